Background: an optimization exercise with open tools, aiming at small area and a short achievable clock period. Do not read the settings as production practice.
At most, simulation tests tie the RTL to the original design; equivalence was not proved.
The runs stand in the order in which they began. Some may have run side by side, so a run need not build on the results above it, and the first need not be the original design.
Some runs may be left out. An edit can pass the tests and still lose a function that they never use.
No functional check of the RTL was part of runs 2 to 4, 6, 7, 9 to 11, 14 and 17.
Power and IR drop assume default switching activity.

### design/flow/config.mk
export PLATFORM = sky130hd
export DESIGN_NAME = execute_top
export DESIGN_NICKNAME = execute_top
export VERILOG_FILES = /design/flow/design.v
export SDC_FILE = /design/flow/constraint.sdc
export NUM_CORES = 4
export LEC_CHECK = 0
export CAP_MARGIN = 20
export CORE_MARGIN = 2
export CORE_UTILIZATION = 40
export SLEW_MARGIN = 20
### design/flow/constraint.sdc
create_clock -name core_clock -period 6.0 [get_ports {i_clk}]
set_input_delay 1.2000 -clock core_clock [delete_from_list [all_inputs] [get_ports {i_clk}]]
set_output_delay 1.2000 -clock core_clock [all_outputs]
set_load 0.01 [all_outputs]
### design/flow/design.v
`default_nettype none
package exec_pkg;
    localparam int DATA_W   = 32;
    localparam int REG_W    = 5;
    localparam int FUNCT_W  = 6;
    localparam int SHAMT_W  = 5;
    localparam int ALUOP_W  = 4;
    localparam int ALUCTL_W = 4;
    localparam int WB_W     = 2;
    localparam int MEM_W    = 3;
    localparam logic [ALUOP_W-1:0] ALUOP_RTYPE = 4'h0;    
    localparam logic [ALUOP_W-1:0] ALUOP_ADD   = 4'h1;
    localparam logic [ALUOP_W-1:0] ALUOP_SUB   = 4'h2;
    localparam logic [ALUOP_W-1:0] ALUOP_AND   = 4'h3;
    localparam logic [ALUOP_W-1:0] ALUOP_OR    = 4'h4;
    localparam logic [ALUOP_W-1:0] ALUOP_XOR   = 4'h5;
    localparam logic [ALUOP_W-1:0] ALUOP_SLT   = 4'h6;
    localparam logic [ALUOP_W-1:0] ALUOP_LUI   = 4'h7;
    localparam logic [ALUCTL_W-1:0] ALU_AND = 4'b0000;
    localparam logic [ALUCTL_W-1:0] ALU_OR  = 4'b0001;
    localparam logic [ALUCTL_W-1:0] ALU_ADD = 4'b0010;
    localparam logic [ALUCTL_W-1:0] ALU_XOR = 4'b0011;
    localparam logic [ALUCTL_W-1:0] ALU_SLL = 4'b0100;
    localparam logic [ALUCTL_W-1:0] ALU_SRL = 4'b0101;
    localparam logic [ALUCTL_W-1:0] ALU_SUB = 4'b0110;
    localparam logic [ALUCTL_W-1:0] ALU_SLT = 4'b0111;
    localparam logic [ALUCTL_W-1:0] ALU_SRA = 4'b1000;
    localparam logic [ALUCTL_W-1:0] ALU_LUI = 4'b1001;
    localparam logic [ALUCTL_W-1:0] ALU_NOR = 4'b1100;
    localparam logic [FUNCT_W-1:0] FN_SLL = 6'h00;
    localparam logic [FUNCT_W-1:0] FN_SRL = 6'h02;
    localparam logic [FUNCT_W-1:0] FN_SRA = 6'h03;
    localparam logic [FUNCT_W-1:0] FN_ADD = 6'h20;
    localparam logic [FUNCT_W-1:0] FN_SUB = 6'h22;
    localparam logic [FUNCT_W-1:0] FN_AND = 6'h24;
    localparam logic [FUNCT_W-1:0] FN_OR  = 6'h25;
    localparam logic [FUNCT_W-1:0] FN_XOR = 6'h26;
    localparam logic [FUNCT_W-1:0] FN_NOR = 6'h27;
    localparam logic [FUNCT_W-1:0] FN_SLT = 6'h2A;
    typedef struct packed {
        logic               alu_src;     
        logic [ALUOP_W-1:0] alu_op;
        logic               reg_dst;     
    } ex_ctrl_t;
    typedef struct packed {
        logic [15:0]        upper;       
        logic [REG_W-1:0]   rd;
        logic [SHAMT_W-1:0] shamt;
        logic [FUNCT_W-1:0] funct;
    } imm_rtype_t;
    typedef union packed {
        logic signed [DATA_W-1:0] word;
        imm_rtype_t               rtype;
    } imm_word_u;
endpackage
`default_nettype wire
`timescale 1ns/1ns
`default_nettype none
import exec_pkg::*;
module alu_control
(
    input  wire logic [ALUOP_W-1:0]  i_alu_op,
    input  wire logic [FUNCT_W-1:0]  i_funct,
    output logic      [ALUCTL_W-1:0] o_alu_ctl
);
    logic [ALUCTL_W-1:0] funct_ctl;
    always_comb begin
        case (i_funct)
            FN_ADD:  funct_ctl = ALU_ADD;
            FN_SUB:  funct_ctl = ALU_SUB;
            FN_AND:  funct_ctl = ALU_AND;
            FN_OR:   funct_ctl = ALU_OR;
            FN_XOR:  funct_ctl = ALU_XOR;
            FN_NOR:  funct_ctl = ALU_NOR;
            FN_SLT:  funct_ctl = ALU_SLT;
            FN_SLL:  funct_ctl = ALU_SLL;
            FN_SRL:  funct_ctl = ALU_SRL;
            FN_SRA:  funct_ctl = ALU_SRA;
            default: funct_ctl = ALU_ADD;    
        endcase
    end
    always_comb begin
        case (i_alu_op)
            ALUOP_RTYPE: o_alu_ctl = funct_ctl;
            ALUOP_ADD:   o_alu_ctl = ALU_ADD;    
            ALUOP_SUB:   o_alu_ctl = ALU_SUB;    
            ALUOP_AND:   o_alu_ctl = ALU_AND;
            ALUOP_OR:    o_alu_ctl = ALU_OR;
            ALUOP_XOR:   o_alu_ctl = ALU_XOR;
            ALUOP_SLT:   o_alu_ctl = ALU_SLT;
            ALUOP_LUI:   o_alu_ctl = ALU_LUI;
            default:     o_alu_ctl = ALU_ADD;
        endcase
    end
endmodule
`default_nettype wire
`timescale 1ns/1ns
`default_nettype none
import exec_pkg::*;
module alu
(
    input  wire logic [ALUCTL_W-1:0] i_alu_ctl,
    input  wire logic [DATA_W-1:0]   i_a,
    input  wire logic [DATA_W-1:0]   i_b,
    input  wire logic [SHAMT_W-1:0]  i_shamt,
    output logic      [DATA_W-1:0]   o_result,
    output logic                     o_zero
);
    logic slt_bit;
    assign slt_bit = $signed(i_a) < $signed(i_b);
    always_comb begin
        case (i_alu_ctl)
            ALU_AND: o_result = i_a & i_b;
            ALU_OR:  o_result = i_a | i_b;
            ALU_XOR: o_result = i_a ^ i_b;
            ALU_NOR: o_result = ~(i_a | i_b);
            ALU_ADD: o_result = i_a + i_b;
            ALU_SUB: o_result = i_a - i_b;
            ALU_SLT: o_result = {{(DATA_W-1){1'b0}}, slt_bit};
            ALU_SLL: o_result = i_b << i_shamt;
            ALU_SRL: o_result = i_b >> i_shamt;
            ALU_SRA: o_result = $unsigned($signed(i_b) >>> i_shamt);
            ALU_LUI: o_result = i_b << 16;    
            default: o_result = '0;
        endcase
    end
    assign o_zero = (o_result == '0);
endmodule
`default_nettype wire
`timescale 1ns/1ns
`default_nettype none
import exec_pkg::*;
module id_ex_reg
(
    input  wire logic              i_clk,
    input  wire logic              i_rst,
    input  wire logic              i_flush,
    input  wire logic [DATA_W-1:0] i_pc,
    input  wire logic [DATA_W-1:0] i_rs_data,
    input  wire logic [DATA_W-1:0] i_rt_data,
    input  wire logic [DATA_W-1:0] i_imm,        
    input  wire logic [REG_W-1:0]  i_rt,
    input  wire logic [REG_W-1:0]  i_rd,
    input  wire logic [WB_W-1:0]   i_wb_ctrl,
    input  wire logic [MEM_W-1:0]  i_mem_ctrl,
    input  wire logic [5:0]        i_ex_ctrl,    
    output logic [DATA_W-1:0]      o_pc,
    output logic [DATA_W-1:0]      o_rs_data,
    output logic [DATA_W-1:0]      o_rt_data,
    output logic [DATA_W-1:0]      o_imm,        
    output logic [REG_W-1:0]       o_rt,
    output logic [REG_W-1:0]       o_rd,
    output logic [WB_W-1:0]        o_wb_ctrl,
    output logic [MEM_W-1:0]       o_mem_ctrl,
    output logic [5:0]             o_ex_ctrl     
);
    always_ff @(posedge i_clk) begin
        if (!i_rst) begin
            o_pc       <= '0;
            o_rs_data  <= '0;
            o_rt_data  <= '0;
            o_imm      <= '0;
            o_rt       <= '0;
            o_rd       <= '0;
            o_wb_ctrl  <= '0;
            o_mem_ctrl <= '0;
            o_ex_ctrl  <= '0;
        end else begin
            o_pc      <= i_pc;
            o_rs_data <= i_rs_data;
            o_rt_data <= i_rt_data;
            o_imm     <= i_imm;
            o_rt      <= i_rt;
            o_rd      <= i_rd;
            if (i_flush) begin
                o_wb_ctrl  <= '0;
                o_mem_ctrl <= '0;
                o_ex_ctrl  <= '0;
            end else begin
                o_wb_ctrl  <= i_wb_ctrl;
                o_mem_ctrl <= i_mem_ctrl;
                o_ex_ctrl  <= i_ex_ctrl;
            end
        end
    end
endmodule
`default_nettype wire
`timescale 1ns/1ns
`default_nettype none
import exec_pkg::*;
module execute_stage
(
    input  wire logic              i_clk,
    input  wire logic              i_rst,
    input  wire logic [DATA_W-1:0] i_pc,
    input  wire logic [DATA_W-1:0] i_rs_data,
    input  wire logic [DATA_W-1:0] i_rt_data,
    input  wire logic [DATA_W-1:0] i_imm,        
    input  wire logic [REG_W-1:0]  i_rt,
    input  wire logic [REG_W-1:0]  i_rd,
    input  wire logic [WB_W-1:0]   i_wb_ctrl,
    input  wire logic [MEM_W-1:0]  i_mem_ctrl,
    input  wire logic [5:0]        i_ex_ctrl,    
    output logic [DATA_W-1:0]      o_alu_result,
    output logic                   o_alu_zero,
    output logic [DATA_W-1:0]      o_write_data,    
    output logic [REG_W-1:0]       o_write_reg,
    output logic [WB_W-1:0]        o_wb_ctrl,
    output logic [MEM_W-1:0]       o_mem_ctrl,
    output logic [DATA_W-1:0]      o_pc_branch
);
    exec_pkg::ex_ctrl_t  ex_ctrl;
    exec_pkg::imm_word_u imm;
    logic [DATA_W-1:0]   operand_b;
    logic [FUNCT_W-1:0]  funct;
    logic [SHAMT_W-1:0]  shamt;
    logic [ALUCTL_W-1:0] alu_ctl;
    logic [DATA_W-1:0]   branch_offset;
    logic [DATA_W-1:0]   pc_branch_q;
    assign ex_ctrl = i_ex_ctrl;
    assign imm     = i_imm;
    assign funct = imm.rtype.funct;
    assign shamt = imm.rtype.shamt;
    assign operand_b   = ex_ctrl.alu_src ? imm.word : i_rt_data;
    assign o_write_reg = ex_ctrl.reg_dst ? i_rd : i_rt;
    assign o_write_data = i_rt_data;    
    assign o_wb_ctrl    = i_wb_ctrl;
    assign o_mem_ctrl   = i_mem_ctrl;
    assign branch_offset = imm.word << 2;
    always_ff @(posedge i_clk) begin
        if (!i_rst) begin
            pc_branch_q <= '0;
        end else begin
            pc_branch_q <= i_pc + branch_offset;
        end
    end
    assign o_pc_branch = pc_branch_q;
    alu_control u_alu_control (
        .i_alu_op  (ex_ctrl.alu_op),
        .i_funct   (funct),
        .o_alu_ctl (alu_ctl)
    );
    alu u_alu (
        .i_alu_ctl (alu_ctl),
        .i_a       (i_rs_data),
        .i_b       (operand_b),
        .i_shamt   (shamt),
        .o_result  (o_alu_result),
        .o_zero    (o_alu_zero)
    );
endmodule
`default_nettype wire
`timescale 1ns/1ns
`default_nettype none
import exec_pkg::*;
module ex_mem_reg
(
    input  wire logic              i_clk,
    input  wire logic              i_rst,
    input  wire logic [DATA_W-1:0] i_alu_result,
    input  wire logic              i_alu_zero,
    input  wire logic [DATA_W-1:0] i_write_data,
    input  wire logic [REG_W-1:0]  i_write_reg,
    input  wire logic [WB_W-1:0]   i_wb_ctrl,
    input  wire logic [MEM_W-1:0]  i_mem_ctrl,
    output logic      [DATA_W-1:0] o_alu_result,
    output logic                   o_alu_zero,
    output logic      [DATA_W-1:0] o_write_data,
    output logic      [REG_W-1:0]  o_write_reg,
    output logic      [WB_W-1:0]   o_wb_ctrl,
    output logic      [MEM_W-1:0]  o_mem_ctrl
);
    always_ff @(posedge i_clk) begin
        if (!i_rst) begin
            o_alu_result <= '0;
            o_alu_zero   <= 1'b0;
            o_write_data <= '0;
            o_write_reg  <= '0;
            o_wb_ctrl    <= '0;    
            o_mem_ctrl   <= '0;    
        end else begin
            o_alu_result <= i_alu_result;
            o_alu_zero   <= i_alu_zero;
            o_write_data <= i_write_data;
            o_write_reg  <= i_write_reg;
            o_wb_ctrl    <= i_wb_ctrl;
            o_mem_ctrl   <= i_mem_ctrl;
        end
    end
endmodule
`default_nettype wire
`timescale 1ns/1ns
`default_nettype none
import exec_pkg::*;
module execute_top
(
    input  wire logic              i_clk,
    input  wire logic              i_rst,
    input  wire logic              i_flush,
    input  wire logic [DATA_W-1:0] i_pc,
    input  wire logic [DATA_W-1:0] i_rs_data,
    input  wire logic [DATA_W-1:0] i_rt_data,
    input  wire logic [DATA_W-1:0] i_imm,        
    input  wire logic [REG_W-1:0]  i_rt,
    input  wire logic [REG_W-1:0]  i_rd,
    input  wire logic [WB_W-1:0]   i_wb_ctrl,
    input  wire logic [MEM_W-1:0]  i_mem_ctrl,
    input  wire logic [5:0]        i_ex_ctrl,    
    output logic      [DATA_W-1:0] o_alu_result,
    output logic                   o_alu_zero,
    output logic      [DATA_W-1:0] o_write_data,
    output logic      [REG_W-1:0]  o_write_reg,
    output logic      [WB_W-1:0]   o_wb_ctrl,
    output logic      [MEM_W-1:0]  o_mem_ctrl,
    output logic      [DATA_W-1:0] o_pc_branch
);
    logic [DATA_W-1:0] idex_pc;
    logic [DATA_W-1:0] idex_rs_data;
    logic [DATA_W-1:0] idex_rt_data;
    logic [DATA_W-1:0] idex_imm;
    logic [REG_W-1:0]  idex_rt;
    logic [REG_W-1:0]  idex_rd;
    logic [WB_W-1:0]   idex_wb_ctrl;
    logic [MEM_W-1:0]  idex_mem_ctrl;
    logic [5:0]        idex_ex_ctrl;
    logic [DATA_W-1:0] exmem_alu_result;
    logic              exmem_alu_zero;
    logic [DATA_W-1:0] exmem_write_data;
    logic [REG_W-1:0]  exmem_write_reg;
    logic [WB_W-1:0]   exmem_wb_ctrl;
    logic [MEM_W-1:0]  exmem_mem_ctrl;
    id_ex_reg u_id_ex_reg (
        .i_clk      (i_clk),
        .i_rst      (i_rst),
        .i_flush    (i_flush),
        .i_pc       (i_pc),
        .i_rs_data  (i_rs_data),
        .i_rt_data  (i_rt_data),
        .i_imm      (i_imm),
        .i_rt       (i_rt),
        .i_rd       (i_rd),
        .i_wb_ctrl  (i_wb_ctrl),
        .i_mem_ctrl (i_mem_ctrl),
        .i_ex_ctrl  (i_ex_ctrl),
        .o_pc       (idex_pc),
        .o_rs_data  (idex_rs_data),
        .o_rt_data  (idex_rt_data),
        .o_imm      (idex_imm),
        .o_rt       (idex_rt),
        .o_rd       (idex_rd),
        .o_wb_ctrl  (idex_wb_ctrl),
        .o_mem_ctrl (idex_mem_ctrl),
        .o_ex_ctrl  (idex_ex_ctrl)
    );
    execute_stage u_execute_stage (
        .i_clk        (i_clk),
        .i_rst        (i_rst),
        .i_pc         (idex_pc),
        .i_rs_data    (idex_rs_data),
        .i_rt_data    (idex_rt_data),
        .i_imm        (idex_imm),
        .i_rt         (idex_rt),
        .i_rd         (idex_rd),
        .i_wb_ctrl    (idex_wb_ctrl),
        .i_mem_ctrl   (idex_mem_ctrl),
        .i_ex_ctrl    (idex_ex_ctrl),
        .o_alu_result (exmem_alu_result),
        .o_alu_zero   (exmem_alu_zero),
        .o_write_data (exmem_write_data),
        .o_write_reg  (exmem_write_reg),
        .o_wb_ctrl    (exmem_wb_ctrl),
        .o_mem_ctrl   (exmem_mem_ctrl),
        .o_pc_branch  (o_pc_branch)
    );
    ex_mem_reg u_ex_mem_reg (
        .i_clk        (i_clk),
        .i_rst        (i_rst),
        .i_alu_result (exmem_alu_result),
        .i_alu_zero   (exmem_alu_zero),
        .i_write_data (exmem_write_data),
        .i_write_reg  (exmem_write_reg),
        .i_wb_ctrl    (exmem_wb_ctrl),
        .i_mem_ctrl   (exmem_mem_ctrl),
        .o_alu_result (o_alu_result),
        .o_alu_zero   (o_alu_zero),
        .o_write_data (o_write_data),
        .o_write_reg  (o_write_reg),
        .o_wb_ctrl    (o_wb_ctrl),
        .o_mem_ctrl   (o_mem_ctrl)
    );
endmodule
`default_nettype wire
### design/flow/run.sh
#!/bin/bash
# synth_recipe.tcl (not shown) runs the flow's synth.tcl, then flattens the netlist and writes it again
# the make line also repeats each setting of config.mk as NAME=value (left out here)
make -C /OpenROAD-flow-scripts/flow DESIGN_CONFIG=/design/flow/config.mk WORK_HOME=/design/flow/orfs CLKGATE_MAP_FILE= SYNTH_SCRIPT=/design/flow/synth_recipe.tcl finish
==> results of run 1 <==
-- metal layers --
metal	global-route usage (%)	wire, um	vias to the layer above
met2	51.8	40200	1085
li1	-	-	9574
met1	44.3	38400	10200
met3	5.72	7300	209
met5	0	0	-
met4	15.3	4880	0
-- layout by cell type, fill, tap and decap left out, types with 22 or more instances in the layout --
master / count
clkdlybuf4s50_1: 257
dfxtp_1: 250
and2_1: 222
nor2_1: 220
nand2_1: 188
a21oi_1: 141
ha_1: 125
o21ai_0: 110
mux2i_1: 109
inv_1: 107
buf_4: 81
mux4_2: 78
nor3_1: 68
nand3_1: 63
a211oi_1: 51
o211ai_1: 50
mux2_2: 30
xnor2_1: 28
clkbuf_16: 28
a21o_1: 22
-- power groups by stage --
stage	Combinational, mW	Sequential, mW	Clock, mW
2_1_floorplan	1.07	1.94	0
3_3_place_gp	1.81	1.97	0
3_5_place_dp	1.81	1.97	0
4_1_cts	1.82	1.93	1.82
5_1_grt	1.97	1.95	1.89
6_report	1.86	1.94	1.77
-- worst paths after layout --
kind	from	to	slack [ns]	cells after the start
hold reg to reg	u_id_ex_reg.o_wb_ctrl[1]$_SDFF_PP0_	u_ex_mem_reg.o_wb_ctrl[1]$_SDFF_PN0_	0.44	1
setup / recovery	u_id_ex_reg.o_ex_ctrl[5]$_SDFF_PP0_	u_ex_mem_reg.o_alu_zero$_SDFF_PN0_	0.76	17
hold / removal	u_id_ex_reg.o_wb_ctrl[1]$_SDFF_PP0_	u_ex_mem_reg.o_wb_ctrl[1]$_SDFF_PN0_	0.44	1
setup reg to reg	u_id_ex_reg.o_ex_ctrl[5]$_SDFF_PP0_	u_ex_mem_reg.o_alu_zero$_SDFF_PN0_	0.76	17
-- cell families after synthesis --
logic type / after synthesis / synth area share, %
adder cells (fa/ha/maj): 128 / 7.84
flip-flops: 256 / 24.7
buffers and inverters: 294 / 5.94
AO/OA/AOI/OAI: 647 / 21.6
AND/OR/NAND/NOR: 920 / 22.4
XOR/XNOR: 39 / 1.65
multiplexers: 225 / 15.8
-- layout make-up --
type	count	share of cell area (%)
diodes	2	0.0200
clock buffers	38	3.27
clock inverters	12	0.559
inverters	117	1.75
multi-input cells	1959	57.5
flip-flops and latches	256	20.5
well taps	680	3.40
repair buffers	342	13.0
-- through the flow --
step | area [um2] | hold WS (ns)
6_report | 25100 | 0.437
5_1_grt | 25100 | 0.451
4_1_cts | 25000 | 0.441
3_5_place_dp | 24100 | 0.425
3_3_place_gp | 24100 | 0.417
2_1_floorplan | 20700 | 0.412
-- critical path: cells and delay by family, from the launching register on --
kind                       cells  cell delay, ns
AOI/OAI and AO/OA              5            1.62
adders and majority gates      1            0.51
buffers and inverters          2            0.56
DFF                            1            0.70
muxes                          1            0.07
and+or+nand+nor                8            1.68
==> flow_summary.toml, run 1 <==
[clock_tree]
tritoncts = "built"
post-cts-setup-buffers = 0
cts-root-buf = "clkbuf_16"
holdBufCountCts = 0
cts_buffer_depth = 3
cts.htree.levels = 1
cts_buffers = 27
cts.sinks = 256
cts_resized = 0
insertion_delay_ns = 0.60
clk_pin_slew_ns = 0.06

[die]
row_count = 83
die-width_um = 232
die_y_um = 232
initial_utilization_pct = 40.4
core_um2 = 51300
die_area_um2 = 53600
io_pins = 259

[cells_and_area]
multi_input_area_um2 = 14400
seq_area_um2 = 5140
utilization_pct = 48.8
nNetsFinal = 2983
n_fill_cell = 5058
syn2layout_area_growth_pct = 20.9
fin_cells = 3406
drive_above_1_share_pct = 10.8

[power_and_ir_drop]
p_per_area_nw_per_um2 = 222
p_total_mw = 5.57
peakVddDrop_v = 0.000205
p_switching_mw = 1.93
p_sw_share_pct = 34.7
pwr-share-seq_pct = 34.8
p_leak_nw = 9.81
pwr-share-comb_pct = 33.4
internal_power_mw = 3.63
clock_power_share_pct = 31.8

[placed_design]
dp_hpwl_um = 70400
gp_congestion = 1.02
dp_slack_ns = 0.797
port_buffers = 258
placedCellCount = 3354

[global_routing]
antenna_found_initial = 1
grt_use_total_pct = 33.1
grt_pass1_vias = 20500
grt_max_degree = 121
overflow = 0
grt_pass1_wl_um = 134000

[sta]
tns_ns = 0
min_period_ns = 5.24
fin_ws_ns = 0.762
setup_violations = 0
max_freq_mhz = 191
rsz0062_at_grt = "false"
drv_slew = 0
fin_skew_ns = 0.0264
hold_viol = 0
post-route-period-util_pct = 87.3
tightestPinTransition_ns = 1.19
slew_headroom_pct = 20.4

[synthesis]
syn_nets = 2789
synth-main-ff-cell = "dfxtp_1"
yosysSeqAreaShare_pct = 24.7
synth.most_common_cell = "dfxtp_1"
syn_avg_cell_area_um2 = 8.26
synth.distinct_cells = 98
synthArstFlopShare_pct = 0
netlist_top_cells_count = "dfxtp_1 (256), and2_1 (222), nor2_1 (222)"
synth-edff-count = 0
ys_warn_count = 5
synth_cells = 2509
ys_seq_elements = 256
synth_area_um2 = 20700
netlist_top_cells_area = "dfxtp_1 (25%), mux4_2 (8.5%), ha_1 (7.5%)"
synth.top_cell.area_share_pct = 24.7
yosys.area.top_type = "dfxtp_1"

[critical_path]
crit_type = "flip-flop to flip-flop"
cpMaxStageDelayCell = "dfxtp_4"
critPathMaxFanout = 66
startpoint_type = "flip-flop"
max_stage_delay_ns = 0.70
cp.required_ns = 6.52
endpoint_kind = "flip-flop"
arrival_ns = 5.76
path_cells = "buf_12 -> and2_1 -> a21oi_1 -> ha_1 -> and3_1 -> nand2_1 -> a21oi_1 -> nor2_1 -> o311ai_0 -> a221o_1 -> mux2i_1 -> a221oi_1 -> nand4_1 -> nor4_1 -> buf_4 -> nand4_1 -> nor4_2"

[job]
maxCapViolCount = 0

[drt]
antenna_left = 0
firstDrtPassIters = 6
drt-initial-drc-count = 2191
route.vias.total = 21100
routedWlPerCell_um = 26.7
wirelength_um = 90800
drcViolationCount = 0
via_per_inst = 6.20

[outcome]
status = "no timing/DRC/antenna violations"

[worst_hold_path]
min_path_type = "flip-flop to flip-flop"
==> run 2: changes to the inputs <==
==> design/flow/design.v (replaced) <==
`default_nettype none
package exec_pkg;
    localparam int DATA_W   = 32;
    localparam int REG_W    = 5;
    localparam int FUNCT_W  = 6;
    localparam int SHAMT_W  = 5;
    localparam int ALUOP_W  = 4;
    localparam int ALUCTL_W = 4;
    localparam int WB_W     = 2;
    localparam int MEM_W    = 3;
    localparam logic [ALUOP_W-1:0] ALUOP_RTYPE = 4'h0;    
    localparam logic [ALUOP_W-1:0] ALUOP_ADD   = 4'h1;
    localparam logic [ALUOP_W-1:0] ALUOP_SUB   = 4'h2;
    localparam logic [ALUOP_W-1:0] ALUOP_AND   = 4'h3;
    localparam logic [ALUOP_W-1:0] ALUOP_OR    = 4'h4;
    localparam logic [ALUOP_W-1:0] ALUOP_XOR   = 4'h5;
    localparam logic [ALUOP_W-1:0] ALUOP_SLT   = 4'h6;
    localparam logic [ALUOP_W-1:0] ALUOP_LUI   = 4'h7;
    localparam logic [ALUCTL_W-1:0] ALU_AND = 4'b0000;
    localparam logic [ALUCTL_W-1:0] ALU_OR  = 4'b0001;
    localparam logic [ALUCTL_W-1:0] ALU_ADD = 4'b0010;
    localparam logic [ALUCTL_W-1:0] ALU_XOR = 4'b0011;
    localparam logic [ALUCTL_W-1:0] ALU_SLL = 4'b0100;
    localparam logic [ALUCTL_W-1:0] ALU_SRL = 4'b0101;
    localparam logic [ALUCTL_W-1:0] ALU_SUB = 4'b0110;
    localparam logic [ALUCTL_W-1:0] ALU_SLT = 4'b0111;
    localparam logic [ALUCTL_W-1:0] ALU_SRA = 4'b1000;
    localparam logic [ALUCTL_W-1:0] ALU_LUI = 4'b1001;
    localparam logic [ALUCTL_W-1:0] ALU_NOR = 4'b1100;
    localparam logic [FUNCT_W-1:0] FN_SLL = 6'h00;
    localparam logic [FUNCT_W-1:0] FN_SRL = 6'h02;
    localparam logic [FUNCT_W-1:0] FN_SRA = 6'h03;
    localparam logic [FUNCT_W-1:0] FN_ADD = 6'h20;
    localparam logic [FUNCT_W-1:0] FN_SUB = 6'h22;
    localparam logic [FUNCT_W-1:0] FN_AND = 6'h24;
    localparam logic [FUNCT_W-1:0] FN_OR  = 6'h25;
    localparam logic [FUNCT_W-1:0] FN_XOR = 6'h26;
    localparam logic [FUNCT_W-1:0] FN_NOR = 6'h27;
    localparam logic [FUNCT_W-1:0] FN_SLT = 6'h2A;
    typedef struct packed {
        logic               alu_src;     
        logic [ALUOP_W-1:0] alu_op;
        logic               reg_dst;     
    } ex_ctrl_t;
    typedef struct packed {
        logic [15:0]        upper;       
        logic [REG_W-1:0]   rd;
        logic [SHAMT_W-1:0] shamt;
        logic [FUNCT_W-1:0] funct;
    } imm_rtype_t;
    typedef union packed {
        logic signed [DATA_W-1:0] word;
        imm_rtype_t               rtype;
    } imm_word_u;
endpackage
`default_nettype wire
`timescale 1ns/1ns
`default_nettype none
import exec_pkg::*;
module alu_control
(
    input  wire logic [ALUOP_W-1:0] i_alu_op,
    input  wire logic [FUNCT_W-1:0] i_funct,
    output logic                    o_add,
    output logic                    o_sub,     
    output logic                    o_slt,
    output logic                    o_and,
    output logic                    o_or,
    output logic                    o_xor,
    output logic                    o_nor,
    output logic                    o_lui,
    output logic                    o_sll,
    output logic                    o_srl,
    output logic                    o_sra
);
    always_comb begin
        o_add = 1'b0; o_sub = 1'b0; o_slt = 1'b0; o_and = 1'b0;
        o_or  = 1'b0; o_xor = 1'b0; o_nor = 1'b0; o_lui = 1'b0;
        o_sll = 1'b0; o_srl = 1'b0; o_sra = 1'b0;
        case (i_alu_op)
            ALUOP_RTYPE: begin
                case (i_funct)
                    FN_SUB:  o_sub = 1'b1;
                    FN_AND:  o_and = 1'b1;
                    FN_OR:   o_or  = 1'b1;
                    FN_XOR:  o_xor = 1'b1;
                    FN_NOR:  o_nor = 1'b1;
                    FN_SLT:  begin o_sub = 1'b1; o_slt = 1'b1; end
                    FN_SLL:  o_sll = 1'b1;
                    FN_SRL:  o_srl = 1'b1;
                    FN_SRA:  o_sra = 1'b1;
                    default: o_add = 1'b1;    
                endcase
            end
            ALUOP_SUB: o_sub = 1'b1;
            ALUOP_AND: o_and = 1'b1;
            ALUOP_OR:  o_or  = 1'b1;
            ALUOP_XOR: o_xor = 1'b1;
            ALUOP_SLT: begin o_sub = 1'b1; o_slt = 1'b1; end
            ALUOP_LUI: o_lui = 1'b1;
            default:   o_add = 1'b1;          
        endcase
    end
endmodule
`default_nettype wire
`timescale 1ns/1ns
`default_nettype none
import exec_pkg::*;
module alu
(
    input  wire logic [DATA_W-1:0] i_p,
    input  wire logic [DATA_W-1:0] i_g,
    input  wire logic              i_cin,
    input  wire logic              i_slt,
    input  wire logic              i_shl,
    input  wire logic              i_shr,
    input  wire logic [2:0]        i_shamt_lo,
    input  wire logic              i_fill,
    output logic [DATA_W-1:0]      o_sum,       
    output logic                   o_slt_bit,
    output logic                   o_zero
);
    logic [DATA_W:0] gt [0:5];
    logic [DATA_W:0] pt [0:5];
    logic [DATA_W-1:0] c, w, sh, pp, t;
    always_comb begin
        gt[0] = {i_g, i_cin};
        pt[0] = {i_p, 1'b0};
        for (int l = 0; l < 5; l++) begin
            for (int i = 0; i <= DATA_W; i++) begin
                if (i >= (1 << l)) begin
                    gt[l+1][i] = gt[l][i] | (pt[l][i] & gt[l][i - (1 << l)]);
                    pt[l+1][i] = pt[l][i] & pt[l][i - (1 << l)];
                end else begin
                    gt[l+1][i] = gt[l][i];
                    pt[l+1][i] = pt[l][i];
                end
            end
        end
    end
    assign c = gt[5][DATA_W-1:0];    
    always_comb begin
        for (int i = 0; i < DATA_W; i++) begin
            if (i >= i_shamt_lo) w[i] = i_p[i - i_shamt_lo];
            else                 w[i] = i_fill;
        end
        for (int i = 0; i < DATA_W; i++) sh[i] = i_shr ? w[DATA_W-1-i] : w[i];
    end
    assign pp    = (i_shl | i_shr) ? sh : i_p;
    assign o_sum = pp ^ c;
    assign o_slt_bit = i_p[DATA_W-1] ? !c[DATA_W-1] : i_g[DATA_W-1];
    always_comb begin
        t[0] = i_cin;
        for (int i = 1; i < DATA_W; i++)
            t[i] = (i_p[i-1] | i_g[i-1]) & !(i_shl | i_shr);
    end
    assign o_zero = i_slt ? !o_slt_bit : (pp == t);
endmodule
`default_nettype wire
`timescale 1ns/1ns
`default_nettype none
import exec_pkg::*;
module id_ex_reg
(
    input  wire logic              i_clk,
    input  wire logic              i_rst,
    input  wire logic [DATA_W-1:0] i_p,
    input  wire logic [DATA_W-1:0] i_g,
    input  wire logic              i_cin,
    input  wire logic              i_slt,
    input  wire logic              i_shl,
    input  wire logic              i_shr,
    input  wire logic [2:0]        i_shamt_lo,
    input  wire logic              i_fill,
    input  wire logic [DATA_W-1:0] i_rt_data,
    input  wire logic [REG_W-1:0]  i_write_reg,
    input  wire logic [WB_W-1:0]   i_wb_ctrl,
    input  wire logic [MEM_W-1:0]  i_mem_ctrl,
    input  wire logic [1:0]        i_pc_lo,
    input  wire logic [15:0]       i_pcb_lo,
    input  wire logic              i_pcb_co,
    input  wire logic [13:0]       i_pcb_hi,
    output logic                   o_rst_flag,
    output logic [DATA_W-1:0]      o_p,
    output logic [DATA_W-1:0]      o_g,
    output logic                   o_cin,
    output logic                   o_slt,
    output logic                   o_shl,
    output logic                   o_shr,
    output logic [2:0]             o_shamt_lo,
    output logic                   o_fill,
    output logic [DATA_W-1:0]      o_rt_data,
    output logic [REG_W-1:0]       o_write_reg,
    output logic [WB_W-1:0]        o_wb_ctrl,
    output logic [MEM_W-1:0]       o_mem_ctrl,
    output logic [1:0]             o_pc_lo,
    output logic [15:0]            o_pcb_lo,
    output logic                   o_pcb_co,
    output logic [13:0]            o_pcb_hi
);
    always_ff @(posedge i_clk) begin
        o_rst_flag  <= !i_rst;
        o_p         <= i_p;
        o_g         <= i_g;
        o_cin       <= i_cin;
        o_slt       <= i_slt;
        o_shl       <= i_shl;
        o_shr       <= i_shr;
        o_shamt_lo  <= i_shamt_lo;
        o_fill      <= i_fill;
        o_rt_data   <= i_rt_data;
        o_write_reg <= i_write_reg;
        o_wb_ctrl   <= i_wb_ctrl;
        o_mem_ctrl  <= i_mem_ctrl;
        o_pc_lo     <= i_pc_lo;
        o_pcb_lo    <= i_pcb_lo;
        o_pcb_co    <= i_pcb_co;
        o_pcb_hi    <= i_pcb_hi;
    end
endmodule
`default_nettype wire
`timescale 1ns/1ns
`default_nettype none
import exec_pkg::*;
module execute_stage
(
    input  wire logic              i_flush,
    input  wire logic [DATA_W-1:0] i_pc,
    input  wire logic [DATA_W-1:0] i_rs_data,
    input  wire logic [DATA_W-1:0] i_rt_data,
    input  wire logic [DATA_W-1:0] i_imm,
    input  wire logic [REG_W-1:0]  i_rt,
    input  wire logic [REG_W-1:0]  i_rd,
    input  wire logic [WB_W-1:0]   i_wb_ctrl,
    input  wire logic [MEM_W-1:0]  i_mem_ctrl,
    input  wire logic [5:0]        i_ex_ctrl,
    output logic [DATA_W-1:0]      o_p,
    output logic [DATA_W-1:0]      o_g,
    output logic                   o_cin,
    output logic                   o_slt,
    output logic                   o_shl,        
    output logic                   o_shr,        
    output logic [2:0]             o_shamt_lo,
    output logic                   o_fill,       
    output logic [REG_W-1:0]       o_write_reg,
    output logic [WB_W-1:0]        o_wb_ctrl,
    output logic [MEM_W-1:0]       o_mem_ctrl,
    output logic [15:0]            o_pcb_lo,     
    output logic                   o_pcb_co,     
    output logic [13:0]            o_pcb_hi      
);
    exec_pkg::ex_ctrl_t ex_ctrl;
    logic [DATA_W-1:0]  a, b, bx, rb, v, coarse;
    logic [1:0]         k;
    logic op_add, op_sub, op_slt, op_and, op_or, op_xor, op_nor, op_lui;
    logic op_sll, op_srl, op_sra, op_right, fill;
    assign ex_ctrl     = i_flush ? 6'd0 : i_ex_ctrl;
    assign o_wb_ctrl   = i_flush ? '0 : i_wb_ctrl;
    assign o_mem_ctrl  = i_flush ? '0 : i_mem_ctrl;
    assign o_write_reg = ex_ctrl.reg_dst ? i_rd : i_rt;
    alu_control u_alu_control (
        .i_alu_op (ex_ctrl.alu_op),
        .i_funct  (i_imm[5:0]),
        .o_add    (op_add),
        .o_sub    (op_sub),
        .o_slt    (op_slt),
        .o_and    (op_and),
        .o_or     (op_or),
        .o_xor    (op_xor),
        .o_nor    (op_nor),
        .o_lui    (op_lui),
        .o_sll    (op_sll),
        .o_srl    (op_srl),
        .o_sra    (op_sra)
    );
    assign a  = i_rs_data;
    assign b  = ex_ctrl.alu_src ? i_imm : i_rt_data;
    assign bx = op_sub ? ~b : b;
    assign op_right = op_srl | op_sra;
    assign fill     = op_sra & b[DATA_W-1];
    assign k        = i_imm[10:9];
    always_comb begin
        for (int i = 0; i < DATA_W; i++) rb[i] = b[DATA_W-1-i];
    end
    assign v = op_right ? rb : b;
    always_comb begin
        for (int i = 0; i < DATA_W; i++) begin
            if (i >= 8 * k) coarse[i] = v[i - 8 * k];
            else            coarse[i] = fill;
        end
    end
    always_comb begin
        o_p = '0;
        o_g = '0;
        if (op_add | op_sub) begin
            o_p = a ^ bx;
            o_g = a & bx;
        end
        if (op_and) o_p = a & b;
        if (op_or)  o_p = a | b;
        if (op_xor) o_p = a ^ b;
        if (op_nor) o_p = ~(a | b);
        if (op_lui) o_p = {b[15:0], 16'h0};
        if (op_sll | op_right) o_p = coarse;
    end
    assign o_cin      = op_sub;
    assign o_slt      = op_slt;
    assign o_shl      = op_sll;
    assign o_shr      = op_right;
    assign o_shamt_lo = i_imm[8:6];
    assign o_fill     = fill;
    assign {o_pcb_co, o_pcb_lo} = {1'b0, i_pc[17:2]} + {1'b0, i_imm[15:0]};
    assign o_pcb_hi = i_pc[31:18] + i_imm[29:16];
endmodule
`default_nettype wire
`timescale 1ns/1ns
`default_nettype none
import exec_pkg::*;
module ex_mem_reg
(
    input  wire logic              i_clk,
    input  wire logic              i_rst,
    input  wire logic              i_rst_flag,    
    input  wire logic              i_slt,
    input  wire logic [DATA_W-1:0] i_sum,
    input  wire logic              i_slt_bit,
    input  wire logic              i_zero,
    input  wire logic [DATA_W-1:0] i_write_data,
    input  wire logic [REG_W-1:0]  i_write_reg,
    input  wire logic [WB_W-1:0]   i_wb_ctrl,
    input  wire logic [MEM_W-1:0]  i_mem_ctrl,
    input  wire logic [DATA_W-1:0] i_pc_branch,
    output logic      [DATA_W-1:0] o_alu_result,
    output logic                   o_alu_zero,
    output logic      [DATA_W-1:0] o_write_data,
    output logic      [REG_W-1:0]  o_write_reg,
    output logic      [WB_W-1:0]   o_wb_ctrl,
    output logic      [MEM_W-1:0]  o_mem_ctrl,
    output logic      [DATA_W-1:0] o_pc_branch
);
    logic kill;
    assign kill = !i_rst || i_rst_flag;
    always_ff @(posedge i_clk) begin
        if (kill) begin
            o_alu_result <= '0;
            o_alu_zero   <= i_rst;    
            o_write_data <= '0;
            o_write_reg  <= '0;
            o_wb_ctrl    <= '0;
            o_mem_ctrl   <= '0;
            o_pc_branch  <= '0;
        end else begin
            o_alu_result <= i_slt ? {{(DATA_W-1){1'b0}}, i_slt_bit} : i_sum;
            o_alu_zero   <= i_zero;
            o_write_data <= i_write_data;
            o_write_reg  <= i_write_reg;
            o_wb_ctrl    <= i_wb_ctrl;
            o_mem_ctrl   <= i_mem_ctrl;
            o_pc_branch  <= i_pc_branch;
        end
    end
endmodule
`default_nettype wire
`timescale 1ns/1ns
`default_nettype none
import exec_pkg::*;
module execute_top
(
    input  wire logic              i_clk,
    input  wire logic              i_rst,
    input  wire logic              i_flush,
    input  wire logic [DATA_W-1:0] i_pc,
    input  wire logic [DATA_W-1:0] i_rs_data,
    input  wire logic [DATA_W-1:0] i_rt_data,
    input  wire logic [DATA_W-1:0] i_imm,        
    input  wire logic [REG_W-1:0]  i_rt,
    input  wire logic [REG_W-1:0]  i_rd,
    input  wire logic [WB_W-1:0]   i_wb_ctrl,
    input  wire logic [MEM_W-1:0]  i_mem_ctrl,
    input  wire logic [5:0]        i_ex_ctrl,    
    output logic      [DATA_W-1:0] o_alu_result,
    output logic                   o_alu_zero,
    output logic      [DATA_W-1:0] o_write_data,
    output logic      [REG_W-1:0]  o_write_reg,
    output logic      [WB_W-1:0]   o_wb_ctrl,
    output logic      [MEM_W-1:0]  o_mem_ctrl,
    output logic      [DATA_W-1:0] o_pc_branch
);
    logic [DATA_W-1:0] s1_p, s1_g;
    logic              s1_cin, s1_slt, s1_shl, s1_shr, s1_fill, s1_pcb_co;
    logic [2:0]        s1_shamt_lo;
    logic [REG_W-1:0]  s1_write_reg;
    logic [WB_W-1:0]   s1_wb_ctrl;
    logic [MEM_W-1:0]  s1_mem_ctrl;
    logic [15:0]       s1_pcb_lo;
    logic [13:0]       s1_pcb_hi;
    logic              idex_rst_flag;
    logic [DATA_W-1:0] idex_p, idex_g, idex_rt_data;
    logic              idex_cin, idex_slt, idex_shl, idex_shr, idex_fill, idex_pcb_co;
    logic [2:0]        idex_shamt_lo;
    logic [REG_W-1:0]  idex_write_reg;
    logic [WB_W-1:0]   idex_wb_ctrl;
    logic [MEM_W-1:0]  idex_mem_ctrl;
    logic [1:0]        idex_pc_lo;
    logic [15:0]       idex_pcb_lo;
    logic [13:0]       idex_pcb_hi;
    logic [DATA_W-1:0] ex_sum, ex_pc_branch;
    logic              ex_slt_bit, ex_zero;
    execute_stage u_execute_stage (
        .i_flush     (i_flush),
        .i_pc        (i_pc),
        .i_rs_data   (i_rs_data),
        .i_rt_data   (i_rt_data),
        .i_imm       (i_imm),
        .i_rt        (i_rt),
        .i_rd        (i_rd),
        .i_wb_ctrl   (i_wb_ctrl),
        .i_mem_ctrl  (i_mem_ctrl),
        .i_ex_ctrl   (i_ex_ctrl),
        .o_p         (s1_p),
        .o_g         (s1_g),
        .o_cin       (s1_cin),
        .o_slt       (s1_slt),
        .o_shl       (s1_shl),
        .o_shr       (s1_shr),
        .o_shamt_lo  (s1_shamt_lo),
        .o_fill      (s1_fill),
        .o_write_reg (s1_write_reg),
        .o_wb_ctrl   (s1_wb_ctrl),
        .o_mem_ctrl  (s1_mem_ctrl),
        .o_pcb_lo    (s1_pcb_lo),
        .o_pcb_co    (s1_pcb_co),
        .o_pcb_hi    (s1_pcb_hi)
    );
    id_ex_reg u_id_ex_reg (
        .i_clk       (i_clk),
        .i_rst       (i_rst),
        .i_p         (s1_p),
        .i_g         (s1_g),
        .i_cin       (s1_cin),
        .i_slt       (s1_slt),
        .i_shl       (s1_shl),
        .i_shr       (s1_shr),
        .i_shamt_lo  (s1_shamt_lo),
        .i_fill      (s1_fill),
        .i_rt_data   (i_rt_data),
        .i_write_reg (s1_write_reg),
        .i_wb_ctrl   (s1_wb_ctrl),
        .i_mem_ctrl  (s1_mem_ctrl),
        .i_pc_lo     (i_pc[1:0]),
        .i_pcb_lo    (s1_pcb_lo),
        .i_pcb_co    (s1_pcb_co),
        .i_pcb_hi    (s1_pcb_hi),
        .o_rst_flag  (idex_rst_flag),
        .o_p         (idex_p),
        .o_g         (idex_g),
        .o_cin       (idex_cin),
        .o_slt       (idex_slt),
        .o_shl       (idex_shl),
        .o_shr       (idex_shr),
        .o_shamt_lo  (idex_shamt_lo),
        .o_fill      (idex_fill),
        .o_rt_data   (idex_rt_data),
        .o_write_reg (idex_write_reg),
        .o_wb_ctrl   (idex_wb_ctrl),
        .o_mem_ctrl  (idex_mem_ctrl),
        .o_pc_lo     (idex_pc_lo),
        .o_pcb_lo    (idex_pcb_lo),
        .o_pcb_co    (idex_pcb_co),
        .o_pcb_hi    (idex_pcb_hi)
    );
    alu u_alu (
        .i_p        (idex_p),
        .i_g        (idex_g),
        .i_cin      (idex_cin),
        .i_slt      (idex_slt),
        .i_shl      (idex_shl),
        .i_shr      (idex_shr),
        .i_shamt_lo (idex_shamt_lo),
        .i_fill     (idex_fill),
        .o_sum      (ex_sum),
        .o_slt_bit  (ex_slt_bit),
        .o_zero     (ex_zero)
    );
    assign ex_pc_branch = {idex_pcb_hi + {13'd0, idex_pcb_co}, idex_pcb_lo, idex_pc_lo};
    ex_mem_reg u_ex_mem_reg (
        .i_clk        (i_clk),
        .i_rst        (i_rst),
        .i_rst_flag   (idex_rst_flag),
        .i_slt        (idex_slt),
        .i_sum        (ex_sum),
        .i_slt_bit    (ex_slt_bit),
        .i_zero       (ex_zero),
        .i_write_data (idex_rt_data),
        .i_write_reg  (idex_write_reg),
        .i_wb_ctrl    (idex_wb_ctrl),
        .i_mem_ctrl   (idex_mem_ctrl),
        .i_pc_branch  (ex_pc_branch),
        .o_alu_result (o_alu_result),
        .o_alu_zero   (o_alu_zero),
        .o_write_data (o_write_data),
        .o_write_reg  (o_write_reg),
        .o_wb_ctrl    (o_wb_ctrl),
        .o_mem_ctrl   (o_mem_ctrl),
        .o_pc_branch  (o_pc_branch)
    );
endmodule
`default_nettype wire
==> run 2 against run 1 <==
Compared with the run above:
- still clean on timing, DRC and antenna
- via count down 26%
- total power up 5.6%
- clock skew up 0.0060 ns
- worst hold slack worse by 0.018 ns
- register-to-register slack better by 0.32 ns
==> flow_summary.toml, run 2 <==
[cells_and_area]
final_area_um2 = 21400
seq_area_um2 = 5110
final_cell_mix = "clkdlybuf4s50_1 (258), dfxtp_1 (252), nor2_1 (169), ha_1 (142), mux2i_1 (113)"
multi_input_area_um2 = 11100
nNetsFinal = 2361
layout_commonest_cell = "clkdlybuf4s50_1"
n_fill_cell = 3904
drive_above_1_share_pct = 10.7
syn2layout_area_growth_pct = 25.2

[critical_path]
timing.rr.start = "u_id_ex_reg.o_shamt_lo[1]$_DFF_P_"
r2r_end = "u_ex_mem_reg.o_alu_zero$_DFF_P_"
arrival_ns = 5.45
endpoint_kind = "flip-flop"
max_stage_delay_ns = 0.82
cpMaxStageDelayCell = "ha_1"
crit_type = "flip-flop to flip-flop"
path_cells = "buf_4 -> ha_1 -> inv_1 -> ha_1 -> mux4_2 -> mux2i_1 -> o31ai_1 -> a221o_1 -> o41ai_1 -> nand4_1 -> or4_1 -> nor4b_2 -> a211o_1"
cp_top_family = "adder cells"
cp.required_ns = 6.53
cpMostUsedCell = "ha_1"
critPathBufInv = 2
r2r_cells = 13
startpoint_type = "flip-flop"
critPathMaxFanout = 37
reg2reg_slack_ns = 1.08

[sta]
drv_slew = 0
fin_skew_ns = 0.0325
min_period_ns = 4.92
slew_headroom_pct = 28.2
fin_ws_ns = 1.08
setup_violations = 0
tns_ns = 0
tightestPinTransition_ns = 1.07
rsz0062_at_grt = "false"
max_freq_mhz = 203
post-route-period-util_pct = 82.0
hold_viol = 0

[clock_tree]
cts.sinks = 255
clk_pin_slew_ns = 0.06
cts.htree.levels = 1
holdBufCountCts = 0
cts-root-buf = "clkbuf_16"
insertion_delay_ns = 0.61
tritoncts = "built"
post-cts-setup-buffers = 0
cts_buffers = 30
cts_resized = 0
cts_buffer_depth = 3

[drt]
drcViolationCount = 0
drt-initial-drc-count = 1506
route.vias.total = 15600
antenna_left = 0
via_per_inst = 5.92
wirelength_um = 65800
routedWlPerCell_um = 25.1
firstDrtPassIters = 6

[synthesis]
netlist_top_cells_area = "dfxtp_1 (30%), ha_1 (10%), mux4_2 (8.6%)"
synth.most_common_cell = "dfxtp_1"
synth.top_cell.area_share_pct = 29.9
synthArstFlopShare_pct = 0
synth_area_um2 = 17100
synth_cells = 1846
syn_nets = 2143
synth-edff-count = 0
synth.distinct_cells = 80
synth-main-ff-cell = "dfxtp_1"
netlist_top_cells_count = "dfxtp_1 (255), nor2_1 (170), ha_1 (143)"
ys_seq_elements = 255
ys_warn_count = 7
yosys.area.top_type = "dfxtp_1"
yosysSeqAreaShare_pct = 29.9
syn_avg_cell_area_um2 = 9.25

[outcome]
status = "no timing/DRC/antenna violations"

[die]
row_count = 75
io_pins = 259
initial_utilization_pct = 40.6
die-width_um = 211
die_area_um2 = 44300
core_um2 = 42000
die_y_um = 211

[power_and_ir_drop]
peakVddDrop_v = 0.000219
p_leak_nw = 8.99
p_per_area_nw_per_um2 = 275

[worst_hold_path]
hold_start = "u_id_ex_reg.o_rt_data[4]$_DFF_P_"
min_path_type = "flip-flop to flip-flop"
hold_end = "u_ex_mem_reg.o_write_data[4]$_SDFF_PP0_"
hold_depth = 1

[global_routing]
grt_pass1_wl_um = 98300
antenna_found_initial = 4
grt_max_degree = 64
grt_use_total_pct = 29.3
grt_pass1_vias = 15700
overflow = 0

[placed_design]
gp_congestion = 1.02
place_area_um2 = 20300
dp_slack_ns = 1.17
port_buffers = 258
dp_hpwl_um = 49100

[job]
maxCapViolCount = 0
==> run 2: changes by cell type after synthesis, sizes merged, moves of 52 or more <==
cell / delta
nor2: -53
nor3: -52
buf: -54
nand2: -121
and2: -118
==> run 2: routing by layer <==
metal	vias to the layer above	track usage (%)	share of wire [%]
met5	-	0	0.035
met4	4	17.4	6.9
met3	224	6.56	8.6
met2	855	47.4	45
met1	7389	35.8	39
li1	7089	-	-
==> run 2: report_power, final <==
| part | internal, mW | switching, mW | leakage [nW] |
|---|---|---|---|
| clock | 1.11 | 0.806 | 0.498 |
| combinational | 0.877 | 0.970 | 6.37 |
| sequential | 1.86 | 0.252 | 2.12 |
==> run 2: layout make-up <==
type	count	area share, %
repair buffers	311	14.0
clock buffers	35	3.79
diodes	1	0.0117
inverters	113	1.99
flip-flops and latches	255	23.9
multi-input cells	1353	52.0
well taps	539	3.16
clock inverters	21	1.16
==> run 2: logic make-up (layout without fill, tap and decap cells) <==
group           count (synthesis)  in the layout  synth area share [%]
other cells                     0              1                     0
buf+inv                       238            480                  5.57
compound gates                387            387                  15.5
mux                           211            211                  18.0
fa+ha+maj                     145            145                  10.7
simple gates                  504            504                  14.8
flops                         255            255                  29.9
xor+xnor                      106            106                  5.44
==> run 2: worst max path at each step <==
stage / start / end / slack [ns] / cells past startpoint
finish: u_id_ex_reg.o_shamt_lo[1]$_DFF_P_ / u_ex_mem_reg.o_alu_zero$_DFF_P_ / 1.08 / 13
global route: u_id_ex_reg.o_shamt_lo[1]$_DFF_P_ / u_ex_mem_reg.o_alu_zero$_DFF_P_ / 0.82 / 13
CTS: u_id_ex_reg.o_shamt_lo[1]$_DFF_P_ / u_ex_mem_reg.o_alu_zero$_DFF_P_ / 1.15 / 13
detailed placement: u_id_ex_reg.o_shamt_lo[1]$_DFF_P_ / u_ex_mem_reg.o_alu_zero$_DFF_P_ / 1.17 / 13
global placement: u_id_ex_reg.o_shamt_lo[1]$_DFF_P_ / u_ex_mem_reg.o_alu_zero$_DFF_P_ / 1.15 / 13
floorplan: u_id_ex_reg.o_shamt_lo[1]$_DFF_P_ / u_ex_mem_reg.o_alu_zero$_DFF_P_ / 1.45 / 17
==> run 2: through the flow <==
stage | power (mW) | utilization [%] | instances | hold slack, ns
3_3_place_gp | 3.93 | 48.3 | 2571 | 0.407
6_report | 5.88 | 50.8 | 2628 | 0.419
3_5_place_dp | 3.95 | 48.3 | 2571 | 0.410
4_1_cts | 5.88 | 50.8 | 2627 | 0.421
2_1_floorplan | 3.17 | - | 1846 | 0.406
5_1_grt | 6.12 | 50.8 | 2627 | 0.430
==> run 2: worst reg2reg max path, stage by stage (launching register included) <==
cell and delay [ns]:
dfxtp_2 0.33, buf_4 0.48, ha_1 0.36, inv_1 0.07, ha_1 0.82, mux4_2 0.42
mux2i_1 0.33, o31ai_1 0.25, a221o_1 0.41, o41ai_1 0.09, nand4_1 0.18, or4_1 0.54
nor4b_2 0.44, a211o_1 0.15
==> run 3: changes to the inputs <==
--- a/design/flow/design.v
+++ b/design/flow/design.v
@@ -140,9 +140,9 @@
     end
     assign c = gt[5][DATA_W-1:0];    
+    logic [DATA_W-1:0] w1, w2;
+    assign w1 = i_shamt_lo[0] ? {i_p[DATA_W-2:0], i_fill}      : i_p;
+    assign w2 = i_shamt_lo[1] ? {w1[DATA_W-3:0], {2{i_fill}}}  : w1;
+    assign w  = i_shamt_lo[2] ? {w2[DATA_W-5:0], {4{i_fill}}}  : w2;
     always_comb begin
-        for (int i = 0; i < DATA_W; i++) begin
-            if (i >= i_shamt_lo) w[i] = i_p[i - i_shamt_lo];
-            else                 w[i] = i_fill;
-        end
         for (int i = 0; i < DATA_W; i++) sh[i] = i_shr ? w[DATA_W-1-i] : w[i];
     end
@@ -251,5 +251,5 @@
 );
     exec_pkg::ex_ctrl_t ex_ctrl;
-    logic [DATA_W-1:0]  a, b, bx, rb, v, coarse;
+    logic [DATA_W-1:0]  a, b, rb, v, coarse;
     logic [1:0]         k;
     logic op_add, op_sub, op_slt, op_and, op_or, op_xor, op_nor, op_lui;
@@ -276,5 +276,4 @@
     assign a  = i_rs_data;
     assign b  = ex_ctrl.alu_src ? i_imm : i_rt_data;
-    assign bx = op_sub ? ~b : b;
     assign op_right = op_srl | op_sra;
     assign fill     = op_sra & b[DATA_W-1];
@@ -285,22 +284,26 @@
     assign v = op_right ? rb : b;
     always_comb begin
-        for (int i = 0; i < DATA_W; i++) begin
-            if (i >= 8 * k) coarse[i] = v[i - 8 * k];
-            else            coarse[i] = fill;
-        end
-    end
+        case (k)
+            2'd0: coarse = v;
+            2'd1: coarse = {v[DATA_W-9:0],  {8{fill}}};
+            2'd2: coarse = {v[DATA_W-17:0], {16{fill}}};
+            default: coarse = {v[DATA_W-25:0], {24{fill}}};
+        endcase
+    end
+    logic [DATA_W-1:0] x, n, o, gs;
+    assign x  = a ^ b;
+    assign n  = a & b;
+    assign o  = a | b;
+    assign gs = a & ~b;
     always_comb begin
-        o_p = '0;
-        o_g = '0;
-        if (op_add | op_sub) begin
-            o_p = a ^ bx;
-            o_g = a & bx;
-        end
-        if (op_and) o_p = a & b;
-        if (op_or)  o_p = a | b;
-        if (op_xor) o_p = a ^ b;
-        if (op_nor) o_p = ~(a | b);
-        if (op_lui) o_p = {b[15:0], 16'h0};
-        if (op_sll | op_right) o_p = coarse;
+        o_p = ({DATA_W{op_add | op_xor}} & x)
+            | ({DATA_W{op_sub}}          & ~x)
+            | ({DATA_W{op_and}}          & n)
+            | ({DATA_W{op_or}}           & o)
+            | ({DATA_W{op_nor}}          & ~o)
+            | ({DATA_W{op_lui}}          & {b[15:0], 16'h0})
+            | ({DATA_W{op_sll | op_right}} & coarse);
+        o_g = ({DATA_W{op_add}} & n)
+            | ({DATA_W{op_sub}} & gs);
     end
     assign o_cin      = op_sub;
==> run 3 against run 2 <==
Compared with the run above:
- still clean
- non-clock buffer count fell by 22
- cell count fell by 4.2%
- design area fell by 8.6%
- clock skew fell by 0.018 ns
- critical endpoint is now u_id_ex_reg.o_p[13]$_DFF_P_
- largest cell class unchanged
- largest power group is now the clock network
==> flow_summary.toml, run 3 <==
[outcome]
status = "no timing/DRC/antenna violations"

[clock_tree]
clk_pin_slew_ns = 0.07
cts.sinks = 255
cts-root-buf = "clkbuf_16"
cts_buffer_depth = 3
post-cts-setup-buffers = 0
holdBufCountCts = 0
insertion_delay_ns = 0.58
tritoncts = "built"
cts_resized = 0
cts_buffers = 30
cts.htree.levels = 1

[cells_and_area]
syn2layout_area_growth_pct = 26.8
fin_cells = 2518
utilization_pct = 51.7
layout_commonest_cell = "clkdlybuf4s50_1"
nNetsFinal = 2264
n_fill_cell = 3527
drive_above_1_share_pct = 7.83
final_cell_mix = "clkdlybuf4s50_1 (258), dfxtp_1 (252), nor2_1 (147), nand2_1 (141), ha_1 (127)"

[worst_hold_path]
hold_start = "u_id_ex_reg.o_write_reg[1]$_DFF_P_"
hold_depth = 1
min_path_type = "flip-flop to flip-flop"
hold_end = "u_ex_mem_reg.o_write_reg[1]$_SDFF_PP0_"

[synthesis]
synth.most_common_cell = "dfxtp_1"
yosys.area.top_type = "dfxtp_1"
synth.top_cell.area_share_pct = 33.2
ys_warn_count = 7
syn_nets = 2057
synth_cells = 1776
synthArstFlopShare_pct = 0
netlist_top_cells_count = "dfxtp_1 (255), nor2_1 (149), nand2_1 (141)"
ys_seq_elements = 255
synth-main-ff-cell = "dfxtp_1"
syn_avg_cell_area_um2 = 8.67
synth.distinct_cells = 85
netlist_top_cells_area = "dfxtp_1 (33%), ha_1 (10%), mux2i_1 (5.9%)"
synth_area_um2 = 15400
synth-edff-count = 0
yosysSeqAreaShare_pct = 33.2

[critical_path]
timing.rr.start = "u_id_ex_reg.o_shamt_lo[1]$_DFF_P_"
endpoint_kind = "flip-flop"
cp_top_family = "multiplexers"
path_cells = "clkdlybuf4s50_1 -> nor2b_4 -> buf_4 -> mux2i_1 -> mux2i_1 -> mux2i_1 -> nand2_1 -> a211oi_1 -> nand2_1"
reg2reg_slack_ns = 2.35
cp.required_ns = 6.46
r2r_end = "u_ex_mem_reg.o_alu_zero$_DFF_P_"
cpMaxStageDelayCell = "mux2i_1"
arrival_ns = 4.56
startpoint_type = "input pin"
crit_type = "input pin to flip-flop"
critPathBufInv = 2
r2r_cells = 9
max_stage_delay_ns = 0.73
path_depth = 9
cpMostUsedCell = "mux2i_1"
critPathMaxFanout = 14

[drt]
met2WireLength_um = 27000
drcViolationCount = 0
wirelength_um = 57900
wl_met1_um = 24200
top_layer = "met4"
routedWlPerCell_um = 23.0
via_per_inst = 5.68
drt-initial-drc-count = 1197
firstDrtPassIters = 8
antenna_left = 0
wl_met3_um = 4590
route.vias.total = 14300

[sta]
slew_headroom_pct = 18.7
hold_ws_ns = 0.417
hold_viol = 0
setup_violations = 0
rsz0062_at_grt = "false"
tightestPinTransition_ns = 1.22
min_period_ns = 4.10
fin_ws_ns = 1.90
max_freq_mhz = 244
post-route-period-util_pct = 68.3
drv_slew = 0
tns_ns = 0
fin_skew_ns = 0.0148

[die]
die_area_um2 = 40100
die-width_um = 200
io_pins = 259
core_um2 = 37800
row_count = 71
die_y_um = 200
initial_utilization_pct = 40.8

[global_routing]
overflow = 0
antenna_found_initial = 1
grt_pass1_vias = 13900
grt_pass1_wl_um = 86700
grt_use_total_pct = 28.0
grt_max_degree = 66

[placed_design]
dp_slack_ns = 1.40
gp_congestion = 0.978
placedCellCount = 2461
dp_hpwl_um = 44600
port_buffers = 258

[power_and_ir_drop]
p_per_area_nw_per_um2 = 291
p_leak_nw = 8.33
peakVddDrop_v = 0.000296

[job]
maxCapViolCount = 0
-- run 3: cell types whose count changed in the layout (fill, tap and decap cells not counted), moves of 25 or more --
| cell | before | now |
|---|---|---|
| and2_1 | 107 | 66 |
| a22o_1 | 4 | 37 |
| a222oi_1 | 26 | 1 |
| mux4_2 | 65 | 9 |
| nand2_1 | 68 | 141 |
-- run 3: worst max path at each step --
stage | start | to
after floorplan | i_imm[1] | u_id_ex_reg.o_pcb_lo[14]$_DFF_P_
after global placement | i_flush | u_id_ex_reg.o_p[13]$_DFF_P_
after detailed placement | i_flush | u_id_ex_reg.o_p[13]$_DFF_P_
after CTS | i_flush | u_id_ex_reg.o_p[13]$_DFF_P_
after global routing | i_flush | u_id_ex_reg.o_p[14]$_DFF_P_
final | i_flush | u_id_ex_reg.o_p[13]$_DFF_P_
-- run 3: cell type report --
cell class / instances / area (um2) / share of cell area [%]
Clock buffer: 40 / 890 / 4.56
Clock inverter: 15 / 267 / 1.37
Antenna cell: 1 / 2.50 / 0.0128
Sequential cell: 255 / 5110 / 26.2
Inverter: 101 / 379 / 1.94
Multi-Input combinational cell: 1306 / 9420 / 48.2
Tap cell: 511 / 639 / 3.28
Timing Repair Buffer: 289 / 2820 / 14.4
-- run 3: cells by family after synthesis --
kind of cell	count (synthesis)	share of synthesized area [%]
AO/OA/AOI/OAI	474	21.0
XOR/XNOR	89	5.06
adder cells (fa/ha/maj)	130	10.6
buffers and inverters	215	6.06
flip-flops	255	33.2
multiplexers	119	8.98
AND/OR/NAND/NOR	494	15.1
-- run 3: power breakdown --
group | switching, mW | internal (mW)
logic | 0.822 | 0.688
clock network | 0.754 | 1.34
registers | 0.216 | 1.87
total | 1.79 | 3.89
-- run 3: worst reg2reg max path, stage by stage (launching register included) --
cell	delay [ns]
dfxtp_1	0.81
buf_4	0.38
and2_1	0.57
a221oi_1	0.40
a22oi_1	0.27
o221a_2	0.22
nand3_1	0.08
nor4b_1	0.42
nand4_1	0.22
o31ai_2	0.21
-- run 3: metal layers --
metal,track usage (%),vias to the layer above
met5,0,-
met4,9.99,0
met3,4.73,111
met2,47.5,639
met1,35.8,6855
li1,-,6691
-- run 3: through the flow --
step           power [mW]  instance area, um2
2_1_floorplan        2.99               15400
3_3_place_gp         3.59               18400
3_5_place_dp         3.60               18400
4_1_cts              5.69               19500
5_1_grt              5.92               19500
6_report             5.68               19500
==> run 4: changes to the inputs <==
--- a/design/flow/config.mk
+++ b/design/flow/config.mk
@@ -9,3 +9,4 @@
 export CORE_MARGIN = 2
 export CORE_UTILIZATION = 40
+export SETUP_SLACK_MARGIN = 3.5
 export SLEW_MARGIN = 20
==> run 4 against run 3 <==
Compared with the run above:
- sequential power about the same
- largest cell class unchanged
- non-clock buffer count up 164
- design area up 20%
- still clean on timing, DRC and antenna
- global-route usage up 1.5 points
- clock power down 14%
- total power up 2.8%
- maximum frequency up 51%
- utilization up 10 points
- largest power group is now registers
- synthesized cell count unchanged
- worst hold slack worse by 0.0057 ns
- combinational power up 28%
==> flow_summary.toml, run 4 <==
[die]
die-width_um = 200
io_pins = 259
core_um2 = 37800
initial_utilization_pct = 40.8
die_area_um2 = 40100
row_count = 71
die_y_um = 200

[job]
maxCapViolCount = 0

[critical_path]
r2r_end = "u_ex_mem_reg.o_alu_zero$_DFF_P_"
path_cells = "buf_16 -> ha_4 -> inv_2 -> fa_2 -> nor2b_2 -> o21ai_2 -> a21boi_2 -> o211ai_1 -> a21o_1 -> a31oi_4 -> a21o_1 -> a21oi_2 -> xnor2_1"
cpMaxStageDelayCell = "fa_2"
r2r_cells = 10
timing.rr.start = "u_id_ex_reg.o_shamt_lo[2]$_DFF_P_"
crit_type = "input pin to flip-flop"
endpoint_kind = "flip-flop"
max_stage_delay_ns = 0.36
cpMostUsedCell = "a21o_1"
critPathMaxFanout = 2
cp.required_ns = 6.47
startpoint_type = "input pin"
arrival_ns = 3.19
reg2reg_slack_ns = 3.30

[cells_and_area]
layout_commonest_cell = "dfxtp_1"
fin_cells = 2683
utilization_pct = 61.9
final_cell_mix = "dfxtp_1 (224), nor2_1 (136), nand2_1 (132), dlygate4sd2_1 (119), buf_4 (118)"
nNetsFinal = 2432
syn2layout_area_growth_pct = 51.8
final_area_um2 = 23400
drive_above_1_share_pct = 28.9
n_fill_cell = 3250

[clock_tree]
cts-root-buf = "clkbuf_16"
cts.sinks = 255
holdBufCountCts = 0
cts.htree.levels = 1
clk_pin_slew_ns = 0.07
cts_buffers = 29
cts_buffer_depth = 3
insertion_delay_ns = 0.60
tritoncts = "built"

[global_routing]
grt_use_total_pct = 29.5
grt_max_degree = 63
antenna_found_initial = 3
grt_pass1_vias = 14800
grt_pass1_wl_um = 91400
overflow = 0

[synthesis]
yosysSeqAreaShare_pct = 33.2
synth-edff-count = 0
synth-main-ff-cell = "dfxtp_1"
netlist_top_cells_count = "dfxtp_1 (255), nor2_1 (149), nand2_1 (141)"
syn_nets = 2057
netlist_top_cells_area = "dfxtp_1 (33%), ha_1 (10%), mux2i_1 (5.9%)"
synth.most_common_cell = "dfxtp_1"
synth.distinct_cells = 85
syn_avg_cell_area_um2 = 8.67
yosys.area.top_type = "dfxtp_1"
synth.top_cell.area_share_pct = 33.2
ys_seq_elements = 255
synthArstFlopShare_pct = 0
synth_cells = 1776
synth_area_um2 = 15400
ys_warn_count = 7

[sta]
max_freq_mhz = 368
fin_ws_ns = 3.28
rsz0062_at_grt = "true"
tns_ns = 0
setup_violations = 0
hold_ws_ns = 0.411
tightestPinTransition_ns = 0.760
drv_slew = 0
min_period_ns = 2.72
fin_skew_ns = 0.0253
slew_headroom_pct = 49.3
post-route-period-util_pct = 45.3
hold_viol = 0

[drt]
antenna_left = 0
routedWlPerCell_um = 23.5
firstDrtPassIters = 8
drcViolationCount = 0
wirelength_um = 63200
route.vias.total = 15300
via_per_inst = 5.70
drt-initial-drc-count = 1489

[placed_design]
dp_hpwl_um = 43600
dp_slack_ns = 1.44
place_area_um2 = 19000
placedCellCount = 2449
port_buffers = 258
gp_congestion = 0.963

[worst_hold_path]
hold_end = "u_ex_mem_reg.o_write_data[31]$_SDFF_PP0_"
hold_start = "u_id_ex_reg.o_rt_data[31]$_DFF_P_"
min_path_type = "flip-flop to flip-flop"
hold_depth = 1

[power_and_ir_drop]
p_leak_nw = 9.96
p_total_mw = 5.84
p_per_area_nw_per_um2 = 250
peakVddDrop_v = 0.000231

[outcome]
status = "no timing/DRC/antenna violations"
## run 4: cell counts after synthesis
No cell type changed its count.
## run 4: logic make-up after synthesis
kind of cell / share of synthesized area (%)
XOR/XNOR: 5.06
AO/OA/AOI/OAI: 21.0
multiplexers: 8.98
adder cells (fa/ha/maj): 10.6
buffers and inverters: 6.06
AND/OR/NAND/NOR: 15.1
flip-flops: 33.2
## run 4: critical path, delay by kind of cell
family                     cells  cell delay (ns)
AOI/OAI and AO/OA              7             1.10
and+or+nand+nor                1             0.14
buffers and inverters          2             0.12
xor gates and xnor gates       1             0.12
adders and majority gates      2             0.50
## run 4: area by class of cell
type / count / area, um2 / share of cell area, %
Tap cell: 511 / 639 / 2.74
Inverter: 101 / 415 / 1.78
Timing Repair Buffer: 453 / 4740 / 20.3
Clock inverter: 13 / 178 / 0.760
Clock buffer: 37 / 776 / 3.32
Multi-Input combinational cell: 1311 / 11400 / 48.9
Sequential cell: 255 / 5180 / 22.2
Antenna cell: 2 / 5.00 / 0.0214
## run 4: worst max path at each step
stage,from,end,slack (ns),depth (start not counted)
after floorplan,i_pc[19],u_id_ex_reg.o_pcb_hi[13]$_DFF_P_,2.92,10
after global placement,i_flush,u_id_ex_reg.o_p[29]$_DFF_P_,1.53,11
after detailed placement,i_flush,u_id_ex_reg.o_p[29]$_DFF_P_,1.44,11
after CTS,i_imm[17],u_id_ex_reg.o_pcb_hi[13]$_DFF_P_,3.12,11
after global routing,u_id_ex_reg.o_shamt_lo[2]$_DFF_P_,u_ex_mem_reg.o_alu_zero$_DFF_P_,3.20,11
final,i_imm[0],u_id_ex_reg.o_pcb_lo[14]$_DFF_P_,3.28,13
## run 4: repair_timing
| item | 4_1_cts | 5_1_grt |
|---|---|---|
| setup endpoints to repair | 229 | 78 |
| resized for setup | 419 | 202 |
| pin swaps | 77 | 112 |
| setup buffers | 102 | 62 |
| gates cloned | 11 | 7 |
## run 4: power by group
group	internal, mW	leakage (nW)	switching (mW)
combinational	0.939	7.37	0.996
clock	1.05	0.456	0.758
sequential	1.87	2.13	0.229
total	3.86	9.96	1.98
## run 4: per-layer routing
layer / routed length (um) / up-vias / track usage, %
li1: - / 7043 / -
met1: 25200 / 7334 / 37.1
met2: 30100 / 757 / 50.7
met3: 4890 / 168 / 4.47
met4: 2910 / 0 / 11.7
met5: 0 / - / 0
==> run 5: changes to the inputs <==
--- a/design/flow/design.v
+++ b/design/flow/design.v
@@ -150,10 +150,16 @@
     assign o_sum = pp ^ c;
     assign o_slt_bit = i_p[DATA_W-1] ? !c[DATA_W-1] : i_g[DATA_W-1];
+    logic z_sum, z_shift;
     always_comb begin
         t[0] = i_cin;
-        for (int i = 1; i < DATA_W; i++)
-            t[i] = (i_p[i-1] | i_g[i-1]) & !(i_shl | i_shr);
+        for (int i = 1; i < DATA_W; i++) t[i] = i_p[i-1] | i_g[i-1];
     end
-    assign o_zero = i_slt ? !o_slt_bit : (pp == t);
+    assign z_sum = (i_p == t);
+    logic [6:0] keep_hi;
+    always_comb begin
+        for (int i = 0; i < 7; i++) keep_hi[i] = (i_shamt_lo <= 3'(6 - i));    
+    end
+    assign z_shift = ~|i_p[24:0] & ~|(i_p[31:25] & keep_hi) & !(i_fill && i_shamt_lo != 3'd0);
+    assign o_zero = i_slt ? !o_slt_bit : (i_shl | i_shr) ? z_shift : z_sum;
 endmodule
 `default_nettype wire
@@ -178,7 +184,6 @@
     input  wire logic [MEM_W-1:0]  i_mem_ctrl,
     input  wire logic [1:0]        i_pc_lo,
-    input  wire logic [15:0]       i_pcb_lo,
-    input  wire logic              i_pcb_co,
-    input  wire logic [13:0]       i_pcb_hi,
+    input  wire logic [29:0]       i_pcb_sum,
+    input  wire logic [1:0]        i_pcb_co,
     output logic                   o_rst_flag,
     output logic [DATA_W-1:0]      o_p,
@@ -195,7 +200,6 @@
     output logic [MEM_W-1:0]       o_mem_ctrl,
     output logic [1:0]             o_pc_lo,
-    output logic [15:0]            o_pcb_lo,
-    output logic                   o_pcb_co,
-    output logic [13:0]            o_pcb_hi
+    output logic [29:0]            o_pcb_sum,
+    output logic [1:0]             o_pcb_co
 );
     always_ff @(posedge i_clk) begin
@@ -214,7 +218,6 @@
         o_mem_ctrl  <= i_mem_ctrl;
         o_pc_lo     <= i_pc_lo;
-        o_pcb_lo    <= i_pcb_lo;
+        o_pcb_sum   <= i_pcb_sum;
         o_pcb_co    <= i_pcb_co;
-        o_pcb_hi    <= i_pcb_hi;
     end
 endmodule
@@ -246,7 +249,6 @@
     output logic [WB_W-1:0]        o_wb_ctrl,
     output logic [MEM_W-1:0]       o_mem_ctrl,
-    output logic [15:0]            o_pcb_lo,     
-    output logic                   o_pcb_co,     
-    output logic [13:0]            o_pcb_hi      
+    output logic [29:0]            o_pcb_sum,    
+    output logic [1:0]             o_pcb_co      
 );
     exec_pkg::ex_ctrl_t ex_ctrl;
@@ -313,6 +315,7 @@
     assign o_shamt_lo = i_imm[8:6];
     assign o_fill     = fill;
-    assign {o_pcb_co, o_pcb_lo} = {1'b0, i_pc[17:2]} + {1'b0, i_imm[15:0]};
-    assign o_pcb_hi = i_pc[31:18] + i_imm[29:16];
+    assign {o_pcb_co[0], o_pcb_sum[9:0]}   = {1'b0, i_pc[11:2]}  + {1'b0, i_imm[9:0]};
+    assign {o_pcb_co[1], o_pcb_sum[19:10]} = {1'b0, i_pc[21:12]} + {1'b0, i_imm[19:10]};
+    assign o_pcb_sum[29:20]                = i_pc[31:22] + i_imm[29:20];
 endmodule
 `default_nettype wire
@@ -391,14 +394,14 @@
 );
     logic [DATA_W-1:0] s1_p, s1_g;
-    logic              s1_cin, s1_slt, s1_shl, s1_shr, s1_fill, s1_pcb_co;
+    logic              s1_cin, s1_slt, s1_shl, s1_shr, s1_fill;
     logic [2:0]        s1_shamt_lo;
     logic [REG_W-1:0]  s1_write_reg;
     logic [WB_W-1:0]   s1_wb_ctrl;
     logic [MEM_W-1:0]  s1_mem_ctrl;
-    logic [15:0]       s1_pcb_lo;
-    logic [13:0]       s1_pcb_hi;
+    logic [29:0]       s1_pcb_sum;
+    logic [1:0]        s1_pcb_co;
     logic              idex_rst_flag;
     logic [DATA_W-1:0] idex_p, idex_g, idex_rt_data;
-    logic              idex_cin, idex_slt, idex_shl, idex_shr, idex_fill, idex_pcb_co;
+    logic              idex_cin, idex_slt, idex_shl, idex_shr, idex_fill;
     logic [2:0]        idex_shamt_lo;
     logic [REG_W-1:0]  idex_write_reg;
@@ -406,6 +409,7 @@
     logic [MEM_W-1:0]  idex_mem_ctrl;
     logic [1:0]        idex_pc_lo;
-    logic [15:0]       idex_pcb_lo;
-    logic [13:0]       idex_pcb_hi;
+    logic [29:0]       idex_pcb_sum;
+    logic [1:0]        idex_pcb_co;
+    logic [1:0]        pcb_cin;
     logic [DATA_W-1:0] ex_sum, ex_pc_branch;
     logic              ex_slt_bit, ex_zero;
@@ -432,7 +436,6 @@
         .o_wb_ctrl   (s1_wb_ctrl),
         .o_mem_ctrl  (s1_mem_ctrl),
-        .o_pcb_lo    (s1_pcb_lo),
-        .o_pcb_co    (s1_pcb_co),
-        .o_pcb_hi    (s1_pcb_hi)
+        .o_pcb_sum   (s1_pcb_sum),
+        .o_pcb_co    (s1_pcb_co)
     );
     id_ex_reg u_id_ex_reg (
@@ -452,7 +455,6 @@
         .i_mem_ctrl  (s1_mem_ctrl),
         .i_pc_lo     (i_pc[1:0]),
-        .i_pcb_lo    (s1_pcb_lo),
+        .i_pcb_sum   (s1_pcb_sum),
         .i_pcb_co    (s1_pcb_co),
-        .i_pcb_hi    (s1_pcb_hi),
         .o_rst_flag  (idex_rst_flag),
         .o_p         (idex_p),
@@ -469,7 +471,6 @@
         .o_mem_ctrl  (idex_mem_ctrl),
         .o_pc_lo     (idex_pc_lo),
-        .o_pcb_lo    (idex_pcb_lo),
-        .o_pcb_co    (idex_pcb_co),
-        .o_pcb_hi    (idex_pcb_hi)
+        .o_pcb_sum   (idex_pcb_sum),
+        .o_pcb_co    (idex_pcb_co)
     );
     alu u_alu (
@@ -486,5 +487,9 @@
         .o_zero     (ex_zero)
     );
-    assign ex_pc_branch = {idex_pcb_hi + {13'd0, idex_pcb_co}, idex_pcb_lo, idex_pc_lo};
+    assign pcb_cin[0] = idex_pcb_co[0];
+    assign pcb_cin[1] = idex_pcb_co[1] | (&idex_pcb_sum[19:10] & idex_pcb_co[0]);
+    assign ex_pc_branch = {idex_pcb_sum[29:20] + {9'd0, pcb_cin[1]},
+                           idex_pcb_sum[19:10] + {9'd0, pcb_cin[0]},
+                           idex_pcb_sum[9:0], idex_pc_lo};
     ex_mem_reg u_ex_mem_reg (
         .i_clk        (i_clk),
--- a/design/flow/config.mk
+++ b/design/flow/config.mk
@@ -8,5 +8,5 @@
 export CAP_MARGIN = 20
 export CORE_MARGIN = 2
-export CORE_UTILIZATION = 40
+export CORE_UTILIZATION = 65
 export SETUP_SLACK_MARGIN = 3.5
 export SLEW_MARGIN = 20
==> run 5 against run 4 <==
Compared with the run above:
- area after synthesis is 1.3% lower
- synthesized cell count shrank 2.8%
- the flow now stops in global routing
==> flow_summary.toml, run 5 <==
[outcome]
status = "stopped before the end"
lastStage = "global routing"
tool.error = "[ERROR GRT-0116] Global routing finished with congestion. Check the congestion regions in the DRC Viewer."

[synthesis]
synth-edff-count = 0
netlist_top_cells_count = "dfxtp_1 (256), nor2_1 (168), nand2_1 (138)"
syn_avg_cell_area_um2 = 8.80
synth.top_cell.area_share_pct = 33.7
synth_cells = 1727
ys_warn_count = 7
yosysSeqAreaShare_pct = 33.7
ys_seq_elements = 256
synth.distinct_cells = 77
yosys.area.top_type = "dfxtp_1"
synthArstFlopShare_pct = 0
synth.most_common_cell = "dfxtp_1"
syn_nets = 2012
synth-main-ff-cell = "dfxtp_1"
synth_area_um2 = 15200
netlist_top_cells_area = "dfxtp_1 (34%), ha_1 (11%), mux2i_1 (6.1%)"

[die]
io_pins = 259
row_count = 55
die_y_um = 157
die-width_um = 157
initial_utilization_pct = 66.7

[clock_tree]
holdBufCountCts = 0
cts_buffer_depth = 3
cts.htree.levels = 1
cts.sinks = 256
cts-root-buf = "clkbuf_16"
cts_buffers = 27

[placed_design]
place_area_um2 = 18200
placedCellCount = 2200
gp_congestion = 1.01
dp_hpwl_um = 39600
port_buffers = 258

[global_routing]
grt_pass1_vias = 19300
grt_pass1_wl_um = 118000
grt_max_degree = 57
overflow = 3
grt_use_total_pct = 63.8
==> run 5: logic make-up after synthesis <==
group / synth area share [%]
AND/OR/NAND/NOR: 15.4
adder cells (fa/ha/maj): 11.2
XOR/XNOR: 4.61
multiplexers: 10.7
buffers and inverters: 5.62
flip-flops: 33.7
AO/OA/AOI/OAI: 18.8
==> run 5: worst max path at each step <==
| stage | cells after the start | from | slack, ns | endpoint |
|---|---|---|---|---|
| 2_1_floorplan | 10 | i_ex_ctrl[5] | 3.08 | u_id_ex_reg.o_p[13]$_DFF_P_ |
| 3_3_place_gp | 9 | i_flush | 1.40 | u_id_ex_reg.o_p[24]$_DFF_P_ |
| 3_5_place_dp | 9 | i_flush | 1.29 | u_id_ex_reg.o_p[0]$_DFF_P_ |
| 4_1_cts | 4 | i_rst | 3.37 | u_ex_mem_reg.o_mem_ctrl[0]$_SDFF_PP0_ |
==> run 5: timing repair <==
item | CTS
setup buffers | 69
pin swaps | 70
gates cloned | 15
setup endpoints to repair | 245
resized for setup | 432
==> run 5: per-layer routing <==
layer  GRT overflow  GRT usage (%)
met5              0           10.4
met4              2           64.4
met3              0           42.4
met2              1           87.7
met1              0           61.7
==> run 5: stage by stage <==
step / util, % / hold slack [ns] / setup slack (ns)
detailed placement: 80.0 / 0.411 / 1.29
CTS: 91.3 / 0.425 / 3.37
global placement: 80.0 / 0.407 / 1.40
floorplan: - / 0.406 / 3.08
==> run 5: power by group through the flow <==
stage / logic (mW) / clock network, mW / registers [mW]
3_5_place_dp: 1.33 / 0 / 2.14
3_3_place_gp: 1.27 / 0 / 2.13
2_1_floorplan: 0.921 / 0 / 2.00
4_1_cts: 1.47 / 1.74 / 2.11
==> run 6: changes to the inputs <==
--- a/design/flow/design.v
+++ b/design/flow/design.v
@@ -293,9 +293,8 @@
         endcase
     end
-    logic [DATA_W-1:0] x, n, o, gs;
-    assign x  = a ^ b;
-    assign n  = a & b;
-    assign o  = a | b;
-    assign gs = a & ~b;
+    logic [DATA_W-1:0] x, n, o;
+    assign x = a ^ b;
+    assign n = a & b;
+    assign o = x | n;
     always_comb begin
         o_p = ({DATA_W{op_add | op_xor}} & x)
@@ -306,6 +305,5 @@
             | ({DATA_W{op_lui}}          & {b[15:0], 16'h0})
             | ({DATA_W{op_sll | op_right}} & coarse);
-        o_g = ({DATA_W{op_add}} & n)
-            | ({DATA_W{op_sub}} & gs);
+        o_g = {DATA_W{op_add | op_sub}} & a & (n ^ {DATA_W{op_sub}});
     end
     assign o_cin      = op_sub;
--- a/design/flow/config.mk
+++ b/design/flow/config.mk
@@ -8,5 +8,5 @@
 export CAP_MARGIN = 20
 export CORE_MARGIN = 2
-export CORE_UTILIZATION = 65
+export CORE_UTILIZATION = 50
 export SETUP_SLACK_MARGIN = 3.5
 export SLEW_MARGIN = 20
==> run 6 against run 5 <==
Compared with the run above:
- the run now finishes clean
- area after synthesis shrank 1.3%
- synthesized cell count rose by 2.5%
==> flow_summary.toml, run 6 <==
[sta]
hold_viol = 0
tightestPinTransition_ns = 0.779
fin_skew_ns = 0.0257
min_period_ns = 2.79
slew_headroom_pct = 47.9
drv_slew = 0
hold_ws_ns = 0.461
rsz0062_at_grt = "true"
post-route-period-util_pct = 46.4
tns_ns = 0
fin_ws_ns = 3.21
setup_violations = 0
max_freq_mhz = 359

[synthesis]
yosys.area.top_type = "dfxtp_1"
synth-edff-count = 0
ys_warn_count = 7
synth.distinct_cells = 76
netlist_top_cells_count = "dfxtp_1 (256), nor2_1 (213), nand2_1 (122)"
synth_area_um2 = 15000
synthArstFlopShare_pct = 0
syn_nets = 2024
synth.top_cell.area_share_pct = 34.1
ys_seq_elements = 256
netlist_top_cells_area = "dfxtp_1 (34%), ha_1 (8.2%), nor2_1 (5.3%)"
synth_cells = 1771
yosysSeqAreaShare_pct = 34.1
synth.most_common_cell = "dfxtp_1"
synth-main-ff-cell = "dfxtp_1"
syn_avg_cell_area_um2 = 8.47

[cells_and_area]
nNetsFinal = 2338
fin_cells = 2497
final_area_um2 = 21600
utilization_pct = 73.1
final_cell_mix = "dfxtp_1 (238), nor2_1 (204), clkdlybuf4s50_1 (118), dlygate4sd2_1 (115), nand2_1 (114)"
drive_above_1_share_pct = 24.1
diodes = 0
layout_commonest_cell = "dfxtp_1"
syn2layout_area_growth_pct = 44.0

[drt]
wirelength_um = 60000
routedWlPerCell_um = 24.0
drcViolationCount = 0
antenna_left = 0
firstDrtPassIters = 7
via_per_inst = 6.19
drt-initial-drc-count = 1710
route.vias.total = 15500

[placed_design]
placedCellCount = 2319
dp_hpwl_um = 38300
dp_slack_ns = 1.63
port_buffers = 258
place_area_um2 = 18200
gp_congestion = 1.01

[critical_path]
path_cells = "buf_12 -> nor4_4 -> o211ai_1 -> buf_4 -> clkbuf_16 -> buf_4 -> nand2_1 -> o21ai_2 -> nor3_1 -> o21ai_2 -> o2111ai_1"
cp_top_family = "simple AND/OR/NAND/NOR gates"
timing.rr.start = "u_id_ex_reg.o_p[15]$_DFF_P_"
arrival_ns = 3.24
crit_type = "input pin to flip-flop"
path_depth = 11
endpoint_kind = "flip-flop"
r2r_cells = 7
cp.required_ns = 6.45
critPathBufInv = 4
critPathMaxFanout = 6
max_stage_delay_ns = 0.60
cpMaxStageDelayCell = "nor3_1"
startpoint_type = "input pin"
cp-startpoint = "i_imm[2]"

[clock_tree]
cts.htree.levels = 1
cts-root-buf = "clkbuf_16"
cts_buffer_depth = 3
tritoncts = "built"
clk_pin_slew_ns = 0.06
cts_buffers = 28
holdBufCountCts = 0
cts.sinks = 256
insertion_delay_ns = 0.56

[die]
io_pins = 259
initial_utilization_pct = 50.8
die_area_um2 = 31400
die_y_um = 177
die-width_um = 177
row_count = 63
core_um2 = 29600

[power_and_ir_drop]
p_total_mw = 5.60
p_leak_nw = 9.50
p_per_area_nw_per_um2 = 259
peakVddDrop_v = 0.000266

[job]
maxCapViolCount = 0

[outcome]
status = "no timing/DRC/antenna violations"

[worst_hold_path]
hold_start = "u_id_ex_reg.o_rt_data[0]$_DFF_P_"
min_path_type = "flip-flop to flip-flop"
hold_depth = 1

[global_routing]
grt_use_total_pct = 35.1
grt_pass1_vias = 14400
grt_max_degree = 61
antenna_found_initial = 0
grt_pass1_wl_um = 84500
overflow = 0
-- run 6: cells by family (layout without fill, tap and decap cells) --
logic type	count (synthesis)	after routing	synth area share, %
xor gates and xnor gates	73	73	4.26
adders and majority gates	102	102	8.64
DFF	256	256	34.1
AOI/OAI and AO/OA	447	448	19.9
buffers and inverters	219	552	5.67
and+or+nand+nor	556	558	17.5
muxes	118	118	9.95
-- run 6: metal layers --
layer,wire length [um],GRT usage (%),vias to the layer above
met5,0,0,-
met4,4330,20.2,0
met3,5720,6.85,271
met2,26700,56.0,969
met1,23200,44.3,7234
li1,-,-,6977
-- run 6: what timing repair did --
action | 4_1_cts | 5_1_grt
cloned | 11 | 7
setup buffers | 55 | 53
pin swaps | 43 | 83
endpoints found under the setup margin | 205 | 79
resized for setup | 360 | 167
-- run 6: final cells by class --
cell class | instances | area, um2
fillers | 2235 | 7940
clock buffers | 31 | 753
clock inverters | 21 | 293
repair buffers | 400 | 4030
flip-flops and latches | 256 | 5160
multi-input cells | 1299 | 10500
well taps | 390 | 488
inverters | 100 | 419
-- run 6: final timing paths --
check	endpoint	slack [ns]
worst min-delay path	u_ex_mem_reg.o_write_data[0]$_SDFF_PP0_	0.46
worst min register to register	u_ex_mem_reg.o_write_data[0]$_SDFF_PP0_	0.46
worst max register to register	u_ex_mem_reg.o_alu_zero$_DFF_P_	3.50
worst max-delay path	u_id_ex_reg.o_p[3]$_DFF_P_	3.21
-- run 6: where the power goes --
part | internal [mW] | leakage [nW] | switching [mW]
Sequential | 1.87 | 2.13 | 0.244
Combinational | 0.732 | 6.86 | 0.817
Clock | 1.17 | 0.512 | 0.762
-- run 6: worst register-to-register path: cells and delay by family, from the launching register on --
| kind | cells | cell delay (ns) |
|---|---|---|
| DFF | 1 | 0.56 |
| and+or+nand+nor | 2 | 0.64 |
| AOI/OAI and AO/OA | 4 | 0.94 |
| muxes | 1 | 0.28 |
==> run 7: changes to the inputs <==
--- a/design/flow/config.mk
+++ b/design/flow/config.mk
@@ -8,5 +8,5 @@
 export CAP_MARGIN = 20
 export CORE_MARGIN = 2
-export CORE_UTILIZATION = 50
-export SETUP_SLACK_MARGIN = 3.5
+export CORE_UTILIZATION = 40
+export SETUP_SLACK_MARGIN = 4.0
 export SLEW_MARGIN = 20
==> run 7 against run 6 <==
Compared with the run above:
- still clean on timing, DRC and antenna
- worst hold slack about the same
- synthesized cell count is the same
- sequential power about the same
- die area up 24%
- total power is 8.1% higher
- maximum frequency shrank 2.7%
- wire length is 11% higher
- cell count is 7.8% higher
- global-route usage down 3.5 points
- register-to-register slack barely moved
- critical path type unchanged
- highest routed layer unchanged
==> flow_summary.toml, run 7 <==
[outcome]
status = "no timing/DRC/antenna violations"

[placed_design]
placedCellCount = 2398
dp_hpwl_um = 42300
place_area_um2 = 18400
port_buffers = 258
gp_congestion = 0.910

[die]
io_pins = 259
row_count = 70
core_um2 = 36800
die_area_um2 = 39100
die_y_um = 198
die-width_um = 198
initial_utilization_pct = 40.8

[global_routing]
grt_pass1_vias = 15400
grt_pass1_wl_um = 93800
overflow = 0
grt_max_degree = 61
grt_use_total_pct = 31.6
antenna_found_initial = 3

[clock_tree]
cts.htree.levels = 1
insertion_delay_ns = 0.58
clk_pin_slew_ns = 0.07
tritoncts = "built"
cts.sinks = 256
holdBufCountCts = 0
cts-root-buf = "clkbuf_16"
cts_buffer_depth = 3
cts_buffers = 29

[sta]
tns_ns = 0
drv_slew = 0
tightestPinTransition_ns = 0.868
post-route-period-util_pct = 47.7
max_freq_mhz = 349
min_period_ns = 2.86
setup_violations = 0
slew_headroom_pct = 42.1
fin_skew_ns = 0.0222
rsz0062_at_grt = "true"
hold_viol = 0

[power_and_ir_drop]
p_per_area_nw_per_um2 = 250
internal_power_mw = 4.09
p_switching_mw = 1.97
pwr-share-comb_pct = 31.6
p_sw_share_pct = 32.5
p_leak_nw = 10.2
p_total_mw = 6.06
pwr-share-seq_pct = 35.1
peakVddDrop_v = 0.000296
clock_power_share_pct = 33.3

[critical_path]
endpoint = "u_id_ex_reg.o_p[24]$_DFF_P_"
cp-startpoint = "i_ex_ctrl[4]"
r2r_cells = 9
critPathMaxFanout = 7
reg2reg_slack_ns = 3.49
r2r_end = "u_ex_mem_reg.o_alu_zero$_DFF_P_"
startpoint_type = "input pin"
arrival_ns = 3.32
cp.required_ns = 6.46
crit_type = "input pin to flip-flop"
endpoint_kind = "flip-flop"
timing.rr.start = "u_id_ex_reg.o_p[0]$_DFF_P_"

[synthesis]
netlist_top_cells_area = "dfxtp_1 (34%), ha_1 (8.2%), nor2_1 (5.3%)"
yosys.area.top_type = "dfxtp_1"
syn_avg_cell_area_um2 = 8.47
synth-edff-count = 0
ys_seq_elements = 256
ys_warn_count = 7
synthArstFlopShare_pct = 0
synth_cells = 1771
synth.top_cell.area_share_pct = 34.1
synth-main-ff-cell = "dfxtp_1"
synth.distinct_cells = 76
synth_area_um2 = 15000
yosysSeqAreaShare_pct = 34.1
syn_nets = 2024
netlist_top_cells_count = "dfxtp_1 (256), nor2_1 (213), nand2_1 (122)"
synth.most_common_cell = "dfxtp_1"

[drt]
route.vias.total = 16200
via_per_inst = 6.02
drt-initial-drc-count = 1648
routedWlPerCell_um = 24.7
wirelength_um = 66500
firstDrtPassIters = 6
antenna_left = 0
drcViolationCount = 0

[cells_and_area]
nNetsFinal = 2454
final_cell_mix = "nor2_1 (175), dfxtp_1 (174), buf_4 (146), buf_6 (112), nand2_1 (110)"
final_area_um2 = 24300
syn2layout_area_growth_pct = 61.6
drive_above_1_share_pct = 43.3
utilization_pct = 65.9
fin_cells = 2693
layout_commonest_cell = "nor2_1"

[worst_hold_path]
min_path_type = "flip-flop to flip-flop"

[job]
maxCapViolCount = 0
-- run 7: power groups by stage --
stage | sequential, mW | combinational, mW | clock (mW)
6_report | 2.13 | 1.91 | 2.02
4_1_cts | 2.11 | 1.69 | 2.04
5_1_grt | 2.14 | 2.02 | 2.11
3_5_place_dp | 2.15 | 1.34 | 0
3_3_place_gp | 2.15 | 1.32 | 0
2_1_floorplan | 2.01 | 0.917 | 0
-- run 7: what timing repair did --
| action | in CTS | in global routing |
|---|---|---|
| pin swaps | 171 | 140 |
| gates cloned | 14 | 8 |
| setup buffers | 150 | 68 |
| endpoints found under the setup margin | 256 | 226 |
| resized for setup | 1094 | 204 |
-- run 7: logic make-up (layout without fill, tap and decap cells) --
group / Yosys count / after routing / share of synthesized area (%)
AND/OR/NAND/NOR: 556 / 556 / 17.5
AO/OA/AOI/OAI: 447 / 449 / 19.9
flip-flops: 256 / 256 / 34.1
buffers and inverters: 219 / 669 / 5.67
multiplexers: 118 / 118 / 9.95
adder cells (fa/ha/maj): 102 / 102 / 8.64
XOR/XNOR: 73 / 73 / 4.26
other: 0 / 2 / 0
-- run 7: worst min-delay path by stage --
stage / start / endpoint / slack [ns] / cells past startpoint
after floorplan: u_id_ex_reg.o_mem_ctrl[0]$_SDFF_PP0_ / u_ex_mem_reg.o_mem_ctrl[0]$_SDFF_PP0_ / 0.44 / 1
after global placement: u_id_ex_reg.o_rt_data[13]$_DFF_P_ / u_ex_mem_reg.o_write_data[13]$_SDFF_PP0_ / 0.45 / 1
after detailed placement: u_id_ex_reg.o_mem_ctrl[0]$_SDFF_PP0_ / u_ex_mem_reg.o_mem_ctrl[0]$_SDFF_PP0_ / 0.45 / 1
after CTS: u_id_ex_reg.o_rt_data[17]$_DFF_P_ / u_ex_mem_reg.o_write_data[17]$_SDFF_PP0_ / 0.46 / 1
after global routing: u_id_ex_reg.o_rt_data[24]$_DFF_P_ / u_ex_mem_reg.o_write_data[24]$_SDFF_PP0_ / 0.47 / 1
final: u_id_ex_reg.o_rt_data[17]$_DFF_P_ / u_ex_mem_reg.o_write_data[17]$_SDFF_PP0_ / 0.46 / 1
-- run 7: metal layers --
metal / global-route usage (%) / share of wire, %
met1: 38.9 / 37
met5: 0 / 0
met4: 16.7 / 6.9
met3: 5.91 / 10
met2: 52.6 / 46
-- run 7: per-stage QoR --
stage	setup WS [ns]	hold WS, ns
finish	3.14	0.461
global route	3.08	0.472
CTS	3.46	0.461
detailed placement	1.84	0.451
global placement	1.82	0.446
floorplan	3.23	0.444
-- run 7: layout make-up --
cell class / count / area [um2]
Fill cell: 2842 / 12500
Multi-Input combinational cell: 1298 / 11600
Timing Repair Buffer: 514 / 5320
Sequential cell: 256 / 5270
Clock buffer: 36 / 772
Tap cell: 468 / 586
Inverter: 100 / 423
Clock inverter: 17 / 307
Timing Repair inverter: 2 / 27.5
Antenna cell: 2 / 5.00
-- run 7: critical path, stage by stage --
cell and delay, ns:
buf_8 0.10, nor4_4 0.29, o211ai_1 0.25, buf_4 0.24, buf_4 0.16, clkbuf_16 0.17, nand2_1 0.12, o21ai_4 0.09
mux2i_1 0.20, nand3_1 0.25, o2111ai_1 0.25
==> run 8: changes to the inputs <==
--- a/design/flow/design.v
+++ b/design/flow/design.v
@@ -293,8 +293,9 @@
         endcase
     end
-    logic [DATA_W-1:0] x, n, o;
-    assign x = a ^ b;
-    assign n = a & b;
-    assign o = x | n;
+    logic [DATA_W-1:0] x, n, o, gs;
+    assign x  = a ^ b;
+    assign n  = a & b;
+    assign o  = a | b;
+    assign gs = a & ~b;
     always_comb begin
         o_p = ({DATA_W{op_add | op_xor}} & x)
@@ -305,5 +306,6 @@
             | ({DATA_W{op_lui}}          & {b[15:0], 16'h0})
             | ({DATA_W{op_sll | op_right}} & coarse);
-        o_g = {DATA_W{op_add | op_sub}} & a & (n ^ {DATA_W{op_sub}});
+        o_g = ({DATA_W{op_add}} & n)
+            | ({DATA_W{op_sub}} & gs);
     end
     assign o_cin      = op_sub;
--- a/design/flow/config.mk
+++ b/design/flow/config.mk
@@ -9,4 +9,4 @@
 export CORE_MARGIN = 2
 export CORE_UTILIZATION = 40
-export SETUP_SLACK_MARGIN = 4.0
+export SETUP_SLACK_MARGIN = 3.5
 export SLEW_MARGIN = 20
==> run 8 against run 7 <==
Compared with the run above:
- non-clock buffer count is 125 lower
- critical path depth is 1 higher
- cell count is 4.3% lower
- worst setup slack better by 0.27 ns
==> flow_summary.toml, run 8 <==
[critical_path]
max_stage_delay_ns = 0.28
startpoint_type = "input pin"
cpMaxStageDelayCell = "nor4_4"
critPathMaxFanout = 16
crit_type = "input pin to flip-flop"
arrival_ns = 3.09
endpoint_kind = "flip-flop"
cp.required_ns = 6.50
path_cells = "buf_8 -> nor4_4 -> buf_4 -> or2_4 -> nand4b_4 -> buf_6 -> inv_8 -> nand3_4 -> buf_12 -> a21oi_1 -> a221oi_2 -> o2111ai_1"

[placed_design]
dp_slack_ns = 1.19
gp_congestion = 0.923
placedCellCount = 2401
port_buffers = 258
place_area_um2 = 18500
dp_hpwl_um = 40700

[clock_tree]
cts.htree.levels = 1
tritoncts = "built"
cts.sinks = 256
clk_pin_slew_ns = 0.06
cts-root-buf = "clkbuf_16"
insertion_delay_ns = 0.61
cts_buffer_depth = 3
holdBufCountCts = 0
cts_buffers = 30

[synthesis]
netlist_top_cells_area = "dfxtp_1 (34%), ha_1 (11%), mux2i_1 (6.1%)"
ys_seq_elements = 256
syn_nets = 2012
synth.top_cell.area_share_pct = 33.7
ys_warn_count = 7
yosys.area.top_type = "dfxtp_1"
synth-edff-count = 0
netlist_top_cells_count = "dfxtp_1 (256), nor2_1 (168), nand2_1 (138)"
synth_area_um2 = 15200
synth_cells = 1727
synth-main-ff-cell = "dfxtp_1"
synth.distinct_cells = 77
yosysSeqAreaShare_pct = 33.7
syn_avg_cell_area_um2 = 8.80
synth.most_common_cell = "dfxtp_1"
synthArstFlopShare_pct = 0

[drt]
via_per_inst = 5.72
antenna_left = 0
routedWlPerCell_um = 23.0
drcViolationCount = 0
wirelength_um = 59400
drt-initial-drc-count = 1283
firstDrtPassIters = 7
route.vias.total = 14800

[die]
die_y_um = 199
initial_utilization_pct = 40.4
core_um2 = 37600
row_count = 71
io_pins = 259
die_area_um2 = 39600
die-width_um = 199

[cells_and_area]
nNetsFinal = 2327
utilization_pct = 58.0
layout_commonest_cell = "dfxtp_1"
syn2layout_area_growth_pct = 43.3
n_fill_cell = 3312
drive_above_1_share_pct = 22.8
final_cell_mix = "dfxtp_1 (230), nor2_1 (158), nand2_1 (136), clkdlybuf4s50_1 (121), dlygate4sd2_1 (113)"
fin_cells = 2578
final_area_um2 = 21800

[global_routing]
grt_pass1_vias = 14400
grt_pass1_wl_um = 88300
antenna_found_initial = 4
grt_use_total_pct = 29.6
grt_max_degree = 59
overflow = 0

[power_and_ir_drop]
peakVddDrop_v = 0.000235
p_total_mw = 5.65
p_per_area_nw_per_um2 = 259
p_leak_nw = 9.51

[sta]
hold_ws_ns = 0.423
fin_ws_ns = 3.40
tightestPinTransition_ns = 1.27
slew_headroom_pct = 15.3
setup_violations = 0
rsz0062_at_grt = "true"
drv_slew = 0
min_period_ns = 2.60
max_freq_mhz = 385
tns_ns = 0
hold_viol = 0
post-route-period-util_pct = 43.3
fin_skew_ns = 0.0410

[outcome]
status = "no timing/DRC/antenna violations"

[worst_hold_path]
min_path_type = "flip-flop to flip-flop"

[job]
maxCapViolCount = 0
==> run 8: cell types whose count changed after synthesis, sizes merged, moves of 16 or more <==
cell	change
clkbuf	-23
a22o	+32
o21ai	-25
a211oi	-43
and2	+54
xnor2	+19
nor2	-45
and3	-61
mux2i	+17
a221oi	+17
nand2	+16
ha	+32
==> run 8: critical path, delay by kind of cell <==
family	cells	cell delay [ns]
compound gates	3	0.51
buf+inv	5	0.69
simple gates	4	0.66
==> run 8: cell type report <==
cell class              instances  area (um2)  share of cell area (%)
flip-flops and latches        256        5170                    23.7
clock inverters                16         250                    1.15
diodes                          1        2.50                  0.0115
repair buffers                389        3880                    17.8
multi-input cells            1262       10600                    48.5
clock buffers                  40         858                    3.94
well taps                     511         639                    2.93
inverters                     103         429                    1.97
==> run 8: repair_timing <==
action	CTS	global route
endpoints found under the setup margin	222	85
setup buffers	74	33
resized for setup	367	124
pin swaps	31	55
cloned	10	3
==> run 8: per-layer routing <==
layer  global-route usage [%]  up-vias  wire length, um
met5                        0        -               15
met1                     37.0     7025            23500
met4                     14.3        2             3260
li1                         -     6770                -
met2                     49.6      779            27800
met3                     4.66      180             4790
==> run 8: kinds of logic (layout without fill, tap and decap cells) <==
group           count (synthesis)  count (layout)  share of synthesized area, %
flops                         256             256                          33.7
other cells                     0               1                             0
buf+inv                       213             548                          5.62
fa+ha+maj                     134             134                          11.2
mux                           133             133                          10.7
simple gates                  496             496                          15.4
compound gates                415             419                          18.8
xor+xnor                       80              80                          4.61
==> run 8: final timing paths <==
| kind | slack (ns) | cells after the start | endpoint | startpoint |
|---|---|---|---|---|
| max | 3.40 | 12 | u_id_ex_reg.o_p[28]$_DFF_P_ | i_ex_ctrl[2] |
| min | 0.42 | 1 | u_ex_mem_reg.o_mem_ctrl[2]$_SDFF_PP0_ | u_id_ex_reg.o_mem_ctrl[2]$_SDFF_PP0_ |
| max reg2reg | 3.56 | 9 | u_ex_mem_reg.o_alu_result[31]$_SDFF_PP0_ | u_id_ex_reg.o_p[11]$_DFF_P_ |
| min reg2reg | 0.42 | 1 | u_ex_mem_reg.o_mem_ctrl[2]$_SDFF_PP0_ | u_id_ex_reg.o_mem_ctrl[2]$_SDFF_PP0_ |
==> run 8: report_power, final <==
part	leakage, nW	switching, mW	internal, mW
sequential	2.13	0.255	1.88
combinational	6.84	0.780	0.721
clock	0.539	0.792	1.23
==> run 9: changes to the inputs <==
--- a/design/flow/design.v
+++ b/design/flow/design.v
@@ -293,9 +293,8 @@
         endcase
     end
-    logic [DATA_W-1:0] x, n, o, gs;
-    assign x  = a ^ b;
-    assign n  = a & b;
-    assign o  = a | b;
-    assign gs = a & ~b;
+    logic [DATA_W-1:0] x, n, o;
+    assign x = a ^ b;
+    assign n = a & b;
+    assign o = x | n;
     always_comb begin
         o_p = ({DATA_W{op_add | op_xor}} & x)
@@ -306,6 +305,5 @@
             | ({DATA_W{op_lui}}          & {b[15:0], 16'h0})
             | ({DATA_W{op_sll | op_right}} & coarse);
-        o_g = ({DATA_W{op_add}} & n)
-            | ({DATA_W{op_sub}} & gs);
+        o_g = {DATA_W{op_add | op_sub}} & a & (n ^ {DATA_W{op_sub}});
     end
     assign o_cin      = op_sub;
==> design/flow/flow/run.sh (new file) <==
#!/bin/bash
# The standard layout (standard.sh: standard synthesis, floorplan,
# placement, CTS, routing), with one change: the buffers placed on the
# ports are the platform's smallest plain buffer, sky130_fd_sc_hd__buf_1,
# instead of the resizer's default pick (a 10 um2 delay buffer). Timing
# repair still upsizes any port buffer on a critical path.
set -euo pipefail
export BUFFER_PORTS_ARGS="-buffer_cell sky130_fd_sc_hd__buf_1"
bash standard.sh > standard.log 2>&1
==> design/flow/standard.sh (new file) <==
#!/bin/bash
# synth_recipe.tcl (not shown) runs the flow's synth.tcl, then flattens the netlist and writes it again
# the make line also repeats each setting of config.mk as NAME=value (left out here)
make -C /OpenROAD-flow-scripts/flow DESIGN_CONFIG=/design/flow/config.mk WORK_HOME=/design/flow/orfs CLKGATE_MAP_FILE= SYNTH_SCRIPT=/design/flow/synth_recipe.tcl "${@:-finish}"
removed: design/flow/run.sh
==> run 9 against run 8 <==
Compared with the run above:
- still clean
- global-route usage decreased by 1.2 points
- critical path depth decreased by 3
- design area decreased by 7.1%
- via count increased by 1.1%
- clock skew decreased by 0.0034 ns
- first-iteration DRC count increased by 6.6%
- wire length decreased by 2.5%
- sequential share of layout area increased by 1.8 points
- register-to-register slack improved by 0.05 ns
- critical path type unchanged
- largest cell class unchanged
- highest routed layer unchanged
==> flow_summary.toml, run 9 <==
[die]
initial_utilization_pct = 40.8
io_pins = 259
row_count = 70
die-width_um = 198
core_um2 = 36800
die_area_um2 = 39100
die_y_um = 198

[critical_path]
arrival_ns = 3.12
startpoint_type = "input pin"
critPathMaxFanout = 7
max_stage_delay_ns = 0.33
cpMaxStageDelayCell = "o21ai_2"
endpoint_kind = "flip-flop"
cp.required_ns = 6.40
crit_type = "input pin to flip-flop"
path_cells = "clkbuf_4 -> nor4_4 -> o211ai_1 -> clkbuf_16 -> buf_6 -> o21ai_2 -> mux2i_1 -> o21ai_1 -> o2111ai_1"

[cells_and_area]
n_fill_cell = 3339
fin_cells = 2565
multi_input_area_um2 = 10400
syn2layout_area_growth_pct = 34.9
seq_area_um2 = 5170
layout_commonest_cell = "buf_1"
nNetsFinal = 2326
final_cell_mix = "buf_1 (243), dfxtp_1 (235), nor2_1 (205), nand2_1 (118), a21oi_1 (89)"
drive_above_1_share_pct = 22.3

[synthesis]
synth.distinct_cells = 76
synth-edff-count = 0
netlist_top_cells_area = "dfxtp_1 (34%), ha_1 (8.2%), nor2_1 (5.3%)"
syn_avg_cell_area_um2 = 8.47
yosysSeqAreaShare_pct = 34.1
synth_area_um2 = 15000
synth.most_common_cell = "dfxtp_1"
yosys.area.top_type = "dfxtp_1"
synth_cells = 1771
netlist_top_cells_count = "dfxtp_1 (256), nor2_1 (213), nand2_1 (122)"
synthArstFlopShare_pct = 0
ys_seq_elements = 256
synth.top_cell.area_share_pct = 34.1
syn_nets = 2024
synth-main-ff-cell = "dfxtp_1"
ys_warn_count = 7

[clock_tree]
cts-root-buf = "clkbuf_16"
holdBufCountCts = 0
cts.htree.levels = 1
cts.sinks = 256
insertion_delay_ns = 0.60
tritoncts = "built"
cts_buffers = 29
clk_pin_slew_ns = 0.06
cts_buffer_depth = 3

[sta]
post-route-period-util_pct = 45.3
setup_violations = 0
slew_headroom_pct = 47.9
hold_viol = 0
drv_slew = 0
min_period_ns = 2.72
tightestPinTransition_ns = 0.772
rsz0062_at_grt = "true"
tns_ns = 0
fin_skew_ns = 0.0376
max_freq_mhz = 368

[placed_design]
dp_hpwl_um = 40200
gp_congestion = 0.930
port_buffers = 258
placedCellCount = 2396

[power_and_ir_drop]
p_leak_nw = 8.39
p_per_area_nw_per_um2 = 278
p_total_mw = 5.63
peakVddDrop_v = 0.000193

[job]
maxCapViolCount = 0

[global_routing]
antenna_found_initial = 2
grt_pass1_vias = 14100
grt_max_degree = 53
grt_use_total_pct = 28.4
overflow = 0
grt_pass1_wl_um = 84700

[drt]
firstDrtPassIters = 5
drt-initial-drc-count = 1368
antenna_left = 0
wirelength_um = 57900
drcViolationCount = 0
route.vias.total = 14900
routedWlPerCell_um = 22.6
via_per_inst = 5.82

[outcome]
status = "no timing/DRC/antenna violations"

[worst_hold_path]
min_path_type = "flip-flop to flip-flop"
[run 9: per-layer routing]
metal | share of wire [%] | vias up | GRT usage [%]
li1 | - | 6944 | -
met1 | 41 | 7076 | 37.3
met2 | 45 | 736 | 45.2
met3 | 8.2 | 165 | 4.75
met4 | 5.5 | 2 | 14.2
met5 | 0.012 | - | 0
[run 9: final cells by class]
| type | count | share of cell area (%) |
|---|---|---|
| Inverter | 100 | 2.01 |
| Clock buffer | 34 | 3.87 |
| Multi-Input combinational cell | 1296 | 51.2 |
| Tap cell | 468 | 2.89 |
| Timing Repair Buffer | 390 | 12.7 |
| Sequential cell | 256 | 25.5 |
| Clock inverter | 20 | 1.73 |
| Antenna cell | 1 | 0.0124 |
[run 9: critical path: cells and delay by family]
family / cells / cell delay [ns]
compound gates: 4 / 0.91
simple gates: 1 / 0.26
mux: 1 / 0.20
buf+inv: 3 / 0.53
[run 9: kinds of logic (layout without fill, tap and decap cells)]
group                      after synthesis  after routing  share of synthesized area (%)
and+or+nand+nor                        556            556                           17.5
xor gates and xnor gates                73             73                           4.26
buffers and inverters                  219            544                           5.67
DFF                                    256            256                           34.1
adders and majority gates              102            102                           8.64
AOI/OAI and AO/OA                      447            447                           19.9
muxes                                  118            118                           9.95
other                                    0              1                              0
[run 9: final timing paths]
check | startpoint | end | slack (ns) | depth (start not counted)
min reg2reg | u_id_ex_reg.o_rt_data[14]$_DFF_P_ | u_ex_mem_reg.o_write_data[14]$_SDFF_PP0_ | 0.44 | 1
max reg2reg | u_id_ex_reg.o_p[2]$_DFF_P_ | u_ex_mem_reg.o_alu_zero$_DFF_P_ | 3.61 | 8
min | u_id_ex_reg.o_rt_data[14]$_DFF_P_ | u_ex_mem_reg.o_write_data[14]$_SDFF_PP0_ | 0.44 | 1
max | i_imm[4] | u_id_ex_reg.o_p[12]$_DFF_P_ | 3.28 | 9
[run 9: through the flow]
step / util [%] / setup WS (ns) / instance area [um2] / hold slack, ns
3_5_place_dp: 45.4 / 1.81 / 16700 / 0.450
6_report: 55.0 / 3.28 / 20200 / 0.445
2_1_floorplan: - / 3.23 / 15600 / 0.444
4_1_cts: 51.6 / 3.33 / 19000 / 0.463
5_1_grt: 55.0 / 3.27 / 20200 / 0.468
3_3_place_gp: 45.4 / 1.94 / 16700 / 0.445
[run 9: repair_timing]
item,CTS,global route
gates cloned,6,4
hold endpoints to repair,0,0
setup buffers,42,62
gates resized for setup,165,152
pin swaps,25,80
setup endpoints to repair,82,51
[run 9: report_power, final]
| part | internal (mW) | total [mW] | leakage (nW) | switching [mW] |
|---|---|---|---|---|
| clock network | 1.32 | 2.10 | 0.556 | 0.777 |
| registers | 1.87 | 2.13 | 2.13 | 0.259 |
| logic | 0.636 | 1.40 | 5.70 | 0.765 |
==> run 10: changes to the inputs <==
--- a/design/flow/design.v
+++ b/design/flow/design.v
@@ -279,10 +279,10 @@
     assign b  = ex_ctrl.alu_src ? i_imm : i_rt_data;
     assign op_right = op_srl | op_sra;
-    assign fill     = op_sra & b[DATA_W-1];
+    assign fill     = i_imm[0] & b[DATA_W-1];
     assign k        = i_imm[10:9];
     always_comb begin
         for (int i = 0; i < DATA_W; i++) rb[i] = b[DATA_W-1-i];
     end
-    assign v = op_right ? rb : b;
+    assign v = i_imm[1] ? rb : b;
     always_comb begin
         case (k)
@@ -293,15 +293,16 @@
         endcase
     end
-    logic [DATA_W-1:0] x, n, o;
+    logic              t_ne, t_11, t_00;
+    logic [DATA_W-1:0] x, n;
+    assign t_ne = op_add | op_xor | op_or;
+    assign t_11 = op_sub | op_and | op_or;
+    assign t_00 = op_sub | op_nor;
     assign x = a ^ b;
     assign n = a & b;
-    assign o = x | n;
     always_comb begin
-        o_p = ({DATA_W{op_add | op_xor}} & x)
-            | ({DATA_W{op_sub}}          & ~x)
-            | ({DATA_W{op_and}}          & n)
-            | ({DATA_W{op_or}}           & o)
-            | ({DATA_W{op_nor}}          & ~o)
-            | ({DATA_W{op_lui}}          & {b[15:0], 16'h0})
+        o_p = ({DATA_W{t_ne}} & x)
+            | ({DATA_W{t_11}} & n)
+            | ({DATA_W{t_00}} & ~(x | n))
+            | ({DATA_W{op_lui}} & {b[15:0], 16'h0})
             | ({DATA_W{op_sll | op_right}} & coarse);
         o_g = {DATA_W{op_add | op_sub}} & a & (n ^ {DATA_W{op_sub}});
@@ -313,7 +314,24 @@
     assign o_shamt_lo = i_imm[8:6];
     assign o_fill     = fill;
-    assign {o_pcb_co[0], o_pcb_sum[9:0]}   = {1'b0, i_pc[11:2]}  + {1'b0, i_imm[9:0]};
-    assign {o_pcb_co[1], o_pcb_sum[19:10]} = {1'b0, i_pc[21:12]} + {1'b0, i_imm[19:10]};
-    assign o_pcb_sum[29:20]                = i_pc[31:22] + i_imm[29:20];
+    logic [29:0] pa, pb, pg, pp, pgt, ppt, pc_c;
+    assign pa = i_pc[31:2];
+    assign pb = i_imm[29:0];
+    assign pg = pa & pb;
+    assign pp = pa ^ pb;
+    always_comb begin
+        pgt = pg;
+        ppt = pp;
+        for (int l = 0; l < 4; l++) begin
+            for (int i = 29; i >= 0; i--) begin
+                if ((i % 10) >= (1 << l)) begin
+                    pgt[i] = pgt[i] | (ppt[i] & pgt[i - (1 << l)]);
+                    ppt[i] = ppt[i] & ppt[i - (1 << l)];
+                end
+            end
+        end
+        for (int i = 0; i < 30; i++) pc_c[i] = ((i % 10) == 0) ? 1'b0 : pgt[i-1];
+    end
+    assign o_pcb_sum = pp ^ pc_c;
+    assign o_pcb_co  = {pgt[19], pgt[9]};
 endmodule
 `default_nettype wire
==> run 10 against run 9 <==
Compared with the run above:
- highest routed layer is now met4
- clock power decreased by 11%
- critical path type unchanged
- die area decreased by 3.1%
- non-clock buffer count increased by 34
- largest cell class unchanged
- worst setup slack worse by 0.25 ns
- critical path depth is 3 higher
==> flow_summary.toml, run 10 <==
[die]
die_area_um2 = 37900
core_um2 = 35700
die_y_um = 195
initial_utilization_pct = 40.8
die-width_um = 195
row_count = 69
io_pins = 259

[global_routing]
antenna_found_initial = 3
grt_use_total_pct = 26.8
busiest_layer = "met2"
grtUsageMet1_pct = 32.9
grt_pass1_wl_um = 78800
grt_max_degree = 59
met2_usage_pct = 44.9
grt_pass1_vias = 13500
gr-usage-met3_pct = 5.24
overflow = 0

[sta]
min_period_ns = 2.96
hold_viol = 0
tns_ns = 0
fin_skew_ns = 0.0202
max_freq_mhz = 338
fin_ws_ns = 3.04
rsz0062_at_grt = "true"
post-route-period-util_pct = 49.4
drv_slew = 0
setup_violations = 0
tightestPinTransition_ns = 0.914
hold_ws_ns = 0.418
slew_headroom_pct = 39.1

[worst_hold_path]
hold_depth = 1
min_path_type = "flip-flop to flip-flop"
hold_start = "u_id_ex_reg.o_rt_data[27]$_DFF_P_"
hold_end = "u_ex_mem_reg.o_write_data[27]$_SDFF_PP0_"

[drt]
antenna_left = 0
routedWlPerCell_um = 22.1
drt-initial-drc-count = 1225
firstDrtPassIters = 5
wirelength_um = 55300
route.vias.total = 14400
via_per_inst = 5.74
drcViolationCount = 0

[synthesis]
syn_nets = 1913
ys_warn_count = 7
yosysSeqAreaShare_pct = 35.3
synth.most_common_cell = "dfxtp_1"
synth.distinct_cells = 73
netlist_top_cells_area = "dfxtp_1 (35%), ha_1 (8.4%), mux2i_1 (5.8%)"
synth_cells = 1660
synth_area_um2 = 14500
synth-edff-count = 0
synthArstFlopShare_pct = 0
yosys.area.top_type = "dfxtp_1"
netlist_top_cells_count = "dfxtp_1 (256), nor2_1 (166), nand2_1 (121)"
ys_seq_elements = 256
synth.top_cell.area_share_pct = 35.3
syn_avg_cell_area_um2 = 8.75
synth-main-ff-cell = "dfxtp_1"

[placed_design]
dp_slack_ns = 1.75
place_area_um2 = 16300
dp_hpwl_um = 37300
placedCellCount = 2292
port_buffers = 258
gp_congestion = 0.930

[critical_path]
cp.required_ns = 6.44
critPathMaxFanout = 5
timing.rr.start = "u_id_ex_reg.o_p[2]$_DFF_P_"
reg2reg_slack_ns = 3.46
r2r_cells = 9
arrival_ns = 3.41
crit_type = "input pin to flip-flop"
startpoint_type = "input pin"
r2r_end = "u_ex_mem_reg.o_alu_result[28]$_SDFF_PP0_"
endpoint_kind = "flip-flop"

[power_and_ir_drop]
p_leak_nw = 8.26
p_total_mw = 5.43
p_per_area_nw_per_um2 = 271
peakVddDrop_v = 0.000235

[clock_tree]
clk_pin_slew_ns = 0.07
insertion_delay_ns = 0.57
cts.htree.levels = 1
tritoncts = "built"
cts-root-buf = "clkbuf_16"
cts_buffer_depth = 3
cts_buffers = 30
holdBufCountCts = 0
cts.sinks = 256

[job]
maxCapViolCount = 0

[cells_and_area]
layout_commonest_cell = "buf_1"
utilization_pct = 56.2
syn2layout_area_growth_pct = 37.8
drive_above_1_share_pct = 25.5
final_cell_mix = "buf_1 (238), dfxtp_1 (230), nor2_1 (157), buf_4 (119), nand2_1 (108)"
final_area_um2 = 20000
nNetsFinal = 2266
fin_cells = 2502

[outcome]
status = "no timing/DRC/antenna violations"
-- run 10: cell families after synthesis --
logic type | count (synthesis) | share of synthesized area (%)
muxes | 130 | 11.4
adders and majority gates | 102 | 8.92
buffers and inverters | 211 | 5.67
DFF | 256 | 35.3
xor gates and xnor gates | 73 | 4.40
AOI/OAI and AO/OA | 417 | 19.1
and+or+nand+nor | 471 | 15.3
-- run 10: cell type report --
type / count / area (um2)
fillers: 3118 / 15600
repair buffers: 424 / 2880
repair inverters: 1 / 8.76
flip-flops and latches: 256 / 5180
clock buffers: 37 / 838
multi-input cells: 1193 / 9910
inverters: 107 / 430
diodes: 4 / 10.0
clock inverters: 19 / 186
well taps: 461 / 577
-- run 10: metal layers --
metal	part of all wire, %	up-vias
li1	-	6561
met1	39	6793
met2	47	793
met3	8.8	218
met4	5.9	0
met5	0	-
-- run 10: critical path: stages --
cell	delay [ns]
buf_1	0.07
nor2b_4	0.28
buf_6	0.16
buf_16	0.14
mux2i_4	0.28
mux2i_1	0.15
nor2_1	0.15
nor2b_1	0.08
a221oi_1	0.30
o22ai_1	0.16
a221oi_2	0.28
nand2_1	0.15
-- run 10: how the worst max path moves through the flow --
| stage | start | endpoint | cells after the start |
|---|---|---|---|
| finish | i_ex_ctrl[5] | u_id_ex_reg.o_p[27]$_DFF_P_ | 12 |
| global route | i_ex_ctrl[5] | u_id_ex_reg.o_p[27]$_DFF_P_ | 11 |
| CTS | i_ex_ctrl[5] | u_id_ex_reg.o_p[28]$_DFF_P_ | 12 |
| detailed placement | i_flush | u_id_ex_reg.o_p[26]$_DFF_P_ | 11 |
| global placement | i_flush | u_id_ex_reg.o_p[26]$_DFF_P_ | 11 |
| floorplan | i_imm[1] | u_id_ex_reg.o_pcb_co[0]$_DFF_P_ | 14 |
-- run 10: report_power, final --
| part | switching, mW | internal (mW) | total [mW] |
|---|---|---|---|
| sequential | 0.221 | 1.87 | 2.09 |
| combinational | 0.790 | 0.682 | 1.47 |
| clock | 0.781 | 1.09 | 1.87 |
| total | 1.79 | 3.64 | 5.43 |
-- run 10: repair_timing --
| item | in CTS | in global routing |
|---|---|---|
| gates cloned | 11 | 2 |
| resized for setup | 141 | 173 |
| pin swaps | 36 | 95 |
| endpoints found under the setup margin | 92 | 78 |
| setup buffers | 79 | 58 |
==> run 11: changes to the inputs <==
--- a/design/flow/config.mk
+++ b/design/flow/config.mk
@@ -9,4 +9,6 @@
 export CORE_MARGIN = 2
 export CORE_UTILIZATION = 40
+export CTS_CLUSTER_DIAMETER = 100
+export CTS_CLUSTER_SIZE = 30
 export SETUP_SLACK_MARGIN = 3.5
 export SLEW_MARGIN = 20
==> run 11 against run 10 <==
Compared with the run above:
- worst hold slack barely moved
- wire length fell by 0.33%
- largest cell class unchanged
- critical path type unchanged
- sequential power barely moved
- clock-buffer cell count fell by 22
- die area did not move
- still clean on timing, DRC and antenna
- critical endpoint is now u_id_ex_reg.o_p[25]$_DFF_P_
==> flow_summary.toml, run 11 <==
[die]
row_count = 69
initial_utilization_pct = 40.8
die_y_um = 195
core_um2 = 35700
io_pins = 259
die_area_um2 = 37900
die-width_um = 195

[sta]
post-route-period-util_pct = 47.3
max_freq_mhz = 352
min_period_ns = 2.84
setup_violations = 0
tightestPinTransition_ns = 0.929
tns_ns = 0
slew_headroom_pct = 37.3
rsz0062_at_grt = "true"
hold_viol = 0
drv_slew = 0
fin_skew_ns = 0.0480

[synthesis]
ys_seq_elements = 256
yosysSeqAreaShare_pct = 35.3
yosys.area.top_type = "dfxtp_1"
synth_cells = 1660
synth.distinct_cells = 73
synth.most_common_cell = "dfxtp_1"
synth-main-ff-cell = "dfxtp_1"
syn_avg_cell_area_um2 = 8.75
synth.top_cell.area_share_pct = 35.3
synth-edff-count = 0
netlist_top_cells_area = "dfxtp_1 (35%), ha_1 (8.4%), mux2i_1 (5.8%)"
netlist_top_cells_count = "dfxtp_1 (256), nor2_1 (166), nand2_1 (121)"
ys_warn_count = 7
synth_area_um2 = 14500
syn_nets = 1913
synthArstFlopShare_pct = 0

[clock_tree]
cts_buffers = 15
tritoncts = "built"
cts.sinks = 256
clk_pin_slew_ns = 0.12
cts_buffer_depth = 3
cts.htree.levels = 1
cts-root-buf = "clkbuf_16"
insertion_delay_ns = 0.54

[placed_design]
place_area_um2 = 16300
gp_congestion = 0.930
placedCellCount = 2292
dp_hpwl_um = 37300
port_buffers = 258

[cells_and_area]
nNetsFinal = 2245
syn2layout_area_growth_pct = 34.5
final_area_um2 = 19500
fin_cells = 2463
drive_above_1_share_pct = 24.0
final_cell_mix = "buf_1 (237), dfxtp_1 (232), nor2_1 (157), nand2_1 (114), buf_4 (105)"
layout_commonest_cell = "buf_1"
utilization_pct = 54.8

[drt]
drt-initial-drc-count = 1363
route.vias.total = 14300
antenna_left = 0
routedWlPerCell_um = 22.4
firstDrtPassIters = 6
drcViolationCount = 0
via_per_inst = 5.80
wirelength_um = 55100

[critical_path]
critPathMaxFanout = 8
startpoint_type = "input pin"
crit_type = "input pin to flip-flop"
arrival_ns = 3.27
cp.required_ns = 6.43
endpoint_kind = "flip-flop"

[job]
maxCapViolCount = 0

[power_and_ir_drop]
p_total_mw = 4.79
p_per_area_nw_per_um2 = 245
peakVddDrop_v = 0.000158
p_leak_nw = 7.98

[global_routing]
grt_use_total_pct = 26.7
grt_max_degree = 59
overflow = 0
antenna_found_initial = 4
grt_pass1_wl_um = 78400
grt_pass1_vias = 13400

[outcome]
status = "no timing/DRC/antenna violations"

[worst_hold_path]
min_path_type = "flip-flop to flip-flop"
==> run 11: cell counts after synthesis <==
No cell type changed its count.
==> run 11: timing repair <==
action / in CTS / in global routing
pin swaps: 37 / 68
gates resized for setup: 147 / 165
setup endpoints to repair: 93 / 85
setup buffers: 75 / 54
hold buffers: 0 / 0
endpoints found under the hold margin: 0 / 0
gates cloned: 11 / 4
==> run 11: area by class of cell <==
type / count / area [um2]
Antenna cell: 3 / 7.51
Fill cell: 3192 / 16100
Clock inverter: 9 / 138
Multi-Input combinational cell: 1193 / 9930
Timing Repair Buffer: 418 / 2900
Tap cell: 461 / 577
Timing Repair inverter: 1 / 8.76
Sequential cell: 256 / 5180
Clock buffer: 15 / 375
Inverter: 107 / 425
==> run 11: critical path: stages <==
cell and delay (ns):
buf_1 0.09, nor2b_4 0.22, buf_6 0.14, buf_12 0.15, buf_8 0.13, mux2i_4 0.31
nand2_1 0.12, o21ai_2 0.12, nand3_1 0.15, nand3_1 0.16, o21ai_0 0.16, a221oi_1 0.24
nand2_1 0.08
==> run 11: kinds of logic (layout without fill, tap and decap cells) <==
| logic type | after synthesis | in the layout | synth area share, % |
|---|---|---|---|
| AND/OR/NAND/NOR | 471 | 471 | 15.3 |
| flip-flops | 256 | 256 | 35.3 |
| buffers and inverters | 211 | 550 | 5.67 |
| AO/OA/AOI/OAI | 417 | 417 | 19.1 |
| XOR/XNOR | 73 | 73 | 4.40 |
| adder cells (fa/ha/maj) | 102 | 102 | 8.92 |
| other | 0 | 3 | 0 |
| multiplexers | 130 | 130 | 11.4 |
==> run 11: power breakdown <==
group          internal [mW]  total, mW  switching [mW]
clock                  0.541       1.22           0.680
sequential              1.87       2.09           0.222
combinational          0.686       1.48           0.794
total                   3.09       4.79            1.70
==> run 11: worst paths after layout <==
kind / end / depth (start not counted) / startpoint / slack, ns
min reg2reg: u_ex_mem_reg.o_write_data[27]$_SDFF_PP0_ / 1 / u_id_ex_reg.o_rt_data[27]$_DFF_P_ / 0.42
max reg2reg: u_ex_mem_reg.o_alu_zero$_DFF_P_ / 9 / u_id_ex_reg.o_p[16]$_DFF_P_ / 3.47
min: u_ex_mem_reg.o_write_data[27]$_SDFF_PP0_ / 1 / u_id_ex_reg.o_rt_data[27]$_DFF_P_ / 0.42
max: u_id_ex_reg.o_p[25]$_DFF_P_ / 13 / i_ex_ctrl[5] / 3.16
==> run 11: layer usage <==
metal	track usage, %	vias to the layer above	share of wire, %
li1	-	6507	-
met1	33.4	6754	39
met2	44.1	808	46
met3	4.58	214	8.4
met4	13.8	0	6.0
met5	0	-	0
==> run 11: per-stage QoR <==
step,setup WS (ns),hold WS [ns]
after floorplan,3.00,0.406
after global placement,1.79,0.407
after detailed placement,1.75,0.410
after CTS,3.29,0.424
after global routing,3.08,0.436
final,3.16,0.418
==> run 12: changes to the inputs <==
--- a/design/flow/design.v
+++ b/design/flow/design.v
@@ -129,7 +129,7 @@
         for (int l = 0; l < 5; l++) begin
             for (int i = 0; i <= DATA_W; i++) begin
-                if (i >= (1 << l)) begin
-                    gt[l+1][i] = gt[l][i] | (pt[l][i] & gt[l][i - (1 << l)]);
-                    pt[l+1][i] = pt[l][i] & pt[l][i - (1 << l)];
+                if ((i >> l) & 1) begin
+                    gt[l+1][i] = gt[l][i] | (pt[l][i] & gt[l][((i >> l) << l) - 1]);
+                    pt[l+1][i] = pt[l][i] & pt[l][((i >> l) << l) - 1];
                 end else begin
                     gt[l+1][i] = gt[l][i];
@@ -160,5 +160,5 @@
         for (int i = 0; i < 7; i++) keep_hi[i] = (i_shamt_lo <= 3'(6 - i));    
     end
-    assign z_shift = ~|i_p[24:0] & ~|(i_p[31:25] & keep_hi) & !(i_fill && i_shamt_lo != 3'd0);
+    assign z_shift = ~|i_p[24:0] & ~|(i_p[31:25] & keep_hi);
     assign o_zero = i_slt ? !o_slt_bit : (i_shl | i_shr) ? z_shift : z_sum;
 endmodule
@@ -293,18 +293,24 @@
         endcase
     end
-    logic              t_ne, t_11, t_00;
-    logic [DATA_W-1:0] x, n;
+    logic              t_ne, t_11, t_00, t_ga, t_gs;
+    logic [DATA_W-1:0] u, w, pl, gl;
     assign t_ne = op_add | op_xor | op_or;
     assign t_11 = op_sub | op_and | op_or;
     assign t_00 = op_sub | op_nor;
-    assign x = a ^ b;
-    assign n = a & b;
+    assign t_ga = op_add;     
+    assign t_gs = op_sub;     
     always_comb begin
-        o_p = ({DATA_W{t_ne}} & x)
-            | ({DATA_W{t_11}} & n)
-            | ({DATA_W{t_00}} & ~(x | n))
+        for (int i = 0; i < DATA_W; i++) begin
+            u[i]  = a[i] ? t_11 : t_ne;     
+            w[i]  = a[i] ? t_ne : t_00;     
+            pl[i] = b[i] ? u[i] : w[i];
+            gl[i] = a[i] & (b[i] ? t_ga : t_gs);
+        end
+    end
+    always_comb begin
+        o_p = pl
             | ({DATA_W{op_lui}} & {b[15:0], 16'h0})
             | ({DATA_W{op_sll | op_right}} & coarse);
-        o_g = {DATA_W{op_add | op_sub}} & a & (n ^ {DATA_W{op_sub}});
+        o_g = gl;
     end
     assign o_cin      = op_sub;
--- a/design/flow/config.mk
+++ b/design/flow/config.mk
@@ -10,5 +10,5 @@
 export CORE_UTILIZATION = 40
 export CTS_CLUSTER_DIAMETER = 100
-export CTS_CLUSTER_SIZE = 30
+export CTS_CLUSTER_SIZE = 24
 export SETUP_SLACK_MARGIN = 3.5
 export SLEW_MARGIN = 20
==> run 12 against run 11 <==
Compared with the run above:
- still clean on timing, DRC and antenna
- first-iteration DRC count decreased by 12%
- sequential power shrank 2%
- synthesized cell count shrank 8.5%
- sequential share of layout area increased by 1.8 points
- worst hold slack better by 0.0036 ns
- combinational power fell by 11%
- worst setup slack improved by 0.15 ns
- clock-buffer cell count unchanged
- maximum frequency up 5.5%
- critical path depth shrank 1
- largest power group unchanged
- highest routed layer unchanged
==> flow_summary.toml, run 12 <==
[outcome]
status = "no timing/DRC/antenna violations"

[synthesis]
yosys.area.top_type = "dfxtp_1"
yosysSeqAreaShare_pct = 37.2
synth.top_cell.area_share_pct = 37.2
synth_area_um2 = 13800
synth-main-ff-cell = "dfxtp_1"
netlist_top_cells_area = "dfxtp_1 (37%), mux2i_1 (7.0%), mux4_2 (4.4%)"
synth.distinct_cells = 75
ys_warn_count = 7
netlist_top_cells_count = "dfxtp_1 (256), nor2_1 (146), nand2_1 (141)"
synthArstFlopShare_pct = 0
synth.most_common_cell = "dfxtp_1"
synth-edff-count = 0
syn_avg_cell_area_um2 = 9.07
syn_nets = 1708
synth_cells = 1519
ys_seq_elements = 256

[drt]
firstDrtPassIters = 5
drt-initial-drc-count = 1195
wirelength_um = 50500
drcViolationCount = 0
routedWlPerCell_um = 22.0
via_per_inst = 5.70
route.vias.total = 13100
antenna_left = 0

[clock_tree]
tritoncts = "built"
clk_pin_slew_ns = 0.11
cts.htree.levels = 1
cts.sinks = 256
holdBufCountCts = 0
cts_buffer_depth = 3
cts-root-buf = "clkbuf_16"
cts_buffers = 15
insertion_delay_ns = 0.51

[global_routing]
grt_use_total_pct = 26.7
overflow = 0
grt_pass1_wl_um = 73600
grt_pass1_vias = 12300
grt_max_degree = 59
antenna_found_initial = 4

[power_and_ir_drop]
p_per_area_nw_per_um2 = 244
p_leak_nw = 7.36
peakVddDrop_v = 0.000161
internal_power_mw = 2.94
pwr-share-comb_pct = 29.7
p_sw_share_pct = 33.7
pwr-share-seq_pct = 46.1
clock_power_share_pct = 24.2
p_switching_mw = 1.50
p_total_mw = 4.44

[cells_and_area]
final_cell_mix = "dfxtp_1 (247), buf_1 (243), nand2_1 (140), nor2_1 (137), buf_4 (99)"
n_fill_cell = 3124
layout_commonest_cell = "dfxtp_1"
fin_cells = 2302
nNetsFinal = 2037
seq_area_um2 = 5140
multi_input_area_um2 = 9160
drive_above_1_share_pct = 24.1
syn2layout_area_growth_pct = 32.0

[critical_path]
cp-startpoint = "i_ex_ctrl[5]"
timing.rr.start = "u_id_ex_reg.o_p[0]$_DFF_P_"
reg2reg_slack_ns = 3.54
cpMostUsedCell = "buf_12"
startpoint_type = "input pin"
path_cells = "buf_1 -> nor2b_4 -> buf_12 -> buf_12 -> buf_16 -> buf_12 -> mux2i_4 -> and2_1 -> a211oi_2 -> a211oi_2 -> o32ai_2 -> a211o_1"
crit_type = "input pin to flip-flop"
cp_top_family = "compound AO/OA/AOI/OAI gates"
cp.required_ns = 6.40
critPathBufInv = 5
cpMaxStageDelayCell = "mux2i_4"
critPathMaxFanout = 6
endpoint_kind = "flip-flop"
arrival_ns = 3.10
max_stage_delay_ns = 0.31

[sta]
tns_ns = 0
drv_slew = 0
post-route-period-util_pct = 44.9
rsz0062_at_grt = "true"
hold_viol = 0
max_freq_mhz = 371
slew_headroom_pct = 32.1
min_period_ns = 2.69
fin_ws_ns = 3.31
hold_ws_ns = 0.421
tightestPinTransition_ns = 1.02
setup_violations = 0
fin_skew_ns = 0.0233

[placed_design]
placedCellCount = 2132
dp_hpwl_um = 35200
port_buffers = 258
dp_slack_ns = 1.67
gp_congestion = 0.948

[die]
die_y_um = 190
initial_utilization_pct = 40.9
die-width_um = 190
row_count = 67
core_um2 = 33700
die_area_um2 = 36000
io_pins = 259

[worst_hold_path]
hold_start = "u_id_ex_reg.o_rt_data[5]$_DFF_P_"
min_path_type = "flip-flop to flip-flop"

[job]
maxCapViolCount = 0
-- run 12: cell count changes after synthesis, sizes merged, moves of 22 or more --
| cell | change |
|---|---|
| o221ai | +27 |
| o211a | +33 |
| a221oi | -22 |
| o21ai | -47 |
| mux2i | +23 |
| inv | -68 |
| ha | -64 |
-- run 12: logic make-up after synthesis --
logic type / share of synthesized area, %
compound gates: 18.7
xor+xnor: 5.28
fa+ha+maj: 3.60
buf+inv: 4.63
flops: 37.2
mux: 14.7
simple gates: 15.8
-- run 12: metrics by stage --
step / instance area [um2] / utilization (%)
finish: 18200 / 54.0
global route: 18200 / 54.0
CTS: 17400 / 51.6
detailed placement: 15300 / 45.5
global placement: 15300 / 45.5
floorplan: 14300 / -
-- run 12: power by group through the flow --
stage               clock network [mW]  registers [mW]  logic (mW)
floorplan                            0            1.98       0.818
global placement                     0            2.08        1.06
detailed placement                   0            2.08        1.06
CTS                               1.10            2.04        1.22
global route                      1.16            2.06        1.42
finish                            1.07            2.05        1.32
-- run 12: final timing paths --
kind | end | cells after the start
worst min register to register | u_ex_mem_reg.o_write_data[5]$_SDFF_PP0_ | 1
worst min-delay path | u_ex_mem_reg.o_write_data[5]$_SDFF_PP0_ | 1
worst max-delay path | u_id_ex_reg.o_p[25]$_DFF_P_ | 12
worst max register to register | u_ex_mem_reg.o_alu_zero$_DFF_P_ | 9
-- run 12: worst reg2reg max path: cells and delay by family, from the launching register on --
family	cells	cell delay, ns
AO/OA/AOI/OAI	7	1.60
flip-flops	1	0.39
adder cells (fa/ha/maj)	1	0.20
AND/OR/NAND/NOR	1	0.15
-- run 12: per-layer routing --
| layer | track usage, % | vias to the layer above | wire (um) |
|---|---|---|---|
| met4 | 8.71 | 0 | 1750 |
| met5 | 0 | - | 0 |
| met2 | 44.6 | 675 | 23900 |
| met1 | 34.9 | 6262 | 20600 |
| met3 | 5.13 | 116 | 4280 |
| li1 | - | 6057 | - |
-- run 12: what timing repair did --
| action | 4_1_cts | 5_1_grt |
|---|---|---|
| setup buffers | 105 | 29 |
| pin swaps | 38 | 70 |
| resized for setup | 149 | 116 |
| cloned | 7 | 4 |
| setup endpoints to repair | 93 | 55 |
-- run 12: area by class of cell --
class                           count  area share, %
Inverter                           40          0.949
Timing Repair inverter              2         0.0757
Multi-Input combinational cell   1120           50.4
Clock inverter                      5          0.261
Antenna cell                        3         0.0413
Tap cell                          448           3.08
Clock buffer                       15           2.06
Sequential cell                   256           28.3
Timing Repair Buffer              413           14.9
==> run 13: changes to the inputs <==
--- a/design/flow/config.mk
+++ b/design/flow/config.mk
@@ -11,4 +11,4 @@
 export CTS_CLUSTER_DIAMETER = 100
 export CTS_CLUSTER_SIZE = 24
-export SETUP_SLACK_MARGIN = 3.5
+export SETUP_SLACK_MARGIN = 2.9
 export SLEW_MARGIN = 20
==> run 13 against run 12 <==
Compared with the run above:
- clock power barely moved
- critical path depth fell by 3
- flip-flop and latch count is the same
- cell count decreased by 5.5%
- area after synthesis is the same
- global-route usage fell by 0.83 points
- via count down 5.1%
- critical endpoint is now u_id_ex_reg.o_p[16]$_DFF_P_
==> flow_summary.toml, run 13 <==
[global_routing]
gr-usage-met3_pct = 5.24
grt_use_total_pct = 25.9
grt_pass1_wl_um = 70800
grtUsageMet1_pct = 33.7
met2_usage_pct = 42.3
overflow = 0
antenna_found_initial = 2
busiest_layer = "met2"
grt_pass1_vias = 11500
grt_max_degree = 59

[synthesis]
netlist_top_cells_area = "dfxtp_1 (37%), mux2i_1 (7.0%), mux4_2 (4.4%)"
ys_warn_count = 7
syn_nets = 1708
synth.distinct_cells = 75
yosysSeqAreaShare_pct = 37.2
synth.most_common_cell = "dfxtp_1"
ys_seq_elements = 256
yosys.area.top_type = "dfxtp_1"
synth.top_cell.area_share_pct = 37.2
synthArstFlopShare_pct = 0
synth-edff-count = 0
syn_avg_cell_area_um2 = 9.07
synth_area_um2 = 13800
synth_cells = 1519
netlist_top_cells_count = "dfxtp_1 (256), nor2_1 (146), nand2_1 (141)"
synth-main-ff-cell = "dfxtp_1"

[critical_path]
startpoint_type = "input pin"
reg2reg_slack_ns = 3.14
path_cells = "buf_2 -> nor2b_4 -> buf_12 -> mux2i_2 -> mux2i_1 -> mux2i_1 -> o2bb2ai_1 -> o22ai_1 -> a211o_1"
cpMostUsedCell = "mux2i_1"
cp.required_ns = 6.43
max_stage_delay_ns = 0.72
cp_top_family = "multiplexers"
r2r_cells = 9
endpoint_kind = "flip-flop"
arrival_ns = 3.49
crit_type = "input pin to flip-flop"
cpMaxStageDelayCell = "mux2i_2"
critPathBufInv = 2
critPathMaxFanout = 17
r2r_end = "u_ex_mem_reg.o_alu_result[0]$_SDFF_PP0_"
timing.rr.start = "u_id_ex_reg.o_p[0]$_DFF_P_"

[sta]
tns_ns = 0
drv_slew = 0
post-route-period-util_pct = 51.0
fin_skew_ns = 0.0491
setup_violations = 0
max_freq_mhz = 327
hold_viol = 0
rsz0062_at_grt = "true"
slew_headroom_pct = 27.9
tightestPinTransition_ns = 1.08
min_period_ns = 3.06

[drt]
routedWlPerCell_um = 22.2
via_per_inst = 5.72
antenna_left = 0
firstDrtPassIters = 7
drt-initial-drc-count = 1356
route.vias.total = 12400
drcViolationCount = 0
wirelength_um = 48300

[power_and_ir_drop]
peakVddDrop_v = 0.000228
internal_power_mw = 2.80
p_per_area_nw_per_um2 = 265
p_leak_nw = 6.48
pwr-share-comb_pct = 26.0
p_sw_share_pct = 33.7
p_switching_mw = 1.42
p_total_mw = 4.23
clock_power_share_pct = 25.5
pwr-share-seq_pct = 48.5

[worst_hold_path]
min_path_type = "flip-flop to flip-flop"
hold_start = "u_id_ex_reg.o_rt_data[19]$_DFF_P_"
hold_end = "u_ex_mem_reg.o_write_data[19]$_SDFF_PP0_"
hold_depth = 1

[clock_tree]
cts-root-buf = "clkbuf_16"
holdBufCountCts = 0
clk_pin_slew_ns = 0.10
insertion_delay_ns = 0.53
cts.sinks = 256
cts.htree.levels = 1
tritoncts = "built"
cts_buffers = 15
cts_buffer_depth = 3

[cells_and_area]
nNetsFinal = 1913
drive_above_1_share_pct = 10.5
final_cell_mix = "buf_1 (253), dfxtp_1 (253), nor2_1 (144), nand2_1 (141), a21oi_1 (108)"
syn2layout_area_growth_pct = 15.7

[job]
maxCapViolCount = 0

[die]
core_um2 = 33700
die_y_um = 190
die_area_um2 = 36000
io_pins = 259
row_count = 67
initial_utilization_pct = 40.9
die-width_um = 190

[placed_design]
dp_hpwl_um = 35400
port_buffers = 258
gp_congestion = 0.912

[outcome]
status = "no timing/DRC/antenna violations"
run 13: cell count changes in the layout (fill, tap and decap cells not counted), moves of 16 or more:
cell,previous run,this run
o21ai_0,32,53
buf_6,32,1
a21oi_1,74,108
a21oi_2,27,3
buf_4,99,23
mux2i_4,31,15
run 13: cell type report:
type	instances	area [um2]
diodes	1	2.50
flip-flops and latches	256	5130
inverters	40	150
repair buffers	292	1380
well taps	448	561
clock buffers	15	375
fillers	3301	17800
clock inverters	4	50.0
multi-input cells	1119	8300
run 13: worst max path at each step:
stage,start,slack [ns],end,cells past startpoint
floorplan,i_flush,2.86,u_id_ex_reg.o_p[10]$_DFF_P_,9
global placement,i_flush,1.81,u_id_ex_reg.o_p[13]$_DFF_P_,9
detailed placement,i_flush,1.75,u_id_ex_reg.o_p[13]$_DFF_P_,9
CTS,i_imm[1],2.91,u_id_ex_reg.o_pcb_co[0]$_DFF_P_,13
global route,i_flush,2.88,u_id_ex_reg.o_p[16]$_DFF_P_,9
finish,i_flush,2.94,u_id_ex_reg.o_p[16]$_DFF_P_,9
run 13: routing by layer:
| metal | vias up | share of wire, % |
|---|---|---|
| li1 | 5797 | - |
| met1 | 5888 | 41 |
| met2 | 644 | 46 |
| met3 | 112 | 8.6 |
| met4 | 2 | 4.1 |
| met5 | - | 0.023 |
run 13: what timing repair did:
action	CTS	global route
setup buffers	4	11
setup endpoints to repair	34	34
pin swaps	3	3
cloned	4	1
gates resized for setup	36	25
run 13: through the flow:
stage / setup WS [ns] / util [%] / std cells / instance area [um2] / hold slack [ns]
CTS: 2.91 / 46.6 / 2161 / 15700 / 0.410
finish: 2.94 / 47.3 / 2175 / 15900 / 0.401
global route: 2.88 / 47.3 / 2175 / 15900 / 0.430
detailed placement: 1.75 / 44.5 / 2134 / 15000 / 0.410
global placement: 1.81 / 44.5 / 2134 / 15000 / 0.406
floorplan: 2.86 / - / 1519 / 13800 / 0.406
run 13: cells by family after synthesis:
logic type,count (synthesis),share of synthesized area [%]
simple gates,464,15.8
compound gates,368,18.7
flops,256,37.2
mux,162,14.7
buf+inv,148,4.63
xor+xnor,83,5.28
fa+ha+maj,38,3.60
run 13: power groups by stage:
stage	registers (mW)	logic, mW	clock network [mW]
2_1_floorplan	1.98	0.781	0
3_3_place_gp	2.08	1.02	0
3_5_place_dp	2.08	1.03	0
4_1_cts	2.04	1.07	1.12
5_1_grt	2.07	1.19	1.17
6_report	2.05	1.10	1.08
==> run 14: changes to the inputs <==
--- a/design/flow/design.v
+++ b/design/flow/design.v
@@ -123,5 +123,5 @@
     logic [DATA_W:0] gt [0:5];
     logic [DATA_W:0] pt [0:5];
-    logic [DATA_W-1:0] c, w, sh, pp, t;
+    logic [DATA_W-1:0] c, w, sh, pp;
     always_comb begin
         gt[0] = {i_g, i_cin};
@@ -150,16 +150,7 @@
     assign o_sum = pp ^ c;
     assign o_slt_bit = i_p[DATA_W-1] ? !c[DATA_W-1] : i_g[DATA_W-1];
-    logic z_sum, z_shift;
-    always_comb begin
-        t[0] = i_cin;
-        for (int i = 1; i < DATA_W; i++) t[i] = i_p[i-1] | i_g[i-1];
-    end
-    assign z_sum = (i_p == t);
-    logic [6:0] keep_hi;
-    always_comb begin
-        for (int i = 0; i < 7; i++) keep_hi[i] = (i_shamt_lo <= 3'(6 - i));    
-    end
-    assign z_shift = ~|i_p[24:0] & ~|(i_p[31:25] & keep_hi);
-    assign o_zero = i_slt ? !o_slt_bit : (i_shl | i_shr) ? z_shift : z_sum;
+    logic [DATA_W-1:0] result;
+    assign result = i_slt ? {{(DATA_W-1){1'b0}}, o_slt_bit} : o_sum;
+    assign o_zero = ~|result;
 endmodule
 `default_nettype wire
--- a/design/flow/config.mk
+++ b/design/flow/config.mk
@@ -11,4 +11,4 @@
 export CTS_CLUSTER_DIAMETER = 100
 export CTS_CLUSTER_SIZE = 24
-export SETUP_SLACK_MARGIN = 2.9
+export SETUP_SLACK_MARGIN = 3.2
 export SLEW_MARGIN = 20
==> run 14 against run 13 <==
Compared with the run above:
- still clean
- sequential share of layout area fell by 1.9 points
- worst hold slack improved by 0.022 ns
- via count rose by 0.43%
- first-iteration DRC count fell by 3.1%
- combinational power rose by 12%
- design area rose by 7.7%
- critical path type is now flip-flop to flip-flop
==> flow_summary.toml, run 14 <==
[critical_path]
crit_type = "flip-flop to flip-flop"
endpoint_kind = "flip-flop"
startpoint_type = "flip-flop"
max_stage_delay_ns = 0.48
arrival_ns = 3.40
critPathMaxFanout = 7
critPathBufInv = 1
cp_top_family = "compound AO/OA/AOI/OAI gates"
cpMaxStageDelayCell = "a2111oi_4"
cpMostUsedCell = "a2111oi_4"
cp.required_ns = 6.41
path_cells = "nand4_1 -> buf_4 -> nor2_4 -> a22oi_2 -> a2111oi_4 -> o31a_1 -> o21ai_0 -> a2111oi_4 -> a41oi_2 -> o41ai_2"

[drt]
antenna_left = 0
drcViolationCount = 0
firstDrtPassIters = 5
via_per_inst = 5.65
wirelength_um = 46100
drt-initial-drc-count = 1314
route.vias.total = 12500
routedWlPerCell_um = 20.9

[synthesis]
syn_nets = 1659
synth_compound_area_share_pct = 17.9
netlist_top_cells_count = "dfxtp_1 (256), nor2_1 (141), mux2i_1 (131)"
synthArstFlopShare_pct = 0
ys_seq_elements = 256
synth-xor-area-share_pct = 3.99
synthMuxAreaShare_pct = 16.1
synth.most_common_cell = "dfxtp_1"
synth_cells = 1471
yosysSeqAreaShare_pct = 38.2
synth-main-ff-cell = "dfxtp_1"
netlist_top_cells_area = "dfxtp_1 (38%), mux2i_1 (9.8%), mux4_2 (4.5%)"
yosys.area.top_type = "dfxtp_1"
synth-adder-area-share_pct = 3.53
syn_avg_cell_area_um2 = 9.11
synth-edff-count = 0
synth_simple_gate_area_share_pct = 16.1
synth.top_cell.area_share_pct = 38.2
ys_warn_count = 7
synth.distinct_cells = 67
synth_comb_area_leader = "compound AO/OA/AOI/OAI gates"
synth_area_um2 = 13400

[job]
maxCapViolCount = 0

[global_routing]
grt_pass1_wl_um = 69800
overflow = 0
grt_max_degree = 65
grt_use_total_pct = 25.4
grt_pass1_vias = 11800
antenna_found_initial = 4

[power_and_ir_drop]
peakVddDrop_v = 0.000196
p_leak_nw = 6.83
p_per_area_nw_per_um2 = 251

[die]
core_um2 = 33300
die_y_um = 187
initial_utilization_pct = 40.3
die-width_um = 187
io_pins = 259
row_count = 67
die_area_um2 = 35000

[placed_design]
gp_congestion = 0.932
port_buffers = 258
placedCellCount = 2095
dp_hpwl_um = 32600

[clock_tree]
cts_buffers = 15
holdBufCountCts = 0
cts_buffer_depth = 3
insertion_delay_ns = 0.50
clk_pin_slew_ns = 0.10
cts-root-buf = "clkbuf_16"
tritoncts = "built"
cts.sinks = 256
cts.htree.levels = 1

[sta]
hold_viol = 0
drv_slew = 0
slew_headroom_pct = 38.9
max_freq_mhz = 334
min_period_ns = 2.99
tightestPinTransition_ns = 0.913
post-route-period-util_pct = 49.9
setup_violations = 0
tns_ns = 0
fin_skew_ns = 0.0238
rsz0062_at_grt = "true"

[cells_and_area]
fin_cells = 2210
layout_commonest_cell = "buf_1"
drive_above_1_share_pct = 18.8
nNetsFinal = 1945
final_cell_mix = "buf_1 (244), dfxtp_1 (229), nor2_1 (139), nand2_1 (97), a21oi_1 (94)"
syn2layout_area_growth_pct = 28.1

[worst_hold_path]
min_path_type = "flip-flop to flip-flop"

[outcome]
status = "no timing/DRC/antenna violations"
==> run 14: power by group <==
group / internal (mW) / switching [mW] / leakage [nW]
clock network: 0.482 / 0.586 / 0.214
registers: 1.86 / 0.145 / 2.14
logic: 0.567 / 0.665 / 4.48
==> run 14: worst register-to-register path, cell delays in order, from the launching register on <==
cell	delay, ns
dfxtp_2	0.45
nand4_1	0.12
buf_4	0.17
nor2_4	0.16
a22oi_2	0.16
a2111oi_4	0.44
o31a_1	0.24
o21ai_0	0.17
a2111oi_4	0.48
a41oi_2	0.17
o41ai_2	0.34
==> run 14: cell families after synthesis <==
family | Yosys count
AND/OR/NAND/NOR | 441
AO/OA/AOI/OAI | 362
flip-flops | 256
multiplexers | 177
buffers and inverters | 138
XOR/XNOR | 61
adder cells (fa/ha/maj) | 36
==> run 14: through the flow <==
stage	hold slack [ns]	util [%]	worst slack [ns]	total power, mW	instance area (um2)
floorplan	0.406	-	2.96	2.74	14000
global placement	0.407	45.3	2.00	3.06	15100
detailed placement	0.410	45.3	1.95	3.07	15100
CTS	0.425	50.1	3.05	4.26	16700
global route	0.432	51.6	2.85	4.52	17200
finish	0.423	51.6	3.01	4.31	17200
==> run 14: final cells by class <==
type,instances,area [um2]
antenna,3,7.51
clock buffer,16,389
clock inverter,3,50.0
fill,3112,16100
inverter,40,158
multi-input combinational,1077,8550
sequential,256,5190
tap,448,561
timing repair buffer,367,2260
==> run 14: path summary, 6_finish.rpt <==
path | from | to | slack (ns) | cells after the start
worst min-delay path | u_id_ex_reg.o_rt_data[8]$_DFF_P_ | u_ex_mem_reg.o_write_data[8]$_SDFF_PP0_ | 0.42 | 1
worst max register to register | u_id_ex_reg.o_p[13]$_DFF_P_ | u_ex_mem_reg.o_alu_zero$_DFF_P_ | 3.01 | 10
worst min register to register | u_id_ex_reg.o_rt_data[8]$_DFF_P_ | u_ex_mem_reg.o_write_data[8]$_SDFF_PP0_ | 0.42 | 1
worst max-delay path | u_id_ex_reg.o_p[13]$_DFF_P_ | u_ex_mem_reg.o_alu_zero$_DFF_P_ | 3.01 | 10
==> run 14: metal layers <==
layer / routed length (um) / global-route usage (%) / up-vias
li1: - / - / 5839
met1: 19500 / 34.2 / 5913
met2: 21000 / 40.3 / 642
met3: 4020 / 5.83 / 101
met4: 1570 / 8.33 / 2
met5: 13 / 0 / -
==> run 14: repair_timing <==
action,in CTS,in global routing
setup endpoints to repair,69,42
cloned,5,3
pin swaps,17,14
gates resized for setup,127,61
setup buffers,63,22
==> run 15: changes to the inputs <==
--- a/design/flow/design.v
+++ b/design/flow/design.v
@@ -123,5 +123,5 @@
     logic [DATA_W:0] gt [0:5];
     logic [DATA_W:0] pt [0:5];
-    logic [DATA_W-1:0] c, w, sh, pp;
+    logic [DATA_W-1:0] c, w, sh, pp, t;
     always_comb begin
         gt[0] = {i_g, i_cin};
@@ -150,7 +150,16 @@
     assign o_sum = pp ^ c;
     assign o_slt_bit = i_p[DATA_W-1] ? !c[DATA_W-1] : i_g[DATA_W-1];
-    logic [DATA_W-1:0] result;
-    assign result = i_slt ? {{(DATA_W-1){1'b0}}, o_slt_bit} : o_sum;
-    assign o_zero = ~|result;
+    logic z_sum, z_shift;
+    always_comb begin
+        t[0] = i_cin;
+        for (int i = 1; i < DATA_W; i++) t[i] = i_p[i-1] | i_g[i-1];
+    end
+    assign z_sum = (i_p == t);
+    logic [6:0] keep_hi;
+    always_comb begin
+        for (int i = 0; i < 7; i++) keep_hi[i] = (i_shamt_lo <= 3'(6 - i));    
+    end
+    assign z_shift = ~|i_p[24:0] & ~|(i_p[31:25] & keep_hi);
+    assign o_zero = i_slt ? !o_slt_bit : (i_shl | i_shr) ? z_shift : z_sum;
 endmodule
 `default_nettype wire
--- a/design/flow/config.mk
+++ b/design/flow/config.mk
@@ -13,2 +13,3 @@
 export SETUP_SLACK_MARGIN = 3.2
 export SLEW_MARGIN = 20
+export TNS_END_PERCENT = 20
==> run 15 against run 14 <==
Compared with the run above:
- clock skew increased by 0.039 ns
- still clean
- clock power about the same
- highest routed layer is now met4
- die area grew 2.7%
- largest power group unchanged
==> flow_summary.toml, run 15 <==
[drt]
drt-initial-drc-count = 1276
drcViolationCount = 0
antenna_left = 0
route.vias.total = 12600
routedWlPerCell_um = 21.6
via_per_inst = 5.67
wirelength_um = 48000
firstDrtPassIters = 7

[sta]
slew_headroom_pct = 30.6
post-route-period-util_pct = 48.3
min_period_ns = 2.90
rsz0062_at_grt = "true"
setup_violations = 0
fin_skew_ns = 0.0629
tns_ns = 0
fin_ws_ns = 3.10
hold_viol = 0
tightestPinTransition_ns = 1.04
drv_slew = 0
max_freq_mhz = 345

[critical_path]
r2r_end = "u_ex_mem_reg.o_alu_result[20]$_SDFF_PP0_"
cp.required_ns = 6.39
cp-startpoint = "i_flush"
arrival_ns = 3.29
critPathMaxFanout = 6
crit_type = "input pin to flip-flop"
cp_top_family = "multiplexers"
timing.rr.start = "u_id_ex_reg.o_p[4]$_DFF_P_"
path_cells = "buf_1 -> buf_6 -> nor2b_4 -> buf_12 -> buf_16 -> buf_16 -> mux2i_4 -> mux2i_1 -> mux2_4 -> o22ai_2 -> o22ai_2 -> a211o_1"
max_stage_delay_ns = 0.31
reg2reg_slack_ns = 3.34
cpMaxStageDelayCell = "mux2_4"
endpoint_kind = "flip-flop"
critPathBufInv = 5
startpoint_type = "input pin"
r2r_cells = 8

[synthesis]
syn_nets = 1708
synth.distinct_cells = 75
synth_cells = 1519
synth.top_cell.area_share_pct = 37.2
yosysSeqAreaShare_pct = 37.2
netlist_top_cells_area = "dfxtp_1 (37%), mux2i_1 (7.0%), mux4_2 (4.4%)"
ys_seq_elements = 256
ys_warn_count = 7
syn_avg_cell_area_um2 = 9.07
synth-main-ff-cell = "dfxtp_1"
netlist_top_cells_count = "dfxtp_1 (256), nor2_1 (146), nand2_1 (141)"
synth.most_common_cell = "dfxtp_1"
synthArstFlopShare_pct = 0
synth_area_um2 = 13800
yosys.area.top_type = "dfxtp_1"
synth-edff-count = 0

[clock_tree]
cts_buffer_depth = 3
tritoncts = "built"
cts-root-buf = "clkbuf_16"
clk_pin_slew_ns = 0.11
cts.sinks = 256
insertion_delay_ns = 0.53
cts.htree.levels = 1
cts_buffers = 15

[job]
maxCapViolCount = 0

[worst_hold_path]
min_path_type = "flip-flop to flip-flop"
hold_end = "u_ex_mem_reg.o_write_data[8]$_SDFF_PP0_"
hold_depth = 1
hold_start = "u_id_ex_reg.o_rt_data[8]$_DFF_P_"

[cells_and_area]
final_cell_mix = "dfxtp_1 (253), buf_1 (251), nor2_1 (143), nand2_1 (141), a21oi_1 (102)"
n_fill_cell = 3280
nNetsFinal = 1953
fin_cells = 2219
layout_commonest_cell = "dfxtp_1"
syn2layout_area_growth_pct = 20.3
drive_above_1_share_pct = 14.3

[global_routing]
grt_pass1_wl_um = 70400
grt_max_degree = 52
grt_use_total_pct = 25.5
antenna_found_initial = 3
grt_pass1_vias = 11800
overflow = 0

[placed_design]
gp_congestion = 0.922
placedCellCount = 2133
dp_hpwl_um = 35000
dp_slack_ns = 1.71
port_buffers = 258

[die]
row_count = 67
core_um2 = 33700
initial_utilization_pct = 40.9
die-width_um = 190
io_pins = 259
die_area_um2 = 36000
die_y_um = 190

[power_and_ir_drop]
p_per_area_nw_per_um2 = 258
peakVddDrop_v = 0.000234
p_leak_nw = 6.77

[outcome]
status = "no timing/DRC/antenna violations"
## run 15: routing by layer
metal  vias up  share of wire, %  GRT usage [%]
li1       5882                 -              -
met5         -                 0              0
met3       104               8.4           4.98
met1      5999                41           33.0
met2       594                47           42.4
met4         0               4.0           9.42
## run 15: cell families (layout without fill, tap and decap cells)
logic type	Yosys count	after routing	synth area share [%]
simple gates	464	466	15.8
compound gates	368	368	18.7
flops	256	256	37.2
mux	162	162	14.7
buf+inv	148	395	4.63
xor+xnor	83	83	5.28
fa+ha+maj	38	38	3.60
other cells	0	3	0
## run 15: power by group
group	switching, mW	total [mW]	internal, mW
sequential	0.188	2.05	1.86
combinational	0.637	1.15	0.517
clock	0.602	1.07	0.468
total	1.43	4.27	2.84
## run 15: cell type report
class	instances	area [um2]	area share (%)
antenna	3	7.51	0.0453
clock buffer	15	375	2.26
clock inverter	6	51.3	0.309
inverter	40	150	0.906
multi-input combinational	1117	8500	51.3
sequential	256	5130	30.9
tap	448	561	3.38
timing repair buffer	334	1810	10.9
## run 15: worst max path at each step
stage,endpoint,cells after the start,slack [ns]
6_report,u_id_ex_reg.o_p[17]$_DFF_P_,12,3.10
5_1_grt,u_id_ex_reg.o_pcb_sum[9]$_DFF_P_,11,3.08
4_1_cts,u_id_ex_reg.o_p[20]$_DFF_P_,10,3.10
3_5_place_dp,u_id_ex_reg.o_p[11]$_DFF_P_,9,1.71
2_1_floorplan,u_id_ex_reg.o_p[20]$_DFF_P_,8,3.02
3_3_place_gp,u_id_ex_reg.o_p[16]$_DFF_P_,10,1.71
## run 15: through the flow
stage / power [mW] / hold WS (ns) / instance area [um2] / util (%)
after floorplan: 2.78 / 0.406 / 14000 / -
after global placement: 3.11 / 0.407 / 15200 / 45.0
after detailed placement: 3.13 / 0.410 / 15200 / 45.1
after CTS: 4.24 / 0.419 / 16200 / 48.2
after global routing: 4.47 / 0.435 / 16600 / 49.2
final: 4.27 / 0.414 / 16600 / 49.2
## run 15: repair_timing
action | in CTS | in global routing
endpoints found under the hold margin | 0 | 0
setup buffers | 35 | 19
hold buffers | 0 | 0
pin swaps | 10 | 7
cloned | 5 | 3
setup endpoints to repair | 53 | 51
resized for setup | 45 | 38
==> run 16: changes to the inputs <==
--- a/design/flow/config.mk
+++ b/design/flow/config.mk
@@ -13,3 +13,2 @@
 export SETUP_SLACK_MARGIN = 3.2
 export SLEW_MARGIN = 20
-export TNS_END_PERCENT = 20
==> run 16 against run 15 <==
Compared with the run above:
- still clean on timing, DRC and antenna
- flip-flop and latch count did not move
- area after synthesis did not move
- utilization is 0.34 points lower
- first-iteration DRC count down 4.9%
- wire length is 1.4% higher
- combinational power about the same
==> flow_summary.toml, run 16 <==
[outcome]
status = "no timing/DRC/antenna violations"

[sta]
fin_skew_ns = 0.0284
setup_violations = 0
hold_ws_ns = 0.421
rsz0062_at_grt = "true"
max_freq_mhz = 348
slew_headroom_pct = 31.1
fin_ws_ns = 3.12
hold_viol = 0
drv_slew = 0
tns_ns = 0
min_period_ns = 2.88
tightestPinTransition_ns = 1.03
post-route-period-util_pct = 47.9

[worst_hold_path]
hold_depth = 1
min_path_type = "flip-flop to flip-flop"
hold_start = "u_id_ex_reg.o_rt_data[28]$_DFF_P_"
hold_end = "u_ex_mem_reg.o_write_data[28]$_SDFF_PP0_"

[power_and_ir_drop]
clock_power_share_pct = 25.9
p_switching_mw = 1.43
internal_power_mw = 2.88
p_per_area_nw_per_um2 = 262
p_sw_share_pct = 33.2
peakVddDrop_v = 0.000221
p_total_mw = 4.31
pwr-share-comb_pct = 26.6
pwr-share-seq_pct = 47.5
p_leak_nw = 6.74

[drt]
drt-initial-drc-count = 1214
drcViolationCount = 0
antenna_left = 0
via_per_inst = 5.68
wirelength_um = 48700
routedWlPerCell_um = 22.0
route.vias.total = 12600
firstDrtPassIters = 7

[cells_and_area]
nNetsFinal = 1947
syn2layout_area_growth_pct = 19.5
utilization_pct = 48.8
final_area_um2 = 16500
n_fill_cell = 3217
fin_cells = 2213
drive_above_1_share_pct = 14.0
final_cell_mix = "dfxtp_1 (253), buf_1 (246), nor2_1 (143), nand2_1 (141), a21oi_1 (104)"
layout_commonest_cell = "dfxtp_1"

[die]
io_pins = 259
core_um2 = 33700
die_y_um = 190
die-width_um = 190
die_area_um2 = 36000
row_count = 67
initial_utilization_pct = 40.9

[clock_tree]
clk_pin_slew_ns = 0.09
cts-root-buf = "clkbuf_16"
cts.sinks = 256
tritoncts = "built"
insertion_delay_ns = 0.52
cts_buffer_depth = 3
cts.htree.levels = 1
cts_buffers = 15

[synthesis]
syn_avg_cell_area_um2 = 9.07
syn_nets = 1708
ys_warn_count = 7
synth.distinct_cells = 75
synth-main-ff-cell = "dfxtp_1"
ys_seq_elements = 256
yosysSeqAreaShare_pct = 37.2
netlist_top_cells_count = "dfxtp_1 (256), nor2_1 (146), nand2_1 (141)"
netlist_top_cells_area = "dfxtp_1 (37%), mux2i_1 (7.0%), mux4_2 (4.4%)"
synthArstFlopShare_pct = 0
synth.top_cell.area_share_pct = 37.2
synth-edff-count = 0
yosys.area.top_type = "dfxtp_1"
synth.most_common_cell = "dfxtp_1"
synth_area_um2 = 13800
synth_cells = 1519

[critical_path]
critPathMaxFanout = 10
cp-startpoint = "i_flush"
arrival_ns = 3.28
r2r_cells = 9
r2r_end = "u_ex_mem_reg.o_alu_zero$_DFF_P_"
startpoint_type = "input pin"
endpoint_kind = "flip-flop"
cp.required_ns = 6.40
reg2reg_slack_ns = 3.31
crit_type = "input pin to flip-flop"
timing.rr.start = "u_id_ex_reg.o_p[0]$_DFF_P_"

[placed_design]
gp_congestion = 0.912
place_area_um2 = 15200
dp_hpwl_um = 35500
placedCellCount = 2131
dp_slack_ns = 1.58
port_buffers = 258

[global_routing]
grt_use_total_pct = 26.1
grt_max_degree = 59
antenna_found_initial = 3
overflow = 0
grt_pass1_wl_um = 71800
grt_pass1_vias = 11800

[job]
maxCapViolCount = 0
## run 16: logic make-up (layout without fill, tap and decap cells)
kind of cell	after synthesis	after routing	synth area share, %
xor gates and xnor gates	83	83	5.28
AOI/OAI and AO/OA	368	368	18.7
buffers and inverters	148	389	4.63
adders and majority gates	38	38	3.60
muxes	162	162	14.7
and+or+nand+nor	464	466	15.8
other	0	3	0
DFF	256	256	37.2
## run 16: repair_timing
action,4_1_cts,5_1_grt
pin swaps,5,5
endpoints found under the hold margin,0,0
cloned,3,2
hold buffers,0,0
endpoints found under the setup margin,69,45
setup buffers,29,23
gates resized for setup,43,33
## run 16: how the worst max path moves through the flow
stage	end	slack, ns	cells after the start
after floorplan	u_id_ex_reg.o_p[20]$_DFF_P_	3.02	8
after global placement	u_id_ex_reg.o_p[27]$_DFF_P_	1.61	9
after detailed placement	u_id_ex_reg.o_p[13]$_DFF_P_	1.58	8
after CTS	u_id_ex_reg.o_p[10]$_DFF_P_	3.15	9
after global routing	u_id_ex_reg.o_p[17]$_DFF_P_	3.09	10
final	u_id_ex_reg.o_p[17]$_DFF_P_	3.12	10
## run 16: critical path: stages
cell and delay (ns):
clkbuf_4 0.18, nor2b_4 0.17, buf_12 0.15, buf_4 0.15, mux2i_4 0.41, mux2i_1 0.12, mux2_2 0.29, o22ai_1 0.16
o22ai_1 0.12, a211o_1 0.31
## run 16: final cells by class
cell class              count  area (um2)  share of cell area [%]
diodes                      3        7.51                  0.0456
clock inverters             6        72.6                   0.441
repair buffers            328        1710                    10.4
well taps                 448         561                    3.41
inverters                  40         150                   0.912
multi-input cells        1117        8460                    51.4
flip-flops and latches    256        5130                    31.2
clock buffers              15         375                    2.28
## run 16: layer usage
metal | part of all wire (%) | global-route usage, % | up-vias
li1 | - | - | 5864
met1 | 42 | 34.7 | 5974
met2 | 47 | 43.5 | 611
met3 | 7.5 | 3.43 | 119
met4 | 3.9 | 9.30 | 0
met5 | 0 | 0 | -
## run 16: power by group through the flow
stage | Clock [mW] | Combinational [mW] | Sequential (mW)
6_report | 1.12 | 1.15 | 2.05
5_1_grt | 1.21 | 1.25 | 2.06
4_1_cts | 1.15 | 1.10 | 2.04
3_5_place_dp | 0 | 1.05 | 2.08
3_3_place_gp | 0 | 1.04 | 2.08
2_1_floorplan | 0 | 0.798 | 1.98
==> run 17: changes to the inputs <==
--- a/design/flow/design.v
+++ b/design/flow/design.v
@@ -147,5 +147,5 @@
         for (int i = 0; i < DATA_W; i++) sh[i] = i_shr ? w[DATA_W-1-i] : w[i];
     end
-    assign pp    = (i_shl | i_shr) ? sh : i_p;
+    assign pp    = sh;    
     assign o_sum = pp ^ c;
     assign o_slt_bit = i_p[DATA_W-1] ? !c[DATA_W-1] : i_g[DATA_W-1];
@@ -318,5 +318,5 @@
     assign o_shl      = op_sll;
     assign o_shr      = op_right;
-    assign o_shamt_lo = i_imm[8:6];
+    assign o_shamt_lo = (op_sll | op_right) ? i_imm[8:6] : 3'd0;
     assign o_fill     = fill;
     logic [29:0] pa, pb, pg, pp, pgt, ppt, pc_c;
==> run 17 against run 16 <==
Compared with the run above:
- total power down 2.7%
- via count down 3.9%
- design area down 0.82%
- non-clock buffer count up 3
- largest power group unchanged
- clock power about the same
- first-iteration DRC count up 3.2%
- sequential power about the same
- worst setup slack worse by 0.26 ns
- clock skew up 0.015 ns
- critical path type unchanged
==> flow_summary.toml, run 17 <==
[placed_design]
place_area_um2 = 14800
dp_slack_ns = 1.69
dp_hpwl_um = 32700
gp_congestion = 0.933
port_buffers = 258

[synthesis]
ys_warn_count = 7
yosysSeqAreaShare_pct = 38.0
synth_cells = 1409
synth.most_common_cell = "dfxtp_1"
ys_seq_elements = 256
synth-main-ff-cell = "dfxtp_1"
synth.top_cell.area_share_pct = 38.0
synthArstFlopShare_pct = 0
syn_nets = 1598
netlist_top_cells_area = "dfxtp_1 (38%), mux4_2 (9.9%), mux2i_1 (7.7%)"
synth.distinct_cells = 67
syn_avg_cell_area_um2 = 9.57
yosys.area.top_type = "dfxtp_1"
synth-edff-count = 0
synth_area_um2 = 13500
netlist_top_cells_count = "dfxtp_1 (256), nand2_1 (121), nor2_1 (114)"

[sta]
rsz0062_at_grt = "true"
fin_ws_ns = 2.87
min_period_ns = 3.13
drv_slew = 0
tightestPinTransition_ns = 0.911
hold_viol = 0
slew_headroom_pct = 39.1
max_freq_mhz = 319
setup_violations = 0
tns_ns = 0
fin_skew_ns = 0.0430
post-route-period-util_pct = 52.2

[clock_tree]
cts.htree.levels = 1
holdBufCountCts = 0
cts_buffer_depth = 3
tritoncts = "built"
insertion_delay_ns = 0.53
cts.sinks = 256
clk_pin_slew_ns = 0.10
cts_buffers = 15
cts-root-buf = "clkbuf_16"

[cells_and_area]
multi_input_area_um2 = 8190
n_fill_cell = 3218
syn2layout_area_growth_pct = 21.1
final_cell_mix = "dfxtp_1 (254), buf_1 (250), nor2_1 (113), nand2_1 (108), mux2i_1 (80)"
layout_commonest_cell = "dfxtp_1"
final_area_um2 = 16300
drive_above_1_share_pct = 14.3
utilization_pct = 48.9
nNetsFinal = 1848
seq_area_um2 = 5130

[critical_path]
max_stage_delay_ns = 0.54
critPathMaxFanout = 6
cp_top_family = "compound AO/OA/AOI/OAI gates"
cp-startpoint = "i_ex_ctrl[2]"
path_cells = "buf_8 -> or4_4 -> a2111o_1 -> a21o_4 -> and4_4 -> buf_6 -> nor2_4 -> buf_12 -> buf_12 -> a21oi_1 -> a211o_1"
endpoint_kind = "flip-flop"
cpMaxStageDelayCell = "or4_4"
startpoint_type = "input pin"
timing.rr.start = "u_id_ex_reg.o_p[0]$_DFF_P_"
crit_type = "input pin to flip-flop"
cpMostUsedCell = "buf_12"
cp.required_ns = 6.41
arrival_ns = 3.54
critPathBufInv = 4

[power_and_ir_drop]
internal_power_mw = 2.83
p_leak_nw = 6.62
p_switching_mw = 1.36
pwr-share-comb_pct = 25.9
peakVddDrop_v = 0.000196
p_sw_share_pct = 32.5
p_per_area_nw_per_um2 = 257
pwr-share-seq_pct = 48.3
clock_power_share_pct = 25.9

[die]
initial_utilization_pct = 40.4
die_y_um = 188
core_um2 = 33400
io_pins = 259
die-width_um = 188
die_area_um2 = 35200
row_count = 67

[drt]
drcViolationCount = 0
route.vias.total = 12100
via_per_inst = 5.72
wirelength_um = 46100
antenna_left = 0
routedWlPerCell_um = 21.8
firstDrtPassIters = 6
drt-initial-drc-count = 1253

[global_routing]
grt_pass1_wl_um = 67400
grt_max_degree = 60
antenna_found_initial = 4
grt_use_total_pct = 24.7
grt_pass1_vias = 11300
overflow = 0

[job]
maxCapViolCount = 0

[worst_hold_path]
min_path_type = "flip-flop to flip-flop"
hold_start = "u_id_ex_reg.o_pcb_sum[1]$_DFF_P_"

[outcome]
status = "no timing/DRC/antenna violations"
[run 17: cell types whose count changed in the layout (fill, tap and decap cells not counted), moves of 8 or more]
cell / change
mux4_2: +32
nand2_2: +11
o22ai_1: +8
nand3_1: +9
nor2_1: -30
a21oi_1: -33
a211oi_1: -38
nand2_1: -33
mux2_2: -11
and2_1: -8
o211ai_1: +31
o221ai_2: -10
[run 17: cell type report]
| class | count | share of cell area (%) |
|---|---|---|
| clock buffer | 16 | 2.32 |
| clock inverter | 4 | 0.284 |
| timing repair buffer | 331 | 11.4 |
| multi-input combinational | 1015 | 50.2 |
| inverter | 40 | 0.966 |
| sequential | 256 | 31.4 |
| antenna | 3 | 0.0460 |
| tap | 448 | 3.43 |
[run 17: final timing paths]
check	endpoint	slack, ns	depth (start not counted)
min	u_ex_mem_reg.o_pc_branch[3]$_SDFF_PP0_	0.41	1
max	u_id_ex_reg.o_p[29]$_DFF_P_	2.87	11
max reg2reg	u_ex_mem_reg.o_alu_result[30]$_SDFF_PP0_	3.28	9
min reg2reg	u_ex_mem_reg.o_pc_branch[3]$_SDFF_PP0_	0.41	1
[run 17: kinds of logic after synthesis]
logic type | after synthesis | share of synthesized area, %
xor gates and xnor gates | 74 | 4.81
AOI/OAI and AO/OA | 309 | 15.9
muxes | 177 | 18.7
DFF | 256 | 38.0
buffers and inverters | 139 | 4.08
adders and majority gates | 37 | 3.60
and+or+nand+nor | 417 | 14.9
[run 17: timing repair]
item                       CTS  global route
gates cloned                 4             6
resized for setup           69            36
pin swaps                   16            28
setup buffers               18            23
setup endpoints to repair   74            70
[run 17: layer usage]
metal / part of all wire [%] / up-vias / wire (um) / track usage, %
li1: - / 5588 / - / -
met1: 39 / 5729 / 18200 / 32.0
met2: 47 / 648 / 21500 / 40.0
met3: 11 / 113 / 4890 / 6.46
met4: 3.3 / 2 / 1510 / 8.51
met5: 0.024 / - / 11 / 0
[run 17: metrics by stage]
step                      std cells  hold WS [ns]  power (mW)
after floorplan                1409         0.406        2.69
after global placement         2038         0.407        2.99
after detailed placement       2038         0.410        3.01
after CTS                      2080         0.423        4.14
after global routing           2113         0.438        4.39
final                          2113         0.412        4.19
[run 17: worst register-to-register path, delay by kind of cell (launching register included)]
family | cells | cell delay (ns)
compound gates | 6 | 1.43
simple gates | 1 | 0.15
mux | 1 | 0.35
fa+ha+maj | 1 | 0.28
flops | 1 | 0.42
[run 17: power by group through the flow]
stage / registers [mW] / logic, mW / clock network (mW)
after floorplan: 1.98 / 0.712 / 0
after global placement: 2.05 / 0.940 / 0
after detailed placement: 2.06 / 0.954 / 0
after CTS: 2.02 / 1.02 / 1.11
after global routing: 2.04 / 1.17 / 1.17
final: 2.02 / 1.08 / 1.09
==> run 18: changes to the inputs <==
--- a/design/flow/design.v
+++ b/design/flow/design.v
@@ -123,5 +123,5 @@
     logic [DATA_W:0] gt [0:5];
     logic [DATA_W:0] pt [0:5];
-    logic [DATA_W-1:0] c, w, sh, pp, t;
+    logic [DATA_W-1:0] c, w, pp, t;
     always_comb begin
         gt[0] = {i_g, i_cin};
@@ -144,8 +144,10 @@
     assign w2 = i_shamt_lo[1] ? {w1[DATA_W-3:0], {2{i_fill}}}  : w1;
     assign w  = i_shamt_lo[2] ? {w2[DATA_W-5:0], {4{i_fill}}}  : w2;
+    logic sel_n;
+    assign sel_n = !(i_shl | i_shr);
     always_comb begin
-        for (int i = 0; i < DATA_W; i++) sh[i] = i_shr ? w[DATA_W-1-i] : w[i];
+        for (int i = 0; i < DATA_W; i++)
+            pp[i] = (i_shl & w[i]) | (i_shr & w[DATA_W-1-i]) | (sel_n & i_p[i]);
     end
-    assign pp    = sh;    
     assign o_sum = pp ^ c;
     assign o_slt_bit = i_p[DATA_W-1] ? !c[DATA_W-1] : i_g[DATA_W-1];
@@ -318,5 +320,5 @@
     assign o_shl      = op_sll;
     assign o_shr      = op_right;
-    assign o_shamt_lo = (op_sll | op_right) ? i_imm[8:6] : 3'd0;
+    assign o_shamt_lo = i_imm[8:6];
     assign o_fill     = fill;
     logic [29:0] pa, pb, pg, pp, pgt, ppt, pc_c;
==> run 18 against run 17 <==
Compared with the run above:
- still clean
- utilization increased by 0.97 points
- area after synthesis is 0.69% higher
- maximum frequency up 11%
- worst setup slack improved by 0.32 ns
- sequential power barely moved
- clock skew up 0.011 ns
- flip-flop and latch count stayed put
- cell count is 7.6% higher
- largest power group unchanged
- highest routed layer is now met4
==> flow_summary.toml, run 18 <==
[placed_design]
dp_hpwl_um = 35200
port_buffers = 258
gp_congestion = 0.939
placedCellCount = 2179

[global_routing]
antenna_found_initial = 2
grt_pass1_vias = 12200
overflow = 0
grt_pass1_wl_um = 72600
grt_use_total_pct = 26.5
grt_max_degree = 60

[sta]
hold_viol = 0
slew_headroom_pct = 30.6
setup_violations = 0
fin_skew_ns = 0.0539
drv_slew = 0
max_freq_mhz = 356
tns_ns = 0
post-route-period-util_pct = 46.8
rsz0062_at_grt = "true"
min_period_ns = 2.81
tightestPinTransition_ns = 1.04

[cells_and_area]
n_fill_cell = 3194
fin_cells = 2273
final_cell_mix = "buf_1 (249), dfxtp_1 (249), nor2_1 (140), nand2_1 (119), a21oi_1 (107)"
nNetsFinal = 2006
drive_above_1_share_pct = 13.1
syn2layout_area_growth_pct = 23.0

[die]
initial_utilization_pct = 40.6
die_area_um2 = 35400
io_pins = 259
die-width_um = 188
core_um2 = 33400
die_y_um = 188
row_count = 67

[critical_path]
cp.required_ns = 6.36
critPathMaxFanout = 10
max_stage_delay_ns = 0.42
crit_type = "input pin to flip-flop"
arrival_ns = 3.18
cpMaxStageDelayCell = "maj3_2"
endpoint_kind = "flip-flop"
path_cells = "buf_4 -> nor2b_4 -> buf_12 -> buf_6 -> mux2i_4 -> or2b_4 -> inv_1 -> maj3_2 -> a21oi_2 -> o221ai_1"
startpoint_type = "input pin"

[power_and_ir_drop]
p_per_area_nw_per_um2 = 266
p_leak_nw = 6.76
peakVddDrop_v = 0.000197
p_total_mw = 4.44

[outcome]
status = "no timing/DRC/antenna violations"

[synthesis]
yosys.area.top_type = "dfxtp_1"
syn_avg_cell_area_um2 = 8.67
synth-main-ff-cell = "dfxtp_1"
synth_area_um2 = 13600
ys_seq_elements = 256
syn_nets = 1755
ys_warn_count = 7
synth.distinct_cells = 75
netlist_top_cells_count = "dfxtp_1 (256), nor2_1 (145), a21oi_1 (120)"
netlist_top_cells_area = "dfxtp_1 (38%), mux2i_1 (5.8%), a21oi_1 (4.4%)"
synthArstFlopShare_pct = 0
synth.most_common_cell = "dfxtp_1"
synth_cells = 1566
yosysSeqAreaShare_pct = 37.8
synth-edff-count = 0
synth.top_cell.area_share_pct = 37.8

[drt]
drt-initial-drc-count = 1332
antenna_left = 0
wirelength_um = 49400
drcViolationCount = 0
routedWlPerCell_um = 21.7
route.vias.total = 13100
via_per_inst = 5.74
firstDrtPassIters = 5

[clock_tree]
cts_buffers = 16
cts_buffer_depth = 3
insertion_delay_ns = 0.54
cts.sinks = 256
tritoncts = "built"
holdBufCountCts = 0
cts.htree.levels = 1
clk_pin_slew_ns = 0.11
cts-root-buf = "clkbuf_16"

[worst_hold_path]
min_path_type = "flip-flop to flip-flop"

[job]
maxCapViolCount = 0
-- run 18: cell types whose count changed in the layout (fill, tap and decap cells not counted), moves of 27 or more --
| cell | before | now |
|---|---|---|
| mux4_2 | 59 | 3 |
| a21oi_1 | 71 | 107 |
| o211ai_1 | 40 | 9 |
| nor2_1 | 113 | 140 |
-- run 18: report_power, final --
group,leakage (nW),internal (mW),switching [mW]
clock network,0.259,0.597,0.649
logic,4.37,0.500,0.654
registers,2.13,1.86,0.179
-- run 18: path summary, 6_finish.rpt --
path | from | to | slack (ns) | depth (start not counted)
hold / removal | u_id_ex_reg.o_rt_data[15]$_DFF_P_ | u_ex_mem_reg.o_write_data[15]$_SDFF_PP0_ | 0.40 | 1
setup / recovery | i_flush | u_id_ex_reg.o_p[4]$_DFF_P_ | 3.19 | 10
setup reg to reg | u_id_ex_reg.o_p[0]$_DFF_P_ | u_ex_mem_reg.o_alu_result[28]$_SDFF_PP0_ | 3.27 | 10
hold reg to reg | u_id_ex_reg.o_rt_data[15]$_DFF_P_ | u_ex_mem_reg.o_write_data[15]$_SDFF_PP0_ | 0.40 | 1
-- run 18: metal layers --
metal  GRT usage [%]  wire, um  vias up
li1                -         -     6075
met1            33.2     19600     6093
met2            44.9     23200      747
met3            4.25      4080      140
met4            12.1      2460        0
met5               0         0        -
-- run 18: what timing repair did --
item                       CTS  global route
setup endpoints to repair   57            48
cloned                       6             3
gates resized for setup     54            65
hold endpoints to repair     0             0
setup buffers               27            32
pin swaps                    7             9
-- run 18: cells by family after synthesis --
logic type | synth area share, %
AOI/OAI and AO/OA | 21.5
xor gates and xnor gates | 5.42
adders and majority gates | 3.65
buffers and inverters | 5.25
DFF | 37.8
muxes | 9.24
and+or+nand+nor | 17.2
-- run 18: per-stage QoR --
stage                     area, um2  util [%]  hold WS (ns)  worst slack (ns)
final                         16700      49.9         0.401              3.19
after global routing          16700      49.9         0.419              3.16
after CTS                     16100      48.2         0.400              3.16
after detailed placement      15000      44.8         0.410              1.72
after global placement        15000      44.8         0.407              1.80
after floorplan               13900         -         0.406              3.03
-- run 18: critical path, delay by kind of cell --
kind | cells | cell delay (ns)
adder cells (fa/ha/maj) | 1 | 0.42
AND/OR/NAND/NOR | 2 | 0.35
multiplexers | 1 | 0.39
AO/OA/AOI/OAI | 2 | 0.34
buffers and inverters | 4 | 0.47
-- run 18: area by class of cell --
type	count	area, um2	share of cell area, %
Timing Repair Buffer	339	1930	11.6
Sequential cell	256	5140	30.8
Clock buffer	16	400	2.40
Tap cell	448	561	3.36
Timing Repair inverter	1	5.00	0.0300
Multi-Input combinational cell	1148	8290	49.6
Inverter	55	225	1.35
Antenna cell	3	7.51	0.0450
Clock inverter	7	136	0.817
==> run 19: changes to the inputs <==
--- a/design/flow/config.mk
+++ b/design/flow/config.mk
@@ -11,4 +11,4 @@
 export CTS_CLUSTER_DIAMETER = 100
 export CTS_CLUSTER_SIZE = 24
-export SETUP_SLACK_MARGIN = 3.2
+export SETUP_SLACK_MARGIN = 3.35
 export SLEW_MARGIN = 20
==> run 19 against run 18 <==
Compared with the run above:
- total power is 0.74% lower
- utilization grew 2.0 points
- sequential share of layout area shrank 1.2 points
- cell count rose by 2.2%
- worst setup slack better by 0.085 ns
- worst hold slack gained 0.027 ns
- combinational power up 8%
- critical endpoint is now u_id_ex_reg.o_p[10]$_DFF_P_
- highest routed layer unchanged
==> flow_summary.toml, run 19 <==
[sta]
min_period_ns = 2.73
slew_headroom_pct = 15.6
post-route-period-util_pct = 45.4
rsz0062_at_grt = "true"
fin_skew_ns = 0.0213
max_freq_mhz = 367
tightestPinTransition_ns = 1.26
setup_violations = 0
drv_slew = 0
tns_ns = 0
hold_viol = 0

[die]
row_count = 67
initial_utilization_pct = 40.6
core_um2 = 33400
die_y_um = 188
die-width_um = 188
io_pins = 259
die_area_um2 = 35400

[synthesis]
synth.distinct_cells = 75
synth-edff-count = 0
netlist_top_cells_count = "dfxtp_1 (256), nor2_1 (145), a21oi_1 (120)"
syn_nets = 1755
yosys.area.top_type = "dfxtp_1"
synth.most_common_cell = "dfxtp_1"
ys_warn_count = 7
synth_cells = 1566
synthArstFlopShare_pct = 0
yosysSeqAreaShare_pct = 37.8
ys_seq_elements = 256
synth.top_cell.area_share_pct = 37.8
syn_avg_cell_area_um2 = 8.67
synth-main-ff-cell = "dfxtp_1"
synth_area_um2 = 13600
netlist_top_cells_area = "dfxtp_1 (38%), mux2i_1 (5.8%), a21oi_1 (4.4%)"

[critical_path]
startpoint_type = "input pin"
cp.required_ns = 6.37
crit_type = "input pin to flip-flop"
critPathMaxFanout = 6
arrival_ns = 3.10
endpoint_kind = "flip-flop"

[global_routing]
grt_use_total_pct = 27.7
grt_pass1_vias = 12600
grt_pass1_wl_um = 75400
grt_max_degree = 60
overflow = 0
antenna_found_initial = 1

[power_and_ir_drop]
p_per_area_nw_per_um2 = 254
p_leak_nw = 7.02
peakVddDrop_v = 0.000182
p_total_mw = 4.40

[cells_and_area]
nNetsFinal = 2057
drive_above_1_share_pct = 18.2
final_cell_mix = "buf_1 (247), dfxtp_1 (247), nor2_1 (141), nand2_1 (119), a21oi_1 (97)"
n_fill_cell = 3185
syn2layout_area_growth_pct = 27.9
multi_input_area_um2 = 8600
seq_area_um2 = 5140

[clock_tree]
clk_pin_slew_ns = 0.10
holdBufCountCts = 0
cts_buffers = 15
cts.htree.levels = 1
cts-root-buf = "clkbuf_16"
cts_buffer_depth = 3
cts.sinks = 256
tritoncts = "built"
insertion_delay_ns = 0.51

[placed_design]
gp_congestion = 0.953
dp_hpwl_um = 36200
port_buffers = 258

[worst_hold_path]
min_path_type = "flip-flop to flip-flop"

[job]
maxCapViolCount = 0

[outcome]
status = "no timing/DRC/antenna violations"

[drt]
firstDrtPassIters = 6
routedWlPerCell_um = 22.4
drcViolationCount = 0
via_per_inst = 5.80
drt-initial-drc-count = 1343
wirelength_um = 52000
route.vias.total = 13500
antenna_left = 0
[run 19: kinds of logic after synthesis]
| kind of cell | Yosys count | synth area share [%] |
|---|---|---|
| and+or+nand+nor | 482 | 17.2 |
| DFF | 256 | 37.8 |
| muxes | 116 | 9.24 |
| AOI/OAI and AO/OA | 426 | 21.5 |
| buffers and inverters | 164 | 5.25 |
| adders and majority gates | 38 | 3.65 |
| xor gates and xnor gates | 84 | 5.42 |
[run 19: through the flow]
stage          util [%]  cells  worst slack, ns  cell area (um2)  hold slack [ns]
2_1_floorplan         -   1566             3.03            13900            0.406
3_3_place_gp       44.9   2179             1.82            15000            0.406
3_5_place_dp       44.9   2179             1.77            15000            0.410
4_1_cts            49.6   2281             3.32            16600            0.431
5_1_grt            51.9   2321             3.18            17400            0.447
6_report           51.9   2322             3.27            17400            0.428
[run 19: critical path, stage by stage]
cell and delay, ns:
buf_1 0.08, nor2b_4 0.12, buf_12 0.13, buf_4 0.14, buf_16 0.14, buf_8 0.13, buf_12 0.12, mux2i_4 0.22
buf_4 0.19, o311ai_0 0.45, o221ai_2 0.17
[run 19: worst paths after layout]
| kind | startpoint | to | slack (ns) | depth (start not counted) |
|---|---|---|---|---|
| min reg2reg | u_id_ex_reg.o_rt_data[25]$_DFF_P_ | u_ex_mem_reg.o_write_data[25]$_SDFF_PP0_ | 0.43 | 1 |
| max | i_ex_ctrl[5] | u_id_ex_reg.o_p[10]$_DFF_P_ | 3.27 | 11 |
| max reg2reg | u_id_ex_reg.o_p[9]$_DFF_P_ | u_ex_mem_reg.o_alu_result[18]$_SDFF_PP0_ | 3.37 | 8 |
| min | u_id_ex_reg.o_rt_data[25]$_DFF_P_ | u_ex_mem_reg.o_write_data[25]$_SDFF_PP0_ | 0.43 | 1 |
[run 19: report_power, final]
group | switching (mW) | internal (mW)
sequential | 0.182 | 1.86
combinational | 0.694 | 0.545
clock | 0.601 | 0.524
[run 19: area by class of cell]
| cell class | instances | area share (%) |
|---|---|---|
| timing repair inverter | 2 | 0.0721 |
| tap | 448 | 3.23 |
| antenna | 1 | 0.0144 |
| inverter | 55 | 1.34 |
| sequential | 256 | 29.6 |
| timing repair buffer | 386 | 13.5 |
| clock buffer | 18 | 2.29 |
| clock inverter | 4 | 0.360 |
| multi-input combinational | 1152 | 49.6 |
[run 19: per-layer routing]
layer  routed length (um)  GRT usage (%)  vias up
met5                    0              0        -
met4                 3080           13.0        0
met3                 4540           4.88      171
met2                23600           45.2      715
met1                20800           35.6     6410
li1                     -              -     6171
[run 19: repair_timing]
action,4_1_cts,5_1_grt
pin swaps,21,36
endpoints found under the hold margin,0,0
cloned,11,7
setup buffers,69,33
resized for setup,82,94
setup endpoints to repair,85,66
==> run 20: changes to the inputs <==
--- a/design/flow/config.mk
+++ b/design/flow/config.mk
@@ -8,7 +8,7 @@
 export CAP_MARGIN = 20
 export CORE_MARGIN = 2
-export CORE_UTILIZATION = 40
+export CORE_UTILIZATION = 55
 export CTS_CLUSTER_DIAMETER = 100
 export CTS_CLUSTER_SIZE = 24
-export SETUP_SLACK_MARGIN = 3.35
+export SETUP_SLACK_MARGIN = 3.2
 export SLEW_MARGIN = 20
==> run 20 against run 19 <==
Compared with the run above:
- still clean
- first-iteration DRC count grew 23%
- flip-flop and latch count is the same
- clock skew shrank 0.0028 ns
- critical path depth shrank 3
- clock power shrank 5%
- worst setup slack lost 0.077 ns
- wire length shrank 9.4%
- sequential power is essentially flat
- critical path type unchanged
==> flow_summary.toml, run 20 <==
[synthesis]
synthArstFlopShare_pct = 0
synth.distinct_cells = 75
yosys.area.top_type = "dfxtp_1"
yosysSeqAreaShare_pct = 37.8
syn_avg_cell_area_um2 = 8.67
synth_area_um2 = 13600
syn_nets = 1755
synth-main-ff-cell = "dfxtp_1"
synth-edff-count = 0
ys_warn_count = 7
synth.top_cell.area_share_pct = 37.8
ys_seq_elements = 256
synth_cells = 1566
synth.most_common_cell = "dfxtp_1"
netlist_top_cells_area = "dfxtp_1 (38%), mux2i_1 (5.8%), a21oi_1 (4.4%)"
netlist_top_cells_count = "dfxtp_1 (256), nor2_1 (145), a21oi_1 (120)"

[die]
die-width_um = 161
die_area_um2 = 26000
row_count = 57
initial_utilization_pct = 56.0
die_y_um = 161
io_pins = 259
core_um2 = 24200

[cells_and_area]
n_fill_cell = 2148
drive_above_1_share_pct = 12.7
nNetsFinal = 1995
final_cell_mix = "dfxtp_1 (249), buf_1 (245), nor2_1 (140), nand2_1 (119), a21oi_1 (106)"
syn2layout_area_growth_pct = 19.4
final_area_um2 = 16200
layout_commonest_cell = "dfxtp_1"

[power_and_ir_drop]
pwr-share-seq_pct = 48.2
clock_power_share_pct = 25.0
peakVddDrop_v = 0.000273
pwr-share-comb_pct = 26.8
internal_power_mw = 2.84
p_leak_nw = 6.60
p_per_area_nw_per_um2 = 261
p_switching_mw = 1.39
p_sw_share_pct = 32.8

[global_routing]
grt_pass1_wl_um = 69600
grt_pass1_vias = 11900
antenna_found_initial = 3
overflow = 0
grt_max_degree = 46
grt_use_total_pct = 34.8

[critical_path]
critPathMaxFanout = 11
timing.rr.start = "u_id_ex_reg.o_p[0]$_DFF_P_"
arrival_ns = 3.21
cp.required_ns = 6.40
r2r_end = "u_ex_mem_reg.o_alu_zero$_DFF_P_"
r2r_cells = 9
endpoint_kind = "flip-flop"
crit_type = "input pin to flip-flop"
startpoint_type = "input pin"
reg2reg_slack_ns = 3.31

[drt]
firstDrtPassIters = 10
route.vias.total = 13000
drt-initial-drc-count = 1658
antenna_left = 0
wirelength_um = 47100
drcViolationCount = 0
routedWlPerCell_um = 22.1
via_per_inst = 6.07

[clock_tree]
cts_buffer_depth = 3
cts.sinks = 256
holdBufCountCts = 0
cts-root-buf = "clkbuf_16"
clk_pin_slew_ns = 0.10
cts_buffers = 14
tritoncts = "built"
cts.htree.levels = 1
insertion_delay_ns = 0.51

[placed_design]
port_buffers = 258
gp_congestion = 0.977
dp_hpwl_um = 34200
place_area_um2 = 14800

[sta]
drv_slew = 0
rsz0062_at_grt = "true"
tightestPinTransition_ns = 0.909
slew_headroom_pct = 39.0
hold_viol = 0
tns_ns = 0
fin_skew_ns = 0.0185
max_freq_mhz = 357
post-route-period-util_pct = 46.7
setup_violations = 0
min_period_ns = 2.80

[worst_hold_path]
hold_depth = 1
hold_end = "u_ex_mem_reg.o_write_data[2]$_SDFF_PP0_"
min_path_type = "flip-flop to flip-flop"
hold_start = "u_id_ex_reg.o_rt_data[2]$_DFF_P_"

[outcome]
status = "no timing/DRC/antenna violations"

[job]
maxCapViolCount = 0
## run 20: cell counts after synthesis
Identical to the previous run, type by type.
## run 20: critical path, cell delays in order
cell	delay [ns]
buf_1	0.14
nor4_4	0.34
o21ai_2	0.15
or4_4	0.46
a21o_4	0.24
a31o_4	0.28
buf_4	0.16
o221ai_1	0.22
## run 20: per-layer routing
layer	part of all wire (%)	wire length (um)	global-route usage [%]
met1	39	18200	45.3
met2	46	21600	56.4
met3	11	5010	7.27
met4	4.9	2310	14.5
met5	0	0	0
## run 20: cells by family after synthesis
kind of cell	share of synthesized area, %
buffers and inverters	5.25
AND/OR/NAND/NOR	17.2
flip-flops	37.8
adder cells (fa/ha/maj)	3.65
multiplexers	9.24
XOR/XNOR	5.42
AO/OA/AOI/OAI	21.5
## run 20: per-stage QoR
stage	cells	setup WS [ns]	power, mW	util, %	hold WS, ns
after global placement	2053	1.60	3.07	61.0	0.407
after CTS	2105	3.16	4.17	64.9	0.414
final	2135	3.20	4.24	66.8	0.425
after detailed placement	2054	1.52	3.09	61.1	0.410
after floorplan	1566	3.03	2.75	-	0.406
after global routing	2133	3.10	4.41	66.8	0.444
## run 20: worst max-delay path by stage
stage / startpoint / cells after the start / slack, ns / end
after floorplan: i_flush / 10 / 3.03 / u_id_ex_reg.o_p[17]$_DFF_P_
after global placement: i_imm[0] / 10 / 1.60 / u_id_ex_reg.o_p[31]$_DFF_P_
after detailed placement: i_imm[0] / 10 / 1.52 / u_id_ex_reg.o_p[31]$_DFF_P_
after CTS: u_id_ex_reg.o_p[0]$_DFF_P_ / 9 / 3.16 / u_ex_mem_reg.o_alu_result[28]$_SDFF_PP0_
after global routing: i_ex_ctrl[4] / 11 / 3.10 / u_id_ex_reg.o_p[21]$_DFF_P_
final: i_ex_ctrl[4] / 8 / 3.20 / u_id_ex_reg.o_p[21]$_DFF_P_
## run 20: area by class of cell
cell class                      instances  area [um2]  share of cell area [%]
Sequential cell                       256        5140                    31.7
Multi-Input combinational cell       1148        8290                    51.2
Antenna cell                            3        7.51                  0.0463
Clock inverter                          2        35.0                   0.216
Timing Repair Buffer                  331        1740                    10.7
Clock buffer                           16         379                    2.34
Inverter                               55         216                    1.34
Tap cell                              324         405                    2.50
## run 20: what timing repair did
item / CTS / global route
setup buffers: 30 / 25
gates cloned: 3 / 2
pin swaps: 4 / 8
setup endpoints to repair: 77 / 61
resized for setup: 44 / 70
## run 20: power groups by stage
stage | clock network, mW | logic (mW) | registers (mW)
2_1_floorplan | 0 | 0.776 | 1.98
3_3_place_gp | 0 | 1.01 | 2.07
3_5_place_dp | 0 | 1.02 | 2.07
4_1_cts | 1.07 | 1.07 | 2.03
5_1_grt | 1.13 | 1.23 | 2.06
6_report | 1.06 | 1.13 | 2.04
==> run 21: changes to the inputs <==
--- a/design/flow/config.mk
+++ b/design/flow/config.mk
@@ -8,5 +8,5 @@
 export CAP_MARGIN = 20
 export CORE_MARGIN = 2
-export CORE_UTILIZATION = 55
+export CORE_UTILIZATION = 62
 export CTS_CLUSTER_DIAMETER = 100
 export CTS_CLUSTER_SIZE = 24
==> run 21 against run 20 <==
Compared with the run above:
- clock-buffer cell count decreased by 1
- sequential power about the same
- cell count decreased by 1.7%
- clock skew is 0.0075 ns higher
- utilization up 8.3 points
- total power shrank 1.0%
- synthesized cell count is the same
- worst hold slack worse by 0.019 ns
- non-clock buffer count increased by 8
- largest cell class unchanged
==> flow_summary.toml, run 21 <==
[outcome]
status = "no timing/DRC/antenna violations"

[cells_and_area]
nNetsFinal = 2007
drive_above_1_share_pct = 13.2
final_cell_mix = "buf_1 (247), dfxtp_1 (243), nor2_1 (140), nand2_1 (119), a21oi_1 (109)"
n_fill_cell = 1647
utilization_pct = 75.1
fin_cells = 2099
layout_commonest_cell = "buf_1"
syn2layout_area_growth_pct = 20.0

[synthesis]
synth_cells = 1566
synth_compound_area_share_pct = 21.5
synth.distinct_cells = 75
yosys.area.top_type = "dfxtp_1"
synth-main-ff-cell = "dfxtp_1"
synth_comb_area_leader = "compound AO/OA/AOI/OAI gates"
synth.most_common_cell = "dfxtp_1"
synthMuxAreaShare_pct = 9.24
synth-adder-area-share_pct = 3.65
syn_nets = 1755
synth_simple_gate_area_share_pct = 17.2
synth-edff-count = 0
ys_warn_count = 7
netlist_top_cells_area = "dfxtp_1 (38%), mux2i_1 (5.8%), a21oi_1 (4.4%)"
synth-xor-area-share_pct = 5.42
yosysSeqAreaShare_pct = 37.8
ys_seq_elements = 256
synth_area_um2 = 13600
syn_avg_cell_area_um2 = 8.67
netlist_top_cells_count = "dfxtp_1 (256), nor2_1 (145), a21oi_1 (120)"
synth.top_cell.area_share_pct = 37.8
synthArstFlopShare_pct = 0

[drt]
wirelength_um = 46500
via_per_inst = 6.34
routedWlPerCell_um = 22.2
route.vias.total = 13300
firstDrtPassIters = 10
drt-initial-drc-count = 1723
antenna_left = 0
drcViolationCount = 0

[die]
row_count = 54
core_um2 = 21700
die-width_um = 152
initial_utilization_pct = 62.6
die_y_um = 152
io_pins = 259
die_area_um2 = 23100

[worst_hold_path]
hold_start = "u_id_ex_reg.o_rt_data[5]$_DFF_P_"
hold_end = "u_ex_mem_reg.o_write_data[5]$_SDFF_PP0_"
min_path_type = "flip-flop to flip-flop"
hold_depth = 1

[placed_design]
gp_congestion = 1.04
placedCellCount = 2007
port_buffers = 258
dp_hpwl_um = 32500

[critical_path]
timing.rr.start = "u_id_ex_reg.o_p[19]$_DFF_P_"
endpoint_kind = "flip-flop"
crit_type = "input pin to flip-flop"
r2r_end = "u_ex_mem_reg.o_alu_zero$_DFF_P_"
cp.required_ns = 6.36
r2r_cells = 7
arrival_ns = 3.22
reg2reg_slack_ns = 3.34
critPathMaxFanout = 36
startpoint_type = "input pin"

[sta]
slew_headroom_pct = 36.1
hold_viol = 0
max_freq_mhz = 349
fin_skew_ns = 0.0260
rsz0062_at_grt = "true"
tns_ns = 0
post-route-period-util_pct = 47.7
drv_slew = 0
setup_violations = 0
min_period_ns = 2.86
tightestPinTransition_ns = 0.955

[clock_tree]
cts.sinks = 256
cts-root-buf = "clkbuf_16"
cts.htree.levels = 1
cts_buffer_depth = 3
insertion_delay_ns = 0.51
tritoncts = "built"
cts_buffers = 14
clk_pin_slew_ns = 0.11

[global_routing]
grt_use_total_pct = 37.9
grt_max_degree = 60
grt_pass1_vias = 11900
antenna_found_initial = 2
grt_pass1_wl_um = 69000
overflow = 0

[power_and_ir_drop]
p_per_area_nw_per_um2 = 257
p_total_mw = 4.19
p_leak_nw = 6.68
peakVddDrop_v = 0.000226

[job]
maxCapViolCount = 0
==> run 21: final cells by class <==
type                    instances  area (um2)  area share [%]
well taps                     280         350            2.15
inverters                      55         223            1.37
flip-flops and latches        256        5150            31.6
diodes                          1        2.50          0.0154
clock buffers                  15         375            2.30
repair inverters                1        5.00          0.0307
multi-input cells            1151        8310            51.0
repair buffers                339        1870            11.5
clock inverters                 1        8.76          0.0538
==> run 21: what timing repair did <==
action                     in CTS  in global routing
resized for setup              46                 71
setup endpoints to repair      79                 53
setup buffers                  30                 33
cloned                          7                  4
hold buffers                    0                  0
pin swaps                       5                 13
==> run 21: cell families after synthesis <==
kind of cell,Yosys count
adder cells (fa/ha/maj),38
AND/OR/NAND/NOR,482
flip-flops,256
multiplexers,116
AO/OA/AOI/OAI,426
XOR/XNOR,84
buffers and inverters,164
==> run 21: routing by layer <==
| metal | up-vias | global-route usage (%) | wire (um) |
|---|---|---|---|
| li1 | 6079 | - | - |
| met1 | 6088 | 50.0 | 17500 |
| met2 | 943 | 60.4 | 20800 |
| met3 | 204 | 7.87 | 5490 |
| met4 | 2 | 16.6 | 2700 |
| met5 | - | 0 | 13 |
==> run 21: report_power, final <==
part	switching (mW)	total [mW]	leakage, nW	internal (mW)
combinational	0.646	1.15	4.35	0.500
sequential	0.184	2.04	2.13	1.86
clock	0.550	1.00	0.189	0.452
==> run 21: worst max-delay path by stage <==
stage,cells past startpoint,end,start
after floorplan,10,u_id_ex_reg.o_p[17]$_DFF_P_,i_flush
after global placement,10,u_id_ex_reg.o_p[29]$_DFF_P_,i_imm[0]
after detailed placement,10,u_id_ex_reg.o_p[29]$_DFF_P_,i_imm[0]
after CTS,11,u_id_ex_reg.o_p[24]$_DFF_P_,i_flush
after global routing,10,u_id_ex_reg.o_p[18]$_DFF_P_,i_imm[2]
final,12,u_id_ex_reg.o_p[29]$_DFF_P_,i_imm[5]
==> run 21: critical path, stage by stage <==
cell and delay, ns:
clkbuf_4 0.18, mux2i_1 0.23, a21oi_1 0.12, o21a_1 0.25
o21a_1 0.23, buf_8 0.21, nor2_4 0.13, buf_12 0.14
buf_4 0.13, a21oi_1 0.06, mux2i_1 0.17, o221ai_1 0.16
==> run 21: metrics by stage <==
step           area [um2]  hold WS [ns]  worst slack, ns
3_5_place_dp        14700         0.410             1.66
2_1_floorplan       13900         0.406             3.03
4_1_cts             15700         0.415             3.18
5_1_grt             16300         0.436             3.11
6_report            16300         0.406             3.14
3_3_place_gp        14700         0.406             1.72
==> run 22: changes to the inputs <==
--- a/design/flow/config.mk
+++ b/design/flow/config.mk
@@ -8,7 +8,7 @@
 export CAP_MARGIN = 20
 export CORE_MARGIN = 2
-export CORE_UTILIZATION = 62
+export CORE_UTILIZATION = 55
 export CTS_CLUSTER_DIAMETER = 100
 export CTS_CLUSTER_SIZE = 24
-export SETUP_SLACK_MARGIN = 3.2
+export SETUP_SLACK_MARGIN = 3.1
 export SLEW_MARGIN = 20
==> run 22 against run 21 <==
Compared with the run above:
- wire length fell by 1.7%
- clock power increased by 6%
- sequential share of layout area up 0.75 points
- critical endpoint is now u_id_ex_reg.o_p[27]$_DFF_P_
- maximum frequency decreased by 1.6%
- register-to-register slack worse by 0.23 ns
- first-iteration DRC count shrank 21%
- combinational power is 5% lower
- flip-flop and latch count is the same
==> flow_summary.toml, run 22 <==
[outcome]
status = "no timing/DRC/antenna violations"

[global_routing]
grt_use_total_pct = 33.8
grt_pass1_wl_um = 67900
grt_pass1_vias = 11500
antenna_found_initial = 1
grt_max_degree = 60
overflow = 0

[critical_path]
critPathBufInv = 3
endpoint_kind = "flip-flop"
cp_top_family = "compound AO/OA/AOI/OAI gates"
critPathMaxFanout = 10
max_stage_delay_ns = 0.49
cpMaxStageDelayCell = "mux2i_4"
arrival_ns = 3.24
crit_type = "input pin to flip-flop"
cpMostUsedCell = "a21oi_1"
path_cells = "buf_1 -> nor2b_4 -> buf_4 -> buf_12 -> mux2i_4 -> a211oi_1 -> a21oi_1 -> nor2_1 -> a21oi_1 -> o221ai_1"
startpoint_type = "input pin"
cp.required_ns = 6.33

[die]
row_count = 57
io_pins = 259
initial_utilization_pct = 56.0
core_um2 = 24200
die-width_um = 161
die_y_um = 161
die_area_um2 = 26000

[sta]
min_period_ns = 2.91
tightestPinTransition_ns = 0.928
fin_skew_ns = 0.0304
slew_headroom_pct = 38.0
hold_ws_ns = 0.423
rsz0062_at_grt = "true"
tns_ns = 0
hold_viol = 0
max_freq_mhz = 344
post-route-period-util_pct = 48.5
drv_slew = 0
setup_violations = 0

[clock_tree]
tritoncts = "built"
clk_pin_slew_ns = 0.10
cts_buffer_depth = 3
cts.sinks = 256
cts.htree.levels = 1
cts_buffers = 14
cts-root-buf = "clkbuf_16"
insertion_delay_ns = 0.51

[drt]
route.vias.total = 12900
firstDrtPassIters = 6
drcViolationCount = 0
antenna_left = 0
wirelength_um = 45700
via_per_inst = 6.09
drt-initial-drc-count = 1366
routedWlPerCell_um = 21.6

[synthesis]
syn_nets = 1755
netlist_top_cells_area = "dfxtp_1 (38%), mux2i_1 (5.8%), a21oi_1 (4.4%)"
syn_avg_cell_area_um2 = 8.67
synth-edff-count = 0
synth_cells = 1566
synthArstFlopShare_pct = 0
synth.distinct_cells = 75
synth-adder-area-share_pct = 3.65
netlist_top_cells_count = "dfxtp_1 (256), nor2_1 (145), a21oi_1 (120)"
ys_warn_count = 7
synth_comb_area_leader = "compound AO/OA/AOI/OAI gates"
synth_compound_area_share_pct = 21.5
synth_area_um2 = 13600
synth-xor-area-share_pct = 5.42
ys_seq_elements = 256
yosysSeqAreaShare_pct = 37.8
synth.top_cell.area_share_pct = 37.8
synth.most_common_cell = "dfxtp_1"
synth-main-ff-cell = "dfxtp_1"
yosys.area.top_type = "dfxtp_1"
synthMuxAreaShare_pct = 9.24
synth_simple_gate_area_share_pct = 17.2

[power_and_ir_drop]
p_per_area_nw_per_um2 = 264
p_leak_nw = 6.47
p_switching_mw = 1.36
peakVddDrop_v = 0.000209
internal_power_mw = 2.83
pwr-share-comb_pct = 26.1
p_sw_share_pct = 32.4
clock_power_share_pct = 25.2
p_total_mw = 4.19
pwr-share-seq_pct = 48.7

[placed_design]
gp_congestion = 1.00
place_area_um2 = 14800
dp_hpwl_um = 33800
port_buffers = 258
placedCellCount = 2053

[cells_and_area]
fin_cells = 2119
nNetsFinal = 1979
final_cell_mix = "buf_1 (253), dfxtp_1 (249), nor2_1 (139), nand2_1 (119), a21oi_1 (115)"
final_area_um2 = 15900
layout_commonest_cell = "buf_1"
n_fill_cell = 2132
syn2layout_area_growth_pct = 17.0
drive_above_1_share_pct = 10.7

[worst_hold_path]
min_path_type = "flip-flop to flip-flop"

[job]
maxCapViolCount = 0
## run 22: cell counts after synthesis
No cell type changed its count.
## run 22: worst paths after layout
path	startpoint	end	slack (ns)	depth (start not counted)
hold / removal	u_id_ex_reg.o_pcb_sum[2]$_DFF_P_	u_ex_mem_reg.o_pc_branch[4]$_SDFF_PP0_	0.42	1
hold reg to reg	u_id_ex_reg.o_pcb_sum[2]$_DFF_P_	u_ex_mem_reg.o_pc_branch[4]$_SDFF_PP0_	0.42	1
setup / recovery	i_ex_ctrl[5]	u_id_ex_reg.o_p[27]$_DFF_P_	3.09	10
setup reg to reg	u_id_ex_reg.o_p[12]$_DFF_P_	u_ex_mem_reg.o_alu_result[18]$_SDFF_PP0_	3.11	8
## run 22: kinds of logic (layout without fill, tap and decap cells)
logic type,count (synthesis),in the layout
AO/OA/AOI/OAI,426,426
XOR/XNOR,84,84
adder cells (fa/ha/maj),38,38
buffers and inverters,164,388
flip-flops,256,256
multiplexers,116,116
other,0,2
AND/OR/NAND/NOR,482,485
## run 22: power by group through the flow
stage / sequential (mW) / clock [mW] / combinational [mW]
3_3_place_gp: 2.07 / 0 / 1.00
3_5_place_dp: 2.07 / 0 / 1.01
6_report: 2.04 / 1.06 / 1.09
4_1_cts: 2.03 / 1.07 / 1.03
5_1_grt: 2.05 / 1.13 / 1.19
2_1_floorplan: 1.98 / 0 / 0.772
## run 22: cell type report
type	instances	area [um2]	share of cell area, %
clock buffer	19	430	2.71
antenna	2	5.00	0.0315
sequential	256	5140	32.3
multi-input combinational	1149	8160	51.4
timing repair buffer	314	1530	9.61
tap	324	405	2.55
inverter	55	214	1.35
## run 22: metal layers
metal,part of all wire (%),vias to the layer above,track usage [%]
li1,-,6011,-
met1,40,5994,45.5
met2,45,735,54.3
met3,9.3,159,4.80
met4,5.6,0,14.9
met5,0,-,0
## run 22: worst reg2reg max path: stages, from the launching register on
cell     delay (ns)
dfxtp_1        0.66
a21oi_1        0.13
o21ai_0        0.30
nor3_1         0.14
a21oi_1        0.46
a21oi_1        0.28
o31ai_1        0.49
xor2_1         0.22
nor2_1         0.06
## run 22: what timing repair did
item                                    4_1_cts  5_1_grt
endpoints found under the setup margin       62       46
endpoints found under the hold margin         0        0
pin swaps                                     4        5
hold buffers                                  0        0
gates cloned                                  2        2
resized for setup                            20       45
setup buffers                                13       27
## run 22: per-stage QoR
stage	util [%]	worst slack, ns
after floorplan	-	3.03
after global placement	60.9	1.72
after detailed placement	61.0	1.64
after CTS	63.6	3.09
after global routing	65.5	3.06
final	65.5	3.09

re-timing with driven ports:
In the flow no input, the clock included, has a driving cell. The finished layouts below were timed again as built, in two steps. Step 1 assumes that a clkbuf_16 drives the clock port and a buf_2 every other input. Step 2 also shifts input and output timing later by t, the mid clock arrival at the registers, as if the neighbouring blocks saw the same clock. Slacks: ideal / step 1 / step 2; pairs: ideal / step 1.
run | t, ns | slack for setup (ns) | worst setup path at the end | worst data-port slew with drivers (ns)
run 1 | 0.651 | 0.762 / 0.762 / 0.762 | register to register | 0.07
run 2 | 0.649 | 1.081 / 1.081 / 1.081 | register to register | 0.08
run 3 | 0.623 | 1.900 / 1.935 / 1.312 | input to register | 0.11
run 4 | 0.638 | 3.284 / 3.249 / 2.611 | input to register | 0.09
run 6 | 0.603 | 3.214 / 3.220 / 2.617 | input to register | 0.07
run 7 | 0.628 | 3.138 / 3.144 / 2.516 | input to register | 0.08
run 8 | 0.646 | 3.404 / 3.399 / 2.753 | input to register | 0.08
run 9 | 0.637 | 3.282 / 3.309 / 2.673 | input to register | 0.10
run 10 | 0.620 | 3.037 / 3.042 / 2.422 | input to register | 0.10
run 11 | 0.574 | 3.159 / 3.175 / 2.601 | input to register | 0.10
run 12 | 0.555 | 3.308 / 3.311 / 2.756 | input to register | 0.24
run 13 | 0.558 | 2.939 / 2.970 / 2.411 | input to register | 0.14
run 14 | 0.546 | 3.007 / 3.007 / 2.646 | input to register | 0.08
run 15 | 0.557 | 3.100 / 3.133 / 2.576 | input to register | 0.09
run 16 | 0.564 | 3.123 / 3.156 / 2.593 | input to register | 0.08
run 17 | 0.560 | 2.867 / 2.880 / 2.319 | input to register | 0.12
run 18 | 0.564 | 3.189 / 3.214 / 2.650 | input to register | 0.08
run 19 | 0.552 | 3.274 / 3.294 / 2.741 | input to register | 0.09
run 20 | 0.550 | 3.197 / 3.185 / 2.635 | input to register | 0.21
run 21 | 0.547 | 3.138 / 3.152 / 2.605 | input to register | 0.07
run 22 | 0.551 | 3.093 / 3.112 / 2.572 | input to register | 0.07
After both steps setup and hold are still met in every run listed. The setup slack of run 4, which loses most, moves by -0.035 ns with the drivers and by -0.673 ns with both steps.
